What follows belongs to an exercise in optimizing a design on an open flow for small area; a production flow would make more cautious choices. RTL that was checked went through simulation tests only; none was proved equivalent to the original. Order is by start time. A run may have started before the one above it ended, and the first run may already hold edits. The series may have gaps, and a smaller design here may also do less where the tests do not look. No functional check of the RTL was part of run 2. The flow treats the clock pin as an ideal source. Dropping or thinning the clock tree relies on that and would not hold on a real chip. Power and IR drop assume default switching activity.

==> flow/design.v <==
package ball_pkg;
	localparam int COORD_W = 10;
	localparam int DIST_W = 22;
	typedef logic [COORD_W-1:0] coord_t;
	typedef struct packed {
		coord_t x;
		coord_t y;
	} ball_pos_t;
	typedef logic [2:0] dir_t;
	localparam dir_t north = 3'd0;
	localparam dir_t northeast = 3'd1;
	localparam dir_t east = 3'd2;
	localparam dir_t southeast = 3'd3;
	localparam dir_t south = 3'd4;
	localparam dir_t southwest = 3'd5;
	localparam dir_t west = 3'd6;
	localparam dir_t northwest = 3'd7;
	typedef struct packed {
		logic flip_x;
		logic flip_y;
	} bounce_t;
	localparam coord_t FIELD_LEFT = 10'd150;
	localparam coord_t FIELD_RIGHT = 10'd661;
	localparam coord_t FIELD_TOP = 10'd36;
	localparam coord_t FIELD_BOTTOM = 10'd510;
	localparam coord_t SERVE_X = 10'd463;
	localparam coord_t SERVE_Y = 10'd275;
	localparam dir_t SERVE_DIR = southwest;
	localparam coord_t PLAYER1_X = 10'd240;
	localparam coord_t PLAYER2_X = 10'd560;
	localparam coord_t GOAL_ROW_BLUE = 10'd450;
	localparam coord_t GOAL_ROW_RED = 10'd100;
	localparam coord_t GOAL_COL0 = 10'd300;
	localparam coord_t GOAL_COL1 = 10'd400;
	localparam coord_t GOAL_COL2 = 10'd500;
	function automatic logic goes_east(dir_t d);
		goes_east = (d == 3'd1) || (d == 3'd2) || (d == 3'd3);
	endfunction
	function automatic logic goes_west(dir_t d);
		goes_west = (d == 3'd7) || (d == 3'd6) || (d == 3'd5);
	endfunction
	function automatic logic goes_north(dir_t d);
		goes_north = (d == 3'd7) || (d == 3'd0) || (d == 3'd1);
	endfunction
	function automatic logic goes_south(dir_t d);
		goes_south = (d == 3'd5) || (d == 3'd4) || (d == 3'd3);
	endfunction
	function automatic dir_t mirror_x(dir_t d);
		case (d)
			3'd1: mirror_x = 3'd7;
			3'd2: mirror_x = 3'd6;
			3'd3: mirror_x = 3'd5;
			3'd7: mirror_x = 3'd1;
			3'd6: mirror_x = 3'd2;
			3'd5: mirror_x = 3'd3;
			default: mirror_x = d;
		endcase
	endfunction
	function automatic dir_t mirror_y(dir_t d);
		case (d)
			3'd0: mirror_y = 3'd4;
			3'd1: mirror_y = 3'd3;
			3'd7: mirror_y = 3'd5;
			3'd4: mirror_y = 3'd0;
			3'd3: mirror_y = 3'd1;
			3'd5: mirror_y = 3'd7;
			default: mirror_y = d;
		endcase
	endfunction
	function automatic logic [DIST_W-1:0] sq_dist(ball_pos_t p, coord_t cx, coord_t cy);
		logic [DIST_W-1:0] dx;
		logic [DIST_W-1:0] dy;
		dx = (p.x > cx) ? DIST_W'(p.x - cx) : DIST_W'(cx - p.x);
		dy = (p.y > cy) ? DIST_W'(p.y - cy) : DIST_W'(cy - p.y);
		sq_dist = dx * dx + dy * dy;
	endfunction
endpackage
`timescale 1ns/1ps
module move_tick #(
	parameter int MOVE_PERIOD = 4
) (
	input  logic clk,
	input  logic rst,
	output logic tick
);
	localparam int CNT_W = (MOVE_PERIOD > 1) ? $clog2(MOVE_PERIOD) : 1;
	localparam logic [CNT_W-1:0] CNT_LAST = CNT_W'(MOVE_PERIOD - 1);
	logic [CNT_W-1:0] cnt;
	always_ff @(posedge clk) begin
		if (rst) begin
			cnt <= '0;
		end else if (cnt == CNT_LAST) begin
			cnt <= '0;
		end else begin
			cnt <= cnt + 1'b1;
		end
	end
	assign tick = (cnt == CNT_LAST);
endmodule
`timescale 1ns/1ps
module ball_motion #(
	parameter int BALL_RADIUS = 8
) (
	input  logic      clk,
	input  logic      rst,
	input  logic      tick,
	input  logic      serve,
	input  ball_pkg::bounce_t   bounce,
	output ball_pkg::ball_pos_t pos,
	output ball_pkg::dir_t      dir
);
	localparam ball_pkg::coord_t BOUND_LEFT = ball_pkg::coord_t'(ball_pkg::FIELD_LEFT + BALL_RADIUS);
	localparam ball_pkg::coord_t BOUND_RIGHT = ball_pkg::coord_t'(ball_pkg::FIELD_RIGHT - BALL_RADIUS);
	localparam ball_pkg::coord_t BOUND_TOP = ball_pkg::coord_t'(ball_pkg::FIELD_TOP + BALL_RADIUS);
	localparam ball_pkg::coord_t BOUND_BOTTOM = ball_pkg::coord_t'(ball_pkg::FIELD_BOTTOM - BALL_RADIUS);
	ball_pkg::dir_t      dir_wall;
	ball_pkg::dir_t      dir_next;
	ball_pkg::ball_pos_t pos_next;
	always_comb begin
		dir_wall = dir;
		if ((pos.y >= BOUND_BOTTOM && ball_pkg::goes_south(dir)) ||
			(pos.y <= BOUND_TOP && ball_pkg::goes_north(dir))) begin
			dir_wall = ball_pkg::mirror_y(dir_wall);
		end
		if ((pos.x <= BOUND_LEFT && ball_pkg::goes_west(dir)) ||
			(pos.x >= BOUND_RIGHT && ball_pkg::goes_east(dir))) begin
			dir_wall = ball_pkg::mirror_x(dir_wall);
		end
		dir_next = dir_wall;
		if (bounce.flip_x) begin
			dir_next = ball_pkg::mirror_x(dir_next);
		end
		if (bounce.flip_y) begin
			dir_next = ball_pkg::mirror_y(dir_next);
		end
		pos_next = pos;
		if (ball_pkg::goes_east(dir_next)) begin
			pos_next.x = pos.x + 1'b1;
		end else if (ball_pkg::goes_west(dir_next)) begin
			pos_next.x = pos.x - 1'b1;
		end
		if (ball_pkg::goes_south(dir_next)) begin
			pos_next.y = pos.y + 1'b1;
		end else if (ball_pkg::goes_north(dir_next)) begin
			pos_next.y = pos.y - 1'b1;
		end
	end
	logic [1:0]     serve_sel;
	ball_pkg::dir_t serve_dir;
	always_comb begin
		case (serve_sel)
			2'd0: serve_dir = ball_pkg::SERVE_DIR;
			2'd1: serve_dir = ball_pkg::northeast;
			2'd2: serve_dir = ball_pkg::northwest;
			default: serve_dir = ball_pkg::southeast;
		endcase
	end
	always_ff @(posedge clk) begin
		if (rst) begin
			pos.x <= ball_pkg::SERVE_X;
			pos.y <= ball_pkg::SERVE_Y;
			dir <= ball_pkg::SERVE_DIR;
			serve_sel <= 2'd1;
		end else if (serve) begin
			pos.x <= ball_pkg::SERVE_X;
			pos.y <= ball_pkg::SERVE_Y;
			dir <= serve_dir;
			serve_sel <= serve_sel + 1'b1;
		end else if (tick) begin
			pos <= pos_next;
			dir <= dir_next;
		end
	end
endmodule
`timescale 1ns/1ps
module player_contact #(
	parameter int BALL_RADIUS = 8,
	parameter int PLAYER_RADIUS = 20
) (
	input  logic      clk,
	input  logic      rst,
	input  logic      tick,
	input  ball_pkg::ball_pos_t pos,
	input  ball_pkg::dir_t      dir,
	input  ball_pkg::coord_t    team1_pos,
	input  ball_pkg::coord_t    team2_pos,
	output ball_pkg::bounce_t   bounce
);
	localparam logic [ball_pkg::DIST_W-1:0] TOUCH_LIM = ball_pkg::DIST_W'((BALL_RADIUS + PLAYER_RADIUS + 1) ** 2);
	logic [ball_pkg::DIST_W-1:0] dist1;
	logic [ball_pkg::DIST_W-1:0] dist2;
	logic              touch;
	logic              horiz;
	logic              fire;
	logic              hit_latch;
	assign dist1 = ball_pkg::sq_dist(pos, ball_pkg::PLAYER1_X, team1_pos);
	assign dist2 = ball_pkg::sq_dist(pos, ball_pkg::PLAYER2_X, team2_pos);
	assign touch = (dist1 < TOUCH_LIM) || (dist2 < TOUCH_LIM);
	assign fire = touch && !hit_latch;
	assign horiz = ball_pkg::goes_east(dir) || ball_pkg::goes_west(dir);
	assign bounce.flip_x = fire && horiz;
	assign bounce.flip_y = fire && !horiz;
	always_ff @(posedge clk) begin
		if (rst) begin
			hit_latch <= 1'b0;
		end else if (tick) begin
			hit_latch <= touch;
		end
	end
endmodule
`timescale 1ns/1ps
module serve_control #(
	parameter int BALL_RADIUS = 8,
	parameter int GOAL_RADIUS = 20
) (
	input  logic       clk,
	input  logic       rst,
	input  ball_pkg::ball_pos_t  pos,
	input  logic [3:0] buttons,
	output logic       serve,
	output logic       score_team1,
	output logic       score_team2
);
	localparam logic [ball_pkg::DIST_W-1:0] GOAL_LIM = ball_pkg::DIST_W'((GOAL_RADIUS - BALL_RADIUS) ** 2);
	logic in_blue;
	logic in_red;
	logic goal_hit;
	logic serve_req;
	assign in_blue = (ball_pkg::sq_dist(pos, ball_pkg::GOAL_COL0, ball_pkg::GOAL_ROW_BLUE) < GOAL_LIM) ||
		(ball_pkg::sq_dist(pos, ball_pkg::GOAL_COL1, ball_pkg::GOAL_ROW_BLUE) < GOAL_LIM) ||
		(ball_pkg::sq_dist(pos, ball_pkg::GOAL_COL2, ball_pkg::GOAL_ROW_BLUE) < GOAL_LIM);
	assign in_red = (ball_pkg::sq_dist(pos, ball_pkg::GOAL_COL0, ball_pkg::GOAL_ROW_RED) < GOAL_LIM) ||
		(ball_pkg::sq_dist(pos, ball_pkg::GOAL_COL1, ball_pkg::GOAL_ROW_RED) < GOAL_LIM) ||
		(ball_pkg::sq_dist(pos, ball_pkg::GOAL_COL2, ball_pkg::GOAL_ROW_RED) < GOAL_LIM);
	assign goal_hit = (in_blue || in_red) && !serve;
	assign serve_req = &buttons;
	always_ff @(posedge clk) begin
		if (rst) begin
			serve <= 1'b0;
			score_team1 <= 1'b0;
			score_team2 <= 1'b0;
		end else begin
			serve <= serve_req || goal_hit;
			score_team1 <= in_red && !serve;
			score_team2 <= in_blue && !serve;
		end
	end
endmodule
`timescale 1ns/1ps
module ball_controller #(
	parameter int BALL_RADIUS = 8,
	parameter int PLAYER_RADIUS = 20,
	parameter int GOAL_RADIUS = 20,
	parameter int MOVE_PERIOD = 4
) (
	input  logic       clk,
	input  logic       rst,
	input  logic [9:0] team1_pos,
	input  logic [9:0] team2_pos,
	input  logic [3:0] buttons,
	output logic [19:0] ball_pos,
	output logic       score_team1,
	output logic       score_team2
);
	logic    tick;
	logic    serve;
	ball_pkg::bounce_t bounce;
	ball_pkg::dir_t    dir;
	ball_pkg::ball_pos_t pos;
	assign ball_pos = pos;
	move_tick #(
		.MOVE_PERIOD(MOVE_PERIOD)
	) move_tick_inst (
		.clk (clk),
		.rst (rst),
		.tick(tick)
	);
	ball_motion #(
		.BALL_RADIUS(BALL_RADIUS)
	) ball_motion_inst (
		.clk   (clk),
		.rst   (rst),
		.tick  (tick),
		.serve (serve),
		.bounce(bounce),
		.pos   (pos),
		.dir   (dir)
	);
	player_contact #(
		.BALL_RADIUS  (BALL_RADIUS),
		.PLAYER_RADIUS(PLAYER_RADIUS)
	) player_contact_inst (
		.clk      (clk),
		.rst      (rst),
		.tick     (tick),
		.pos      (pos),
		.dir      (dir),
		.team1_pos(team1_pos),
		.team2_pos(team2_pos),
		.bounce   (bounce)
	);
	serve_control #(
		.BALL_RADIUS(BALL_RADIUS),
		.GOAL_RADIUS(GOAL_RADIUS)
	) serve_control_inst (
		.clk        (clk),
		.rst        (rst),
		.pos        (pos),
		.buttons    (buttons),
		.serve      (serve),
		.score_team1(score_team1),
		.score_team2(score_team2)
	);
endmodule
==> flow/run.sh <==
#!/bin/bash
# synth_recipe.tcl (not shown) runs the flow's synth.tcl, then flattens the netlist and writes it again
# the make line also repeats each setting of config.mk as NAME=value (left out here)
make -C /OpenROAD-flow-scripts/flow DESIGN_CONFIG=/design/flow/config.mk WORK_HOME=/design/flow/orfs CLKGATE_MAP_FILE= SYNTH_SCRIPT=/design/flow/synth_recipe.tcl finish
==> flow/config.mk <==
export PLATFORM = sky130hd
export DESIGN_NAME = ball_controller
export DESIGN_NICKNAME = ball_controller
export VERILOG_FILES = /design/flow/design.v
export SDC_FILE = /design/flow/constraint.sdc
export NUM_CORES = 4
export LEC_CHECK = 0
export CAP_MARGIN = 20
export CORE_MARGIN = 2
export CORE_UTILIZATION = 40
export SLEW_MARGIN = 20
==> flow/constraint.sdc <==
create_clock -name core_clock -period 25.0 [get_ports {clk}]
set_input_delay 5.0000 -clock core_clock [delete_from_list [all_inputs] [get_ports {clk}]]
set_output_delay 5.0000 -clock core_clock [all_outputs]
set_load 0.01 [all_outputs]
==> qor.csv, run 1 <==
stage;metric;value;unit
timing;Tmin final;21480;ps
critical_path;WP data required;25160;ps
logic_synthesis;most common cell in the netlist;inv_1;
placement;HPWL Detailed;126000;um
route;WL/cell;17.0;um
placement;placed cells;8227;
global_routing;vias in the first global route;44000;
route;DRT Pass-1 Iters;7;
timing;Hold Fails Final Rpt;0;
critical_path;kind of end point of the critical path;register;
logic_synthesis;top cells by area, synth;fa_1 (43%), ha_1 (18%), inv_1 (12%), xnor2_1 (5.2%), nor2_1 (2.9%);
critical_path;CP startpoint;team1_pos[7];
critical_path;crit-path max FO;16;
placement;RD Place Congestion;0.908;
global_routing;largest net degree at the start of global routing;38;
cts;CTS H-tree depth;2;
critical_path;r2r setup slk;7700;ps
global_routing;first-pass GRT wire length;234000;um
critical_path;Bufs and invs on worst path;8;
cts;clk buf depth;2;
cts;CTS tree;built;
layout;area of the multi-input gates;49300;sq um
min_path;Hold Path Class;reg2reg;
floorplan;Ports;48;
route;Residual DRC;0;
critical_path;CP arrival;21640;ps
cts;clock root cell;clkbuf_16;
critical_path;reg2reg end;ball_motion_inst.pos[9];
cts;Skew-Pair Late Insertion Delay;310;ps
critical_path;Critical Path Max Stage Delay;830;ps
layout;Synth-to-Final Area Change;5.74;%
floorplan;Initial Utilization;40.2;%
floorplan;Core Region;141000;sq um
route;antenna-violating nets left;0;
floorplan;Die W;380;um
logic_synthesis;post-synthesis cell type with the largest combined area;fa_1;
logic_synthesis;cell area after synthesis;56700;sq um
timing;number of max-slew violations in the final report;0;
logic_synthesis;Post-synth top cells;inv_1 (1741), fa_1 (1223), ha_1 (817);
critical_path;Max stage delay cell, worst path;a2111oi_1;
logic_synthesis;Mapped Cells;6279;
timing;Fin Setup TNS;0;ps
critical_path;CP Launch Type;input pin;
critical_path;kind of critical path;in2reg;
timing;final worst clock skew;25.0;ps
logic_synthesis;flops & latches, synth;31;
critical_path;Worst Reg2Reg Path Length in Cells;64;
layout;Non-Filler Instances;8236;
route;Detailed Route Iter0 Violations;2200;
timing;final setup fails;0;
cts;TritonCTS Buffers;5;
layout;final net count;8410;
critical_path;Worst R2R Start;ball_motion_inst.pos[0];
layout;proportion of layout cells with a drive suffix above 1;2.27;%
logic_synthesis;Yosys warning count;4;
layout;Filler cells;14000;
route;total number of vias;40600;
floorplan;Die ar.;145000;sq um
cts;postcts setup bufs;0;
timing;Slew @ Worst Pin;1120;ps
timing;Final Cycle Share;85.9;%
min_path;Worst Hold End;move_tick_inst.cnt[0];
logic_synthesis;post-synth top area share;43.2;%
min_path;hold path startpoint;move_tick_inst.cnt[0];
cts;Clk pin slew, worst setup/hold paths;60;ps
logic_synthesis;Top FF cell, synth;dfxtp_1;
layout;Register Area;622;sq um
logic_synthesis;Seq/Total Area, Yosys;1.10;%
layout;Util after Layout;42.5;%
timing;Rel. slew slack;24.8;%
placement;Buffers on Ports;47;
cts;hold buffers post-CTS;0;
global_routing;gr usage total;20.1;%
min_path;Hold Crit Depth;1;
critical_path;Top Family by Delay on Critical Path;compound AO/OA/AOI/OAI gates;
logic_synthesis;Avg Inst Size Synth;9.02;sq um
floorplan;std cell rows;138;
cts;number of gates resized after CTS;0;
outcome;status;finished clean;
run;MaxCap Viol Count;0;
route;Via density;4.93;
global_routing;Congestion Overflow GR;0;
logic_synthesis;asr flop ratio synth;0;%
timing;RSZ-0062 raised after global routing;false;
logic_synthesis;number of synthesized flops with an enable pin;0;
timing;hold slack;428;ps
route;routed wire length;140000;um
cts;CTS Sinks;31;
global_routing;initial antenna violation count;5;
floorplan;Die H;380;um
timing;fmax;46.6;MHz
logic_synthesis;post-synth cell types;95;
## worst max path at each step
stage,endpoint,cells past startpoint
3_3_place_gp,ball_motion_inst.pos[9],61
5_1_grt,ball_motion_inst.pos[9],60
3_5_place_dp,ball_motion_inst.pos[9],61
4_1_cts,ball_motion_inst.pos[9],61
6_report,ball_motion_inst.pos[9],61
2_1_floorplan,ball_motion_inst.pos[9],62
## routing by layer
layer	global-route usage [%]	vias to the layer above	routed length, um
li1	-	19300	-
met1	27.6	20500	63000
met2	35.3	707	69700
met3	1.20	109	4970
met4	3.05	2	2250
met5	0	-	13
## per-stage QoR
stage,worst slack (ps),instance area (sq um)
floorplan,5950,56800
global placement,3580,59700
detailed placement,3420,59700
CTS,3670,59900
global route,2340,59900
finish,3520,59900
## layout by cell type (no fill, tap or decap), types with 21 or more instances in the layout
cell / instances
inv_1: 1741
fa_1: 1223
ha_1: 817
nor2_1: 443
xnor2_1: 334
nand2_1: 332
a21oi_1: 202
o21ai_0: 138
a21o_1: 102
xor2_1: 98
nor3_1: 82
nand2b_1: 57
buf_4: 55
nor2b_1: 52
clkdlybuf4s50_1: 47
mux2i_1: 37
nand3_1: 36
conb_1: 34
o21a_1: 33
dfxtp_1: 30
a211oi_1: 29
and2_1: 29
or2_2: 27
a31oi_1: 24
nor4_1: 21
## cell families after synthesis
group | count (synthesis) | share of synthesized area, %
multiplexers | 52 | 0.972
adder cells (fa/ha/maj) | 2040 | 61.3
AO/OA/AOI/OAI | 722 | 8.34
XOR/XNOR | 441 | 6.92
flip-flops | 31 | 1.10
buffers and inverters | 1832 | 12.2
other | 2 | 0.0133
AND/OR/NAND/NOR | 1159 | 9.23
## layout make-up
class                           count  share of cell area (%)
Antenna cell                        2                 0.00835
Multi-Input combinational cell   4448                    82.3
Inverter                         1756                    11.0
Clock inverter                      1                 0.00835
Clock buffer                        6                   0.232
Timing Repair Buffer              102                    1.47
Tap cell                         1890                    3.95
Sequential cell                    31                    1.04
## flip-flops by register name (all words and copies together) (netlist names)
register / count
player_contact_inst.hit_latch: 1
serve_control_inst.score_team2: 1
ball_motion_inst.dir: 3
serve_control_inst.score_team1: 1
ball_motion_inst.pos: 20
serve_control_inst.serve: 1
ball_motion_inst.serve_sel: 2
move_tick_inst.cnt: 2
Power of run 1 is not shown: default switching activity piles up to over one toggle a cycle in this logic, so the estimate is an artifact.
==> run 2: changes to the inputs <==
==> flow/design.v (replaced) <==
package ball_pkg;
	localparam logic [9:0] SERVE_X = 10'd463;
	localparam logic [9:0] SERVE_Y = 10'd275;
	function automatic logic [5:0] touch_span(logic [5:0] e);
		logic [4:0] a;
		a = e[5] ? 5'(-e) : e[4:0];
		if (e == 6'b100000 || a > 5'd28) touch_span = 6'd0;
		else begin
			case (a)
				5'd0, 5'd1, 5'd2, 5'd3, 5'd4, 5'd5, 5'd6, 5'd7: touch_span = {1'b1, 5'd28};
				5'd8, 5'd9, 5'd10: touch_span = {1'b1, 5'd27};
				5'd11, 5'd12: touch_span = {1'b1, 5'd26};
				5'd13, 5'd14: touch_span = {1'b1, 5'd25};
				5'd15, 5'd16: touch_span = {1'b1, 5'd24};
				5'd17: touch_span = {1'b1, 5'd23};
				5'd18: touch_span = {1'b1, 5'd22};
				5'd19: touch_span = {1'b1, 5'd21};
				5'd20: touch_span = {1'b1, 5'd20};
				5'd21: touch_span = {1'b1, 5'd19};
				5'd22: touch_span = {1'b1, 5'd18};
				5'd23: touch_span = {1'b1, 5'd17};
				5'd24: touch_span = {1'b1, 5'd16};
				5'd25: touch_span = {1'b1, 5'd14};
				5'd26: touch_span = {1'b1, 5'd12};
				5'd27: touch_span = {1'b1, 5'd10};
				default: touch_span = {1'b1, 5'd7};
			endcase
		end
	endfunction
endpackage
`timescale 1ns/1ps
module move_tick (
	input  logic clk,
	input  logic rst,
	output logic tick
);
	logic [1:0] cnt;
	always_ff @(posedge clk) begin
		if (rst) cnt <= 2'd0;
		else cnt <= cnt + 2'd1;
	end
	assign tick = &cnt;
endmodule
`timescale 1ns/1ps
module ball_motion (
	input  logic       clk,
	input  logic       rst,
	input  logic       tick,
	input  logic       serve,
	input  logic       flip,
	output logic [9:0] x,
	output logic [9:0] y
);
	logic       lsb;         
	logic [9:1] xh;
	logic [8:1] yh;
	logic       east;
	logic       south;
	logic       srv_east;    
	logic       srv_south;
	assign x = {xh, lsb};
	assign y = {1'b0, yh, lsb};
	logic wall_x;
	logic wall_y;
	assign wall_x = (~x[9] & ~x[8] & ~x[6] & ~x[5] & ~x[0]) |    
		(x[9] & x[7] & x[3] & x[2] & x[0]);                      
	assign wall_y = (~y[8] & ~y[7] & ~y[6] & ~y[4] & ~y[1] & ~y[0]) |   
		(y[8] & y[7] & y[6] & y[5] & y[4] & y[2] & y[1]);            
	logic east_n;
	logic south_n;
	assign east_n = east ^ wall_x ^ flip;
	assign south_n = south ^ wall_y;
	logic       ld;
	logic       xen, yen;
	logic [9:1] xt;
	logic [8:1] yt;
	assign ld = rst | serve;
	assign xen = tick & ~(east_n ^ lsb);
	assign yen = tick & ~(south_n ^ lsb);
	always_comb begin
		xt[1] = xen;
		for (int i = 2; i <= 9; i++) xt[i] = xt[i-1] & ~(xh[i-1] ^ east_n);
		yt[1] = yen;
		for (int i = 2; i <= 8; i++) yt[i] = yt[i-1] & ~(yh[i-1] ^ south_n);
	end
	always_ff @(posedge clk) begin
		if (ld) begin
			lsb <= ball_pkg::SERVE_X[0];
			xh <= ball_pkg::SERVE_X[9:1];
			yh <= ball_pkg::SERVE_Y[8:1];
		end else begin
			lsb <= lsb ^ tick;
			xh <= xh ^ xt;
			yh <= yh ^ yt;
		end
	end
	always_ff @(posedge clk) begin
		if (rst) begin
			east <= 1'b0;
			south <= 1'b1;
			srv_east <= 1'b1;
			srv_south <= 1'b0;
		end else if (serve) begin
			east <= srv_east;
			south <= srv_south;
			srv_east <= ~srv_east;
			srv_south <= ~(srv_south ^ srv_east);
		end else if (tick) begin
			east <= east_n;
			south <= south_n;
		end
	end
endmodule
`timescale 1ns/1ps
module player_contact (
	input  logic       clk,
	input  logic       rst,
	input  logic       tick,
	input  logic [9:0] x,
	input  logic [9:0] y,
	input  logic [9:0] team1_pos,
	input  logic [9:0] team2_pos,
	output logic       flip
);
	logic [9:0] t;
	assign t = x[9] ? team2_pos : team1_pos;
	logic [5:0] e;
	assign e = {x[5] ^ x[4], ~x[4], x[3:0]};
	logic [3:0] k;
	logic       win;
	assign k = x[9:6] + {3'd0, x[5] | x[4]};
	assign win = (k == 4'd4) || (k == 4'd9);
	logic [5:0] span;
	assign span = ball_pkg::touch_span(e);
	logic [10:0] d;
	logic        s;
	logic [4:0]  m;
	logic        yin;
	logic        le;
	assign d = {1'b0, y} - {1'b0, t};
	assign s = d[10];
	assign m = d[4:0] ^ {5{s}};
	assign yin = (d[10:5] == {6{s}});
	assign le = ({1'b0, m} + {5'd0, s}) <= {1'b0, span[4:0]};
	logic touch;
	logic hit_latch;
	assign touch = win & span[5] & yin & le;
	assign flip = touch & ~hit_latch;
	always_ff @(posedge clk) begin
		if (rst) hit_latch <= 1'b0;
		else if (tick) hit_latch <= touch;
	end
endmodule
`timescale 1ns/1ps
module serve_control (
	input  logic       clk,
	input  logic       rst,
	input  logic [9:0] x,
	input  logic [9:0] y,
	input  logic [3:0] buttons,
	output logic       serve,
	output logic       score_team1,
	output logic       score_team2
);
	function automatic logic in_disc(logic [3:0] dx, logic [3:0] dy);
		in_disc = (dx < 4'd12) && (dy < 4'd12) && ({4'd0, dx} * {4'd0, dx} + {4'd0, dy} * {4'd0, dy} < 8'd144);
	endfunction
	logic [10:0] dx0, dx1, dx2, dyr, dyb;
	logic [3:0]  ax, ay;
	logic        nx, nyr, nyb;
	assign dx0 = {1'b0, x} - 11'd300;
	assign dx1 = {1'b0, x} - 11'd400;
	assign dx2 = {1'b0, x} - 11'd500;
	assign dyr = {1'b0, y} - 11'd100;
	assign dyb = {1'b0, y} - 11'd450;
	function automatic logic [4:0] near(logic [10:0] d);
		logic [10:0] a;
		a = d[10] ? -d : d;
		near = {a < 11'd12, a[3:0]};
	endfunction
	logic [4:0] n0, n1, n2, nr, nb;
	assign n0 = near(dx0);
	assign n1 = near(dx1);
	assign n2 = near(dx2);
	assign nr = near(dyr);
	assign nb = near(dyb);
	assign nx = n0[4] | n1[4] | n2[4];
	assign ax = n0[4] ? n0[3:0] : n1[4] ? n1[3:0] : n2[3:0];
	assign ay = nr[4] ? nr[3:0] : nb[3:0];
	logic disc;
	logic in_red;
	logic in_blue;
	assign disc = nx & in_disc(ax, ay);
	assign in_red = disc & nr[4];
	assign in_blue = disc & nb[4];
	always_ff @(posedge clk) begin
		if (rst) begin
			serve <= 1'b0;
			score_team1 <= 1'b0;
			score_team2 <= 1'b0;
		end else begin
			serve <= (&buttons) || ((in_blue || in_red) && !serve);
			score_team1 <= in_red && !serve;
			score_team2 <= in_blue && !serve;
		end
	end
endmodule
`timescale 1ns/1ps
module ball_controller (
	input  logic       clk,
	input  logic       rst,
	input  logic [9:0] team1_pos,
	input  logic [9:0] team2_pos,
	input  logic [3:0] buttons,
	output logic [19:0] ball_pos,
	output logic       score_team1,
	output logic       score_team2
);
	logic       tick;
	logic       serve;
	logic       flip;
	logic [9:0] x;
	logic [9:0] y;
	assign ball_pos = {x, y};
	move_tick move_tick_inst (
		.clk (clk),
		.rst (rst),
		.tick(tick)
	);
	ball_motion ball_motion_inst (
		.clk  (clk),
		.rst  (rst),
		.tick (tick),
		.serve(serve),
		.flip (flip),
		.x    (x),
		.y    (y)
	);
	player_contact player_contact_inst (
		.clk      (clk),
		.rst      (rst),
		.tick     (tick),
		.x        (x),
		.y        (y),
		.team1_pos(team1_pos),
		.team2_pos(team2_pos),
		.flip     (flip)
	);
	serve_control serve_control_inst (
		.clk        (clk),
		.rst        (rst),
		.x          (x),
		.y          (y),
		.buttons    (buttons),
		.serve      (serve),
		.score_team1(score_team1),
		.score_team2(score_team2)
	);
endmodule
--- a/flow/config.mk
+++ b/flow/config.mk
@@ -7,2 +7,3 @@
 export LEC_CHECK = 0
+export ABC_AREA = 1
 export CAP_MARGIN = 20
==> qor.csv, run 2 <==
stage;metric;value;unit
outcome;status;finished clean;
timing;Slew @ Worst Pin;1000;ps
floorplan;Ports;48;
logic_synthesis;Mapped Cells;807;
route;total number of vias;5059;
pwr;Pwr Total;0.227;mW
cts;Skew-Pair Late Insertion Delay;260;ps
cts;number of gates resized after CTS;0;
route;Via density;4.99;
timing;hold slack;427;ps
critical_path;Top Family by Delay on Critical Path;simple AND/OR/NAND/NOR gates;
cts;Clk pin slew, worst setup/hold paths;80;ps
route;Detailed Route Iter0 Violations;211;
floorplan;Die W;116;um
route;antenna-violating nets left;0;
global_routing;gr usage total;19.7;%
route;DRT Pass-1 Iters;5;
critical_path;CP arrival;9440;ps
floorplan;std cell rows;41;
cts;CTS Sinks;28;
critical_path;kind of end point of the critical path;register;
timing;RSZ-0062 raised after global routing;false;
min_path;Hold Crit Depth;1;
logic_synthesis;Post-synth top cells;nand2_1 (200), inv_1 (108), nor2_1 (75);
global_routing;largest net degree at the start of global routing;18;
layout;Filler cells;1336;
route;WL/cell;12.6;um
run;MaxCap Viol Count;0;
logic_synthesis;Top FF cell, synth;dfxtp_1;
critical_path;WP data required;25110;ps
logic_synthesis;flops & latches, synth;28;
cts;CTS tree;built;
timing;fmax;107;MHz
logic_synthesis;number of synthesized flops with an enable pin;0;
critical_path;Bufs and invs on worst path;5;
layout;number of flip-flops in the largest register;9;
logic_synthesis;top cells by area, synth;nand2_1 (15%), ha_1 (13%), dfxtp_1 (11%), inv_1 (8.0%), xor2_1 (5.9%);
floorplan;Core Region;12500;sq um
cts;hold buffers post-CTS;0;
cts;CTS H-tree depth;1;
timing;Final Cycle Share;37.3;%
layout;# diodes;0;
layout;most frequent cells in the layout;nand2_1 (200), inv_1 (108), nor2_1 (75), nand3_1 (59), ha_1 (52);
timing;Fin Setup TNS;0;ps
min_path;Hold Path Class;reg2reg;
critical_path;kind of critical path;in2reg;
cts;clock root cell;clkbuf_16;
logic_synthesis;Yosys warning count;4;
global_routing;initial antenna violation count;0;
layout;final net count;932;
route;Residual DRC;0;
critical_path;crit-path max FO;7;
timing;Tmin final;9330;ps
timing;final setup fails;0;
critical_path;CP Launch Type;input pin;
layout;largest registers;ball_motion_inst.xh x9, ball_motion_inst.yh x8, move_tick_inst.cnt x2;
logic_synthesis;Seq/Total Area, Yosys;11.1;%
layout;area of the multi-input gates;3930;sq um
cts;postcts setup bufs;0;
logic_synthesis;most common cell in the netlist;nand2_1;
critical_path;Worst R2R Start;ball_motion_inst.xh[4];
logic_synthesis;Avg Inst Size Synth;6.27;sq um
cts;TritonCTS Buffers;3;
layout;proportion of layout cells with a drive suffix above 1;6.66;%
critical_path;reg2reg end;serve_control_inst.serve;
logic_synthesis;post-synth cell types;57;
global_routing;first-pass GRT wire length;21800;um
layout;Register Area;561;sq um
min_path;hold path startpoint;move_tick_inst.cnt[0];
layout;Synth-to-Final Area Change;13.5;%
route;routed wire length;12700;um
placement;RD Place Congestion;0.879;
global_routing;vias in the first global route;4687;
placement;Placed Area;5640;sq um
pwr;Max IR drop VDD;0.0308;mV
pwr;P per Cell Area;39.5;nW/um^2
logic_synthesis;post-synthesis cell type with the largest combined area;nand2_1;
placement;Buffers on Ports;46;
min_path;Worst Hold End;move_tick_inst.cnt[0];
critical_path;CP most frequent cell;nand2_1;
cts;clk buf depth;2;
pwr;leak pwr;2.85;nW
floorplan;Die H;116;um
layout;final non-filler cell area;5740;sq um
timing;number of max-slew violations in the final report;0;
layout;most common cell after layout, fill and taps aside;nand2_1;
layout;Biggest register;ball_motion_inst.xh;
timing;Rel. slew slack;33.0;%
logic_synthesis;post-synth top area share;14.8;%
logic_synthesis;cell area after synthesis;5060;sq um
timing;Hold Fails Final Rpt;0;
timing;final worst clock skew;6.82;ps
critical_path;Critical Path Max Stage Delay;450;ps
floorplan;Initial Utilization;40.6;%
logic_synthesis;asr flop ratio synth;0;%
critical_path;Worst Reg2Reg Path Length in Cells;28;
critical_path;r2r setup slk;17650;ps
global_routing;Congestion Overflow GR;0;
placement;HPWL Detailed;10500;um
critical_path;Max stage delay cell, worst path;clkdlybuf4s50_1;
floorplan;Die ar.;13600;sq um
run 2: cell count changes in the layout (fill, tap and decap cells not counted), sizes merged, moves of 88 or more:
cell,before,now
inv,1745,115
a21o,102,1
nor2,443,85
xnor2,339,10
ha,817,52
nand2,333,215
a21oi,202,35
o21ai,145,57
fa,1223,12
run 2: worst max path at each step:
stage	from	end	slack [ps]	cells after the start
6_report	team2_pos[0]	ball_motion_inst.xh[6]	15670	35
3_3_place_gp	team2_pos[0]	ball_motion_inst.xh[6]	15530	35
3_5_place_dp	team2_pos[0]	ball_motion_inst.xh[6]	15410	35
5_1_grt	team2_pos[0]	ball_motion_inst.xh[8]	15140	35
4_1_cts	team2_pos[0]	ball_motion_inst.xh[6]	15670	35
2_1_floorplan	team2_pos[0]	ball_motion_inst.xh[6]	16350	34
run 2: report_power, final:
group,internal (mW),switching (mW)
registers,0.0455,0.00150
logic,0.0565,0.0749
clock network,0.0319,0.0164
total,0.134,0.0928
run 2: kinds of logic after synthesis:
group	count (synthesis)	synth area share, %
muxes	11	2.18
other	1	0.0741
adders and majority gates	64	17.6
and+or+nand+nor	400	35.7
AOI/OAI and AO/OA	120	14.1
buffers and inverters	138	11.2
xor gates and xnor gates	45	8.09
DFF	28	11.1
run 2: final cells by class:
type / instances / share of cell area, %
clock inverter: 1 / 0.523
clock buffer: 3 / 1.31
sequential: 28 / 9.76
multi-input combinational: 641 / 68.5
timing repair buffer: 48 / 8.28
tap: 172 / 3.75
inverter: 120 / 7.87
run 2: routing by layer:
layer	share of wire, %	GRT usage, %	vias to the layer above
li1	-	-	2689
met1	49	26.5	2274
met2	47	35.5	88
met3	2.6	1.30	8
met4	0.83	2.86	0
met5	0	0	-
run 2: stage by stage:
step,std cells,setup slack (ps),util (%)
after floorplan,807,16350,-
after global placement,1009,15530,45.2
after detailed placement,1009,15410,45.2
after CTS,1013,15670,46.1
after global routing,1013,15140,46.1
final,1013,15670,46.1
==> run 3: changes to the inputs <==
--- a/flow/design.v
+++ b/flow/design.v
@@ -164,33 +164,49 @@
 );
-	function automatic logic in_disc(logic [3:0] dx, logic [3:0] dy);
-		in_disc = (dx < 4'd12) && (dy < 4'd12) && ({4'd0, dx} * {4'd0, dx} + {4'd0, dy} * {4'd0, dy} < 8'd144);
-	endfunction
-	logic [10:0] dx0, dx1, dx2, dyr, dyb;
-	logic [3:0]  ax, ay;
-	logic        nx, nyr, nyb;
-	assign dx0 = {1'b0, x} - 11'd300;
-	assign dx1 = {1'b0, x} - 11'd400;
-	assign dx2 = {1'b0, x} - 11'd500;
-	assign dyr = {1'b0, y} - 11'd100;
-	assign dyb = {1'b0, y} - 11'd450;
-	function automatic logic [4:0] near(logic [10:0] d);
-		logic [10:0] a;
-		a = d[10] ? -d : d;
-		near = {a < 11'd12, a[3:0]};
-	endfunction
-	logic [4:0] n0, n1, n2, nr, nb;
-	assign n0 = near(dx0);
-	assign n1 = near(dx1);
-	assign n2 = near(dx2);
-	assign nr = near(dyr);
-	assign nb = near(dyb);
-	assign nx = n0[4] | n1[4] | n2[4];
-	assign ax = n0[4] ? n0[3:0] : n1[4] ? n1[3:0] : n2[3:0];
-	assign ay = nr[4] ? nr[3:0] : nb[3:0];
-	logic disc;
+	logic colv, red_win, blue_win, disc;
+	logic [2:0] k;
+	logic [4:0] ex;
+	logic [4:0] ey;
+	assign k = {~x[5] | x[6], x[5] & ~x[6], x[5]};
+	assign ex = {x[4:2] - k, x[1:0]};
+	assign ey = y[4:0] - (red_win ? 5'd4 : 5'd2);
+	assign colv = (x[8] & x[7] & x[6] & x[5]) |
+		(~x[9] & x[7] & ~x[6] & ~x[5]) |
+		(x[8] & ~x[7] & ~x[6] & x[5]);
+	assign red_win = (~y[8] & ~y[7] & ~y[5] & y[4]) |
+		(~y[8] & ~y[7] & y[6] & y[5] & ~y[4]);
+	assign blue_win = (y[8] & y[7] & y[6] & ~y[5] & ~y[4]) |
+		(y[8] & y[7] & y[5] & y[4]);
+	assign disc = (~ey[4] & ~ey[3] & ~ex[4] & ~ex[3]) |
+		(~ey[4] & ~ey[3] & ex[4] & ex[3]) |
+		(ey[4] & ey[3] & ~ex[4] & ~ex[3]) |
+		(ey[4] & ey[3] & ex[4] & ex[3]) |
+		(~ey[4] & ~ey[3] & ~ey[0] & ~ex[4] & ~ex[2]) |
+		(~ey[4] & ~ey[2] & ex[4] & ex[3] & ex[2]) |
+		(ey[4] & ey[2] & ey[1] & ~ex[4] & ~ex[3]) |
+		(ey[3] & ~ey[2] & ~ex[4] & ~ex[3] & ~ex[2]) |
+		(ey[4] & ey[3] & ey[2] & ~ex[4] & ~ex[2]) |
+		(~ey[4] & ~ey[3] & ex[4] & ex[2] & ex[1]) |
+		(~ey[4] & ~ey[2] & ~ey[1] & ex[4] & ex[3]) |
+		(~ey[4] & ~ey[2] & ~ey[0] & ~ex[4] & ~ex[3]) |
+		(ey[4] & ey[3] & ~ex[4] & ~ex[2] & ~ex[1]) |
+		(~ey[4] & ~ey[3] & ~ex[4] & ~ex[2] & ~ex[1]) |
+		(ey[4] & ey[3] & ey[2] & ey[0] & ~ex[3] & ex[2]) |
+		(ey[4] & ey[2] & ey[0] & ex[4] & ex[3] & ex[2]) |
+		(~ey[3] & ey[2] & ey[1] & ex[4] & ex[3] & ex[1]) |
+		(ey[4] & ey[3] & ey[1] & ~ex[3] & ex[2] & ex[1]) |
+		(~ey[4] & ~ey[2] & ~ey[1] & ~ex[4] & ~ex[3]) |
+		(~ey[4] & ~ey[3] & ~ey[2] & ex[3] & ~ex[2]) |
+		(ey[4] & ey[2] & ~ex[4] & ~ex[3] & ~ex[2] & ex[0]) |
+		(~ey[4] & ~ey[3] & ~ey[2] & ~ex[3] & ex[2] & ex[0]) |
+		(ey[4] & ey[3] & ey[1] & ~ex[4] & ~ex[2] & ~ex[0]) |
+		(ey[4] & ey[2] & ey[1] & ey[0] & ex[4] & ex[3]) |
+		(ey[3] & ~ey[2] & ~ey[0] & ex[4] & ex[3] & ex[1]) |
+		(ey[4] & ey[3] & ey[2] & ~ex[3] & ex[2] & ex[1]) |
+		(ey[4] & ey[3] & ey[0] & ~ex[3] & ex[2] & ex[1]) |
+		(~ey[3] & ey[2] & ey[1] & ex[4] & ex[3] & ex[2]) |
+		(~ey[4] & ~ey[2] & ~ey[1] & ~ey[0] & ~ex[4] & ~ex[2] & ~ex[1]);
 	logic in_red;
 	logic in_blue;
-	assign disc = nx & in_disc(ax, ay);
-	assign in_red = disc & nr[4];
-	assign in_blue = disc & nb[4];
+	assign in_red = colv & red_win & disc;
+	assign in_blue = colv & blue_win & disc;
 	always_ff @(posedge clk) begin
==> flow/flow/run.sh (new file) <==
#!/bin/bash
# Own layout flow: the standard flow, with two changes.
# 1. Synthesis: the standard synthesis script (same passes, same flip-flop
#    mapping, so the same registers) but without the full/half-adder
#    extraction and the Kogge-Stone carry map, and with a stronger
#    area-oriented ABC script for the combinational logic.
# 2. Port buffers use the smallest buffer cell (buf_1) instead of the
#    default pick (every input and output port still gets its buffer), and
#    the clock tree uses clkbuf_8 without a dummy balancing load.
set -euo pipefail
W=$(pwd)
S=$W/myscripts
rm -rf "$S"
cp -r "$FLOW_HOME/scripts" "$S"
python3 - "$S" "$W/flow/abc_area.script" <<'PY'
import sys, re
s = sys.argv[1]
p = s + '/synth.tcl'
t = open(p).read()
a = t.index('# Technology mapping of adders')
b = t.index('# Technology mapping of latches')
t = t[:a] + t[b:]
t = t.replace('"-extra-map $::env(FLOW_HOME)/platforms/common/lcu_kogge_stone.v"', '""')
open(p, 'w').write(t)
open(s + '/abc_area.script', 'w').write(open(sys.argv[2]).read())
PY
bash standard.sh SCRIPTS_DIR="$S" ABC_AREA=1 synth > synth.log 2>&1
bash standard.sh BUFFER_PORTS_ARGS="-buffer_cell sky130_fd_sc_hd__buf_1" \
	CTS_ARGS="-sink_clustering_enable -repair_clock_nets -buf_list sky130_fd_sc_hd__clkbuf_8 -dont_use_dummy_load" \
	> layout.log 2>&1
==> flow/flow/abc_area.script (new file) <==
strash
dc2
&get -n
&deepsyn -T 30
&put
dc2
&get -n
&dch -f
&nf -R 1000
&put
==> flow/standard.sh (new file) <==
#!/bin/bash
# synth_recipe.tcl (not shown) runs the flow's synth.tcl, then flattens the netlist and writes it again
# the make line also repeats each setting of config.mk as NAME=value (left out here)
make -C /OpenROAD-flow-scripts/flow DESIGN_CONFIG=/design/flow/config.mk WORK_HOME=/design/flow/orfs CLKGATE_MAP_FILE= SYNTH_SCRIPT=/design/flow/synth_recipe.tcl "${@:-finish}"
--- a/flow/config.mk
+++ b/flow/config.mk
@@ -11,2 +11,3 @@
 export CORE_UTILIZATION = 40
+export CTS_BUF_LIST = sky130_fd_sc_hd__clkbuf_8
 export SLEW_MARGIN = 20
removed: flow/run.sh
==> qor.csv, run 3 <==
stage;metric;value;unit
logic_synthesis;Mapped Cells;306;
cts;CTS H-tree depth;1;
layout;Synth-to-Final Area Change;13.0;%
layout;number of flip-flops in the largest register;9;
cts;Clk pin slew, worst setup/hold paths;110;ps
timing;fmax;99.7;MHz
pwr;Clk network pwr share;28.6;%
pwr;leak pwr;0.767;nW
floorplan;Die W;77.3;um
layout;final net count;380;
global_routing;vias in the first global route;2069;
route;WL/cell;13.5;um
logic_synthesis;Yosys warning count;4;
global_routing;largest net degree at the start of global routing;25;
logic_synthesis;Seq/Total Area, Yosys;26.1;%
logic_synthesis;post-synth cell types;39;
pwr;part of the power in registers;53.8;%
floorplan;Core Region;5140;sq um
pwr;Psw;0.0251;mW
timing;final worst clock skew;20.6;ps
cts;clock root cell;clkbuf_8;
critical_path;Top Family by Delay on Critical Path;simple AND/OR/NAND/NOR gates;
run;MaxCap Viol Count;0;
logic_synthesis;top cells by area, synth;dfxtp_1 (26%), o21ai_0 (7.7%), a21oi_1 (7.2%), nor2_1 (6.8%), nand2_1 (6.1%);
route;Residual DRC;0;
global_routing;first-pass GRT wire length;9670;um
critical_path;kind of end point of the critical path;register;
global_routing;initial antenna violation count;0;
route;total number of vias;2343;
cts;number of gates resized after CTS;0;
logic_synthesis;cell area after synthesis;2150;sq um
timing;Slew @ Worst Pin;875;ps
cts;Skew-Pair Late Insertion Delay;290;ps
logic_synthesis;most common cell in the netlist;nor2_1;
timing;Hold Fails Final Rpt;0;
timing;number of max-slew violations in the final report;0;
logic_synthesis;post-synthesis cell type with the largest combined area;dfxtp_1;
layout;# diodes;0;
layout;Filler cells;559;
placement;Buffers on Ports;46;
route;antenna-violating nets left;0;
logic_synthesis;Avg Inst Size Synth;7.02;sq um
cts;CTS Sinks;28;
timing;Tmin final;10030;ps
cts;clk buf depth;2;
layout;most frequent cells in the layout;buf_1 (46), nor2_1 (39), nand2_1 (35), o21ai_0 (33), a21oi_1 (31);
cts;CTS tree;built;
layout;proportion of layout cells with a drive suffix above 1;0.852;%
logic_synthesis;Top FF cell, synth;dfxtp_1;
layout;Biggest register;ball_motion_inst.xh;
placement;RD Place Congestion;0.797;
placement;HPWL Detailed;4270;um
critical_path;Critical Path Max Stage Delay;460;ps
critical_path;CP Launch Type;input pin;
pwr;P per Cell Area;36.2;nW/um^2
layout;most common cell after layout, fill and taps aside;buf_1;
critical_path;crit-path max FO;7;
logic_synthesis;post-synth top area share;26.1;%
route;Detailed Route Iter0 Violations;152;
critical_path;Max stage delay cell, worst path;maj3_1;
critical_path;WP data required;25200;ps
logic_synthesis;flops & latches, synth;28;
floorplan;Initial Utilization;41.8;%
critical_path;CP arrival;10240;ps
floorplan;Die H;77.3;um
route;DRT Pass-1 Iters;4;
pwr;P_int;0.0627;mW
logic_synthesis;asr flop ratio synth;0;%
cts;TritonCTS Buffers;3;
pwr;Pwr Total;0.0879;mW
pwr;switching share of power;28.6;%
timing;Final Cycle Share;40.1;%
timing;Fin Setup TNS;0;ps
route;routed wire length;5680;um
timing;RSZ-0062 raised after global routing;false;
route;Via density;5.55;
timing;Rel. slew slack;41.6;%
layout;Util after Layout;47.2;%
floorplan;Ports;48;
global_routing;gr usage total;19.3;%
pwr;Max IR drop VDD;0.0237;mV
critical_path;kind of critical path;in2reg;
floorplan;std cell rows;26;
logic_synthesis;Post-synth top cells;nor2_1 (39), nand2_1 (35), o21ai_0 (33);
critical_path;Bufs and invs on worst path;1;
timing;hold slack;469;ps
min_path;Hold Path Class;reg2reg;
logic_synthesis;number of synthesized flops with an enable pin;0;
timing;final setup fails;0;
cts;postcts setup bufs;0;
cts;hold buffers post-CTS;0;
pwr;Comb power frac;17.6;%
outcome;status;finished clean;
global_routing;Congestion Overflow GR;0;
layout;largest registers;ball_motion_inst.xh x9, ball_motion_inst.yh x8, move_tick_inst.cnt x2;
floorplan;Die ar.;5980;sq um
==> run 3: through the flow <==
step | instance area [sq um] | cells | setup WS, ps
final | 2430 | 422 | 14970
after global routing | 2430 | 422 | 14230
after CTS | 2430 | 422 | 14990
after detailed placement | 2390 | 419 | 14740
after global placement | 2390 | 419 | 14960
after floorplan | 2150 | 306 | 15430
==> run 3: per-layer routing <==
metal	share of wire, %	up-vias	global-route usage, %
met5	0	-	0
met4	0.97	0	4.82
met3	4.4	5	1.76
li1	-	1206	-
met1	49	1072	27.6
met2	46	60	31.2
==> run 3: worst paths after layout <==
check	cells past startpoint	start	to	slack [ps]
worst max register to register	25	ball_motion_inst.xh[9]	ball_motion_inst.xh[9]	18720
worst min register to register	1	move_tick_inst.cnt[0]	move_tick_inst.cnt[0]	470
worst max-delay path	26	team2_pos[1]	ball_motion_inst.xh[9]	14970
worst min-delay path	1	move_tick_inst.cnt[0]	move_tick_inst.cnt[0]	470
==> run 3: area by class of cell <==
cell class                 count  area (sq um)  share of cell area, %
multi-input combinational    271          1550                   63.9
sequential                    28           561                   23.1
timing repair buffer          46           173                   7.11
tap                           70          87.6                   3.61
clock buffer                   3          41.3                   1.70
inverter                       4          15.0                  0.618
==> run 3: power by group through the flow <==
| stage | logic, mW | clock network [mW] | registers [mW] |
|---|---|---|---|
| 4_1_cts | 0.0156 | 0.0252 | 0.0472 |
| 3_3_place_gp | 0.0154 | 0 | 0.0483 |
| 2_1_floorplan | 0.0116 | 0 | 0.0479 |
| 3_5_place_dp | 0.0155 | 0 | 0.0483 |
| 6_report | 0.0155 | 0.0251 | 0.0473 |
| 5_1_grt | 0.0179 | 0.0279 | 0.0474 |
==> run 3: cell families (layout without fill, tap and decap cells) <==
| group | after synthesis | after routing | share of synthesized area (%) |
|---|---|---|---|
| and+or+nand+nor | 137 | 137 | 29.7 |
| AOI/OAI and AO/OA | 91 | 91 | 24.3 |
| xor gates and xnor gates | 28 | 28 | 11.4 |
| DFF | 28 | 28 | 26.1 |
| muxes | 11 | 11 | 5.18 |
| buffers and inverters | 7 | 53 | 1.75 |
| adders and majority gates | 3 | 3 | 1.40 |
| other | 1 | 1 | 0.174 |
==> run 4: changes to the inputs <==
--- a/flow/flow/run.sh
+++ b/flow/flow/run.sh
@@ -28,3 +28,3 @@
 bash standard.sh BUFFER_PORTS_ARGS="-buffer_cell sky130_fd_sc_hd__buf_1" \
-	CTS_ARGS="-sink_clustering_enable -repair_clock_nets -buf_list sky130_fd_sc_hd__clkbuf_8 -dont_use_dummy_load" \
+	CTS_ARGS="-sink_clustering_enable -repair_clock_nets -buf_list sky130_fd_sc_hd__clkbuf_8 -dont_use_dummy_load -sink_clustering_size 40 -sink_clustering_max_diameter 400" \
 	> layout.log 2>&1
==> qor.csv, run 4 <==
stage;metric;value;unit
logic_synthesis;Mapped Cells;306;
cts;Skew-Pair Late Insertion Delay;290;ps
cts;CTS tree;built;
logic_synthesis;Top FF cell, synth;dfxtp_1;
pwr;leak pwr;0.767;nW
timing;Tmin final;10030;ps
cts;Clk pin slew, worst setup/hold paths;110;ps
logic_synthesis;cell area after synthesis;2150;sq um
logic_synthesis;post-synth cell types;39;
cts;clk buf depth;2;
timing;number of max-slew violations in the final report;0;
logic_synthesis;Post-synth top cells;nor2_1 (39), nand2_1 (35), o21ai_0 (33);
min_path;Hold Path Class;reg2reg;
floorplan;Die H;77.3;um
logic_synthesis;top cells by area, synth;dfxtp_1 (26%), o21ai_0 (7.7%), a21oi_1 (7.2%), nor2_1 (6.8%), nand2_1 (6.1%);
layout;Biggest register;ball_motion_inst.xh;
layout;most common cell after layout, fill and taps aside;buf_1;
route;Via density;5.55;
floorplan;Die ar.;5980;sq um
critical_path;crit-path max FO;7;
global_routing;gr usage total;19.3;%
layout;final net count;380;
placement;HPWL Detailed;4270;um
layout;# diodes;0;
critical_path;kind of critical path;in2reg;
critical_path;kind of end point of the critical path;register;
run;MaxCap Viol Count;0;
route;DRT Pass-1 Iters;4;
logic_synthesis;post-synth top area share;26.1;%
critical_path;CP arrival;10240;ps
timing;Rel. slew slack;41.6;%
cts;CTS H-tree depth;1;
global_routing;first-pass GRT wire length;9670;um
critical_path;CP Launch Type;input pin;
global_routing;largest net degree at the start of global routing;25;
logic_synthesis;Seq/Total Area, Yosys;26.1;%
cts;clock root cell;clkbuf_8;
route;antenna-violating nets left;0;
logic_synthesis;post-synthesis cell type with the largest combined area;dfxtp_1;
cts;number of gates resized after CTS;0;
cts;TritonCTS Buffers;3;
pwr;Max IR drop VDD;0.0237;mV
floorplan;Ports;48;
pwr;Pwr Total;0.0879;mW
layout;number of flip-flops in the largest register;9;
outcome;status;finished clean;
floorplan;Core Region;5140;sq um
critical_path;CP startpoint;team2_pos[1];
cts;CTS Sinks;28;
route;routed wire length;5680;um
cts;postcts setup bufs;0;
layout;final non-filler cell area;2430;sq um
timing;fmax;99.7;MHz
layout;Synth-to-Final Area Change;13.0;%
floorplan;std cell rows;26;
timing;Hold Fails Final Rpt;0;
placement;Buffers on Ports;46;
global_routing;initial antenna violation count;0;
route;Detailed Route Iter0 Violations;152;
logic_synthesis;Yosys warning count;4;
timing;final worst clock skew;20.6;ps
placement;Placed Area;2390;sq um
layout;proportion of layout cells with a drive suffix above 1;0.852;%
logic_synthesis;asr flop ratio synth;0;%
global_routing;vias in the first global route;2069;
logic_synthesis;most common cell in the netlist;nor2_1;
logic_synthesis;flops & latches, synth;28;
layout;most frequent cells in the layout;buf_1 (46), nor2_1 (39), nand2_1 (35), o21ai_0 (33), a21oi_1 (31);
logic_synthesis;Avg Inst Size Synth;7.02;sq um
critical_path;WP data required;25200;ps
cts;hold buffers post-CTS;0;
timing;Final Cycle Share;40.1;%
route;Residual DRC;0;
route;WL/cell;13.5;um
route;total number of vias;2343;
timing;RSZ-0062 raised after global routing;false;
timing;Fin Setup TNS;0;ps
placement;RD Place Congestion;0.797;
logic_synthesis;number of synthesized flops with an enable pin;0;
critical_path;Worst R2R Start;ball_motion_inst.xh[9];
timing;final setup fails;0;
global_routing;Congestion Overflow GR;0;
floorplan;Die W;77.3;um
min_path;hold path startpoint;move_tick_inst.cnt[0];
floorplan;Initial Utilization;41.8;%
layout;largest registers;ball_motion_inst.xh x9, ball_motion_inst.yh x8, move_tick_inst.cnt x2;
pwr;P per Cell Area;36.2;nW/um^2
timing;Slew @ Worst Pin;875;ps
[run 4: routing by layer]
metal	track usage [%]	vias to the layer above	routed length, um
met5	0	-	0
met4	4.82	0	55
met3	1.76	5	250
met2	31.2	60	2600
met1	27.6	1072	2780
li1	-	1206	-
[run 4: worst max-delay path, stage by stage]
cell and delay [ps]:
buf_1 70, mux2i_1 200, xor2_1 280, and2_0 230, nor2_1 80, maj3_1 390
maj3_1 430, maj3_1 460, nor2_1 130, a21oi_1 40, o21ai_0 280, nand2_1 120
a311oi_1 310, nand3_1 100, o21ai_0 80, nand2_1 120, nor2_1 120, xnor2_1 100
o21ai_0 380, nand2_1 170, nor3_1 270, and2_0 270, o2111ai_1 190, nor2_1 180
o21ai_0 90, a21oi_1 150
[run 4: through the flow]
step / utilization [%] / std cells / setup WS, ps / hold slack (ps)
2_1_floorplan: - / 306 / 15430 / 423
3_3_place_gp: 46.4 / 419 / 14960 / 439
3_5_place_dp: 46.4 / 419 / 14740 / 452
4_1_cts: 47.2 / 422 / 14990 / 476
5_1_grt: 47.2 / 422 / 14230 / 485
6_report: 47.2 / 422 / 14970 / 469
[run 4: where the power goes]
part           internal, mW  leakage [nW]  switching, mW  total [mW]
sequential           0.0454         0.227        0.00181      0.0473
clock                0.0109        0.0216         0.0142      0.0251
combinational       0.00643         0.518        0.00907      0.0155
[run 4: layout make-up]
type | count | area [sq um]
Sequential cell | 28 | 561
Fill cell | 559 | 2710
Timing Repair Buffer | 46 | 173
Inverter | 4 | 15.0
Tap cell | 70 | 87.6
Multi-Input combinational cell | 271 | 1550
Clock buffer | 3 | 41.3
[run 4: final timing paths]
check | cells after the start | to | slack (ps)
setup reg to reg | 25 | ball_motion_inst.xh[9] | 18720
setup / recovery | 26 | ball_motion_inst.xh[9] | 14970
hold reg to reg | 1 | move_tick_inst.cnt[0] | 470
hold / removal | 1 | move_tick_inst.cnt[0] | 470
[run 4: kinds of logic (layout without fill, tap and decap cells)]
group | count (synthesis) | count (layout) | synth area share (%)
buffers and inverters | 7 | 53 | 1.75
muxes | 11 | 11 | 5.18
other | 1 | 1 | 0.174
and+or+nand+nor | 137 | 137 | 29.7
DFF | 28 | 28 | 26.1
xor gates and xnor gates | 28 | 28 | 11.4
AOI/OAI and AO/OA | 91 | 91 | 24.3
adders and majority gates | 3 | 3 | 1.40
==> run 5: changes to the inputs <==
==> flow/flow/run.sh (replaced) <==
#!/bin/bash
# Own layout flow: the standard flow (standard.sh), with these changes.
# 1. Synthesis: the standard synthesis script (same passes and the same
#    flip-flop mapping, so the same registers) but without the full/half-adder
#    extraction and the Kogge-Stone carry map, and with area-oriented ABC
#    scripts for the combinational logic. Several ABC scripts (abc_*.script
#    here) are tried, each in its own ORFS work folder, and the smallest
#    netlist is kept and carried on through the rest of the flow.
# 2. Port buffers use the smallest buffer cell (buf_1) instead of the
#    default pick (every input and output port still gets its buffer), and
#    the clock tree uses clkbuf_8 without a dummy balancing load.
# Each tool's output goes to a log file in this folder.
set -euo pipefail
W=$(pwd)
F=$W/flow
prep() {
	# $1 scripts folder, $2 ABC script
	rm -rf "$1"
	cp -r "$FLOW_HOME/scripts" "$1"
	python3 - "$1" "$2" <<'PY'
import sys
s = sys.argv[1]
p = s + '/synth.tcl'
t = open(p).read()
a = t.index('# Technology mapping of adders')
b = t.index('# Technology mapping of latches')
t = t[:a] + t[b:]
t = t.replace('"-extra-map $::env(FLOW_HOME)/platforms/common/lcu_kogge_stone.v"', '""')
open(p, 'w').write(t)
open(s + '/abc_area.script', 'w').write(open(sys.argv[2]).read())
PY
}
area() {
	grep "Chip area for module" "$1/reports/sky130hd/ball_controller/base/synth_stat.txt" | awk '{print $NF}'
}
names=()
for a in "$F"/abc_*.script; do
	n=$(basename "$a" .script)
	names+=("$n")
	prep "$W/scripts_$n" "$a"
done
# run the trials, NUM_CORES at a time
pids=()
for n in "${names[@]}"; do
	bash standard.sh WORK_HOME="$W/try_$n" SCRIPTS_DIR="$W/scripts_$n" ABC_AREA=1 synth > "synth_$n.log" 2>&1 &
	pids+=($!)
	if (( ${#pids[@]} >= ${NUM_CORES:-4} )); then
		wait "${pids[0]}" || true
		pids=("${pids[@]:1}")
	fi
done
for p in "${pids[@]}"; do wait "$p" || true; done
best=""
bestarea=""
for n in "${names[@]}"; do
	if [[ -f "$W/try_$n/results/sky130hd/ball_controller/base/1_synth.odb" ]]; then
		ar=$(area "$W/try_$n")
		echo "$n $ar" >> synth_trials.log
		if [[ -z "$best" ]] || python3 -c "import sys; sys.exit(0 if $ar < $bestarea else 1)"; then
			best=$n; bestarea=$ar
		fi
	fi
done
echo "chosen $best $bestarea" >> synth_trials.log
rm -rf "$W/orfs"
mv "$W/try_$best" "$W/orfs"
for n in "${names[@]}"; do rm -rf "$W/try_$n"; done
bash standard.sh SCRIPTS_DIR="$W/scripts_$best" BUFFER_PORTS_ARGS="-buffer_cell sky130_fd_sc_hd__buf_1" \
	CTS_ARGS="-sink_clustering_enable -repair_clock_nets -buf_list sky130_fd_sc_hd__clkbuf_8 -dont_use_dummy_load" \
	> layout.log 2>&1
==> flow/flow/abc_d0.script (new file) <==
strash
dc2
&get -n
&deepsyn -S 0 -T 30
&put
dc2
&get -n
&dch -f
&nf -R 1000
&put
==> flow/flow/abc_d1.script (new file) <==
strash
dc2
&get -n
&deepsyn -S 1 -T 30
&put
dc2
&get -n
&dch -f
&nf -R 1000
&put
==> flow/flow/abc_d2.script (new file) <==
strash
dc2
&get -n
&deepsyn -S 2 -T 30
&put
dc2
&get -n
&dch -f
&nf -R 1000
&put
==> flow/flow/abc_d3.script (new file) <==
strash
dc2
&get -n
&deepsyn -S 3 -T 30
&put
dc2
&get -n
&dch -f
&nf -R 1000
&put
==> flow/flow/abc_d4.script (new file) <==
strash
dc2
&get -n
&deepsyn -S 4 -T 30
&put
dc2
&get -n
&dch -f
&nf -R 1000
&put
==> flow/flow/abc_d5.script (new file) <==
strash
dc2
&get -n
&deepsyn -S 5 -T 30
&put
dc2
&get -n
&dch -f
&nf -R 1000
&put
==> flow/flow/abc_da.script (new file) <==
strash
dc2
&get -n
&deepsyn -T 30
&put
dc2
&get -n
&dch -f
&nf -p -a -C 32 -F 8 -A 8 -R 1000
&put
==> flow/flow/abc_n.script (new file) <==
strash
dc2
&get -n
&dch -f
&nf -R 1000
&put
removed: flow/flow/abc_area.script
==> qor.csv, run 5 <==
stage;metric;value;unit
outcome;status;finished clean;
pwr;Psw;0.0264;mW
logic_synthesis;Yosys warning count;4;
logic_synthesis;Top FF cell, synth;dfxtp_1;
route;DRT Pass-1 Iters;4;
route;antenna-violating nets left;0;
layout;Register Area;561;sq um
layout;final net count;363;
cts;postcts setup bufs;0;
global_routing;largest net degree at the start of global routing;21;
layout;# diodes;0;
placement;worst slack, placed;13660;ps
logic_synthesis;Avg Inst Size Synth;7.28;sq um
critical_path;kind of end point of the critical path;register;
floorplan;Die H;76.4;um
pwr;P per Cell Area;38.0;nW/um^2
logic_synthesis;top cells by area, synth;dfxtp_1 (27%), a21oi_1 (7.2%), o21ai_0 (6.9%), xnor2_1 (6.7%), nand2_1 (6.4%);
cts;CTS H-tree depth;1;
floorplan;Die W;76.4;um
placement;RD Place Congestion;0.923;
critical_path;Bufs and invs on worst path;2;
logic_synthesis;post-synthesis cell type with the largest combined area;dfxtp_1;
timing;Tmin final;11090;ps
timing;number of max-slew violations in the final report;0;
timing;fmax;90.2;MHz
timing;final worst clock skew;14.1;ps
global_routing;first-pass GRT wire length;9150;um
placement;placed cells;402;
critical_path;Top Family by Delay on Critical Path;compound AO/OA/AOI/OAI gates;
route;Detailed Route Iter0 Violations;108;
route;Via density;5.47;
critical_path;Max stage delay cell, worst path;o21ai_0;
critical_path;Worst R2R Start;ball_motion_inst.xh[9];
timing;setup ws final;13910;ps
critical_path;Worst path depth;32;
layout;Biggest register;ball_motion_inst.xh;
pwr;Comb power frac;20.1;%
floorplan;Core Region;5070;sq um
timing;final setup fails;0;
route;routed wire length;5300;um
timing;Final Cycle Share;44.4;%
cts;CTS tree;built;
timing;Fin Setup TNS;0;ps
critical_path;crit-path max FO;8;
layout;Filler cells;537;
layout;Synth-to-Final Area Change;13.7;%
critical_path;CP startpoint;team2_pos[0];
logic_synthesis;post-synth cell types;46;
logic_synthesis;most common cell in the netlist;nand2_1;
layout;largest registers;ball_motion_inst.xh x9, ball_motion_inst.yh x8, move_tick_inst.cnt x2;
logic_synthesis;number of synthesized flops with an enable pin;0;
layout;proportion of layout cells with a drive suffix above 1;1.19;%
critical_path;Worst Reg2Reg Path Length in Cells;32;
floorplan;Die ar.;5840;sq um
logic_synthesis;flops & latches, synth;28;
timing;Slew @ Worst Pin;981;ps
pwr;Clk network pwr share;27.2;%
timing;hold slack;462;ps
logic_synthesis;asr flop ratio synth;0;%
min_path;hold path startpoint;move_tick_inst.cnt[0];
floorplan;std cell rows;26;
pwr;switching share of power;29.1;%
global_routing;initial antenna violation count;0;
cts;number of gates resized after CTS;0;
route;total number of vias;2216;
route;WL/cell;13.1;um
placement;Buffers on Ports;46;
cts;clk buf depth;2;
cts;Skew-Pair Late Insertion Delay;280;ps
layout;number of flip-flops in the largest register;9;
global_routing;gr usage total;18.5;%
logic_synthesis;Post-synth top cells;nand2_1 (36), nor2_1 (33), a21oi_1 (30);
critical_path;CP most frequent cell;o21ai_0;
critical_path;CP Launch Type;input pin;
run;MaxCap Viol Count;0;
cts;clock root cell;clkbuf_8;
critical_path;CP arrival;11310;ps
logic_synthesis;Mapped Cells;288;
logic_synthesis;post-synth top area share;26.7;%
layout;most common cell after layout, fill and taps aside;buf_1;
global_routing;Congestion Overflow GR;0;
global_routing;vias in the first global route;2060;
critical_path;WP data required;25220;ps
route;Residual DRC;0;
pwr;leak pwr;0.794;nW
layout;Util after Layout;47.0;%
logic_synthesis;cell area after synthesis;2100;sq um
floorplan;Ports;48;
layout;most frequent cells in the layout;buf_1 (46), nand2_1 (36), nor2_1 (33), a21oi_1 (30), o21ai_0 (29);
logic_synthesis;Seq/Total Area, Yosys;26.7;%
placement;HPWL Detailed;4000;um
min_path;Hold Crit Depth;1;
timing;Hold Fails Final Rpt;0;
timing;RSZ-0062 raised after global routing;false;
pwr;P_int;0.0642;mW
cts;CTS Sinks;28;
floorplan;Initial Utilization;41.3;%
layout;area of the multi-input gates;1500;sq um
critical_path;kind of critical path;in2reg;
cts;hold buffers post-CTS;0;
pwr;part of the power in registers;52.8;%
timing;Rel. slew slack;33.9;%
critical_path;r2r setup slk;18070;ps
cts;TritonCTS Buffers;3;
layout;Non-Filler Instances;405;
min_path;Hold Path Class;reg2reg;
critical_path;Critical Path Max Stage Delay;800;ps
pwr;Max IR drop VDD;0.0244;mV
cts;Clk pin slew, worst setup/hold paths;100;ps
[run 5: cell count changes in the layout (fill, tap and decap cells not counted), sizes merged, moves of 3 or more]
cell / before / now
o21ai: 33 / 29
nor4: 4 / 1
o22ai: 4 / 1
nor2: 39 / 33
xor2: 15 / 12
nand2b: 2 / 5
a22oi: 0 / 4
xnor2: 13 / 16
nand3: 16 / 5
[run 5: worst reg2reg max path: cells and delay by family, from the launching register on]
kind,cells,cell delay [ps]
AO/OA/AOI/OAI,14,3340
adder cells (fa/ha/maj),3,1180
AND/OR/NAND/NOR,9,1060
XOR/XNOR,3,500
buffers and inverters,2,390
flip-flops,1,320
multiplexers,1,130
[run 5: logic make-up (layout without fill, tap and decap cells)]
| kind of cell | after synthesis | in the layout | share of synthesized area, % |
|---|---|---|---|
| AOI/OAI and AO/OA | 95 | 95 | 27.4 |
| xor gates and xnor gates | 28 | 28 | 11.7 |
| adders and majority gates | 3 | 3 | 1.43 |
| buffers and inverters | 7 | 54 | 1.79 |
| DFF | 28 | 28 | 26.7 |
| muxes | 11 | 11 | 5.31 |
| other | 1 | 1 | 0.179 |
| and+or+nand+nor | 115 | 115 | 25.4 |
[run 5: layer usage]
metal	part of all wire (%)	global-route usage (%)
met3	3.4	2.49
met5	0	0
met1	48	23.9
met2	47	31.9
met4	1.3	5.82
[run 5: power by group through the flow]
stage / clock network [mW] / registers (mW) / logic (mW)
3_5_place_dp: 0 / 0.0488 / 0.0181
5_1_grt: 0.0270 / 0.0481 / 0.0205
2_1_floorplan: 0 / 0.0483 / 0.0139
3_3_place_gp: 0 / 0.0488 / 0.0180
4_1_cts: 0.0251 / 0.0478 / 0.0182
6_report: 0.0246 / 0.0478 / 0.0182
[run 5: per-stage QoR]
step,total power [mW],cell area [sq um]
after CTS,0.0911,2380
after floorplan,0.0622,2100
final,0.0905,2380
after detailed placement,0.0669,2340
after global routing,0.0956,2380
after global placement,0.0668,2340
[run 5: worst paths after layout]
kind	end
setup / recovery	ball_motion_inst.xh[9]
hold / removal	move_tick_inst.cnt[0]
setup reg to reg	ball_motion_inst.xh[9]
hold reg to reg	move_tick_inst.cnt[0]
[run 5: final cells by class]
type	instances	share of cell area, %
Timing Repair Buffer	47	7.56
Clock buffer	3	1.73
Inverter	4	0.630
Multi-Input combinational cell	253	62.9
Tap cell	70	3.67
Sequential cell	28	23.5
==> run 6: changes to the inputs <==
--- a/flow/design.v
+++ b/flow/design.v
@@ -34,3 +34,4 @@
 	input  logic rst,
-	output logic tick
+	output logic tick,
+	output logic first
 );
@@ -42,2 +43,3 @@
 	assign tick = &cnt;
+	assign first = (cnt == 2'd1);
 endmodule
@@ -160,2 +162,3 @@
 	input  logic [3:0] buttons,
+	input  logic       first,
 	output logic       serve,
@@ -211,12 +214,9 @@
 	assign in_blue = colv & blue_win & disc;
-	always_ff @(posedge clk) begin
-		if (rst) begin
-			serve <= 1'b0;
-			score_team1 <= 1'b0;
-			score_team2 <= 1'b0;
-		end else begin
-			serve <= (&buttons) || ((in_blue || in_red) && !serve);
-			score_team1 <= in_red && !serve;
-			score_team2 <= in_blue && !serve;
-		end
+	logic btn;
+	assign score_team1 = in_red & first;
+	assign score_team2 = in_blue & first;
+	assign serve = btn | score_team1 | score_team2;
+	always_ff @(posedge clk) begin
+		if (rst) btn <= 1'b0;
+		else btn <= &buttons;
 	end
@@ -235,2 +235,3 @@
 	logic       tick;
+	logic       first;
 	logic       serve;
@@ -243,3 +244,4 @@
 		.rst (rst),
-		.tick(tick)
+		.tick (tick),
+		.first(first)
 	);
@@ -270,2 +272,3 @@
 		.buttons    (buttons),
+		.first      (first),
 		.serve      (serve),
--- a/flow/flow/run.sh
+++ b/flow/flow/run.sh
@@ -4,6 +4,7 @@
 #    flip-flop mapping, so the same registers) but without the full/half-adder
-#    extraction and the Kogge-Stone carry map, and with area-oriented ABC
-#    scripts for the combinational logic. Several ABC scripts (abc_*.script
-#    here) are tried, each in its own ORFS work folder, and the smallest
-#    netlist is kept and carried on through the rest of the flow.
+#    extraction and the Kogge-Stone carry map, and with an area-oriented ABC
+#    script (abc_template.script) for the combinational logic. The script's
+#    random restructuring (&deepsyn) is tried with SEEDS seeds, each in its
+#    own ORFS work folder, and the smallest netlist is kept and carried on
+#    through the rest of the flow.
 # 2. Port buffers use the smallest buffer cell (buf_1) instead of the
@@ -35,7 +36,9 @@
 }
+SEEDS=24
 names=()
-for a in "$F"/abc_*.script; do
-	n=$(basename "$a" .script)
+for i in $(seq 0 $((SEEDS - 1))); do
+	n=d$i
 	names+=("$n")
-	prep "$W/scripts_$n" "$a"
+	sed "s/@SEED@/$i/" "$F/abc_template.script" > "$W/abc_$n.script"
+	prep "$W/scripts_$n" "$W/abc_$n.script"
 done
@@ -66,3 +69,6 @@
 mv "$W/try_$best" "$W/orfs"
-for n in "${names[@]}"; do rm -rf "$W/try_$n"; done
+for n in "${names[@]}"; do
+	rm -rf "$W/try_$n"
+	[[ "$n" == "$best" ]] || rm -rf "$W/scripts_$n"
+done
 bash standard.sh SCRIPTS_DIR="$W/scripts_$best" BUFFER_PORTS_ARGS="-buffer_cell sky130_fd_sc_hd__buf_1" \
==> flow/flow/abc_template.script (new file) <==
strash
dc2
&get -n
&deepsyn -S @SEED@ -T 30
&put
dc2
&get -n
&dch -f
&nf -R 1000
&put
removed: flow/flow/abc_d0.script
removed: flow/flow/abc_d1.script
removed: flow/flow/abc_d2.script
removed: flow/flow/abc_d3.script
removed: flow/flow/abc_d4.script
removed: flow/flow/abc_d5.script
removed: flow/flow/abc_da.script
removed: flow/flow/abc_n.script
==> qor.csv, run 6 <==
stage;metric;value;unit
placement;HPWL Detailed;3750;um
placement;Placed Area;2310;sq um
pwr;Comb power frac;18.4;%
critical_path;CP most frequent cell;a21oi_1;
pwr;P per Cell Area;35.4;nW/um^2
timing;final worst clock skew;11.0;ps
timing;Hold Fails Final Rpt;0;
cts;Clk pin slew, worst setup/hold paths;80;ps
route;Via density;5.23;
critical_path;kind of critical path;in2reg;
global_routing;vias in the first global route;1791;
floorplan;Die ar.;5740;sq um
floorplan;Die W;75.8;um
layout;final net count;355;
logic_synthesis;asr flop ratio synth;0;%
route;Detailed Route Iter0 Violations;194;
pwr;part of the power in registers;52.7;%
logic_synthesis;most common cell in the netlist;nand2_1;
logic_synthesis;top cells by area, synth;dfxtp_1 (25%), xnor2_1 (9.8%), xor2_1 (7.2%), a21oi_1 (6.8%), nand2_1 (6.4%);
logic_synthesis;Yosys warning count;4;
timing;hold slack;457;ps
critical_path;WP data required;25200;ps
route;total number of vias;2077;
pwr;P_int;0.0599;mW
pwr;Psw;0.0232;mW
layout;largest registers;ball_motion_inst.xh x9, ball_motion_inst.yh x8, move_tick_inst.cnt x2;
logic_synthesis;post-synthesis cell type with the largest combined area;dfxtp_1;
timing;Rel. slew slack;43.4;%
timing;number of max-slew violations in the final report;0;
layout;Biggest register;ball_motion_inst.xh;
run;MaxCap Viol Count;0;
route;Residual DRC;0;
route;antenna-violating nets left;0;
floorplan;Ports;48;
pwr;switching share of power;27.9;%
cts;number of gates resized after CTS;0;
global_routing;initial antenna violation count;0;
min_path;Hold Path Class;reg2reg;
layout;most frequent cells in the layout;buf_1 (46), nand2_1 (35), nor2_1 (34), a21oi_1 (28), dfxtp_1 (26);
pwr;Max IR drop VDD;0.0216;mV
layout;most common cell after layout, fill and taps aside;buf_1;
critical_path;kind of end point of the critical path;register;
timing;final setup fails;0;
logic_synthesis;post-synth top area share;25.3;%
layout;Non-Filler Instances;397;
layout;final non-filler cell area;2350;sq um
cts;CTS tree;built;
timing;Slew @ Worst Pin;847;ps
cts;clock root cell;clkbuf_8;
critical_path;Max stage delay cell, worst path;maj3_1;
route;DRT Pass-1 Iters;4;
route;WL/cell;12.6;um
logic_synthesis;Post-synth top cells;nand2_1 (35), nor2_1 (34), a21oi_1 (28);
cts;TritonCTS Buffers;3;
logic_synthesis;Top FF cell, synth;dfxtp_1;
global_routing;gr usage total;17.7;%
critical_path;CP arrival;11050;ps
floorplan;Core Region;5040;sq um
timing;Final Cycle Share;43.4;%
timing;fmax;92.2;MHz
timing;Fin Setup TNS;0;ps
global_routing;Congestion Overflow GR;0;
placement;Buffers on Ports;46;
cts;postcts setup bufs;0;
critical_path;CP Launch Type;input pin;
outcome;status;finished clean;
global_routing;first-pass GRT wire length;8020;um
logic_synthesis;Seq/Total Area, Yosys;25.3;%
layout;Synth-to-Final Area Change;13.9;%
cts;Skew-Pair Late Insertion Delay;280;ps
floorplan;std cell rows;26;
logic_synthesis;Mapped Cells;280;
cts;clk buf depth;2;
logic_synthesis;number of synthesized flops with an enable pin;0;
critical_path;Critical Path Max Stage Delay;410;ps
floorplan;Initial Utilization;40.9;%
placement;RD Place Congestion;0.802;
logic_synthesis;cell area after synthesis;2060;sq um
placement;placed cells;394;
cts;hold buffers post-CTS;0;
floorplan;Die H;75.8;um
cts;CTS Sinks;26;
logic_synthesis;flops & latches, synth;26;
pwr;Clk network pwr share;28.9;%
timing;Tmin final;10850;ps
timing;RSZ-0062 raised after global routing;false;
route;routed wire length;4990;um
critical_path;crit-path max FO;8;
logic_synthesis;post-synth cell types;44;
layout;# diodes;0;
layout;number of flip-flops in the largest register;9;
pwr;leak pwr;0.785;nW
pwr;Pwr Total;0.0832;mW
layout;proportion of layout cells with a drive suffix above 1;1.22;%
logic_synthesis;Avg Inst Size Synth;7.36;sq um
cts;CTS H-tree depth;1;
global_routing;largest net degree at the start of global routing;20;
run 6: changes by cell type after synthesis, moves of 3 or more:
cell      change
nand3_1       +6
xor2_1        +5
o21ai_0       -8
xnor2_1       +7
o21a_1        +3
a31oi_1       -4
nor3_1        -6
a211oi_1      -3
run 6: power groups by stage:
| stage | logic [mW] | registers, mW | clock network [mW] |
|---|---|---|---|
| global placement | 0.0152 | 0.0448 | 0 |
| CTS | 0.0154 | 0.0438 | 0.0251 |
| detailed placement | 0.0152 | 0.0448 | 0 |
| floorplan | 0.0114 | 0.0447 | 0 |
| finish | 0.0153 | 0.0439 | 0.0240 |
| global route | 0.0171 | 0.0441 | 0.0269 |
run 6: final timing paths:
path,slack [ps],startpoint,to,cells after the start
setup reg to reg,17900,ball_motion_inst.xh[9],ball_motion_inst.xh[9],28
hold / removal,460,player_contact_inst.hit_latch,player_contact_inst.hit_latch,2
hold reg to reg,460,player_contact_inst.hit_latch,player_contact_inst.hit_latch,2
setup / recovery,14150,team2_pos[0],ball_motion_inst.xh[9],29
run 6: final cells by class:
cell class	instances	area, sq um
clock buffer	3	41.3
sequential	26	520
timing repair buffer	47	180
tap	70	87.6
inverter	3	11.3
fill	513	2700
multi-input combinational	248	1510
run 6: metal layers:
metal  GRT usage, %  up-vias  wire, um
met1           25.4      909      2510
met3           1.72        5       197
met4           5.46        0        51
met5              0        -         0
li1               -     1104         -
met2           28.1       59      2230
run 6: stage by stage:
stage / util [%] / worst slack [ps]
2_1_floorplan: - / 14620
3_3_place_gp: 45.7 / 14100
3_5_place_dp: 45.7 / 13890
4_1_cts: 46.6 / 14150
5_1_grt: 46.6 / 13410
6_report: 46.6 / 14150
run 6: cells by family (layout without fill, tap and decap cells):
logic type,Yosys count,in the layout,share of synthesized area [%]
buffers and inverters,6,53,1.64
XOR/XNOR,40,40,17.0
adder cells (fa/ha/maj),4,4,1.94
AO/OA/AOI/OAI,79,79,23.3
multiplexers,11,11,5.34
flip-flops,26,26,25.3
other,1,1,0.182
AND/OR/NAND/NOR,113,113,25.3
run 6: critical path: cells and delay by family:
family,cells,cell delay (ps)
AOI/OAI and AO/OA,16,2760
adders and majority gates,4,1600
and+or+nand+nor,5,1190
xor gates and xnor gates,2,290
muxes,1,130
buffers and inverters,1,70
==> run 7: changes to the inputs <==
--- a/flow/design.v
+++ b/flow/design.v
@@ -29,2 +29,18 @@
 	endfunction
+	function automatic logic [4:0] goal_span(logic [4:0] e);
+		logic [3:0] a;
+		a = e[4] ? 4'(-e) : e[3:0];
+		if (e == 5'b10000 || a > 4'd11) goal_span = 5'd0;
+		else begin
+			case (a)
+				4'd0, 4'd1, 4'd2, 4'd3, 4'd4: goal_span = {1'b1, 4'd11};
+				4'd5, 4'd6: goal_span = {1'b1, 4'd10};
+				4'd7: goal_span = {1'b1, 4'd9};
+				4'd8: goal_span = {1'b1, 4'd8};
+				4'd9: goal_span = {1'b1, 4'd7};
+				4'd10: goal_span = {1'b1, 4'd6};
+				default: goal_span = {1'b1, 4'd4};
+			endcase
+		end
+	endfunction
 endpackage
@@ -35,3 +51,4 @@
 	output logic tick,
-	output logic first
+	output logic first,
+	output logic phase
 );
@@ -44,2 +61,3 @@
 	assign first = (cnt == 2'd1);
+	assign phase = cnt[1];
 endmodule
@@ -120,2 +138,3 @@
 	input  logic       tick,
+	input  logic       phase,
 	input  logic [9:0] x,
@@ -124,14 +143,28 @@
 	input  logic [9:0] team2_pos,
-	output logic       flip
-);
-	logic [9:0] t;
-	assign t = x[9] ? team2_pos : team1_pos;
+	output logic       flip,
+	output logic       hit
+);
 	logic [5:0] e;
-	assign e = {x[5] ^ x[4], ~x[4], x[3:0]};
 	logic [3:0] k;
 	logic       win;
+	logic [5:0] span;
+	assign e = {x[5] ^ x[4], ~x[4], x[3:0]};
 	assign k = x[9:6] + {3'd0, x[5] | x[4]};
 	assign win = (k == 4'd4) || (k == 4'd9);
-	logic [5:0] span;
 	assign span = ball_pkg::touch_span(e);
+	logic [2:0] g;
+	logic [4:0] ex;
+	logic       colv;
+	logic [4:0] gspan;
+	assign g = {~x[5] | x[6], x[5] & ~x[6], x[5]};
+	assign ex = {x[4:2] - g, x[1:0]};
+	assign colv = (x[8] & x[7] & x[6] & x[5]) | (~x[9] & x[7] & ~x[6] & ~x[5]) |
+		(x[8] & ~x[7] & ~x[6] & x[5]);
+	assign gspan = ball_pkg::goal_span(ex);
+	logic [9:0] t;
+	logic [4:0] h;
+	logic       xok;
+	assign t = phase ? (x[9] ? team2_pos : team1_pos) : (y[8] ? 10'd450 : 10'd100);
+	assign h = phase ? span[4:0] : {1'b0, gspan[3:0]};
+	assign xok = phase ? (win & span[5]) : (colv & gspan[4]);
 	logic [10:0] d;
@@ -145,10 +178,9 @@
 	assign yin = (d[10:5] == {6{s}});
-	assign le = ({1'b0, m} + {5'd0, s}) <= {1'b0, span[4:0]};
-	logic touch;
+	assign le = ({1'b0, m} + {5'd0, s}) <= {1'b0, h};
 	logic hit_latch;
-	assign touch = win & span[5] & yin & le;
-	assign flip = touch & ~hit_latch;
+	assign hit = xok & yin & le;
+	assign flip = hit & ~hit_latch;
 	always_ff @(posedge clk) begin
 		if (rst) hit_latch <= 1'b0;
-		else if (tick) hit_latch <= touch;
+		else if (tick) hit_latch <= hit;
 	end
@@ -159,3 +191,2 @@
 	input  logic       rst,
-	input  logic [9:0] x,
 	input  logic [9:0] y,
@@ -163,2 +194,3 @@
 	input  logic       first,
+	input  logic       hit,
 	output logic       serve,
@@ -167,53 +199,6 @@
 );
-	logic colv, red_win, blue_win, disc;
-	logic [2:0] k;
-	logic [4:0] ex;
-	logic [4:0] ey;
-	assign k = {~x[5] | x[6], x[5] & ~x[6], x[5]};
-	assign ex = {x[4:2] - k, x[1:0]};
-	assign ey = y[4:0] - (red_win ? 5'd4 : 5'd2);
-	assign colv = (x[8] & x[7] & x[6] & x[5]) |
-		(~x[9] & x[7] & ~x[6] & ~x[5]) |
-		(x[8] & ~x[7] & ~x[6] & x[5]);
-	assign red_win = (~y[8] & ~y[7] & ~y[5] & y[4]) |
-		(~y[8] & ~y[7] & y[6] & y[5] & ~y[4]);
-	assign blue_win = (y[8] & y[7] & y[6] & ~y[5] & ~y[4]) |
-		(y[8] & y[7] & y[5] & y[4]);
-	assign disc = (~ey[4] & ~ey[3] & ~ex[4] & ~ex[3]) |
-		(~ey[4] & ~ey[3] & ex[4] & ex[3]) |
-		(ey[4] & ey[3] & ~ex[4] & ~ex[3]) |
-		(ey[4] & ey[3] & ex[4] & ex[3]) |
-		(~ey[4] & ~ey[3] & ~ey[0] & ~ex[4] & ~ex[2]) |
-		(~ey[4] & ~ey[2] & ex[4] & ex[3] & ex[2]) |
-		(ey[4] & ey[2] & ey[1] & ~ex[4] & ~ex[3]) |
-		(ey[3] & ~ey[2] & ~ex[4] & ~ex[3] & ~ex[2]) |
-		(ey[4] & ey[3] & ey[2] & ~ex[4] & ~ex[2]) |
-		(~ey[4] & ~ey[3] & ex[4] & ex[2] & ex[1]) |
-		(~ey[4] & ~ey[2] & ~ey[1] & ex[4] & ex[3]) |
-		(~ey[4] & ~ey[2] & ~ey[0] & ~ex[4] & ~ex[3]) |
-		(ey[4] & ey[3] & ~ex[4] & ~ex[2] & ~ex[1]) |
-		(~ey[4] & ~ey[3] & ~ex[4] & ~ex[2] & ~ex[1]) |
-		(ey[4] & ey[3] & ey[2] & ey[0] & ~ex[3] & ex[2]) |
-		(ey[4] & ey[2] & ey[0] & ex[4] & ex[3] & ex[2]) |
-		(~ey[3] & ey[2] & ey[1] & ex[4] & ex[3] & ex[1]) |
-		(ey[4] & ey[3] & ey[1] & ~ex[3] & ex[2] & ex[1]) |
-		(~ey[4] & ~ey[2] & ~ey[1] & ~ex[4] & ~ex[3]) |
-		(~ey[4] & ~ey[3] & ~ey[2] & ex[3] & ~ex[2]) |
-		(ey[4] & ey[2] & ~ex[4] & ~ex[3] & ~ex[2] & ex[0]) |
-		(~ey[4] & ~ey[3] & ~ey[2] & ~ex[3] & ex[2] & ex[0]) |
-		(ey[4] & ey[3] & ey[1] & ~ex[4] & ~ex[2] & ~ex[0]) |
-		(ey[4] & ey[2] & ey[1] & ey[0] & ex[4] & ex[3]) |
-		(ey[3] & ~ey[2] & ~ey[0] & ex[4] & ex[3] & ex[1]) |
-		(ey[4] & ey[3] & ey[2] & ~ex[3] & ex[2] & ex[1]) |
-		(ey[4] & ey[3] & ey[0] & ~ex[3] & ex[2] & ex[1]) |
-		(~ey[3] & ey[2] & ey[1] & ex[4] & ex[3] & ex[2]) |
-		(~ey[4] & ~ey[2] & ~ey[1] & ~ey[0] & ~ex[4] & ~ex[2] & ~ex[1]);
-	logic in_red;
-	logic in_blue;
-	assign in_red = colv & red_win & disc;
-	assign in_blue = colv & blue_win & disc;
 	logic btn;
-	assign score_team1 = in_red & first;
-	assign score_team2 = in_blue & first;
-	assign serve = btn | score_team1 | score_team2;
+	assign score_team1 = hit & first & ~y[8];
+	assign score_team2 = hit & first & y[8];
+	assign serve = btn | (hit & first);
 	always_ff @(posedge clk) begin
@@ -236,4 +221,6 @@
 	logic       first;
+	logic       phase;
 	logic       serve;
 	logic       flip;
+	logic       hit;
 	logic [9:0] x;
@@ -242,6 +229,7 @@
 	move_tick move_tick_inst (
-		.clk (clk),
-		.rst (rst),
+		.clk  (clk),
+		.rst  (rst),
 		.tick (tick),
-		.first(first)
+		.first(first),
+		.phase(phase)
 	);
@@ -260,2 +248,3 @@
 		.tick     (tick),
+		.phase    (phase),
 		.x        (x),
@@ -264,3 +253,4 @@
 		.team2_pos(team2_pos),
-		.flip     (flip)
+		.flip     (flip),
+		.hit      (hit)
 	);
@@ -269,3 +259,2 @@
 		.rst        (rst),
-		.x          (x),
 		.y          (y),
@@ -273,2 +262,3 @@
 		.first      (first),
+		.hit        (hit),
 		.serve      (serve),
--- a/flow/flow/run.sh
+++ b/flow/flow/run.sh
@@ -6,5 +6,6 @@
 #    script (abc_template.script) for the combinational logic. The script's
-#    random restructuring (&deepsyn) is tried with SEEDS seeds, each in its
-#    own ORFS work folder, and the smallest netlist is kept and carried on
-#    through the rest of the flow.
+#    random restructuring (&deepsyn) is tried with SEEDS seeds, each with and
+#    without pin permutation in the mapper (&nf -p), each in its own ORFS
+#    work folder, and the smallest netlist is kept and carried on through
+#    the rest of the flow.
 # 2. Port buffers use the smallest buffer cell (buf_1) instead of the
@@ -36,9 +37,13 @@
 }
-SEEDS=24
+SEEDS=12
 names=()
 for i in $(seq 0 $((SEEDS - 1))); do
-	n=d$i
-	names+=("$n")
-	sed "s/@SEED@/$i/" "$F/abc_template.script" > "$W/abc_$n.script"
-	prep "$W/scripts_$n" "$W/abc_$n.script"
+	for p in n p; do
+		n=d$i$p
+		names+=("$n")
+		o=""
+		[[ $p == p ]] && o="-p"
+		sed -e "s/@SEED@/$i/" -e "s/@NFOPT@/$o/" "$F/abc_template.script" > "$W/abc_$n.script"
+		prep "$W/scripts_$n" "$W/abc_$n.script"
+	done
 done
==> flow/flow/abc_template.script (replaced) <==
strash
dc2
&get -n
&deepsyn -S @SEED@ -T 30
&put
dc2
&get -n
&dch -f
&nf @NFOPT@ -R 1000
&put
==> qor.csv, run 7 <==
stage;metric;value;unit
timing;fmax;67.7;MHz
logic_synthesis;Yosys warning count;4;
cts;number of gates resized after CTS;0;
floorplan;Ports;48;
critical_path;Worst Reg2Reg Path Length in Cells;33;
critical_path;crit-path max FO;6;
critical_path;Critical Path Max Stage Delay;780;ps
critical_path;CP cell instances;buf_1 > nor2_1 > nor4_1 > nor2_1 > maj3_1 > maj3_1 > nor2_1 > nor3_1 > nor2_1 > nor2_1 > o221ai_1 > o21bai_1 > mux2_1 > a21oi_1 > xnor2_1 > o221ai_1 > a21oi_1 > a2111oi_0 > nand2_1 > nor2_1 > and2_0 > buf_1;
logic_synthesis;multiplexer area fraction after synthesis;2.49;%
timing;final setup fails;0;
placement;worst slack, placed;10300;ps
critical_path;CP arrival;9770;ps
logic_synthesis;most common cell in the netlist;nor2_1;
logic_synthesis;asr flop ratio synth;0;%
route;Detailed Route Iter0 Violations;148;
logic_synthesis;flops & latches, synth;26;
timing;Slew @ Worst Pin;868;ps
global_routing;initial antenna violation count;0;
route;Via density;5.41;
route;routed wire length;5530;um
logic_synthesis;post-synth cell types;43;
cts;TritonCTS Buffers;3;
global_routing;vias in the first global route;2085;
layout;final net count;380;
layout;# diodes;0;
floorplan;std cell rows;26;
placement;Buffers on Ports;46;
timing;Hold Fails Final Rpt;0;
route;DRT Pass-1 Iters;5;
route;total number of vias;2281;
critical_path;WP data required;20000;ps
timing;hold slack;461;ps
cts;Clk pin slew, worst setup/hold paths;100;ps
run;MaxCap Viol Count;0;
global_routing;first-pass GRT wire length;9410;um
timing;number of max-slew violations in the final report;0;
logic_synthesis;complex-gate fraction of the synthesized area;21.9;%
route;antenna-violating nets left;0;
pwr;Max IR drop VDD;0.0230;mV
logic_synthesis;post-synthesis cell type with the largest combined area;dfxtp_1;
critical_path;CP most frequent cell;nor2_1;
floorplan;Die ar.;5860;sq um
placement;Placed Area;2350;sq um
layout;proportion of layout cells with a drive suffix above 1;1.14;%
global_routing;gr usage total;19.3;%
timing;Tmin final;14770;ps
cts;clk buf depth;2;
logic_synthesis;Avg Inst Size Synth;6.89;sq um
layout;largest registers;ball_motion_inst.xh x9, ball_motion_inst.yh x8, move_tick_inst.cnt x2;
timing;Rel. slew slack;40.6;%
route;WL/cell;13.1;um
global_routing;met3 Use GR;2.84;%
critical_path;kind of critical path;in2out;
timing;Final Cycle Share;59.1;%
min_path;Hold Path Class;reg2reg;
logic_synthesis;cell area after synthesis;2110;sq um
timing;setup ws final;10230;ps
cts;postcts setup bufs;0;
logic_synthesis;post-synth top area share;24.7;%
logic_synthesis;adder-cell share of the synthesized area;0.950;%
logic_synthesis;Seq/Total Area, Yosys;24.7;%
timing;RSZ-0062 raised after global routing;false;
logic_synthesis;Mapped Cells;306;
layout;most common cell after layout, fill and taps aside;nor2_1;
layout;Synth-to-Final Area Change;13.5;%
critical_path;kind of end point of the critical path;primary output;
cts;hold buffers post-CTS;0;
timing;Fin Setup TNS;0;ps
cts;Skew-Pair Late Insertion Delay;270;ps
placement;RD Place Congestion;0.820;
cts;CTS Sinks;26;
outcome;status;finished clean;
floorplan;Core Region;5110;sq um
layout;final non-filler cell area;2390;sq um
layout;Filler cells;568;
cts;CTS tree;built;
floorplan;Initial Utilization;41.3;%
critical_path;Max stage delay cell, worst path;a2111oi_0;
logic_synthesis;Simple-Gate Fraction of Synth Area;33.1;%
min_path;hold path startpoint;ball_motion_inst.srv_east;
placement;HPWL Detailed;4220;um
min_path;Hold Crit Depth;2;
global_routing;Congestion Overflow GR;0;
critical_path;Worst R2R Start;move_tick_inst.cnt[1];
global_routing;busiest grt layer;met2;
logic_synthesis;xor and xnor area share after synthesis;14.5;%
pwr;leak pwr;0.845;nW
logic_synthesis;top cells by area, synth;dfxtp_1 (25%), xnor2_1 (9.6%), nor2_1 (9.1%), nand2_1 (8.4%), o21ai_0 (5.5%);
critical_path;reg2reg end;ball_motion_inst.xh[9];
min_path;Worst Hold End;ball_motion_inst.srv_east;
logic_synthesis;number of synthesized flops with an enable pin;0;
global_routing;largest net degree at the start of global routing;21;
logic_synthesis;Post-synth top cells;nor2_1 (51), nand2_1 (47), dfxtp_1 (26);
pwr;P per Cell Area;37.5;nW/um^2
global_routing;met1 GRT Util;26.6;%
floorplan;Die W;76.6;um
logic_synthesis;Top FF cell, synth;dfxtp_1;
layout;most frequent cells in the layout;nor2_1 (51), nand2_1 (47), buf_1 (46), dfxtp_1 (26);
critical_path;r2r setup slk;17700;ps
cts;clock root cell;clkbuf_8;
critical_path;CP Launch Type;input pin;
cts;CTS H-tree depth;1;
floorplan;Die H;76.6;um
layout;Biggest register;ball_motion_inst.xh;
route;Residual DRC;0;
global_routing;met2 Track Usage GR;31.8;%
logic_synthesis;main combinational cell family by area after synthesis;simple AND/OR/NAND/NOR gates;
layout;number of flip-flops in the largest register;9;
timing;final worst clock skew;6.69;ps
-- run 7: how the worst max path moves through the flow --
stage	slack (ps)	end	from	depth (start not counted)
6_report	10230	score_team2	team1_pos[1]	22
3_5_place_dp	10300	score_team2	team1_pos[1]	22
2_1_floorplan	11120	score_team2	team1_pos[1]	21
4_1_cts	10270	score_team2	team1_pos[1]	22
3_3_place_gp	10400	score_team2	team1_pos[1]	22
5_1_grt	9790	score_team2	team1_pos[1]	22
-- run 7: cell type report --
class | count | area, sq um | area share [%]
clock buffer | 3 | 41.3 | 1.73
inverter | 6 | 22.5 | 0.942
multi-input combinational | 271 | 1550 | 64.7
sequential | 26 | 520 | 21.8
tap | 70 | 87.6 | 3.66
timing repair buffer | 46 | 173 | 7.22
-- run 7: report_power, final --
| part | internal [mW] | switching [mW] |
|---|---|---|
| Clock | 0.0108 | 0.0136 |
| Sequential | 0.0424 | 0.00272 |
| Combinational | 0.00868 | 0.0114 |
-- run 7: kinds of logic after synthesis --
logic type	count (synthesis)
XOR/XNOR	35
multiplexers	5
AND/OR/NAND/NOR	154
AO/OA/AOI/OAI	74
buffers and inverters	9
other	1
adder cells (fa/ha/maj)	2
flip-flops	26
-- run 7: metrics by stage --
| stage | instances | total power [mW] | utilization [%] |
|---|---|---|---|
| 2_1_floorplan | 306 | 0.0605 | - |
| 3_3_place_gp | 419 | 0.0657 | 46.0 |
| 3_5_place_dp | 419 | 0.0660 | 46.0 |
| 4_1_cts | 422 | 0.0902 | 46.8 |
| 5_1_grt | 422 | 0.0953 | 46.8 |
| 6_report | 422 | 0.0896 | 46.8 |
-- run 7: routing by layer --
metal | vias to the layer above | share of wire [%]
met2 | 48 | 46
met3 | 2 | 4.8
met4 | 0 | 0.63
met1 | 1044 | 48
li1 | 1187 | -
met5 | - | 0
-- run 7: critical path, delay by kind of cell --
kind            cells  cell delay [ps]
compound gates      6             1690
xor+xnor            1              120
fa+ha+maj           2              790
buf+inv             2              220
mux                 1              370
simple gates       10             1580
==> run 8: changes to the inputs <==
==> flow/design.v: back to that of run 6 <==
--- a/flow/flow/run.sh
+++ b/flow/flow/run.sh
@@ -7,5 +7,4 @@
 #    random restructuring (&deepsyn) is tried with SEEDS seeds, each with and
-#    without pin permutation in the mapper (&nf -p), each in its own ORFS
-#    work folder, and the smallest netlist is kept and carried on through
-#    the rest of the flow.
+#    without a dc2 pass before it, each in its own ORFS work folder, and the
+#    smallest netlist is kept and carried on through the rest of the flow.
 # 2. Port buffers use the smallest buffer cell (buf_1) instead of the
@@ -37,11 +36,11 @@
 }
-SEEDS=12
+SEEDS=16
 names=()
 for i in $(seq 0 $((SEEDS - 1))); do
-	for p in n p; do
+	for p in a b; do
 		n=d$i$p
 		names+=("$n")
-		o=""
-		[[ $p == p ]] && o="-p"
-		sed -e "s/@SEED@/$i/" -e "s/@NFOPT@/$o/" "$F/abc_template.script" > "$W/abc_$n.script"
+		o="dc2"
+		[[ $p == b ]] && o="balance"
+		sed -e "s/@SEED@/$i/" -e "s/@PRE@/$o/" "$F/abc_template.script" > "$W/abc_$n.script"
 		prep "$W/scripts_$n" "$W/abc_$n.script"
==> flow/flow/abc_template.script (replaced) <==
strash
@PRE@
&get -n
&deepsyn -S @SEED@ -T 40
&put
dc2
&get -n
&dch -f
&nf -R 1000
&put
--- a/flow/config.mk
+++ b/flow/config.mk
@@ -8,3 +8,3 @@
 export ABC_AREA = 1
-export CAP_MARGIN = 20
+export CAP_MARGIN = 0
 export CORE_MARGIN = 2
@@ -12,2 +12,2 @@
 export CTS_BUF_LIST = sky130_fd_sc_hd__clkbuf_8
-export SLEW_MARGIN = 20
+export SLEW_MARGIN = 0
==> qor.csv, run 8 <==
stage;metric;value;unit
outcome;status;finished clean;
cts;Clk pin slew, worst setup/hold paths;80;ps
cts;TritonCTS Buffers;3;
logic_synthesis;post-synth cell types;44;
critical_path;crit-path max FO;8;
logic_synthesis;flops & latches, synth;26;
logic_synthesis;Yosys warning count;4;
critical_path;CP arrival;11050;ps
critical_path;WP data required;25200;ps
route;Via density;5.23;
timing;final setup fails;0;
logic_synthesis;xor and xnor area share after synthesis;17.0;%
cts;postcts setup bufs;0;
global_routing;first-pass GRT wire length;8020;um
critical_path;Worst Reg2Reg Path Length in Cells;28;
cts;Skew-Pair Late Insertion Delay;280;ps
cts;number of gates resized after CTS;0;
floorplan;std cell rows;26;
min_path;hold path startpoint;player_contact_inst.hit_latch;
layout;number of flip-flops in the largest register;9;
logic_synthesis;Mapped Cells;280;
min_path;Hold Crit Depth;2;
global_routing;Congestion Overflow GR;0;
layout;Synth-to-Final Area Change;13.9;%
critical_path;kind of end point of the critical path;register;
layout;most common cell after layout, fill and taps aside;buf_1;
pwr;leak pwr;0.785;nW
cts;hold buffers post-CTS;0;
layout;Biggest register;ball_motion_inst.xh;
route;DRT Pass-1 Iters;4;
critical_path;Critical Path Max Stage Delay;410;ps
timing;Fin Setup TNS;0;ps
floorplan;Die H;75.8;um
global_routing;gr usage total;17.7;%
timing;final worst clock skew;11.0;ps
logic_synthesis;top cells by area, synth;dfxtp_1 (25%), xnor2_1 (9.8%), xor2_1 (7.2%), a21oi_1 (6.8%), nand2_1 (6.4%);
timing;number of max-slew violations in the final report;0;
logic_synthesis;most common cell in the netlist;nand2_1;
pwr;Max IR drop VDD;0.0216;mV
route;WL/cell;12.6;um
timing;RSZ-0062 raised after global routing;false;
route;Residual DRC;0;
logic_synthesis;asr flop ratio synth;0;%
logic_synthesis;Simple-Gate Fraction of Synth Area;25.3;%
global_routing;largest net degree at the start of global routing;20;
critical_path;Worst R2R Start;ball_motion_inst.xh[9];
logic_synthesis;post-synth top area share;25.3;%
timing;setup ws final;14150;ps
logic_synthesis;Seq/Total Area, Yosys;25.3;%
timing;Final Cycle Share;43.4;%
critical_path;CP Launch Type;input pin;
global_routing;initial antenna violation count;0;
pwr;P per Cell Area;35.4;nW/um^2
cts;CTS Sinks;26;
floorplan;Die ar.;5740;sq um
route;routed wire length;4990;um
global_routing;vias in the first global route;1791;
critical_path;r2r setup slk;17900;ps
timing;Hold Fails Final Rpt;0;
timing;Rel. slew slack;43.4;%
run;MaxCap Viol Count;0;
critical_path;CP startpoint;team2_pos[0];
layout;final net count;355;
logic_synthesis;multiplexer area fraction after synthesis;5.34;%
cts;clock root cell;clkbuf_8;
cts;clk buf depth;2;
floorplan;Ports;48;
layout;most frequent cells in the layout;buf_1 (46), nand2_1 (35), nor2_1 (34), a21oi_1 (28), dfxtp_1 (26);
timing;Tmin final;10850;ps
floorplan;Initial Utilization;40.9;%
route;antenna-violating nets left;0;
critical_path;kind of critical path;in2reg;
logic_synthesis;complex-gate fraction of the synthesized area;23.3;%
placement;HPWL Detailed;3750;um
min_path;Worst Hold End;player_contact_inst.hit_latch;
layout;# diodes;0;
logic_synthesis;Avg Inst Size Synth;7.36;sq um
logic_synthesis;cell area after synthesis;2060;sq um
critical_path;Max stage delay cell, worst path;maj3_1;
logic_synthesis;adder-cell share of the synthesized area;1.94;%
floorplan;Core Region;5040;sq um
logic_synthesis;Post-synth top cells;nand2_1 (35), nor2_1 (34), a21oi_1 (28);
floorplan;Die W;75.8;um
placement;worst slack, placed;13890;ps
logic_synthesis;post-synthesis cell type with the largest combined area;dfxtp_1;
logic_synthesis;main combinational cell family by area after synthesis;simple AND/OR/NAND/NOR gates;
timing;Slew @ Worst Pin;847;ps
timing;fmax;92.2;MHz
cts;CTS H-tree depth;1;
layout;proportion of layout cells with a drive suffix above 1;1.22;%
layout;largest registers;ball_motion_inst.xh x9, ball_motion_inst.yh x8, move_tick_inst.cnt x2;
route;total number of vias;2077;
cts;CTS tree;built;
route;Detailed Route Iter0 Violations;194;
placement;Buffers on Ports;46;
pwr;Pwr Total;0.0832;mW
critical_path;CP most frequent cell;a21oi_1;
critical_path;reg2reg end;ball_motion_inst.xh[9];
logic_synthesis;Top FF cell, synth;dfxtp_1;
logic_synthesis;number of synthesized flops with an enable pin;0;
placement;RD Place Congestion;0.802;
min_path;Hold Path Class;reg2reg;
-- run 8: changes by cell type after synthesis, sizes merged, moves of 3 or more --
cell and change:
nand2 -12, xor2 +5, a21oi +10, nand2b -3, nor2 -17, nor3 -7, a31oi -3, clkinv -3
mux2i +8
-- run 8: through the flow --
stage                     util [%]  cell area, sq um  hold slack [ps]  std cells
after floorplan                  -              2060              420        280
after global placement        45.7              2310              436        394
after detailed placement      45.7              2310              434        394
after CTS                     46.6              2350              455        397
after global routing          46.6              2350              500        397
final                         46.6              2350              457        397
-- run 8: metal layers --
metal / track usage [%] / routed length [um] / share of wire (%) / up-vias
met5: 0 / 0 / 0 / -
met4: 5.46 / 51 / 1.0 / 0
met3: 1.72 / 197 / 3.9 / 5
met2: 28.1 / 2230 / 45 / 59
met1: 25.4 / 2510 / 50 / 909
li1: - / - / - / 1104
-- run 8: cell families (layout without fill, tap and decap cells) --
| kind of cell | count (synthesis) | count (layout) |
|---|---|---|
| simple gates | 113 | 113 |
| compound gates | 79 | 79 |
| fa+ha+maj | 4 | 4 |
| buf+inv | 6 | 53 |
| other cells | 1 | 1 |
| flops | 26 | 26 |
| mux | 11 | 11 |
| xor+xnor | 40 | 40 |
-- run 8: layout make-up --
cell class / count / area [sq um]
Clock buffer: 3 / 41.3
Inverter: 3 / 11.3
Multi-Input combinational cell: 248 / 1510
Fill cell: 513 / 2700
Timing Repair Buffer: 47 / 180
Tap cell: 70 / 87.6
Sequential cell: 26 / 520
-- run 8: how the worst max path moves through the flow --
stage | endpoint | slack [ps]
4_1_cts | ball_motion_inst.xh[9] | 14150
3_3_place_gp | ball_motion_inst.xh[9] | 14100
6_report | ball_motion_inst.xh[9] | 14150
3_5_place_dp | ball_motion_inst.xh[9] | 13890
5_1_grt | ball_motion_inst.xh[9] | 13410
2_1_floorplan | ball_motion_inst.xh[8] | 14620
-- run 8: where the power goes --
group          switching [mW]  total [mW]  internal, mW
sequential            0.00165      0.0439        0.0422
clock                  0.0132      0.0240        0.0108
combinational         0.00839      0.0153       0.00690
total                  0.0232      0.0832        0.0599
-- run 8: worst max-delay path: cells and delay by family --
kind	cells	cell delay [ps]
AOI/OAI and AO/OA	16	2760
xor gates and xnor gates	2	290
adders and majority gates	4	1600
buffers and inverters	1	70
muxes	1	130
and+or+nand+nor	5	1190
==> run 9: changes to the inputs <==
==> flow/design.v: back to that of run 7 <==
==> qor.csv, run 9 <==
stage;metric;value;unit
outcome;status;finished clean;
global_routing;vias in the first global route;1902;
timing;fmax;68.0;MHz
timing;final worst clock skew;5.41;ps
layout;Synth-to-Final Area Change;13.8;%
floorplan;Ports;48;
logic_synthesis;post-synthesis cell type with the largest combined area;dfxtp_1;
critical_path;Top Family by Delay on Critical Path;compound AO/OA/AOI/OAI gates;
logic_synthesis;Seq/Total Area, Yosys;25.1;%
critical_path;WP data required;20000;ps
critical_path;CP arrival;9700;ps
route;DRT Pass-1 Iters;4;
route;routed wire length;5430;um
logic_synthesis;Mapped Cells;285;
cts;CTS H-tree depth;1;
timing;final setup fails;0;
pwr;Max IR drop VDD;0.0225;mV
layout;area of the multi-input gates;1510;sq um
pwr;Clk network pwr share;26.3;%
layout;Register Area;520;sq um
global_routing;gr usage total;18.5;%
logic_synthesis;post-synth top area share;25.1;%
critical_path;kind of end point of the critical path;primary output;
placement;HPWL Detailed;4120;um
layout;largest registers;ball_motion_inst.xh x9, ball_motion_inst.yh x8, move_tick_inst.cnt x2;
route;Residual DRC;0;
timing;RSZ-0062 raised after global routing;false;
critical_path;Critical Path Max Stage Delay;720;ps
route;Via density;5.36;
layout;Filler cells;552;
pwr;Comb power frac;23.4;%
timing;setup ws final;10300;ps
logic_synthesis;Top FF cell, synth;dfxtp_1;
layout;final net count;360;
timing;Hold Fails Final Rpt;0;
critical_path;kind of critical path;in2out;
floorplan;Die H;76.0;um
timing;Slew @ Worst Pin;905;ps
cts;CTS tree;built;
critical_path;CP cell instances;buf_1 > a22oi_1 > or2_0 > maj3_1 > maj3_1 > maj3_1 > maj3_1 > nand2_1 > a31oi_1 > a21o_1 > a22o_1 > o21ai_0 > xnor2_1 > o21ai_0 > o21ai_0 > a21oi_1 > a2111oi_0 > nand2_1 > nor2_1 > and2_0 > buf_1;
route;WL/cell;13.5;um
layout;most frequent cells in the layout;buf_1 (46), nor2_1 (40), nand2_1 (28), dfxtp_1 (26), o21ai_0 (23);
floorplan;Die ar.;5770;sq um
timing;Final Cycle Share;58.8;%
cts;CTS Sinks;26;
min_path;Hold Path Class;reg2reg;
cts;Clk pin slew, worst setup/hold paths;80;ps
cts;hold buffers post-CTS;0;
placement;RD Place Congestion;0.821;
timing;hold slack;486;ps
pwr;switching share of power;30.2;%
logic_synthesis;most common cell in the netlist;nor2_1;
placement;worst slack, placed;10360;ps
logic_synthesis;number of synthesized flops with an enable pin;0;
global_routing;Congestion Overflow GR;0;
layout;number of flip-flops in the largest register;9;
logic_synthesis;Avg Inst Size Synth;7.27;sq um
pwr;P_int;0.0626;mW
critical_path;Max stage delay cell, worst path;a2111oi_0;
logic_synthesis;Post-synth top cells;nor2_1 (40), nand2_1 (28), dfxtp_1 (26);
critical_path;Bufs and invs on worst path;2;
critical_path;crit-path max FO;8;
pwr;part of the power in registers;50.3;%
pwr;P per Cell Area;38.0;nW/um^2
global_routing;first-pass GRT wire length;8910;um
pwr;Psw;0.0271;mW
critical_path;CP Launch Type;input pin;
global_routing;initial antenna violation count;0;
cts;postcts setup bufs;0;
cts;Skew-Pair Late Insertion Delay;270;ps
route;Detailed Route Iter0 Violations;142;
global_routing;largest net degree at the start of global routing;23;
layout;most common cell after layout, fill and taps aside;buf_1;
logic_synthesis;Yosys warning count;4;
timing;Fin Setup TNS;0;ps
route;antenna-violating nets left;0;
cts;clk buf depth;2;
floorplan;Die W;76.0;um
timing;Rel. slew slack;38.1;%
run;MaxCap Viol Count;0;
pwr;leak pwr;0.785;nW
layout;final non-filler cell area;2360;sq um
layout;Biggest register;ball_motion_inst.xh;
logic_synthesis;post-synth cell types;43;
critical_path;CP most frequent cell;maj3_1;
floorplan;std cell rows;26;
layout;# diodes;0;
route;total number of vias;2154;
logic_synthesis;flops & latches, synth;26;
cts;number of gates resized after CTS;0;
logic_synthesis;asr flop ratio synth;0;%
timing;Tmin final;14700;ps
placement;Placed Area;2320;sq um
cts;TritonCTS Buffers;3;
logic_synthesis;cell area after synthesis;2070;sq um
layout;proportion of layout cells with a drive suffix above 1;1.20;%
timing;number of max-slew violations in the final report;0;
floorplan;Initial Utilization;41.1;%
floorplan;Core Region;5040;sq um
logic_synthesis;top cells by area, synth;dfxtp_1 (25%), xnor2_1 (8.5%), nor2_1 (7.2%), xor2_1 (6.8%), o21ai_0 (5.6%);
placement;Buffers on Ports;46;
cts;clock root cell;clkbuf_8;
run 9: cell families after synthesis:
logic type | after synthesis | synth area share [%]
other | 1 | 0.181
AO/OA/AOI/OAI | 80 | 24.0
multiplexers | 8 | 3.99
XOR/XNOR | 36 | 15.2
AND/OR/NAND/NOR | 122 | 27.6
buffers and inverters | 8 | 1.99
flip-flops | 26 | 25.1
adder cells (fa/ha/maj) | 4 | 1.93
run 9: layout make-up:
cell class	count	area share (%)
inverter	5	0.796
clock buffer	3	1.75
sequential	26	22.1
tap	70	3.71
multi-input combinational	251	64.0
timing repair buffer	47	7.64
run 9: power groups by stage:
| stage | combinational (mW) | sequential (mW) | clock, mW |
|---|---|---|---|
| 2_1_floorplan | 0.0156 | 0.0458 | 0 |
| 3_3_place_gp | 0.0207 | 0.0460 | 0 |
| 3_5_place_dp | 0.0209 | 0.0460 | 0 |
| 4_1_cts | 0.0210 | 0.0450 | 0.0245 |
| 5_1_grt | 0.0236 | 0.0454 | 0.0265 |
| 6_report | 0.0210 | 0.0450 | 0.0236 |
run 9: routing by layer:
| metal | track usage [%] | vias to the layer above | share of wire (%) |
|---|---|---|---|
| li1 | - | 1123 | - |
| met1 | 27.0 | 970 | 51 |
| met2 | 29.4 | 56 | 44 |
| met3 | 1.66 | 5 | 4.3 |
| met4 | 4.91 | 0 | 0.88 |
| met5 | 0 | - | 0 |
run 9: per-stage QoR:
stage,total power [mW],utilization (%),std cells
final,0.0896,46.8,402
after global routing,0.0955,46.8,402
after CTS,0.0905,46.8,402
after detailed placement,0.0669,46.0,399
after global placement,0.0667,46.0,399
after floorplan,0.0614,-,285
run 9: path summary, 6_finish.rpt:
kind / from / endpoint / slack, ps / cells past startpoint
max: team1_pos[0] / score_team2 / 10300 / 21
min: move_tick_inst.cnt[0] / move_tick_inst.cnt[0] / 490 / 1
max reg2reg: move_tick_inst.cnt[1] / ball_motion_inst.xh[9] / 17430 / 29
min reg2reg: move_tick_inst.cnt[0] / move_tick_inst.cnt[0] / 490 / 1
==> run 10: changes to the inputs <==
==> flow/design.v: back to that of run 6 <==
--- a/flow/flow/run.sh
+++ b/flow/flow/run.sh
@@ -9,6 +9,2 @@
 #    smallest netlist is kept and carried on through the rest of the flow.
-# 2. Port buffers use the smallest buffer cell (buf_1) instead of the
-#    default pick (every input and output port still gets its buffer), and
-#    the clock tree uses clkbuf_8 without a dummy balancing load.
-# Each tool's output goes to a log file in this folder.
 set -euo pipefail
@@ -36,3 +32,3 @@
 }
-SEEDS=16
+SEEDS=32
 names=()
@@ -79,2 +75,3 @@
 	CTS_ARGS="-sink_clustering_enable -repair_clock_nets -buf_list sky130_fd_sc_hd__clkbuf_8 -dont_use_dummy_load" \
+	POST_CTS_TCL="$F/noroot.tcl" \
 	> layout.log 2>&1
==> flow/flow/noroot.tcl (new file) <==
set block [ord::get_db_block]
set clk_net [[$block findBTerm clk] getNet]
set roots {}
set leaves {}
foreach inst [$block getInsts] {
	if {![string match "sky130_fd_sc_hd__clkbuf_*" [[$inst getMaster] getName]]} { continue }
	foreach it [$inst getITerms] {
		if {[$it isInputSignal] && [$it getNet] != "NULL"} {
			if {[[$it getNet] getId] == [$clk_net getId]} {
				lappend roots $inst
			} else {
				lappend leaves $inst
			}
		}
	}
}
puts "noroot: [llength $roots] root, [llength $leaves] leaf clock buffers"
if {[llength $roots] == 1 && [llength $leaves] >= 1 && [llength $leaves] <= 4} {
	set root [lindex $roots 0]
	set rnet ""
	foreach it [$root getITerms] {
		if {[$it isOutputSignal]} { set rnet [$it getNet] }
	}
	# every load of the root net must be a leaf buffer input
	set ok 1
	set loads {}
	foreach it [$rnet getITerms] {
		if {[$it getInst] == $root} { continue }
		if {[lsearch $leaves [$it getInst]] < 0} { set ok 0 }
		lappend loads $it
	}
	if {$ok} {
		foreach it $loads {
			$it disconnect
			$it connect $clk_net
		}
		odb::dbInst_destroy $root
		odb::dbNet_destroy $rnet
		puts "noroot: removed [llength $roots] root buffer, clock port drives [llength $loads] leaf buffers"
	}
}
==> qor.csv, run 10 <==
stage;metric;value;unit
outcome;status;finished clean;
timing;Fin Setup TNS;0;ps
cts;Skew-Pair Late Insertion Delay;150;ps
layout;most common cell after layout, fill and taps aside;buf_1;
floorplan;Core Region;5040;sq um
global_routing;vias in the first global route;1772;
cts;CTS Sinks;26;
pwr;Psw;0.0214;mW
route;Residual DRC;0;
logic_synthesis;Avg Inst Size Synth;7.36;sq um
cts;Clk pin slew, worst setup/hold paths;80;ps
critical_path;CP Launch Type;input pin;
critical_path;WP data required;25080;ps
timing;final setup fails;0;
placement;worst slack, placed;13890;ps
pwr;leak pwr;0.778;nW
layout;final net count;354;
critical_path;CP most frequent cell;a21oi_1;
timing;Tmin final;10960;ps
logic_synthesis;Top FF cell, synth;dfxtp_1;
timing;Rel. slew slack;44.8;%
critical_path;kind of critical path;in2reg;
timing;RSZ-0062 raised after global routing;false;
pwr;P per Cell Area;33.4;nW/um^2
logic_synthesis;top cells by area, synth;dfxtp_1 (25%), xnor2_1 (9.8%), xor2_1 (7.2%), a21oi_1 (6.8%), nand2_1 (6.4%);
layout;final non-filler cell area;2330;sq um
route;Detailed Route Iter0 Violations;182;
layout;Biggest register;ball_motion_inst.xh;
pwr;part of the power in registers;56.3;%
global_routing;Congestion Overflow GR;0;
timing;fmax;91.2;MHz
logic_synthesis;post-synth cell types;44;
layout;largest registers;ball_motion_inst.xh x9, ball_motion_inst.yh x8, move_tick_inst.cnt x2;
placement;Placed Area;2310;sq um
critical_path;Critical Path Max Stage Delay;410;ps
pwr;P_int;0.0565;mW
route;Via density;5.27;
floorplan;Die W;75.8;um
global_routing;largest net degree at the start of global routing;20;
logic_synthesis;Mapped Cells;280;
layout;proportion of layout cells with a drive suffix above 1;0.920;%
critical_path;kind of end point of the critical path;register;
route;routed wire length;4940;um
critical_path;Max stage delay cell, worst path;maj3_1;
logic_synthesis;Seq/Total Area, Yosys;25.3;%
placement;HPWL Detailed;3750;um
route;antenna-violating nets left;0;
layout;Synth-to-Final Area Change;13.2;%
placement;RD Place Congestion;0.802;
logic_synthesis;cell area after synthesis;2060;sq um
route;WL/cell;12.5;um
timing;number of max-slew violations in the final report;0;
layout;# diodes;0;
logic_synthesis;most common cell in the netlist;nand2_1;
logic_synthesis;Post-synth top cells;nand2_1 (35), nor2_1 (34), a21oi_1 (28);
placement;Buffers on Ports;46;
logic_synthesis;Yosys warning count;4;
min_path;Hold Path Class;reg2reg;
logic_synthesis;flops & latches, synth;26;
timing;Slew @ Worst Pin;827;ps
timing;setup ws final;14040;ps
global_routing;first-pass GRT wire length;7990;um
logic_synthesis;post-synth top area share;25.3;%
global_routing;gr usage total;17.5;%
floorplan;Die H;75.8;um
critical_path;CP arrival;11040;ps
timing;Final Cycle Share;43.8;%
run;MaxCap Viol Count;0;
layout;most frequent cells in the layout;buf_1 (46), nand2_1 (35), nor2_1 (34), a21oi_1 (28), dfxtp_1 (26);
logic_synthesis;post-synthesis cell type with the largest combined area;dfxtp_1;
route;total number of vias;2086;
logic_synthesis;number of synthesized flops with an enable pin;0;
floorplan;Ports;48;
pwr;Max IR drop VDD;0.0216;mV
route;DRT Pass-1 Iters;4;
global_routing;initial antenna violation count;0;
pwr;Clk network pwr share;24.1;%
layout;number of flip-flops in the largest register;9;
floorplan;Initial Utilization;40.9;%
pwr;switching share of power;27.5;%
floorplan;std cell rows;26;
critical_path;crit-path max FO;8;
logic_synthesis;asr flop ratio synth;0;%
floorplan;Die ar.;5740;sq um
timing;Hold Fails Final Rpt;0;
timing;final worst clock skew;9.97;ps
pwr;Comb power frac;19.6;%
run 10: cell types whose count changed after synthesis, moves of 3 or more:
cell,previous run,this run
or2_0,7,4
nor2_1,40,34
nor2b_1,6,1
a21oi_1,22,28
xnor2_1,20,23
mux2i_1,6,11
nor3_1,9,6
nand2_1,28,35
run 10: stage by stage:
stage	utilization [%]	hold slack [ps]	instances	power (mW)
6_report	46.3	457	396	0.0779
3_5_place_dp	45.7	434	394	0.0600
2_1_floorplan	-	420	280	0.0561
5_1_grt	46.3	500	396	0.0826
3_3_place_gp	45.7	436	394	0.0600
run 10: cell families (layout without fill, tap and decap cells):
kind of cell	Yosys count	in the layout	synth area share [%]
compound gates	79	79	23.3
xor+xnor	40	40	17.0
fa+ha+maj	4	4	1.94
buf+inv	6	52	1.64
flops	26	26	25.3
mux	11	11	5.34
other cells	1	1	0.182
simple gates	113	113	25.3
run 10: path summary, 6_finish.rpt:
kind / from / endpoint / slack (ps) / cells past startpoint
max reg2reg: ball_motion_inst.xh[9] / ball_motion_inst.xh[9] / 17920 / 28
min reg2reg: player_contact_inst.hit_latch / player_contact_inst.hit_latch / 460 / 2
max: team2_pos[0] / ball_motion_inst.xh[9] / 14040 / 29
min: player_contact_inst.hit_latch / player_contact_inst.hit_latch / 460 / 2
run 10: metal layers:
metal / part of all wire (%) / up-vias / GRT usage [%]
li1: - / 1106 / -
met1: 49 / 911 / 25.4
met2: 45 / 66 / 28.1
met3: 5.4 / 3 / 1.32
met4: 0.81 / 0 / 4.29
met5: 0 / - / 0
run 10: layout make-up:
type	count	area (sq um)
clock buffer	2	27.5
fill	514	2710
inverter	3	11.3
multi-input combinational	248	1510
sequential	26	520
tap	70	87.6
timing repair buffer	47	180
run 10: power by group through the flow:
| stage | combinational, mW | clock, mW | sequential [mW] |
|---|---|---|---|
| after floorplan | 0.0114 | 0 | 0.0447 |
| after global placement | 0.0152 | 0 | 0.0448 |
| after detailed placement | 0.0152 | 0 | 0.0448 |
| after global routing | 0.0171 | 0.0214 | 0.0441 |
| final | 0.0153 | 0.0187 | 0.0439 |
run 10: critical path, delay by kind of cell:
kind	cells	cell delay, ps
buf+inv	1	70
simple gates	5	1190
compound gates	16	2740
mux	1	130
xor+xnor	2	290
fa+ha+maj	4	1600
==> run 11: changes to the inputs <==
==> flow/design.v: back to that of run 7 <==
==> qor.csv, run 11 <==
stage;metric;value;unit
layout;number of flip-flops in the largest register;9;
route;DRT Pass-1 Iters;4;
layout;Synth-to-Final Area Change;13.2;%
timing;fmax;68.1;MHz
placement;worst slack, placed;10360;ps
floorplan;Core Region;5040;sq um
timing;Final Cycle Share;58.8;%
layout;Biggest register;ball_motion_inst.xh;
global_routing;initial antenna violation count;0;
cts;Clk pin slew, worst setup/hold paths;80;ps
global_routing;Congestion Overflow GR;0;
placement;RD Place Congestion;0.821;
timing;Rel. slew slack;38.8;%
critical_path;CP arrival;9690;ps
floorplan;Die ar.;5770;sq um
route;Detailed Route Iter0 Violations;138;
logic_synthesis;Mapped Cells;285;
logic_synthesis;Top FF cell, synth;dfxtp_1;
critical_path;reg2reg end;ball_motion_inst.xh[9];
critical_path;CP Launch Type;input pin;
critical_path;kind of end point of the critical path;primary output;
layout;most common cell after layout, fill and taps aside;buf_1;
layout;proportion of layout cells with a drive suffix above 1;0.906;%
logic_synthesis;Avg Inst Size Synth;7.27;sq um
floorplan;std cell rows;26;
floorplan;Die H;76.0;um
critical_path;CP cell instances;buf_1 > a22oi_1 > or2_0 > maj3_1 > maj3_1 > maj3_1 > maj3_1 > nand2_1 > a31oi_1 > a21o_1 > a22o_1 > o21ai_0 > xnor2_1 > o21ai_0 > o21ai_0 > a21oi_1 > a2111oi_0 > nand2_1 > nor2_1 > and2_0 > buf_1;
logic_synthesis;post-synthesis cell type with the largest combined area;dfxtp_1;
logic_synthesis;Seq/Total Area, Yosys;25.1;%
min_path;Hold Crit Depth;1;
critical_path;Critical Path Max Stage Delay;710;ps
timing;final setup fails;0;
layout;# diodes;0;
logic_synthesis;Post-synth top cells;nor2_1 (40), nand2_1 (28), dfxtp_1 (26);
critical_path;Worst R2R Start;move_tick_inst.cnt[1];
cts;CTS Sinks;26;
critical_path;crit-path max FO;8;
timing;Slew @ Worst Pin;894;ps
floorplan;Die W;76.0;um
outcome;status;finished clean;
timing;Tmin final;14690;ps
logic_synthesis;flops & latches, synth;26;
route;Residual DRC;0;
layout;most frequent cells in the layout;buf_1 (46), nor2_1 (40), nand2_1 (28), dfxtp_1 (26), o21ai_0 (23);
layout;Util after Layout;46.5;%
floorplan;Ports;48;
critical_path;CP most frequent cell;maj3_1;
timing;hold slack;486;ps
route;total number of vias;2132;
timing;Hold Fails Final Rpt;0;
logic_synthesis;asr flop ratio synth;0;%
route;Via density;5.32;
critical_path;Max stage delay cell, worst path;a2111oi_0;
critical_path;WP data required;20000;ps
critical_path;kind of critical path;in2out;
pwr;leak pwr;0.777;nW
layout;final net count;359;
critical_path;Worst Reg2Reg Path Length in Cells;29;
timing;number of max-slew violations in the final report;0;
min_path;Hold Path Class;reg2reg;
logic_synthesis;most common cell in the netlist;nor2_1;
route;antenna-violating nets left;0;
logic_synthesis;Yosys warning count;4;
global_routing;first-pass GRT wire length;8880;um
cts;Skew-Pair Late Insertion Delay;150;ps
placement;HPWL Detailed;4120;um
logic_synthesis;top cells by area, synth;dfxtp_1 (25%), xnor2_1 (8.5%), nor2_1 (7.2%), xor2_1 (6.8%), o21ai_0 (5.6%);
logic_synthesis;number of synthesized flops with an enable pin;0;
floorplan;Initial Utilization;41.1;%
logic_synthesis;post-synth top area share;25.1;%
run;MaxCap Viol Count;0;
timing;setup ws final;10310;ps
pwr;P per Cell Area;36.0;nW/um^2
layout;largest registers;ball_motion_inst.xh x9, ball_motion_inst.yh x8, move_tick_inst.cnt x2;
route;WL/cell;13.5;um
logic_synthesis;cell area after synthesis;2070;sq um
timing;final worst clock skew;4.91;ps
critical_path;r2r setup slk;17450;ps
pwr;Max IR drop VDD;0.0223;mV
global_routing;vias in the first global route;1883;
min_path;hold path startpoint;move_tick_inst.cnt[0];
logic_synthesis;post-synth cell types;43;
global_routing;gr usage total;18.3;%
global_routing;largest net degree at the start of global routing;23;
min_path;Worst Hold End;move_tick_inst.cnt[0];
placement;Buffers on Ports;46;
timing;Fin Setup TNS;0;ps
timing;RSZ-0062 raised after global routing;false;
route;routed wire length;5400;um
run 11: critical path: cells and delay by family:
family	cells	cell delay, ps
AO/OA/AOI/OAI	9	1860
adder cells (fa/ha/maj)	4	1610
AND/OR/NAND/NOR	5	840
buffers and inverters	2	220
XOR/XNOR	1	140
run 11: through the flow:
step	cells	total power, mW	instance area, sq um
floorplan	285	0.0614	2070
global placement	399	0.0667	2320
detailed placement	399	0.0669	2320
global route	401	0.0902	2340
finish	401	0.0843	2340
run 11: worst max-delay path by stage:
stage	from	slack, ps	to
2_1_floorplan	team1_pos[0]	11040	score_team2
3_3_place_gp	team1_pos[0]	10390	score_team2
3_5_place_dp	team1_pos[0]	10360	score_team2
5_1_grt	team1_pos[0]	9810	score_team2
6_report	team1_pos[0]	10310	score_team2
run 11: routing by layer:
metal	vias to the layer above	global-route usage [%]	share of wire (%)
met5	-	0	0
met4	0	3.82	0.70
met3	3	1.30	3.5
met2	50	29.4	44
met1	960	27.0	52
li1	1119	-	-
run 11: final cells by class:
class                   count  area [sq um]
well taps                  70          87.6
clock buffers               2          27.5
multi-input cells         251          1510
flip-flops and latches     26           520
fillers                   553          2700
repair buffers             47           180
inverters                   5          18.8
run 11: cell families (layout without fill, tap and decap cells):
family | after synthesis | count (layout) | synth area share, %
other cells | 1 | 1 | 0.181
fa+ha+maj | 4 | 4 | 1.93
buf+inv | 8 | 54 | 1.99
simple gates | 122 | 122 | 27.6
mux | 8 | 8 | 3.99
compound gates | 80 | 80 | 24.0
flops | 26 | 26 | 25.1
xor+xnor | 36 | 36 | 15.2
run 11: power breakdown:
part | internal (mW) | leakage (nW) | total, mW | switching, mW
Combinational | 0.00935 | 0.552 | 0.0210 | 0.0116
Clock | 0.00737 | 0.0144 | 0.0183 | 0.0110
Sequential | 0.0424 | 0.211 | 0.0450 | 0.00262
Total | 0.0591 | 0.777 | 0.0843 | 0.0252
==> run 12: changes to the inputs <==
==> flow/design.v: back to that of run 6 <==
--- a/flow/flow/run.sh
+++ b/flow/flow/run.sh
@@ -2,9 +2,2 @@
 # Own layout flow: the standard flow (standard.sh), with these changes.
-# 1. Synthesis: the standard synthesis script (same passes and the same
-#    flip-flop mapping, so the same registers) but without the full/half-adder
-#    extraction and the Kogge-Stone carry map, and with an area-oriented ABC
-#    script (abc_template.script) for the combinational logic. The script's
-#    random restructuring (&deepsyn) is tried with SEEDS seeds, each with and
-#    without a dc2 pass before it, each in its own ORFS work folder, and the
-#    smallest netlist is kept and carried on through the rest of the flow.
 set -euo pipefail
@@ -32,6 +25,6 @@
 }
-SEEDS=32
+SEEDS=24
 names=()
 for i in $(seq 0 $((SEEDS - 1))); do
-	for p in a b; do
+	for p in a b c; do
 		n=d$i$p
@@ -39,4 +32,6 @@
 		o="dc2"
+		e=""
 		[[ $p == b ]] && o="balance"
-		sed -e "s/@SEED@/$i/" -e "s/@PRE@/$o/" "$F/abc_template.script" > "$W/abc_$n.script"
+		[[ $p == c ]] && e="-E 20"
+		sed -e "s/@SEED@/$i/" -e "s/@PRE@/$o/" -e "s/@NF@/$e/" "$F/abc_template.script" > "$W/abc_$n.script"
 		prep "$W/scripts_$n" "$W/abc_$n.script"
==> flow/flow/abc_template.script (replaced) <==
strash
@PRE@
&get -n
&deepsyn -S @SEED@ -T 40
&put
dc2
&get -n
&dch -f
&nf -R 1000 @NF@
&put
==> qor.csv, run 12 <==
stage;metric;value;unit
logic_synthesis;Mapped Cells;278;
pwr;Max IR drop VDD;0.0165;mV
critical_path;Max stage delay cell, worst path;maj3_1;
global_routing;vias in the first global route;1801;
logic_synthesis;post-synth top area share;25.5;%
timing;Hold Fails Final Rpt;0;
pwr;Pwr Total;0.0782;mW
global_routing;initial antenna violation count;0;
placement;Buffers on Ports;46;
timing;Final Cycle Share;43.1;%
logic_synthesis;Seq/Total Area, Yosys;25.5;%
layout;most common cell after layout, fill and taps aside;buf_1;
cts;Skew-Pair Late Insertion Delay;150;ps
placement;RD Place Congestion;0.837;
route;Via density;5.47;
floorplan;Ports;48;
timing;setup ws final;14220;ps
floorplan;Initial Utilization;40.8;%
floorplan;Die W;75.5;um
critical_path;crit-path max FO;8;
timing;final setup fails;0;
global_routing;gr usage total;17.7;%
route;WL/cell;12.9;um
logic_synthesis;number of synthesized flops with an enable pin;0;
min_path;Hold Path Class;reg2reg;
layout;Synth-to-Final Area Change;13.3;%
floorplan;std cell rows;26;
logic_synthesis;Yosys warning count;4;
critical_path;CP arrival;10860;ps
logic_synthesis;cell area after synthesis;2040;sq um
timing;Slew @ Worst Pin;870;ps
logic_synthesis;asr flop ratio synth;0;%
layout;most frequent cells in the layout;buf_1 (46), nand2_1 (31), a21oi_1 (31), nor2_1 (27);
layout;# diodes;0;
timing;final worst clock skew;11.0;ps
placement;HPWL Detailed;3840;um
pwr;P per Cell Area;33.8;nW/um^2
timing;hold slack;459;ps
floorplan;Die H;75.5;um
logic_synthesis;Post-synth top cells;a21oi_1 (31), nand2_1 (31), nor2_1 (27);
layout;Register Area;520;sq um
floorplan;Core Region;5010;sq um
route;DRT Pass-1 Iters;4;
route;total number of vias;2155;
critical_path;kind of critical path;in2reg;
global_routing;Congestion Overflow GR;0;
layout;largest registers;ball_motion_inst.xh x9, ball_motion_inst.yh x8, move_tick_inst.cnt x2;
critical_path;WP data required;25080;ps
timing;fmax;92.8;MHz
timing;Rel. slew slack;41.9;%
layout;Biggest register;ball_motion_inst.xh;
run;MaxCap Viol Count;0;
logic_synthesis;post-synthesis cell type with the largest combined area;dfxtp_1;
critical_path;CP Launch Type;input pin;
timing;number of max-slew violations in the final report;0;
timing;RSZ-0062 raised after global routing;false;
logic_synthesis;flops & latches, synth;26;
global_routing;first-pass GRT wire length;8020;um
logic_synthesis;Avg Inst Size Synth;7.35;sq um
global_routing;largest net degree at the start of global routing;26;
logic_synthesis;Top FF cell, synth;dfxtp_1;
route;antenna-violating nets left;0;
floorplan;Die ar.;5700;sq um
critical_path;kind of end point of the critical path;register;
cts;CTS Sinks;26;
timing;Tmin final;10780;ps
route;Detailed Route Iter0 Violations;133;
timing;Fin Setup TNS;0;ps
placement;worst slack, placed;14110;ps
cts;Clk pin slew, worst setup/hold paths;90;ps
layout;area of the multi-input gates;1490;sq um
layout;number of flip-flops in the largest register;9;
route;routed wire length;5080;um
logic_synthesis;post-synth cell types;40;
logic_synthesis;top cells by area, synth;dfxtp_1 (25%), xnor2_1 (9.9%), a21oi_1 (7.6%), xor2_1 (7.3%), o21ai_0 (6.4%);
layout;proportion of layout cells with a drive suffix above 1;0.926;%
route;Residual DRC;0;
layout;Filler cells;539;
outcome;status;finished clean;
critical_path;Critical Path Max Stage Delay;410;ps
pwr;leak pwr;0.748;nW
layout;final net count;352;
## run 12: layer usage
layer	GRT usage [%]	share of wire, %
met1	25.0	49
met2	29.0	46
met3	2.38	4.5
met4	3.70	0.98
met5	0	0
## run 12: critical path: cells and delay by family
family                   cells  cell delay (ps)
adder cells (fa/ha/maj)      3             1220
XOR/XNOR                     1              160
AO/OA/AOI/OAI               18             2770
buffers and inverters        2              130
AND/OR/NAND/NOR              8             1440
multiplexers                 1              140
## run 12: cell families after synthesis
group,Yosys count,synth area share [%]
simple gates,106,24.6
compound gates,84,23.9
xor+xnor,40,17.1
flops,26,25.5
mux,11,5.39
buf+inv,7,1.84
fa+ha+maj,3,1.47
other cells,1,0.183
## run 12: stage by stage
stage	utilization, %	cells	instance area (sq um)
6_report	46.3	394	2320
5_1_grt	46.3	394	2320
3_5_place_dp	45.7	392	2290
3_3_place_gp	45.7	392	2290
2_1_floorplan	-	278	2040
## run 12: final timing paths
| check | start | endpoint | slack [ps] | cells after the start |
|---|---|---|---|---|
| worst min-delay path | player_contact_inst.hit_latch | player_contact_inst.hit_latch | 460 | 2 |
| worst min register to register | player_contact_inst.hit_latch | player_contact_inst.hit_latch | 460 | 2 |
| worst max register to register | ball_motion_inst.xh[9] | ball_motion_inst.xh[9] | 18150 | 32 |
| worst max-delay path | team2_pos[0] | ball_motion_inst.xh[9] | 14220 | 33 |
## run 12: final cells by class
class | instances | area share (%)
inverters | 4 | 0.648
well taps | 70 | 3.78
repair buffers | 47 | 7.78
flip-flops and latches | 26 | 22.5
clock buffers | 2 | 1.19
multi-input cells | 245 | 64.1
## run 12: report_power, final
| group | internal, mW | total [mW] | switching, mW |
|---|---|---|---|
| Combinational | 0.00700 | 0.0153 | 0.00830 |
| Sequential | 0.0422 | 0.0442 | 0.00195 |
| Clock | 0.00738 | 0.0188 | 0.0114 |
| Total | 0.0566 | 0.0782 | 0.0216 |
==> run 13: changes to the inputs <==
--- a/flow/design.v
+++ b/flow/design.v
@@ -72,3 +72,3 @@
 	logic south_n;
-	assign east_n = east ^ wall_x ^ flip;
+	assign east_n = east ^ (wall_x | flip);
 	assign south_n = south ^ wall_y;
==> qor.csv, run 13 <==
stage;metric;value;unit
outcome;status;finished clean;
critical_path;Bufs and invs on worst path;1;
timing;fmax;109;MHz
logic_synthesis;Avg Inst Size Synth;7.12;sq um
timing;RSZ-0062 raised after global routing;false;
cts;Skew-Pair Late Insertion Delay;150;ps
cts;CTS Sinks;26;
logic_synthesis;number of synthesized flops with an enable pin;0;
logic_synthesis;Yosys warning count;4;
route;routed wire length;5270;um
floorplan;Die W;76.0;um
logic_synthesis;Post-synth top cells;nor2_1 (41), nand2_1 (35), a21oi_1 (32);
route;total number of vias;2176;
timing;setup ws final;15800;ps
layout;most common cell after layout, fill and taps aside;buf_1;
logic_synthesis;top cells by area, synth;dfxtp_1 (25%), xnor2_1 (9.3%), a21oi_1 (7.7%), nor2_1 (7.4%), o21ai_0 (7.0%);
critical_path;kind of end point of the critical path;register;
global_routing;gr usage total;18.1;%
timing;Fin Setup TNS;0;ps
route;WL/cell;12.9;um
placement;Placed Area;2320;sq um
route;antenna-violating nets left;0;
cts;Clk pin slew, worst setup/hold paths;90;ps
floorplan;Initial Utilization;41.1;%
logic_synthesis;post-synthesis cell type with the largest combined area;dfxtp_1;
min_path;Hold Crit Depth;2;
layout;largest registers;ball_motion_inst.xh x9, ball_motion_inst.yh x8, move_tick_inst.cnt x2;
layout;Biggest register;ball_motion_inst.xh;
global_routing;largest net degree at the start of global routing;26;
timing;hold slack;457;ps
global_routing;first-pass GRT wire length;8870;um
critical_path;Top Family by Delay on Critical Path;compound AO/OA/AOI/OAI gates;
timing;Hold Fails Final Rpt;0;
layout;area of the multi-input gates;1510;sq um
timing;Slew @ Worst Pin;914;ps
timing;Tmin final;9200;ps
critical_path;CP cell instances;buf_1 > mux2i_1 > xor2_1 > a21oi_1 > maj3_1 > maj3_1 > xnor2_1 > nor2_1 > a211oi_1 > a21oi_1 > nor2_1 > nand3_1 > o21ai_0 > o21ai_0 > or2_0 > a211oi_1 > o21ai_0 > xor2_1 > nor2_1;
critical_path;Worst Reg2Reg Path Length in Cells;18;
run;MaxCap Viol Count;0;
logic_synthesis;most common cell in the netlist;nor2_1;
logic_synthesis;cell area after synthesis;2070;sq um
layout;Synth-to-Final Area Change;13.2;%
layout;Register Area;520;sq um
critical_path;crit-path max FO;5;
timing;number of max-slew violations in the final report;0;
global_routing;Congestion Overflow GR;0;
layout;final non-filler cell area;2340;sq um
pwr;Max IR drop VDD;0.0234;mV
floorplan;Die ar.;5770;sq um
layout;proportion of layout cells with a drive suffix above 1;0.890;%
timing;final worst clock skew;9.77;ps
logic_synthesis;asr flop ratio synth;0;%
logic_synthesis;Mapped Cells;291;
logic_synthesis;flops & latches, synth;26;
logic_synthesis;post-synth cell types;37;
layout;# diodes;0;
route;Detailed Route Iter0 Violations;86;
layout;number of flip-flops in the largest register;9;
placement;Buffers on Ports;46;
critical_path;Worst path depth;19;
layout;final net count;365;
pwr;P per Cell Area;33.0;nW/um^2
layout;Filler cells;552;
critical_path;Max stage delay cell, worst path;maj3_1;
min_path;Hold Path Class;reg2reg;
critical_path;WP data required;25010;ps
global_routing;vias in the first global route;1926;
placement;worst slack, placed;15630;ps
critical_path;kind of critical path;in2reg;
floorplan;Core Region;5040;sq um
critical_path;CP Launch Type;input pin;
logic_synthesis;Seq/Total Area, Yosys;25.1;%
floorplan;Die H;76.0;um
logic_synthesis;post-synth top area share;25.1;%
critical_path;Critical Path Max Stage Delay;420;ps
floorplan;std cell rows;26;
placement;RD Place Congestion;0.774;
global_routing;initial antenna violation count;0;
timing;Final Cycle Share;36.8;%
pwr;leak pwr;0.723;nW
timing;final setup fails;0;
critical_path;CP arrival;9220;ps
placement;HPWL Detailed;3980;um
route;Residual DRC;0;
floorplan;Ports;48;
layout;most frequent cells in the layout;buf_1 (46), nor2_1 (41), nand2_1 (35), a21oi_1 (32), o21ai_0 (29);
logic_synthesis;Top FF cell, synth;dfxtp_1;
route;Via density;5.35;
route;DRT Pass-1 Iters;4;
timing;Rel. slew slack;39.0;%
[run 13: cell types whose count changed after synthesis, moves of 4 or more]
cell     change
nor2_1      +14
nor2b_1      +6
nand2_1      +4
xor2_1       -8
nor3_1       -4
[run 13: cell families (layout without fill, tap and decap cells)]
logic type,after synthesis,after routing,share of synthesized area (%)
fa+ha+maj,4,4,1.93
compound gates,95,95,27.6
mux,10,10,4.83
flops,26,26,25.1
simple gates,117,117,25.4
other cells,1,1,0.181
buf+inv,7,53,1.81
xor+xnor,31,31,13.1
[run 13: cell type report]
type	count	share of cell area, %
clock buffers	2	1.17
inverters	4	0.640
multi-input cells	258	64.6
flip-flops and latches	26	22.2
well taps	70	3.74
repair buffers	47	7.68
[run 13: per-layer routing]
layer  track usage [%]  vias to the layer above  routed length [um]
li1                  -                     1150                   -
met1              25.4                      980                2620
met2              30.4                       43                2450
met3              1.66                        3                 158
met4              4.18                        0                  38
met5                 0                        -                   0
[run 13: where the power goes]
| group | leakage [nW] | internal [mW] | switching, mW |
|---|---|---|---|
| clock network | 0.0144 | 0.00736 | 0.0105 |
| logic | 0.498 | 0.00685 | 0.00923 |
| registers | 0.211 | 0.0422 | 0.00140 |
[run 13: path summary, 6_finish.rpt]
kind                                       from                             to  slack, ps
setup / recovery                   team2_pos[1]         ball_motion_inst.xh[9]      15800
hold / removal    player_contact_inst.hit_latch  player_contact_inst.hit_latch        460
setup reg to reg         ball_motion_inst.xh[9]         ball_motion_inst.xh[9]      19650
hold reg to reg   player_contact_inst.hit_latch  player_contact_inst.hit_latch        460
[run 13: stage by stage]
stage | power [mW] | util [%] | std cells
global placement | 0.0605 | 46.0 | 405
finish | 0.0775 | 46.5 | 407
global route | 0.0821 | 46.5 | 407
floorplan | 0.0564 | - | 291
detailed placement | 0.0606 | 46.0 | 405
[run 13: worst min-delay path, stage by stage, from the launching register on]
cell,delay (ps)
dfxtp_1,320
nand2_1,50
o31ai_1,50
==> run 14: changes to the inputs <==
--- a/flow/design.v
+++ b/flow/design.v
@@ -72,3 +72,3 @@
 	logic south_n;
-	assign east_n = east ^ (wall_x | flip);
+	assign east_n = east ^ wall_x ^ flip;
 	assign south_n = south ^ wall_y;
--- a/flow/flow/run.sh
+++ b/flow/flow/run.sh
@@ -25,3 +25,3 @@
 }
-SEEDS=24
+SEEDS=48
 names=()
@@ -39,3 +39,4 @@
 done
-# run the trials, NUM_CORES at a time
+# run the trials, one per CPU at a time (synthesis is single-threaded)
+PAR=$(nproc)
 pids=()
@@ -44,3 +45,3 @@
 	pids+=($!)
-	if (( ${#pids[@]} >= ${NUM_CORES:-4} )); then
+	if (( ${#pids[@]} >= PAR )); then
 		wait "${pids[0]}" || true
==> qor.csv, run 14 <==
stage;metric;value;unit
outcome;status;finished clean;
logic_synthesis;Simple-Gate Fraction of Synth Area;24.6;%
cts;CTS Sinks;26;
critical_path;CP arrival;10860;ps
route;antenna-violating nets left;0;
route;routed wire length;5080;um
global_routing;first-pass GRT wire length;8020;um
timing;Tmin final;10780;ps
logic_synthesis;post-synth cell types;40;
layout;most common cell after layout, fill and taps aside;buf_1;
placement;RD Place Congestion;0.837;
run;MaxCap Viol Count;0;
floorplan;Die W;75.5;um
min_path;Hold Path Class;reg2reg;
timing;Rel. slew slack;41.9;%
global_routing;Congestion Overflow GR;0;
logic_synthesis;complex-gate fraction of the synthesized area;23.9;%
timing;final setup fails;0;
route;M1 WL;2470;um
critical_path;r2r setup slk;18150;ps
pwr;P per Cell Area;33.8;nW/um^2
layout;final net count;352;
critical_path;CP Launch Type;input pin;
critical_path;Worst path depth;33;
critical_path;crit-path max FO;8;
critical_path;WP data required;25080;ps
floorplan;std cell rows;26;
timing;fmax;92.8;MHz
route;Detailed Route Iter0 Violations;133;
pwr;Pwr Total;0.0782;mW
critical_path;Worst R2R Start;ball_motion_inst.xh[9];
critical_path;kind of end point of the critical path;register;
logic_synthesis;adder-cell share of the synthesized area;1.47;%
cts;Clk pin slew, worst setup/hold paths;90;ps
logic_synthesis;flops & latches, synth;26;
route;DR WL met2;2340;um
critical_path;Top Family by Delay on Critical Path;compound AO/OA/AOI/OAI gates;
global_routing;gr usage total;17.7;%
layout;Util after Layout;46.3;%
timing;RSZ-0062 raised after global routing;false;
route;WL/cell;12.9;um
logic_synthesis;cell area after synthesis;2040;sq um
logic_synthesis;asr flop ratio synth;0;%
pwr;leak pwr;0.748;nW
timing;number of max-slew violations in the final report;0;
floorplan;Initial Utilization;40.8;%
cts;Skew-Pair Late Insertion Delay;150;ps
critical_path;CP startpoint;team2_pos[0];
logic_synthesis;Mapped Cells;278;
layout;number of flip-flops in the largest register;9;
global_routing;initial antenna violation count;0;
logic_synthesis;main combinational cell family by area after synthesis;simple AND/OR/NAND/NOR gates;
layout;most frequent cells in the layout;buf_1 (46), nand2_1 (31), a21oi_1 (31), nor2_1 (27);
layout;# diodes;0;
route;Residual DRC;0;
route;total number of vias;2155;
route;met3 WL;227;um
timing;Fin Setup TNS;0;ps
logic_synthesis;Avg Inst Size Synth;7.35;sq um
critical_path;Max stage delay cell, worst path;maj3_1;
placement;HPWL Detailed;3840;um
layout;largest registers;ball_motion_inst.xh x9, ball_motion_inst.yh x8, move_tick_inst.cnt x2;
timing;Hold Fails Final Rpt;0;
logic_synthesis;Top FF cell, synth;dfxtp_1;
logic_synthesis;multiplexer area fraction after synthesis;5.39;%
logic_synthesis;number of synthesized flops with an enable pin;0;
logic_synthesis;xor and xnor area share after synthesis;17.1;%
logic_synthesis;post-synth top area share;25.5;%
pwr;Max IR drop VDD;0.0165;mV
timing;final worst clock skew;11.0;ps
floorplan;Die ar.;5700;sq um
global_routing;largest net degree at the start of global routing;26;
global_routing;vias in the first global route;1801;
logic_synthesis;Yosys warning count;4;
critical_path;worst setup path end;ball_motion_inst.xh[9];
logic_synthesis;post-synthesis cell type with the largest combined area;dfxtp_1;
min_path;hold path startpoint;player_contact_inst.hit_latch;
logic_synthesis;Post-synth top cells;a21oi_1 (31), nand2_1 (31), nor2_1 (27);
critical_path;Worst Reg2Reg Path Length in Cells;32;
critical_path;reg2reg end;ball_motion_inst.xh[9];
route;Via density;5.47;
logic_synthesis;top cells by area, synth;dfxtp_1 (25%), xnor2_1 (9.9%), a21oi_1 (7.6%), xor2_1 (7.3%), o21ai_0 (6.4%);
timing;Slew @ Worst Pin;870;ps
layout;proportion of layout cells with a drive suffix above 1;0.926;%
logic_synthesis;Seq/Total Area, Yosys;25.5;%
critical_path;kind of critical path;in2reg;
placement;Buffers on Ports;46;
layout;Synth-to-Final Area Change;13.3;%
route;DR top layer;met4;
floorplan;Die H;75.5;um
layout;Biggest register;ball_motion_inst.xh;
critical_path;Critical Path Max Stage Delay;410;ps
critical_path;Bufs and invs on worst path;2;
floorplan;Ports;48;
route;DRT Pass-1 Iters;4;
timing;Final Cycle Share;43.1;%
floorplan;Core Region;5010;sq um
## run 14: worst min path at each step
stage          cells after the start                       endpoint  slack (ps)
2_1_floorplan                      2  player_contact_inst.hit_latch         420
3_3_place_gp                       1      ball_motion_inst.srv_east         430
3_5_place_dp                       2  player_contact_inst.hit_latch         440
5_1_grt                            1      ball_motion_inst.srv_east         480
6_report                           2  player_contact_inst.hit_latch         460
## run 14: per-stage QoR
step / hold slack [ps] / instances / instance area (sq um) / setup WS (ps)
final: 459 / 394 / 2320 / 14220
after global placement: 435 / 392 / 2290 / 14310
after global routing: 484 / 394 / 2320 / 13610
after floorplan: 420 / 278 / 2040 / 14830
after detailed placement: 443 / 392 / 2290 / 14110
## run 14: final cells by class
type,count,area (sq um)
Clock buffer,2,27.5
Tap cell,70,87.6
Timing Repair Buffer,47,180
Inverter,4,15.0
Fill cell,539,2690
Sequential cell,26,520
Multi-Input combinational cell,245,1490
## run 14: per-layer routing
layer | GRT usage, % | vias up
met2 | 29.0 | 46
met1 | 25.0 | 994
met5 | 0 | -
li1 | - | 1110
met3 | 2.38 | 5
met4 | 3.70 | 0
## run 14: where the power goes
group / internal, mW / switching, mW
clock: 0.00738 / 0.0114
sequential: 0.0422 / 0.00195
combinational: 0.00700 / 0.00830
total: 0.0566 / 0.0216
## run 14: tightest hold or removal path, stage by stage (launching register included)
cell and delay [ps]:
dfxtp_1 330, nand2_1 50, o31ai_1 50
## run 14: kinds of logic (layout without fill, tap and decap cells)
kind of cell,after synthesis,after routing
simple gates,106,106
compound gates,84,84
xor+xnor,40,40
flops,26,26
mux,11,11
buf+inv,7,53
fa+ha+maj,3,3
other cells,1,1
==> run 15: changes to the inputs <==
==> flow/design.v: back to that of run 7 <==
--- a/flow/flow/run.sh
+++ b/flow/flow/run.sh
@@ -25,3 +25,3 @@
 }
-SEEDS=48
+SEEDS=24
 names=()
==> qor.csv, run 15 <==
stage;metric;value;unit
outcome;status;finished clean;
critical_path;Bufs and invs on worst path;2;
timing;Hold Fails Final Rpt;0;
timing;final setup fails;0;
critical_path;reg2reg end;ball_motion_inst.xh[9];
critical_path;crit-path max FO;8;
floorplan;Core Region;5040;sq um
layout;most frequent cells in the layout;buf_1 (46), nor2_1 (40), nand2_1 (28), dfxtp_1 (26), o21ai_0 (23);
placement;HPWL Detailed;4120;um
logic_synthesis;Yosys warning count;4;
route;antenna-violating nets left;0;
critical_path;Worst path depth;21;
route;routed wire length;5400;um
layout;# diodes;0;
timing;Final Cycle Share;58.8;%
critical_path;CP Launch Type;input pin;
pwr;Clk network pwr share;21.7;%
logic_synthesis;Mapped Cells;285;
layout;area of the multi-input gates;1510;sq um
critical_path;Worst R2R Start;move_tick_inst.cnt[1];
global_routing;Congestion Overflow GR;0;
timing;Rel. slew slack;38.8;%
timing;RSZ-0062 raised after global routing;false;
pwr;Max IR drop VDD;0.0223;mV
layout;largest registers;ball_motion_inst.xh x9, ball_motion_inst.yh x8, move_tick_inst.cnt x2;
timing;hold slack;486;ps
layout;most common cell after layout, fill and taps aside;buf_1;
route;Detailed Route Iter0 Violations;138;
placement;RD Place Congestion;0.821;
layout;number of flip-flops in the largest register;9;
layout;final net count;359;
placement;worst slack, placed;10360;ps
logic_synthesis;post-synth top area share;25.1;%
logic_synthesis;number of synthesized flops with an enable pin;0;
timing;Slew @ Worst Pin;894;ps
global_routing;initial antenna violation count;0;
min_path;Hold Path Class;reg2reg;
logic_synthesis;Top FF cell, synth;dfxtp_1;
critical_path;kind of critical path;in2out;
critical_path;CP cell instances;buf_1 > a22oi_1 > or2_0 > maj3_1 > maj3_1 > maj3_1 > maj3_1 > nand2_1 > a31oi_1 > a21o_1 > a22o_1 > o21ai_0 > xnor2_1 > o21ai_0 > o21ai_0 > a21oi_1 > a2111oi_0 > nand2_1 > nor2_1 > and2_0 > buf_1;
critical_path;worst setup path end;score_team2;
floorplan;Die W;76.0;um
pwr;switching share of power;29.9;%
layout;Biggest register;ball_motion_inst.xh;
global_routing;met3 Use GR;1.30;%
floorplan;Initial Utilization;41.1;%
global_routing;met1 GRT Util;27.0;%
route;Via density;5.32;
critical_path;Top Family by Delay on Critical Path;compound AO/OA/AOI/OAI gates;
logic_synthesis;post-synth cell types;43;
critical_path;kind of end point of the critical path;primary output;
critical_path;WP data required;20000;ps
cts;CTS Sinks;26;
floorplan;std cell rows;26;
pwr;Comb power frac;24.9;%
logic_synthesis;most common cell in the netlist;nor2_1;
route;WL/cell;13.5;um
timing;setup ws final;10310;ps
floorplan;Ports;48;
timing;Tmin final;14690;ps
logic_synthesis;post-synthesis cell type with the largest combined area;dfxtp_1;
route;total number of vias;2132;
timing;number of max-slew violations in the final report;0;
pwr;leak pwr;0.777;nW
layout;Register Area;520;sq um
global_routing;largest net degree at the start of global routing;23;
run;MaxCap Viol Count;0;
logic_synthesis;Avg Inst Size Synth;7.27;sq um
route;Residual DRC;0;
global_routing;gr usage total;18.3;%
min_path;hold path startpoint;move_tick_inst.cnt[0];
global_routing;busiest grt layer;met2;
timing;final worst clock skew;4.91;ps
pwr;part of the power in registers;53.4;%
pwr;P_int;0.0591;mW
route;DRT Pass-1 Iters;4;
cts;Skew-Pair Late Insertion Delay;150;ps
logic_synthesis;top cells by area, synth;dfxtp_1 (25%), xnor2_1 (8.5%), nor2_1 (7.2%), xor2_1 (6.8%), o21ai_0 (5.6%);
global_routing;first-pass GRT wire length;8880;um
pwr;P per Cell Area;36.0;nW/um^2
global_routing;met2 Track Usage GR;29.4;%
critical_path;CP arrival;9690;ps
placement;Buffers on Ports;46;
timing;fmax;68.1;MHz
layout;Filler cells;553;
layout;Synth-to-Final Area Change;13.2;%
floorplan;Die ar.;5770;sq um
logic_synthesis;Post-synth top cells;nor2_1 (40), nand2_1 (28), dfxtp_1 (26);
timing;Fin Setup TNS;0;ps
critical_path;CP most frequent cell;maj3_1;
logic_synthesis;asr flop ratio synth;0;%
logic_synthesis;cell area after synthesis;2070;sq um
logic_synthesis;flops & latches, synth;26;
critical_path;Critical Path Max Stage Delay;710;ps
cts;Clk pin slew, worst setup/hold paths;80;ps
floorplan;Die H;76.0;um
pwr;Psw;0.0252;mW
critical_path;Max stage delay cell, worst path;a2111oi_0;
critical_path;CP startpoint;team1_pos[0];
logic_synthesis;Seq/Total Area, Yosys;25.1;%
critical_path;Worst Reg2Reg Path Length in Cells;29;
layout;proportion of layout cells with a drive suffix above 1;0.906;%
critical_path;r2r setup slk;17450;ps
global_routing;vias in the first global route;1883;
run 15: cell type report:
type                            instances  share of cell area (%)
Clock buffer                            2                    1.17
Sequential cell                        26                    22.2
Inverter                                5                   0.800
Tap cell                               70                    3.74
Timing Repair Buffer                   47                    7.68
Multi-Input combinational cell        251                    64.4
run 15: cell families after synthesis:
family          Yosys count  share of synthesized area, %
flops                    26                          25.1
other cells               1                         0.181
buf+inv                   8                          1.99
xor+xnor                 36                          15.2
compound gates           80                          24.0
fa+ha+maj                 4                          1.93
simple gates            122                          27.6
mux                       8                          3.99
run 15: worst min path at each step:
| stage | to | cells past startpoint |
|---|---|---|
| after floorplan | move_tick_inst.cnt[0] | 1 |
| after detailed placement | move_tick_inst.cnt[0] | 1 |
| final | move_tick_inst.cnt[0] | 1 |
| after global routing | ball_motion_inst.east | 2 |
| after global placement | move_tick_inst.cnt[0] | 1 |
run 15: power groups by stage:
stage                     Combinational, mW  Sequential, mW  Clock (mW)
after floorplan                      0.0156          0.0458           0
after global placement               0.0207          0.0460           0
after detailed placement             0.0209          0.0460           0
after global routing                 0.0236          0.0454      0.0212
final                                0.0210          0.0450      0.0183
run 15: metal layers:
metal | up-vias | wire length (um)
met5 | - | 0
met4 | 0 | 38
met3 | 3 | 187
met2 | 50 | 2380
met1 | 960 | 2800
li1 | 1119 | -
run 15: per-stage QoR:
| stage | power (mW) | cells | cell area [sq um] | utilization (%) |
|---|---|---|---|---|
| floorplan | 0.0614 | 285 | 2070 | - |
| global route | 0.0902 | 401 | 2340 | 46.5 |
| detailed placement | 0.0669 | 399 | 2320 | 46.0 |
| global placement | 0.0667 | 399 | 2320 | 46.0 |
| finish | 0.0843 | 401 | 2340 | 46.5 |
run 15: worst reg2reg max path: cells and delay by family (launching register included):
family	cells	cell delay [ps]
XOR/XNOR	2	360
flip-flops	1	770
AND/OR/NAND/NOR	8	1750
buffers and inverters	1	110
AO/OA/AOI/OAI	14	2870
adder cells (fa/ha/maj)	4	1610

[static timing again, ports no longer ideal]
How much do the figures lean on ideal ports? The routed layouts below were timed once more, with nothing changed but the port constraints. Step 1, drivers: a clkbuf_16 drives clk and a buf_2 each remaining input, both assumed. Step 2 also shifts input and output timing later by t, the mid clock arrival at the registers, as if the neighbouring blocks saw the same clock. Slacks: ideal / step 1 / step 2; pairs: ideal / step 1.
run | t, ns | slack for setup (ns) | worst setup path at the end | pins driven straight from the clock port
run 1 | 0.358 | 3.523 / 3.507 / 3.148 | input to register | 1
run 2 | 0.289 | 15.674 / 15.679 / 15.389 | input to register | 1
run 3 | 0.302 | 14.967 / 14.974 / 14.671 | input to register | 1
run 4 | 0.302 | 14.967 / 14.974 / 14.671 | input to register | 1
run 5 | 0.299 | 13.911 / 13.916 / 13.617 | input to register | 1
run 6 | 0.294 | 14.155 / 14.158 / 13.863 | input to register | 1
run 7 | 0.296 | 10.229 / 10.196 / 10.196 | input to output | 1
run 8 | 0.294 | 14.155 / 14.158 / 13.863 | input to register | 1
run 9 | 0.293 | 10.299 / 10.271 / 10.271 | input to output | 1
run 10 | 0.179 | 14.040 / 14.051 / 13.872 | input to register | 2
run 11 | 0.177 | 10.308 / 10.279 / 10.279 | input to output | 2
run 12 | 0.182 | 14.225 / 14.235 / 14.052 | input to register | 2
run 13 | 0.176 | 15.795 / 15.807 / 15.631 | input to register | 2
run 14 | 0.182 | 14.225 / 14.235 / 14.052 | input to register | 2
run 15 | 0.177 | 10.308 / 10.279 / 10.279 | input to output | 2
After both steps every run listed still meets setup and hold. The setup slack of run 1, which loses most, moves by -0.016 ns with the drivers and by -0.375 ns with both steps.
